This is an optimization exercise on Yosys and OpenROAD, whose aim is small area, a short achievable clock period and few clock cycles per item, not a production implementation. RTL that was checked went through simulation tests only; none was proved equivalent to the original. The runs stand in the order in which they began. Some may have run side by side, so a run need not build on the results above it, and the first need not be the original design. Some runs may be left out. An edit can pass the tests and still lose a function that they never use. For runs 4, 8, 12, 13 and 21, only the layout was checked, not whether the RTL still works.

$ cat flow/design.v
module aes_inv_cipher_iter #(
  parameter int NR    = 10,
  parameter int IDX_W = 4
) (
  input  logic             clk,
  input  logic             rst_n,
  input  logic             in_valid,
  output logic             in_ready,
  input  logic [127:0]     in_data,
  output logic [IDX_W-1:0] rk_idx,
  input  logic [127:0]     rk_data,
  output logic             out_valid,
  input  logic             out_ready,
  output logic [127:0]     out_data,
  output logic             busy
);
  function automatic logic [3:0] gf4_mul(input logic [3:0] a, input logic [3:0] b);
    logic [6:0] p;
    p = '0;
    for (int i = 0; i < 4; i++) if (b[i]) p = p ^ (7'(a) << i);
    if (p[6]) p = p ^ 7'b1001100;
    if (p[5]) p = p ^ 7'b0100110;
    if (p[4]) p = p ^ 7'b0010011;
    gf4_mul = p[3:0];
  endfunction
  function automatic logic [3:0] gf4_inv(input logic [3:0] a);
    case (a)
      4'h0: gf4_inv = 4'h0; 4'h1: gf4_inv = 4'h1; 4'h2: gf4_inv = 4'h9; 4'h3: gf4_inv = 4'he; 4'h4: gf4_inv = 4'hd; 4'h5: gf4_inv = 4'hb; 4'h6: gf4_inv = 4'h7; 4'h7: gf4_inv = 4'h6; 4'h8: gf4_inv = 4'hf; 4'h9: gf4_inv = 4'h2; 4'ha: gf4_inv = 4'hc; 4'hb: gf4_inv = 4'h5; 4'hc: gf4_inv = 4'ha; 4'hd: gf4_inv = 4'h4; 4'he: gf4_inv = 4'h3; 4'hf: gf4_inv = 4'h8;
      default: gf4_inv = 4'h0;
    endcase
  endfunction
  function automatic logic [7:0] inv_sbox(input logic [7:0] b);
    logic [7:0] x, o;
    logic [3:0] a1, a0, d, di, q1, q0;
    x[0] = ~(b[4] ^ b[5]);
    x[1] = ~(b[0] ^ b[1] ^ b[5]);
    x[2] = b[1] ^ b[4] ^ b[5];
    x[3] = b[0] ^ b[1] ^ b[2] ^ b[4];
    x[4] = ~(b[1] ^ b[2] ^ b[7]);
    x[5] = ~(b[0] ^ b[4] ^ b[5] ^ b[6]);
    x[6] = b[1] ^ b[2] ^ b[3] ^ b[4] ^ b[5] ^ b[7];
    x[7] = b[1] ^ b[2] ^ b[6] ^ b[7];
    a1 = x[7:4];
    a0 = x[3:0];
    d  = {a1[0] ^ a1[1] ^ a1[2] ^ a0[3], a1[1] ^ a1[2] ^ a0[1] ^ a0[3], a1[0] ^ a1[1] ^ a0[2], a1[2] ^ a1[3] ^ a0[0] ^ a0[2]} ^ gf4_mul(a1, a0);
    di = gf4_inv(d);
    q1 = gf4_mul(a1, di);
    q0 = gf4_mul(a1 ^ a0, di);
    o  = {q1, q0};
    inv_sbox[0] = o[0] ^ o[1] ^ o[5] ^ o[7];
    inv_sbox[1] = o[4] ^ o[5] ^ o[6];
    inv_sbox[2] = o[2] ^ o[3] ^ o[5] ^ o[7];
    inv_sbox[3] = o[2] ^ o[3];
    inv_sbox[4] = o[2] ^ o[6] ^ o[7];
    inv_sbox[5] = o[1] ^ o[5] ^ o[7];
    inv_sbox[6] = o[1] ^ o[2] ^ o[4] ^ o[6];
    inv_sbox[7] = o[1] ^ o[5];
  endfunction
  function automatic logic [7:0] sb_front(input logic [7:0] b);
    logic [7:0] x;
    logic [3:0] a1, a0, d, di;
    x[0] = ~(b[4] ^ b[5]);
    x[1] = ~(b[0] ^ b[1] ^ b[5]);
    x[2] = b[1] ^ b[4] ^ b[5];
    x[3] = b[0] ^ b[1] ^ b[2] ^ b[4];
    x[4] = ~(b[1] ^ b[2] ^ b[7]);
    x[5] = ~(b[0] ^ b[4] ^ b[5] ^ b[6]);
    x[6] = b[1] ^ b[2] ^ b[3] ^ b[4] ^ b[5] ^ b[7];
    x[7] = b[1] ^ b[2] ^ b[6] ^ b[7];
    a1 = x[7:4];
    a0 = x[3:0];
    d  = {a1[0] ^ a1[1] ^ a1[2] ^ a0[3], a1[1] ^ a1[2] ^ a0[1] ^ a0[3], a1[0] ^ a1[1] ^ a0[2], a1[2] ^ a1[3] ^ a0[0] ^ a0[2]} ^ gf4_mul(a1, a0);
    di = gf4_inv(d);
    sb_front = {gf4_mul(a1, di), gf4_mul(a1 ^ a0, di)};
  endfunction
  function automatic logic [7:0] sb_back(input logic [7:0] o);
    sb_back[0] = o[0] ^ o[1] ^ o[5] ^ o[7];
    sb_back[1] = o[4] ^ o[5] ^ o[6];
    sb_back[2] = o[2] ^ o[3] ^ o[5] ^ o[7];
    sb_back[3] = o[2] ^ o[3];
    sb_back[4] = o[2] ^ o[6] ^ o[7];
    sb_back[5] = o[1] ^ o[5] ^ o[7];
    sb_back[6] = o[1] ^ o[2] ^ o[4] ^ o[6];
    sb_back[7] = o[1] ^ o[5];
  endfunction
  function automatic logic [7:0] sb_back_inv(input logic [7:0] b);
    sb_back_inv[0] = b[0] ^ b[5];
    sb_back_inv[1] = b[2] ^ b[3] ^ b[5];
    sb_back_inv[2] = b[1] ^ b[6] ^ b[7];
    sb_back_inv[3] = b[1] ^ b[3] ^ b[6] ^ b[7];
    sb_back_inv[4] = b[2] ^ b[3] ^ b[4] ^ b[6] ^ b[7];
    sb_back_inv[5] = b[2] ^ b[3] ^ b[5] ^ b[7];
    sb_back_inv[6] = b[1] ^ b[4] ^ b[5] ^ b[6];
    sb_back_inv[7] = b[5] ^ b[7];
  endfunction
  function automatic logic [7:0] xtime(input logic [7:0] a);
    xtime = {a[6:0], 1'b0} ^ (a[7] ? 8'h1b : 8'h00);
  endfunction
  function automatic logic [127:0] inv_mix_columns(input logic [127:0] s);
    logic [127:0] o;
    logic [7:0]   a0, a1, a2, a3, u, v, t;
    o = '0;
    for (int c = 0; c < 4; c++) begin
      a0 = s[127-32*c -: 8];
      a1 = s[119-32*c -: 8];
      a2 = s[111-32*c -: 8];
      a3 = s[103-32*c -: 8];
      u  = xtime(xtime(a0 ^ a2));
      v  = xtime(xtime(a1 ^ a3));
      a0 = a0 ^ u;
      a1 = a1 ^ v;
      a2 = a2 ^ u;
      a3 = a3 ^ v;
      t  = a0 ^ a1 ^ a2 ^ a3;
      o[127-32*c -: 8] = a0 ^ t ^ xtime(a0 ^ a1);
      o[119-32*c -: 8] = a1 ^ t ^ xtime(a1 ^ a2);
      o[111-32*c -: 8] = a2 ^ t ^ xtime(a2 ^ a3);
      o[103-32*c -: 8] = a3 ^ t ^ xtime(a3 ^ a0);
    end
    inv_mix_columns = o;
  endfunction
  logic [127:0] sa, sb;         
  logic         a_v, a_done;    
  logic [3:0]   a_k;            
  logic         b_v, b_new;     
  logic [3:0]   b_k;            
  logic         stall, take, hold_a;
  logic [127:0] s1, u, t, s2;
  assign busy      = a_v | b_v;
  assign out_valid = a_v & a_done;
  assign out_data  = sa;
  assign in_ready  = !a_v | (a_done & !b_v);
  assign hold_a    = a_v & a_done & !out_ready;
  assign stall     = hold_a & b_v;
  assign rk_idx    = (a_v & !a_done) ? a_k - 4'd1 : ((a_v & a_done & b_v) ? b_k : 4'd10);
  function automatic logic [127:0] stage1(input logic [127:0] s);
    for (int r = 0; r < 4; r++)
      for (int c = 0; c < 4; c++)
        stage1[127-8*(r+4*c) -: 8] = sb_front(s[127-8*(r+4*((c-r+4)%4)) -: 8]);
  endfunction
  function automatic logic [127:0] sb_back_all(input logic [127:0] s);
    for (int i = 0; i < 16; i++) sb_back_all[127-8*i -: 8] = sb_back(s[127-8*i -: 8]);
  endfunction
  assign s1 = stage1(sa);
  assign u  = b_new ? sb : sb_back_all(sb);
  assign t  = u ^ rk_data;
  assign s2 = (b_new || b_k == 4'd0) ? t : inv_mix_columns(t);
  always_ff @(posedge clk) begin
    if (!hold_a) sa <= s2;
    if (!stall)  sb <= in_ready ? in_data : s1;
  end
  always_ff @(posedge clk or negedge rst_n) begin
    if (!rst_n) begin
      a_v    <= 1'b0;
      a_done <= 1'b0;
      a_k    <= 4'd0;
      b_v    <= 1'b0;
      b_new  <= 1'b0;
      b_k    <= 4'd0;
    end else if (!stall) begin
      if (b_v) begin
        a_v    <= 1'b1;
        a_done <= (b_k == 4'd0);
        a_k    <= b_k;
      end else if (!hold_a) begin
        a_v    <= 1'b0;
      end
      if (in_ready) begin
        b_v   <= in_valid;
        b_new <= 1'b1;
        b_k   <= 4'd10;
      end else begin
        b_v   <= a_v & !a_done;
        b_new <= 1'b0;
        b_k   <= a_k - 4'd1;
      end
    end
  end
endmodule
$ cat flow/run.sh
#!/bin/bash
# synth_recipe.tcl (not shown) runs the flow's synth.tcl, then flattens the netlist and writes it again
# the make line also repeats each setting of config.mk as NAME=value (left out here)
make -C /OpenROAD-flow-scripts/flow DESIGN_CONFIG=/design/flow/config.mk WORK_HOME=/design/flow/orfs CLKGATE_MAP_FILE= SYNTH_SCRIPT=/design/flow/synth_recipe.tcl finish
$ cat flow/config.mk
export PLATFORM = sky130hd
export DESIGN_NAME = aes_inv_cipher_iter
export DESIGN_NICKNAME = aes_inv_cipher_iter
export VERILOG_FILES = /design/flow/design.v
export SDC_FILE = /design/flow/constraint.sdc
export NUM_CORES = 4
export LEC_CHECK = 0
export CAP_MARGIN = 20
export CORE_MARGIN = 2
export CORE_UTILIZATION = 30
export PLACE_DENSITY = 0.42
export SLEW_MARGIN = 20
$ cat flow/constraint.sdc
create_clock -name core_clock -period 6.0 [get_ports {clk}]
set_input_delay 1.2000 -clock core_clock [delete_from_list [all_inputs] [get_ports {clk}]]
set_output_delay 1.2000 -clock core_clock [all_outputs]
set_load 0.01 [all_outputs]
==> results of run 1 <==
## kinds of logic (layout without fill, tap and decap cells)
| group | Yosys count | count (layout) | share of synthesized area |
|---|---|---|---|
| flip-flops | 268 | 268 | 0.1776 |
| XOR/XNOR | 1897 | 1897 | 0.4264 |
| other | 0 | 9 | 0 |
| buffers and inverters | 454 | 803 | 0.04131 |
| multiplexers | 169 | 169 | 0.04059 |
| adder cells (fa/ha/maj) | 132 | 132 | 0.03656 |
| AND/OR/NAND/NOR | 1505 | 1505 | 0.1507 |
| AO/OA/AOI/OAI | 887 | 887 | 0.1269 |
## cell usage in the layout (no fill, tap or decap), drive strengths merged, types with 129 or more instances in the layout
cell type      netlist  routed
o21ai              372     372
inv                166     171
nor2               378     378
buf                117     159
a21oi              131     131
clkdlybuf4s50        0     394
xnor2             1225    1225
xor2               523     523
nand2              612     612
ha                 129     129
edfxtp             256     256
## registers in the layout (all words and copies together), names as in the netlist
| signal | count |
|---|---|
| b_k | 4 |
| a_done | 1 |
| sa | 128 |
| sb | 128 |
| b_v | 1 |
| a_v | 1 |
| a_k | 4 |
| b_new | 1 |
## routing by layer
layer  wire [um]  global-route usage  vias to the layer above
li1            -                   -                    18630
met1       74960              0.2819                    17880
met2       72250              0.3248                      734
met3        8599             0.03895                      139
met4        3334             0.04352                       36
met5         224                   0                        -
## per-stage QoR
| stage | setup slack [ns] | utilization | area (sq um) | hold WS [ns] | instances |
|---|---|---|---|---|---|
| global route | 0.1321 | 0.3550 | 53050 | 0.5368 | 7681 |
| floorplan | 0.05525 | - | 44980 | 0.4899 | 5312 |
| detailed placement | 0.7142 | 0.3449 | 51540 | 0.5211 | 7602 |
| finish | 0.6914 | 0.3551 | 53060 | 0.5246 | 7686 |
| CTS | 0.6978 | 0.3550 | 53040 | 0.5279 | 7677 |
| global placement | 0.7503 | 0.3449 | 51540 | 0.5154 | 7602 |
## worst max-delay path: stages (launching register included)
cell	delay [ns]
sky130_fd_sc_hd__edfxtp_1	0.69
sky130_fd_sc_hd__xor2_1	0.29
sky130_fd_sc_hd__xor2_2	0.41
sky130_fd_sc_hd__inv_2	0.17
sky130_fd_sc_hd__nand3_1	0.13
sky130_fd_sc_hd__a21oi_1	0.08
sky130_fd_sc_hd__o41ai_2	0.48
sky130_fd_sc_hd__xnor2_1	0.24
sky130_fd_sc_hd__xor2_1	0.40
sky130_fd_sc_hd__inv_1	0.15
sky130_fd_sc_hd__ha_1	0.22
sky130_fd_sc_hd__o221ai_1	0.79
sky130_fd_sc_hd__nand2_1	0.16
sky130_fd_sc_hd__xor2_1	0.23
sky130_fd_sc_hd__xnor3_1	0.35
sky130_fd_sc_hd__xnor2_1	0.13
sky130_fd_sc_hd__o21ai_0	0.09
## how the worst min path moves through the flow
| stage | to | depth (start not counted) |
|---|---|---|
| finish | b_k[0] | 1 |
| floorplan | b_k[0] | 1 |
| global route | b_k[0] | 1 |
| detailed placement | b_k[0] | 1 |
| global placement | a_k[3] | 1 |
| CTS | b_k[0] | 1 |
## final cells by class
class                           count  area (sq um)
Clock buffer                       44          1080
Tap cell                         2016          2522
Fill cell                       15440         96360
Antenna cell                        9         22.52
Sequential cell                   268          7991
Timing Repair Buffer              553          5200
Multi-Input combinational cell   4590         35160
Inverter                          175         670.6
Clock inverter                     31         419.2
==> out/results.txt, run 1 <==
Following the worst setup path forward leads to its endpoint at sb[41]. For the number of distinct library cells after synthesis, the log shows 104. STA classifies the critical path endpoint as a flip-flop. The initial antenna violation count was 31; the synthesized area divided by synthesized cell count was 8.466 sq um. After detailed routing, the number of remaining DRC violations is 0.

The headroom to the max-slew limit is 0.3099, and the final global-route overflow total is 0. The share of final-layout standard cells stronger than drive strength 1 was 0.07225; the width of the chip was 391.2 um. The number of clock buffers added by TritonCTS is 41. Between clock sinks in the finished design, the worst skew comes to 0.03537 ns. The clock-pin slew reported for the worst setup and hold paths after clock tree synthesis is 0.06 ns. Buffers inserted to repair hold after CTS numbered 0. The fraction of post-synthesis cell area in the top cell type by area was 0.2327. Of all nets on the critical path, the largest fanout is 14.

Routed via count divided by cell count: 4.869. The average wire length per cell after detail routing came out at 20.74 um. The via count of the first global-routing pass was 36,490; the number of max-cap violations was 0.

Number of pins exceeding their max-slew limit in the final report: 0. Ranked by instance count, the synthesized netlist is headed by sky130_fd_sc_hd__xnor2_1 (1,195), sky130_fd_sc_hd__nand2_1 (612), sky130_fd_sc_hd__xor2_1 (502). Count of buffers added by post-CTS timing repair for setup: 0.

The kind of critical path was flip-flop to flip-flop. For this design the top-level I/O count stands at 395. The combined global-route utilization of all metal layers is 0.2030, and the maximum number of pins on one net before global-route repair is 169. The later pin in the worst-skew pair is clocked with a latency of 0.63 ns. Timing would allow up to 188.4 MHz. The sequential share of the synthesized area was 0.1776; the netlist area before placement was 0.04497 sq mm. Summed over all failing endpoints, the final setup total negative slack is 0 ns. STA classifies the critical path startpoint as a flip-flop. The tree built by TritonCTS fans out to 268 sinks. The first global-routing pass estimated 237,200 um of wire.

The logs give 0 for the final-report setup violation count and 126,500 um for the detailed-placement wirelength estimate. The share of synthesized registers carrying an async set or reset works out to 0.04478. For the pin with the worst max-slew slack, the measured transition is 1.035 ns. The number of resized instances in the post-cts repair step was 0.

Setup repair after global routing left no endpoint under its margin. The endpoint identified for the worst register-to-register timing path is sb[41]. The time the worst path needs with I/O delays and setup was 5.309 ns. For this run, the detailed router's first-pass iteration total came to 7. Ranked by total cell area, the synthesized netlist is headed by sky130_fd_sc_hd__xnor2_1 (23%), sky130_fd_sc_hd__edfxtp_1 (17%), sky130_fd_sc_hd__xor2_1 (9.8%).

In this run the standard cell core region covers 0.1494 sq mm. The floorplan step defined a die boundary enclosing 0.1530 sq mm. The synthesis-stage register bit count is 268.

The maximum buffer depth of the clock tree is 3. The cell type contributing the most total cell area after synthesis is sky130_fd_sc_hd__xnor2_1. Final antenna-violating net count: 0. The library cell with the highest instance count after synthesis was sky130_fd_sc_hd__xnor2_1. Final count of hold timing violations: 0. The run finished with no timing, DRC or antenna violations.

From synthesis to final layout, the design area changed by 17.99%. The post-route clock period utilization came out at 0.8848. The tools report the H-tree depth as 2. The tools report the count of yosys warnings during synthesis as 1. The tools report the clock root buffer master as sky130_fd_sc_hd__clkbuf_16. From bottom edge to top edge, the die measures 391.2 um.

TritonCTS built the clock tree. The first routing iteration left 2,269 violations. Synthesis produced a netlist with a net count of 5,701. The logs give 6,018 for the total number of nets in the final design and 0.8779 for the final estimated routing congestion in global placement. Tracing the worst setup path back leads to its startpoint at sa[104]. The tightest min-delay check is of the flip-flop to flip-flop type. In this run the critical register-to-register path is launched from sa[104]. For this run, the leading register cell type out of synthesis is sky130_fd_sc_hd__edfxtp_1.

In this run the core area contains 142 standard-cell rows. The effective utilization at floorplan was 0.3010. The required time of the critical path is 6.33 ns, and the path depth of the worst reg2reg path is 16. The count of input and output buffers came out at 394.

The cell count after synthesis came out at 5,312. The startpoint identified for the worst hold timing path is a_k[0]. For the minimum setup slack among reg-to-reg paths, the log shows 0.69 ns. The number of vias in the routed layout was 37,430. The arrival time at the worst endpoint was 5.64 ns; the number of flops mapped to enable cells by yosys was 256. For the overall routed net length, the log shows 159,400 um.
Testbench counts, summed over its fixed seeds: cycles 2,216, blocks 192.
Power of run 1 is left out: the tool's default activity adds up to more than one toggle a clock period on the data nets, which glitch-free logic cannot reach.
==> inputs of run 2 (changes only) <==
--- a/flow/config.mk
+++ b/flow/config.mk
@@ -9,4 +9,5 @@
 export CORE_MARGIN = 2
 export CORE_UTILIZATION = 30
 export PLACE_DENSITY = 0.42
+export SETUP_SLACK_MARGIN = 2.0
 export SLEW_MARGIN = 20
==> run 2 against run 1 <==
Die area is the same. Hold slack gained 0.0015 ns. Fmax grew 24%. Non-clock buffer count grew 796. Clock skew grew 0.010 ns. Global-route usage grew 1.8 points. Routed wire length grew 11%. Worst setup slack gained 1.0 ns. Sequential share of layout area shrank 3.4 points. Via count grew 11%.
==> out/results.txt, run 2 <==
The area share of and/or/nand/nor cells after synthesis came out at 0.1507. Among all flip-flop cells after synthesis, the most frequent one is sky130_fd_sc_hd__edfxtp_1. Synthesis produced a netlist whose cell count is 5,312.

The fraction of post-synthesis cell area in the top cell type by area was 0.2327; the fraction of synthesized cell area in xor and xnor cells was 0.4264. The commonest cells after synthesis are sky130_fd_sc_hd__xnor2_1 (1,195), sky130_fd_sc_hd__nand2_1 (612), sky130_fd_sc_hd__xor2_1 (502). Leaving out fill and tap cells, the most frequent cells in the layout are sky130_fd_sc_hd__xnor2_1 (894), sky130_fd_sc_hd__buf_4 (751), sky130_fd_sc_hd__nand2_1 (550). The logs give 0.3010 for the effective utilization at floorplan and 126,300 um for the detailed-placement wirelength estimate.

The die extent in y is 391.2 um. The path with the worst hold slack has its endpoint at a_k[3]. At the end of routability-driven placement, the weighted congestion stood at 0.8772. The placed instances occupy a cell area of 0.05313 sq mm.

Of all cell types, the one taking the most synthesized area is sky130_fd_sc_hd__xnor2_1. The headroom to the max-slew limit came out at 0.3140. The worst setup path is launched from a flip-flop.

After detailed routing, the average wire length per cell comes to 20.83 um. By area the synthesized netlist is led by sky130_fd_sc_hd__xnor2_1 (23%), sky130_fd_sc_hd__edfxtp_1 (17%), sky130_fd_sc_hd__xor2_1 (9.8%). The H-tree depth is 2. Share of final-layout standard cells stronger than drive strength 1: 0.3384. The core occupancy in the finished layout is 0.4567. In this run the worst hold path is classified as flip-flop to flip-flop. The logs give 0 ns for the setup total negative slack and 41,480 for the number of vias in the routed layout. Count of yosys warnings during synthesis: 1. The final count of hold timing violations was 0; the portion of netlist area occupied by mux cells was 0.04059. Between clock sinks in the finished design, the worst skew comes to 0.04560 ns. The flow ran to the end and the layout has no timing, DRC or antenna violations. The synthesized-area fraction occupied by ao, oa, aoi and oai cells was 0.1269. In the post-synthesis netlist, the cell with the most instances is sky130_fd_sc_hd__xnor2_1.

The number of standard-cell rows in the floorplan is 142. The via count of the first global-routing pass was 40,490; the area growth from synthesis to layout was 51.74%. The core region is 0.1494 sq mm. Yosys mapped a number of flops with a built-in enable equal to 256. By area, the combinational part of the netlist is dominated by XOR/XNOR gates. Across all register-to-register paths, the minimum setup slack is 1.72 ns. Max-cap violations in this run came to 0. The die area is 0.1530 sq mm. The root buffer cell chosen for the clock tree is sky130_fd_sc_hd__clkbuf_16.

Post-synthesis adder-cell area fraction: 0.03656. TritonCTS built the clock tree. The sink count of the clock tree is 268. The routed via count divided by cell count came out at 4.891. The layout has 14,340 filler cells. The total area of sequential cells is 0.007991 sq mm. For the worst setup path, the data required time is 6.34 ns. The total nets after synthesis is 5,701. The time the worst path needs with I/O delays and setup came out at 4.275 ns.

Arrival time at the worst endpoint: 4.62 ns. The maximum number of pins on one net before global-route repair was 135; the number of pins exceeding their max-slew limit in the final report was 0. The logs give 104 for the number of distinct library cells after synthesis and 259,300 um for the global-route wire length before repair. The number of clock buffers inserted by TritonCTS came out at 41. The final antenna-violating net count came out at 0. Critical register-to-register path startpoint: sa[74].

The count of input and output buffers was 394; the sequential share of the synthesized area was 0.1776. The final-report setup violation count came out at 0. The area of the multi-input gates was 0.04329 sq mm. Derived from the worst setup path, the maximum achievable clock frequency is 233.9 MHz. Each instance of the synthesized netlist takes up on average 8.466 sq um. Destination of the worst register-to-register timing path: sb[10].

The share of synthesized registers carrying an async set or reset was 0.04478. The worst setup path is captured at a flip-flop. The count of cells along the worst hold path is 1, and the maximum buffer depth of the clock tree is 3. The netlist area before placement is 0.04497 sq mm.

For the worst flop-to-flop path, the logic depth is 19. The library cell used most frequently in the layout, excluding fill and tap cells, is sky130_fd_sc_hd__xnor2_1. In this run, synthesis produced a sequential element count of 268. Origin of the worst min-delay path: a_k[3]. The combined global-route utilization of all metal layers was 0.2209. The largest registers in the layout are sa: 128 flops, sb: 128 flops. The routed design has 176,700 um of wire. For the initial antenna violation count, the log shows 18. For this block, the initial DRC count from the detailed router was 2,369.

The clock-pin slew reported for the worst setup and hold paths after clock tree synthesis was 0.06 ns. After detailed routing, the number of remaining DRC violations is 0. Setup repair after global routing could not meet its margin everywhere.

Clock network latency to the later pin of the worst-skew pair: 0.63 ns. The final global-route overflow total is 0, and the hold slack is 0.5261 ns. For this run, the detailed router's first-pass iteration total came to 5. In this run the horizontal extent of the chip is 391.2 um.

For the pin with the worst max-slew slack, the measured transition is 1.020 ns. In the final design database the tool counted 6,820 nets. The kind of critical path is flip-flop to flip-flop.

Of all nets on the critical path, the largest fanout is 6. During I/O placement, the number of pins put on the boundary was 395. After routing the design area is 0.06824 sq mm. Post-route clock period utilization: 0.7125.
-- run 2: cell counts after synthesis --
Identical to the previous run, type by type.
-- run 2: metrics by stage --
step / instances / worst slack, ns
6_report: 8481 / 1.725
5_1_grt: 8478 / 1.471
4_1_cts: 8282 / 1.761
3_5_place_dp: 7554 / 0.6101
3_3_place_gp: 7554 / 0.4817
2_1_floorplan: 5312 / 1.250
-- run 2: metal layers --
layer,global-route usage,vias up,part of all wire
met5,0,-,0.00089
met4,0.03931,26,0.018
met3,0.03595,152,0.048
met2,0.3736,802,0.48
met1,0.2975,20280,0.45
li1,-,20230,-
-- run 2: worst max-delay path, stage by stage (launching register included) --
cell                       delay [ns]
sky130_fd_sc_hd__edfxtp_1        0.40
sky130_fd_sc_hd__buf_6           0.15
sky130_fd_sc_hd__xnor2_4         0.14
sky130_fd_sc_hd__buf_6           0.13
sky130_fd_sc_hd__xnor2_4         0.18
sky130_fd_sc_hd__inv_2           0.09
sky130_fd_sc_hd__xnor2_4         0.14
sky130_fd_sc_hd__ha_4            0.19
sky130_fd_sc_hd__xnor2_2         0.13
sky130_fd_sc_hd__xnor2_1         0.17
sky130_fd_sc_hd__xnor2_1         0.14
sky130_fd_sc_hd__xnor3_2         0.34
sky130_fd_sc_hd__and3_4          0.24
sky130_fd_sc_hd__nor2_4          0.13
sky130_fd_sc_hd__xnor3_2         0.31
sky130_fd_sc_hd__o221a_4         0.31
sky130_fd_sc_hd__xnor2_2         0.16
sky130_fd_sc_hd__mux2i_1         0.11
sky130_fd_sc_hd__o2111a_1        0.24
sky130_fd_sc_hd__a221o_1         0.31
-- run 2: worst max-delay path by stage --
stage,startpoint,end,slack (ns)
floorplan,out_ready,sb[0],1.25
global placement,rk_data[38],sa[36],0.48
finish,sa[74],sb[10],1.72
global route,sa[105],sb[41],1.47
CTS,sa[105],sb[47],1.76
detailed placement,rk_data[38],sa[36],0.61
-- run 2: layout make-up --
class                           instances  area share
Clock buffer                           48     0.01573
Multi-Input combinational cell       4594      0.6344
Antenna cell                            3   0.0001100
Timing Repair Buffer                 1349      0.1798
Inverter                              175     0.01117
Sequential cell                       268      0.1171
Clock inverter                         26    0.004639
Timing Repair inverter                  2   0.0001283
Tap cell                             2016     0.03696
-- run 2: timing repair --
item	4_1_cts	5_1_grt
hold buffers	0	0
gates cloned	8	2
endpoints found under the setup margin	232	193
pin swaps	422	346
resized for setup	794	513
setup buffers	646	194
-- run 2: cell families (layout without fill, tap and decap cells) --
logic type      after synthesis  count (layout)
flops                       268             268
other cells                   0               3
xor+xnor                   1897            1898
fa+ha+maj                   132             132
buf+inv                     454            1600
compound gates              887             889
simple gates               1505            1505
mux                         169             170
Power of run 2 is left out for the same reason.
==> inputs of run 3 (changes only) <==
==> flow/design.v (replaced) <==
module aes_inv_cipher_iter #(
  parameter int NR    = 10,
  parameter int IDX_W = 4
) (
  input  logic             clk,
  input  logic             rst_n,
  input  logic             in_valid,
  output logic             in_ready,
  input  logic [127:0]     in_data,
  output logic [IDX_W-1:0] rk_idx,
  input  logic [127:0]     rk_data,
  output logic             out_valid,
  input  logic             out_ready,
  output logic [127:0]     out_data,
  output logic             busy
);
  function automatic logic [3:0] gf4_mul(input logic [3:0] a, input logic [3:0] b);
    logic [6:0] p;
    p = '0;
    for (int i = 0; i < 4; i++) p = p ^ ((b[i] ? 7'(a) : 7'd0) << i);
    if (p[6]) p = p ^ 7'b1100100;
    if (p[5]) p = p ^ 7'b0110010;
    if (p[4]) p = p ^ 7'b0011001;
    gf4_mul = p[3:0];
  endfunction
  function automatic logic [3:0] gf4_inv(input logic [3:0] a);
    case (a)
      4'h0: gf4_inv = 4'h0; 4'h1: gf4_inv = 4'h1; 4'h2: gf4_inv = 4'hc; 4'h3: gf4_inv = 4'h8; 4'h4: gf4_inv = 4'h6; 4'h5: gf4_inv = 4'hf; 4'h6: gf4_inv = 4'h4; 4'h7: gf4_inv = 4'he; 4'h8: gf4_inv = 4'h3; 4'h9: gf4_inv = 4'hd; 4'ha: gf4_inv = 4'hb; 4'hb: gf4_inv = 4'ha; 4'hc: gf4_inv = 4'h2; 4'hd: gf4_inv = 4'h9; 4'he: gf4_inv = 4'h7; 4'hf: gf4_inv = 4'h5;
      default: gf4_inv = 4'h0;
    endcase
  endfunction
  function automatic logic [11:0] sb_f1(input logic [7:0] b);
    logic [7:0] x;
    logic [3:0] a1, a0, d, di;
    x[0] = ~(b[1] ^ b[7]);
    x[1] = ~(b[1] ^ b[3] ^ b[7]);
    x[2] = b[1] ^ b[2] ^ b[6];
    x[3] = b[2] ^ b[3] ^ b[5] ^ b[6];
    x[4] = b[0] ^ b[4] ^ b[5];
    x[5] = ~(b[0] ^ b[1] ^ b[2] ^ b[4] ^ b[5] ^ b[7]);
    x[6] = ~(b[0] ^ b[3]);
    x[7] = b[3] ^ b[4] ^ b[5] ^ b[6];
    a1 = x[7:4];
    a0 = x[3:0];
    d  = {a1[1] ^ a1[2] ^ a0[2] ^ a0[3], a1[3] ^ a0[1] ^ a0[3], a1[0] ^ a1[2] ^ a1[3] ^ a0[3], a1[2] ^ a1[3] ^ a0[0] ^ a0[2] ^ a0[3]} ^ gf4_mul(a1, a0);
    di = gf4_inv(d);
    sb_f1 = {a1, a0, di};
  endfunction
  function automatic logic [7:0] sb_f2(input logic [11:0] v);
    sb_f2 = {gf4_mul(v[11:8], v[3:0]), gf4_mul(v[11:8] ^ v[7:4], v[3:0])};
  endfunction
  function automatic logic [7:0] sb_back(input logic [7:0] o);
    sb_back[0] = o[0] ^ o[1] ^ o[2] ^ o[3] ^ o[4] ^ o[5];
    sb_back[1] = o[4] ^ o[7];
    sb_back[2] = o[3] ^ o[4] ^ o[5] ^ o[7];
    sb_back[3] = o[3] ^ o[4] ^ o[7];
    sb_back[4] = o[1] ^ o[2] ^ o[4] ^ o[5];
    sb_back[5] = o[2] ^ o[3] ^ o[5] ^ o[6];
    sb_back[6] = o[1] ^ o[3] ^ o[5] ^ o[7];
    sb_back[7] = o[2] ^ o[3] ^ o[7];
  endfunction
  function automatic logic [7:0] xtime(input logic [7:0] a);
    xtime = {a[6:0], 1'b0} ^ (a[7] ? 8'h1b : 8'h00);
  endfunction
  function automatic logic [127:0] inv_mix_columns(input logic [127:0] s);
    logic [127:0] o;
    logic [7:0]   a0, a1, a2, a3, u, v, t;
    o = '0;
    for (int c = 0; c < 4; c++) begin
      a0 = s[127-32*c -: 8];
      a1 = s[119-32*c -: 8];
      a2 = s[111-32*c -: 8];
      a3 = s[103-32*c -: 8];
      u  = xtime(xtime(a0 ^ a2));
      v  = xtime(xtime(a1 ^ a3));
      a0 = a0 ^ u;
      a1 = a1 ^ v;
      a2 = a2 ^ u;
      a3 = a3 ^ v;
      t  = a0 ^ a1 ^ a2 ^ a3;
      o[127-32*c -: 8] = a0 ^ t ^ xtime(a0 ^ a1);
      o[119-32*c -: 8] = a1 ^ t ^ xtime(a1 ^ a2);
      o[111-32*c -: 8] = a2 ^ t ^ xtime(a2 ^ a3);
      o[103-32*c -: 8] = a3 ^ t ^ xtime(a3 ^ a0);
    end
    inv_mix_columns = o;
  endfunction
  logic [191:0] r1;
  logic [127:0] r0, r2;
  logic         v0, done0, v1, new1, v2;
  logic [3:0]   k0, k1, k2;        
  logic         hold0, frozen;
  logic [191:0] s1;
  logic [127:0] u, s2, s3;
  logic         ov_q, busy_q, ir_q;
  logic [3:0]   idx_q;
  logic         v0_nx, done0_nx, v1_nx, new1_nx, v2_nx;
  logic [3:0]   k0_nx, k1_nx, k2_nx;
  assign out_valid = ov_q;
  assign busy      = busy_q;
  assign in_ready  = ir_q;
  assign rk_idx    = idx_q;
  assign out_data  = r0;
  function automatic logic [191:0] stage1(input logic [127:0] s);
    for (int r = 0; r < 4; r++)
      for (int c = 0; c < 4; c++)
        stage1[191-12*(r+4*c) -: 12] = sb_f1(s[127-8*(r+4*((c-r+4)%4)) -: 8]);
  endfunction
  function automatic logic [127:0] stage2(input logic [191:0] s, input logic raw);
    logic [11:0] v;
    for (int i = 0; i < 16; i++) begin
      v = s[191-12*i -: 12];
      stage2[127-8*i -: 8] = raw ? v[11:4] : sb_back(sb_f2(v));
    end
  endfunction
  assign s1 = stage1(r0);
  assign s2 = stage2(r1, new1) ^ rk_data;
  assign s3 = (k2 == 4'd10 || k2 == 4'd0) ? r2 : inv_mix_columns(r2);
  assign hold0  = v0 & done0 & !out_ready;
  assign frozen = hold0 & v2;
  always_ff @(posedge clk) begin
    if (!hold0)          r0 <= s3;
    if (!frozen || !v1)  r1 <= ir_q ? {in_data[127:120], 4'h0, in_data[119:112], 4'h0,
                                       in_data[111:104], 4'h0, in_data[103:96], 4'h0,
                                       in_data[95:88], 4'h0, in_data[87:80], 4'h0,
                                       in_data[79:72], 4'h0, in_data[71:64], 4'h0,
                                       in_data[63:56], 4'h0, in_data[55:48], 4'h0,
                                       in_data[47:40], 4'h0, in_data[39:32], 4'h0,
                                       in_data[31:24], 4'h0, in_data[23:16], 4'h0,
                                       in_data[15:8], 4'h0, in_data[7:0], 4'h0} : s1;
    if (!frozen)         r2 <= s2;
  end
  always_comb begin
    v0_nx = v0;  done0_nx = done0;  k0_nx = k0;
    v1_nx = v1;  new1_nx  = new1;   k1_nx = k1;
    v2_nx = v2;  k2_nx    = k2;
    if (!hold0) begin
      v0_nx    = v2;
      done0_nx = (k2 == 4'd0);
      k0_nx    = k2;
    end
    if (!frozen) begin
      v2_nx = v1;
      k2_nx = k1;
    end
    if (!frozen || !v1) begin
      if (ir_q) begin
        v1_nx   = in_valid;
        new1_nx = 1'b1;
        k1_nx   = 4'd10;
      end else begin
        v1_nx   = v0 & !done0;
        new1_nx = 1'b0;
        k1_nx   = k0 - 4'd1;
      end
    end
  end
  always_ff @(posedge clk or negedge rst_n) begin
    if (!rst_n) begin
      v0 <= 1'b0;  done0 <= 1'b0;  k0 <= 4'd0;
      v1 <= 1'b0;  new1  <= 1'b0;  k1 <= 4'd0;
      v2 <= 1'b0;  k2    <= 4'd0;
      ov_q   <= 1'b0;
      busy_q <= 1'b0;
      ir_q   <= 1'b1;
      idx_q  <= 4'd10;
    end else begin
      v0 <= v0_nx;  done0 <= done0_nx;  k0 <= k0_nx;
      v1 <= v1_nx;  new1  <= new1_nx;   k1 <= k1_nx;
      v2 <= v2_nx;  k2    <= k2_nx;
      ov_q   <= v0_nx & done0_nx;
      busy_q <= v0_nx | v1_nx | v2_nx;
      ir_q   <= !v0_nx | (done0_nx & !(v1_nx & v2_nx));
      idx_q  <= (v0_nx & !done0_nx) ? k0_nx - 4'd1 : ((v0_nx & done0_nx & v1_nx & v2_nx) ? k1_nx : 4'd10);
    end
  end
endmodule
--- a/flow/config.mk
+++ b/flow/config.mk
@@ -9,5 +9,4 @@
 export CORE_MARGIN = 2
 export CORE_UTILIZATION = 30
 export PLACE_DENSITY = 0.42
-export SETUP_SLACK_MARGIN = 2.0
 export SLEW_MARGIN = 20
==> run 3 against run 2 <==
Non-clock buffer count shrank 927. Synthesized cell count grew 4.0%. Final area shrank 17%. Core utilization shrank 11 points. Critical path type unchanged. Global-route usage shrank 2.7 points. Register-to-register slack gained 0.39 ns. Fmax grew 10%. Clock-buffer cell count grew 35. Synthesized area grew 9.3%. Flip-flop and latch count grew 204.
==> out/results.txt, run 3 <==
Post-CTS repair changed the size of 0 cells. Leaving out fill and tap cells, the most frequent cells in the layout are sky130_fd_sc_hd__xnor2_1 (1,172), sky130_fd_sc_hd__nand2_1 (850), sky130_fd_sc_hd__xor2_1 (630). The time the worst path needs with I/O delays and setup is 3.880 ns, and the met1 wire length is 79,030 um. The run gives 0.1671 sq mm as the die area.

Origin of the worst min-delay path: k1[2]. Counting every sink on the clock net gives 472. The count of cells along the worst hold path was 1.

Number of max-cap violations: 0. In the post-synthesis netlist, the cell with the most instances is sky130_fd_sc_hd__xnor2_1. Destination of the worst register-to-register timing path: r1[51]. Once detailed placement completed, the half-perimeter wirelength came to 126,500 um. The met2 wire length is 74,990 um. The run finished with no timing, DRC or antenna violations. After filler insertion, the fill cell instance count of the layout stands at 16,600. The congestion estimate from routability-driven global placement came to 0.8596. The synthesized design contains 472 register bits. The die is 408.7 um wide. After the first detailed-routing iteration, the DRC count stood at 2,722. After routing, the total negative slack on setup checks comes to 0 ns. The most used flip-flop cell after synthesis is sky130_fd_sc_hd__edfxtp_1. The run gives 5,803 as the total nets after synthesis.

The largest register by flop count was r1. The tools report the total number of nets in the final design as 5,938. The final count of hold timing violations came out at 0. Port buffering added 394 buffers. The final layout contains routed wiring with a total length of 166,200 um. The first detailed-routing pass ran for 6 iterations. The remaining routing DRC violations was 0; the count of yosys warnings during synthesis was 1. Dividing the detail-routed wire length by the instance count gives 21.05 um. In this run the number of H-tree levels came out at 3. In the detailed route, the total length drawn on met3 is 8665 um. The tools report the sequential share of the synthesized area as 0.2861. Kind of path behind the tightest hold check: flip-flop to flip-flop. After technology mapping, the gate count stands at 5,525. The critical register-to-register path startpoint was r0[5]. Dividing the detail-routed via count by the number of cells gives 4.901.

The count of nets left with antenna violations once routing finished came out at 0. In this run, CTS created clock tree buffers numbering 66. For the maximum clock frequency, the log shows 257.7 MHz.

STA classifies the critical path startpoint as a flip-flop. The die extent in y works out to 408.7 um. Setup repair after global routing left no endpoint under its margin. The final clock skew came out at 0.02250 ns.

The register with the most flip-flops in the layout has 192 of them. Setup violations remaining at the end of the flow were counted as 0. The final global-route overflow total is 0. The clock root buffer master was sky130_fd_sc_hd__clkbuf_16. The share of final-layout standard cells stronger than drive strength 1 is 0.04767. The initial antenna violation count was 18. The highest metal layer carrying signal wires in the routed design is met5. The run gives 0 as the count of buffers added by post-CTS timing repair for setup. The startpoint of the most critical setup path is r0[5]. In this run the cell area of the synthesized design comes to 0.04914 sq mm.

The tools report the combined global-route utilization of all metal layers as 0.1934. The post-route clock period utilization was 0.6467; the number of standard-cell rows in the floorplan was 148. The biggest area contributor in the post-synthesis netlist is sky130_fd_sc_hd__edfxtp_1. The largest registers in the layout are r1: 192 flops, r0: 128 flops, r2: 128 flops.

The share of synthesized registers carrying an async set or reset is 0.05085. TritonCTS built the clock tree. After clock tree synthesis, the clock-pin slew on the worst setup and hold paths is 0.06 ns. The run gives 4.35 ns as the arrival time at the worst endpoint. The fraction of post-synthesis cell area in the top cell type by area was 0.2738; the number of I/O pins was 395. The path with the worst hold slack has its endpoint at k2[2]. After synthesis, the cell types taking the most area are sky130_fd_sc_hd__edfxtp_1 (27%), sky130_fd_sc_hd__xnor2_1 (21%), sky130_fd_sc_hd__xor2_1 (11%). The tools report the via count of the first global-routing pass as 37,150.

The region available for standard cell placement spans 0.1628 sq mm. The kind of end point of the critical path was a flip-flop. The effective utilization at floorplan is 0.3019, and the path depth of the worst reg2reg path is 11. The number of vias in the routed layout is 38,680, and the synthesized area divided by synthesized cell count is 8.894 sq um. At the pin with the least slew margin, the transition time is 1.062 ns. The required time of the critical path came out at 6.47 ns. By startpoint and endpoint, the worst setup path is classified as flip-flop to flip-flop. The maximum fanout along the worst path came out at 11.

The first global-routing pass estimated 246,600 um of wire. The run gives 0.2867 as the headroom to the max-slew limit. For the core occupancy in the finished layout, the log shows 0.3491.

The most common cell after layout, fill and taps aside was sky130_fd_sc_hd__xnor2_1. After synthesis, the netlist uses 98 different library cells. For this design, the CTS-stage hold fixing added 0 buffers.

The area growth from synthesis to layout is 15.64%. The clock passes through at most 3 buffers. The number of pins exceeding their max-slew limit in the final report is 0. In this run the register-to-register setup slack is 2.12 ns.

The logs give 0.65 ns for the clock network latency to the later pin of the worst-skew pair and 127 for the maximum number of pins on one net before global-route repair. In the synthesized netlist, the cells that appear most often are sky130_fd_sc_hd__xnor2_1 (1,172), sky130_fd_sc_hd__nand2_1 (851), sky130_fd_sc_hd__xor2_1 (630). Counting flops with a built-in enable in the synthesized netlist gives 448.
[run 3: cell types whose count changed after synthesis, moves of 46 or more]
cell	change
sky130_fd_sc_hd__ha_1	-111
sky130_fd_sc_hd__nand2_1	+239
sky130_fd_sc_hd__nand3_1	-46
sky130_fd_sc_hd__o21ai_0	+81
sky130_fd_sc_hd__xor2_1	+128
sky130_fd_sc_hd__edfxtp_1	+192
sky130_fd_sc_hd__inv_1	-84
sky130_fd_sc_hd__clkbuf_1	+83
sky130_fd_sc_hd__nor2_1	-153
[run 3: worst max-delay path by stage]
| stage | cells past startpoint | slack (ns) | endpoint |
|---|---|---|---|
| 2_1_floorplan | 5 | 0.64 | idx_q[0] |
| 3_3_place_gp | 5 | 1.83 | r1[124] |
| 3_5_place_dp | 5 | 1.78 | r1[120] |
| 4_1_cts | 9 | 2.08 | r1[13] |
| 5_1_grt | 9 | 1.77 | r1[169] |
| 6_report | 11 | 2.12 | r1[51] |
[run 3: cell type report]
class	count	area, sq um	area share
well taps	2175	2721	0.04789
repair buffers	422	4204	0.07398
clock inverters	31	346.6	0.006099
diodes	11	27.53	0.0004844
clock buffers	83	1798	0.03164
inverters	75	295.3	0.005197
multi-input cells	4623	33370	0.5872
flip-flops and latches	472	14060	0.2475
[run 3: kinds of logic (layout without fill, tap and decap cells)]
logic type | count (synthesis) | in the layout | share of synthesized area
fa+ha+maj | 18 | 18 | 0.004583
mux | 180 | 180 | 0.03896
flops | 472 | 472 | 0.2861
compound gates | 990 | 990 | 0.1237
buf+inv | 430 | 611 | 0.03519
other cells | 0 | 11 | 0
simple gates | 1517 | 1517 | 0.1395
xor+xnor | 1918 | 1918 | 0.3721
[run 3: through the flow]
stage | hold slack (ns) | area [sq um] | cells | setup WS, ns
after floorplan | 0.4567 | 49140 | 5525 | 0.6401
after global placement | 0.4993 | 54650 | 7767 | 1.831
after detailed placement | 0.4975 | 54650 | 7767 | 1.775
after CTS | 0.5072 | 56800 | 7881 | 2.076
after global routing | 0.5259 | 56820 | 7889 | 1.772
final | 0.5057 | 56820 | 7892 | 2.120
[run 3: routing by layer]
metal,vias to the layer above,GRT usage
li1,19150,-
met5,-,0
met2,805,0.3038
met1,18580,0.2720
met3,131,0.03679
met4,8,0.04657
[run 3: critical path, stage by stage (launching register included)]
cell and delay [ns]:
sky130_fd_sc_hd__edfxtp_1 0.60, sky130_fd_sc_hd__xnor2_1 0.42, sky130_fd_sc_hd__xnor2_1 0.27, sky130_fd_sc_hd__inv_1 0.29, sky130_fd_sc_hd__ha_1 0.36, sky130_fd_sc_hd__and3_1 0.18
sky130_fd_sc_hd__nor4_1 0.28, sky130_fd_sc_hd__nand4_1 0.42, sky130_fd_sc_hd__or2_0 0.36, sky130_fd_sc_hd__mux2i_1 0.19, sky130_fd_sc_hd__nor3_1 0.07, sky130_fd_sc_hd__a311oi_1 0.27
Testbench counts for the RTL of run 3, summed over its fixed seeds: cycles 2,192, blocks 192.
Power of run 3 is left out for the same reason.
==> inputs of run 4 (changes only) <==
--- a/flow/design.v
+++ b/flow/design.v
@@ -18,31 +18,31 @@
     logic [6:0] p;
     p = '0;
     for (int i = 0; i < 4; i++) p = p ^ ((b[i] ? 7'(a) : 7'd0) << i);
-    if (p[6]) p = p ^ 7'b1100100;
-    if (p[5]) p = p ^ 7'b0110010;
-    if (p[4]) p = p ^ 7'b0011001;
+    if (p[6]) p = p ^ 7'b1001100;
+    if (p[5]) p = p ^ 7'b0100110;
+    if (p[4]) p = p ^ 7'b0010011;
     gf4_mul = p[3:0];
   endfunction
   function automatic logic [3:0] gf4_inv(input logic [3:0] a);
     case (a)
-      4'h0: gf4_inv = 4'h0; 4'h1: gf4_inv = 4'h1; 4'h2: gf4_inv = 4'hc; 4'h3: gf4_inv = 4'h8; 4'h4: gf4_inv = 4'h6; 4'h5: gf4_inv = 4'hf; 4'h6: gf4_inv = 4'h4; 4'h7: gf4_inv = 4'he; 4'h8: gf4_inv = 4'h3; 4'h9: gf4_inv = 4'hd; 4'ha: gf4_inv = 4'hb; 4'hb: gf4_inv = 4'ha; 4'hc: gf4_inv = 4'h2; 4'hd: gf4_inv = 4'h9; 4'he: gf4_inv = 4'h7; 4'hf: gf4_inv = 4'h5;
+      4'h0: gf4_inv = 4'h0; 4'h1: gf4_inv = 4'h1; 4'h2: gf4_inv = 4'h9; 4'h3: gf4_inv = 4'he; 4'h4: gf4_inv = 4'hd; 4'h5: gf4_inv = 4'hb; 4'h6: gf4_inv = 4'h7; 4'h7: gf4_inv = 4'h6; 4'h8: gf4_inv = 4'hf; 4'h9: gf4_inv = 4'h2; 4'ha: gf4_inv = 4'hc; 4'hb: gf4_inv = 4'h5; 4'hc: gf4_inv = 4'ha; 4'hd: gf4_inv = 4'h4; 4'he: gf4_inv = 4'h3; 4'hf: gf4_inv = 4'h8;
       default: gf4_inv = 4'h0;
     endcase
   endfunction
   function automatic logic [11:0] sb_f1(input logic [7:0] b);
     logic [7:0] x;
     logic [3:0] a1, a0, d, di;
-    x[0] = ~(b[1] ^ b[7]);
-    x[1] = ~(b[1] ^ b[3] ^ b[7]);
-    x[2] = b[1] ^ b[2] ^ b[6];
-    x[3] = b[2] ^ b[3] ^ b[5] ^ b[6];
-    x[4] = b[0] ^ b[4] ^ b[5];
-    x[5] = ~(b[0] ^ b[1] ^ b[2] ^ b[4] ^ b[5] ^ b[7]);
-    x[6] = ~(b[0] ^ b[3]);
-    x[7] = b[3] ^ b[4] ^ b[5] ^ b[6];
+    x[0] = b[3];
+    x[1] = b[1] ^ b[3] ^ b[5];
+    x[2] = ~(b[2] ^ b[3] ^ b[6] ^ b[7]);
+    x[3] = ~(b[5] ^ b[7]);
+    x[4] = ~(b[1] ^ b[2] ^ b[7]);
+    x[5] = ~(b[0] ^ b[4] ^ b[5] ^ b[6]);
+    x[6] = b[1] ^ b[2] ^ b[3] ^ b[4] ^ b[5] ^ b[7];
+    x[7] = b[1] ^ b[2] ^ b[6] ^ b[7];
     a1 = x[7:4];
     a0 = x[3:0];
-    d  = {a1[1] ^ a1[2] ^ a0[2] ^ a0[3], a1[3] ^ a0[1] ^ a0[3], a1[0] ^ a1[2] ^ a1[3] ^ a0[3], a1[2] ^ a1[3] ^ a0[0] ^ a0[2] ^ a0[3]} ^ gf4_mul(a1, a0);
+    d  = {a1[0] ^ a0[3], a1[0] ^ a1[2] ^ a0[1] ^ a0[3], a1[3] ^ a0[2], a1[0] ^ a1[1] ^ a1[3] ^ a0[0] ^ a0[2]} ^ gf4_mul(a1, a0);
     di = gf4_inv(d);
     sb_f1 = {a1, a0, di};
   endfunction
@@ -50,14 +50,14 @@
     sb_f2 = {gf4_mul(v[11:8], v[3:0]), gf4_mul(v[11:8] ^ v[7:4], v[3:0])};
   endfunction
   function automatic logic [7:0] sb_back(input logic [7:0] o);
-    sb_back[0] = o[0] ^ o[1] ^ o[2] ^ o[3] ^ o[4] ^ o[5];
-    sb_back[1] = o[4] ^ o[7];
-    sb_back[2] = o[3] ^ o[4] ^ o[5] ^ o[7];
-    sb_back[3] = o[3] ^ o[4] ^ o[7];
-    sb_back[4] = o[1] ^ o[2] ^ o[4] ^ o[5];
-    sb_back[5] = o[2] ^ o[3] ^ o[5] ^ o[6];
-    sb_back[6] = o[1] ^ o[3] ^ o[5] ^ o[7];
-    sb_back[7] = o[2] ^ o[3] ^ o[7];
+    sb_back[0] = o[0] ^ o[1] ^ o[4];
+    sb_back[1] = o[4] ^ o[5] ^ o[6];
+    sb_back[2] = o[2] ^ o[3] ^ o[4] ^ o[6] ^ o[7];
+    sb_back[3] = o[2] ^ o[3] ^ o[4] ^ o[5] ^ o[6];
+    sb_back[4] = o[2] ^ o[4];
+    sb_back[5] = o[1] ^ o[6];
+    sb_back[6] = o[1] ^ o[2] ^ o[5] ^ o[6];
+    sb_back[7] = o[1] ^ o[6] ^ o[7];
   endfunction
   function automatic logic [7:0] xtime(input logic [7:0] a);
     xtime = {a[6:0], 1'b0} ^ (a[7] ? 8'h1b : 8'h00);
@@ -120,14 +120,9 @@
   assign frozen = hold0 & v2;
   always_ff @(posedge clk) begin
     if (!hold0)          r0 <= s3;
-    if (!frozen || !v1)  r1 <= ir_q ? {in_data[127:120], 4'h0, in_data[119:112], 4'h0,
-                                       in_data[111:104], 4'h0, in_data[103:96], 4'h0,
-                                       in_data[95:88], 4'h0, in_data[87:80], 4'h0,
-                                       in_data[79:72], 4'h0, in_data[71:64], 4'h0,
-                                       in_data[63:56], 4'h0, in_data[55:48], 4'h0,
-                                       in_data[47:40], 4'h0, in_data[39:32], 4'h0,
-                                       in_data[31:24], 4'h0, in_data[23:16], 4'h0,
-                                       in_data[15:8], 4'h0, in_data[7:0], 4'h0} : s1;
+    if (!frozen || !v1)
+      for (int i = 0; i < 16; i++)
+        r1[191-12*i -: 12] <= {ir_q ? in_data[127-8*i -: 8] : s1[191-12*i -: 8], s1[183-12*i -: 4]};
     if (!frozen)         r2 <= s2;
   end
   always_comb begin
==> run 4 against run 3 <==
Routed wire length down 3.0%. Sequential share of layout area is 0.43 points lower. Hold slack got worse by 0.0046 ns. Flip-flop and latch count did not move. Die area is 1.7% higher. Worst setup slack worse by 0.29 ns. Clock skew is 0.017 ns higher. Via count down 2.6%. Core utilization increased by 0.11 points. Critical path depth unchanged. Critical path type unchanged. Critical endpoint is now r1[12].
==> out/results.txt, run 4 <==
After detailed routing, the number of remaining DRC violations is 0. The run gives 17,120 as the layout filler cell count. The number of max-cap violations was 0. The H-tree depth was 3. The number of pins exceeding their max-slew limit in the final report was 0.

The critical path is of the flip-flop to flip-flop type. The run gives 0.1857 as the combined global-route utilization of all metal layers. The path with the worst hold slack has its endpoint at k2[3]. For the worst setup path, the data arrival time is 4.55 ns.

The routed design could run at a clock period as short as 4.172 ns. Synthesized area divided by synthesized cell count: 8.945 sq um. In the final layout, the registers with the most flip-flops are r1: 192 flops, r0: 128 flops, r2: 128 flops. The final count of hold timing violations is 0, and the area growth from synthesis to layout is 15.77%. Along the worst path, the maximum fanout reaches 17. The run gives 149 as the number of standard-cell rows in the floorplan. By area the synthesized netlist is led by sky130_fd_sc_hd__edfxtp_1 (27%), sky130_fd_sc_hd__xnor2_1 (23%), sky130_fd_sc_hd__xor2_1 (11%). The area of the core region is 0.1652 sq mm, and the fraction of post-synthesis cell area in the top cell type by area is 0.2693. The post-route clock period utilization is 0.6954, and the final antenna-violating net count is 0. No sink is reached through more buffers than the 3 on the longest clock path. The origin of the worst min-delay path is k1[3]. Maximum number of pins on one net before global-route repair: 154. STA classifies the critical path startpoint as a flip-flop. Routed via count divided by cell count: 4.715. The portion of netlist area occupied by mux cells came out at 0.05272. Summed over all failing endpoints, the final setup total negative slack is 0 ns. Sorting the synthesized cells by how often they occur yields sky130_fd_sc_hd__xnor2_1 (1,308), sky130_fd_sc_hd__nand2_1 (938), sky130_fd_sc_hd__xor2_1 (628). For this design the top-level I/O count stands at 395. The slew at the pin with the worst max-slew slack is 1.055 ns, and the area share of and/or/nand/nor cells after synthesis is 0.1211. Yosys mapped the design onto 90 distinct sky130hd cell types. Post-CTS timing repair inserted 0 buffers for setup. The run finished with no timing, DRC or antenna violations. The final clock skew came out at 0.03931 ns. The worst register-to-register path has a setup slack of 1.83 ns. For this run, the detailed router's first-pass iteration total came to 5. The headroom to the max-slew limit was 0.2917; the global-route wire length before repair was 240,100 um. The fraction of synthesized cell area in xor and xnor cells works out to 0.3824.

The run gives 0.2814 as the sequential share of the synthesized area. The kind of path behind the tightest hold check is flip-flop to flip-flop. In this run, placement finished with an instance count of 7,863. Synthesized instance count: 5,585. For the required time of the critical path, the log shows 6.38 ns. The detailed-placement wirelength estimate came out at 123,700 um. The number of clock buffers added by TritonCTS is 67. After detailed routing, the average wire length per cell comes to 20.19 um. The path depth of the worst reg2reg path was 11.

The clock root buffer master was sky130_fd_sc_hd__clkbuf_16. The run gives 1 as the count of yosys warnings during synthesis. The die extent in y came out at 412.1 um. The tools report the sink count of the clock tree as 472. The post-synthesis adder-cell area fraction is 0.03055. Startpoint of the most critical setup path: r0[77]. Count of input and output buffers: 394. For the final global-route overflow total, the log shows 0. Summed over all layers, the routed wires come to 161,200 um. The number of flip-flops under the largest register name was 192. The synthesized-area fraction occupied by ao, oa, aoi and oai cells was 0.09439; the final-report setup violation count was 0.

The finished layout holds 7,986 standard cells, fillers aside. The width of the chip was 412.1 um; the number of vias in the routed layout was 37,660. Cell type contributing the most total cell area after synthesis: sky130_fd_sc_hd__edfxtp_1. For this run, the leading register cell type out of synthesis is sky130_fd_sc_hd__edfxtp_1. Clock network latency to the later pin of the worst-skew pair: 0.66 ns. The share of synthesized registers carrying an async set or reset came out at 0.05085. The die covers 0.1698 sq mm. The worst register-to-register path begins at r0[77]. Leaving out fill and tap cells, the most frequent cell in the layout is sky130_fd_sc_hd__xnor2_1.

The netlist area before placement came out at 0.04996 sq mm. sky130_fd_sc_hd__xnor2_1 is the most common cell in the netlist. The count of cells along the worst hold path works out to 1.

By area, the combinational part of the netlist is dominated by XOR/XNOR gates. The destination of the worst register-to-register timing path is r1[12]. Setup repair after global routing left no endpoint under its margin. The number of hold buffers added after CTS was 0. In the final design database the tool counted 6,118 nets.

The number of flops mapped to enable cells by yosys was 448. Synthesis produced a netlist with a net count of 5,959. The top cell types in the final layout, fill and taps aside, are sky130_fd_sc_hd__xnor2_1 (1,308), sky130_fd_sc_hd__nand2_1 (937), sky130_fd_sc_hd__xor2_1 (628). The largest register by flop count was r1. For the number of violations reported at the end of detailed-routing iteration 0, the log shows 2,482. The logs give 239.7 MHz for the maximum clock frequency and 0.8444 for the final estimated routing congestion in global placement. The run gives 0.3025 as the effective utilization at floorplan. The tools report the number of resized instances in the post-cts repair step as 0. After synthesis the netlist holds a flip-flop and latch count of 472. The initial antenna violation count came out at 21. The tools report the via count of the first global-routing pass as 36,800. TritonCTS built the clock tree. The share of final-layout standard cells stronger than drive strength 1 was 0.05454. Clock-pin slew was measured on the worst setup and hold paths at 0.06 ns. The kind of end point of the critical path is a flip-flop.
-- run 4: metrics by stage --
| step | setup WS [ns] | util | hold WS (ns) | area, sq um |
|---|---|---|---|---|
| global placement | 1.617 | 0.3364 | 0.5005 | 55560 |
| CTS | 1.851 | 0.3501 | 0.5089 | 57820 |
| global route | 1.458 | 0.3501 | 0.5339 | 57830 |
| finish | 1.828 | 0.3502 | 0.5011 | 57840 |
| detailed placement | 1.525 | 0.3364 | 0.4960 | 55560 |
| floorplan | 0.6402 | - | 0.4567 | 49960 |
-- run 4: critical path, cell delays in order, from the launching register on --
cell                       delay (ns)
sky130_fd_sc_hd__edfxtp_1        0.62
sky130_fd_sc_hd__xnor2_1         0.39
sky130_fd_sc_hd__xor2_1          0.71
sky130_fd_sc_hd__mux2i_1         0.26
sky130_fd_sc_hd__a211oi_1        0.07
sky130_fd_sc_hd__a211oi_1        0.26
sky130_fd_sc_hd__xor2_1          0.14
sky130_fd_sc_hd__xnor2_1         0.46
sky130_fd_sc_hd__inv_1           0.17
sky130_fd_sc_hd__ha_1            0.34
sky130_fd_sc_hd__inv_1           0.04
sky130_fd_sc_hd__mux4_2          0.45
-- run 4: final cells by class --
cell class                      count  area, sq um  share of cell area
Antenna cell                        3        7.507           0.0001298
Inverter                          141        541.8            0.009367
Clock buffer                       85         1851             0.03200
Sequential cell                   472        14060              0.2432
Clock inverter                     34        407.9            0.007052
Tap cell                         2189         2739             0.04736
Multi-Input combinational cell   4643        34040              0.5886
Timing Repair Buffer              419         4182             0.07230
-- run 4: how the worst max path moves through the flow --
stage | endpoint | slack [ns] | cells after the start
2_1_floorplan | idx_q[0] | 0.64 | 5
3_3_place_gp | r1[48] | 1.62 | 6
3_5_place_dp | r1[30] | 1.52 | 6
4_1_cts | r1[120] | 1.85 | 9
5_1_grt | r1[120] | 1.46 | 9
6_report | r1[12] | 1.83 | 11
-- run 4: cell families after synthesis --
family,after synthesis
muxes,229
AOI/OAI and AO/OA,801
DFF,472
and+or+nand+nor,1442
xor gates and xnor gates,2047
adders and majority gates,124
buffers and inverters,470
-- run 4: per-layer routing --
layer  wire length [um]  global-route usage  share of wire  up-vias
li1                   -                   -              -    18910
met1              75100              0.2514           0.47    17980
met2              75620              0.3058           0.47      596
met3               7314             0.03433          0.045      145
met4               3012             0.04159          0.019       24
met5                156                   0        0.00097        -
Power of run 4 is left out for the same reason.
==> inputs of run 5 (changes only) <==
==> flow/design.v: back to that of run 3 <==
--- a/flow/config.mk
+++ b/flow/config.mk
@@ -9,4 +9,5 @@
 export CORE_MARGIN = 2
 export CORE_UTILIZATION = 30
 export PLACE_DENSITY = 0.42
+export SETUP_SLACK_MARGIN = 2.8
 export SLEW_MARGIN = 20
==> run 5 against run 4 <==
Still clean. Synthesized cell count is 1.1% lower. Clock skew is 0.014 ns lower. Sequential share of layout area is 1.9 points lower.
==> out/results.txt, run 5 <==
By count the netlist is led by sky130_fd_sc_hd__xnor2_1 (1,172), sky130_fd_sc_hd__nand2_1 (851), sky130_fd_sc_hd__xor2_1 (630). For the count of yosys warnings during synthesis, the log shows 1. The clock-pin slew reported for the worst setup and hold paths after clock tree synthesis came out at 0.06 ns. Setup violations remaining at the end of the flow were counted as 0. Derived from the worst setup path, the maximum achievable clock frequency is 319.2 MHz.

Ranked by total cell area, the synthesized netlist is headed by sky130_fd_sc_hd__edfxtp_1 (27%), sky130_fd_sc_hd__xnor2_1 (21%), sky130_fd_sc_hd__xor2_1 (11%). The tools report the netlist area before placement as 0.04914 sq mm. At the placement stage, the worst setup path has a slack of 2.130 ns.

The sequential share of the synthesized area is 0.2861. The maximum number of pins on one net before global-route repair came out at 217. The logs give 0.3019 for the effective utilization at floorplan and 395 for the number of I/O pins.

The flow ran to the end and the layout has no timing, DRC or antenna violations. CTS placed an instance of sky130_fd_sc_hd__clkbuf_16 at the clock tree root. The first detailed-routing pass ran for 6 iterations. Of all cell types, the one taking the most synthesized area is sky130_fd_sc_hd__edfxtp_1.

The largest registers in the layout are r1: 192 flops, r0: 128 flops, r2: 128 flops. The combined global-route utilization of all metal layers came out at 0.1980. TritonCTS built the clock tree. The tools report the number of violations reported at the end of detailed-routing iteration 0 as 2,634. The total nets after synthesis is 5,803. The critical path is of the input pin to flip-flop type. Share of final-layout standard cells stronger than drive strength 1: 0.1640. Kind of end point of the critical path: a flip-flop. The logs give 0.1628 sq mm for the area of the core region and 16,360 for the layout filler cell count. For this run, the slowest stage of the critical path takes 0.83 ns.

The buffer and inverter count on the worst path was 2; the total area of sequential cells was 0.01406 sq mm. The final global-route overflow total came out at 0. The maximum fanout along the worst path was 12; the final count of hold timing violations was 0. At the worst endpoint, the required time is 6.13 ns. At the later pin of the worst-skew pair, clock insertion delay measures 0.66 ns.

The run gives 472 as the sink count of the clock tree. Library cell with the highest instance count after synthesis: sky130_fd_sc_hd__xnor2_1. The final route contains 40,720 vias.

Once detailed placement completed, the half-perimeter wirelength came to 126,200 um. The run gives 38,170 as the via count of the first global-routing pass. The tools report the arrival time at the worst endpoint as 3.27 ns.

The die covers 0.1671 sq mm. The share of synthesized registers carrying an async set or reset was 0.05085; the synthesized instance count was 5,525. The largest individual stage delay along the critical path comes from the cell sky130_fd_sc_hd__clkinvlp_2. Across all hold checks on the routed design, the worst slack comes to 0.5189 ns. The tools report the final antenna-violating net count as 0.

The width of the chip came out at 408.7 um. Among all flip-flop cells after synthesis, the most frequent one is sky130_fd_sc_hd__edfxtp_1. The final layout contains 6,385 nets.

The longest clock path from root to sink contains 3 buffers. The library cell used most frequently in the layout, excluding fill and tap cells, is sky130_fd_sc_hd__xnor2_1. Fraction of post-synthesis cell area in the top cell type by area: 0.2738. Among cell families on the critical path, the largest total delay comes from buffers and inverters.

The run gives 173,700 um as the overall routed net length. The synthesized area divided by synthesized cell count works out to 8.894 sq um. The synthesized design contains 448 enable-type register cells.

Number of flip-flops under the largest register name: 192. Buffers placed on the I/O ports in this run total 394. Summed over all failing endpoints, the final setup total negative slack is 0 ns.

Counting flops per register, the top entry is r1. The headroom to the max-slew limit was 0.3367. STA classifies the critical path startpoint as an input pin.

The die extent in y is 408.7 um, and the number of pins exceeding their max-slew limit in the final report is 0. The H-tree was split into 3 levels. The global-route wire length before repair came out at 252,300 um. The congestion estimate from routability-driven global placement came to 0.8700. The number of clock buffers inserted by TritonCTS is 68, and the initial antenna violation count is 9. In this run, synthesis produced a sequential element count of 472.

Relative to the synthesized area, the layout overhead comes to 27.92%. The number of standard-cell rows in the floorplan was 148; the number of max-cap violations was 0. For the pin with the worst max-slew slack, the measured transition is 0.9879 ns.

In the final layout, the multi-input gates occupy 0.03597 sq mm. In the layout the commonest cells are sky130_fd_sc_hd__xnor2_1 (1,035), sky130_fd_sc_hd__nand2_1 (849), sky130_fd_sc_hd__xor2_1 (542). The average wire length per cell after detail routing came out at 20.83 um. On the final layout, the worst clock skew is 0.02495 ns. The path class of the tightest hold or removal check is flip-flop to flip-flop. The post-route clock period utilization works out to 0.5222. Setup repair after global routing could not meet its margin everywhere. In the post-route analysis, the smallest setup slack over all paths is 2.867 ns. The critical path goes through clkdlybuf4s50_1 -> nor2_4 -> and3_1 -> clkinvlp_2. For this design, the CTS-stage hold fixing added 0 buffers. The smallest clock period supported by the final layout is computed as 3.133 ns. The remaining routing DRC violations is 0, and the routed via count divided by cell count is 4.883. After synthesis, the netlist uses 98 different library cells.
run 5: changes by cell type after synthesis, sizes merged, moves of 45 or more:
cell / change
xnor2: -175
ha: -96
nand2: -86
inv: -66
o21ai: +63
xnor3: +45
run 5: cell families after synthesis:
logic type      after synthesis  share of synthesized area
compound gates              990                     0.1237
fa+ha+maj                    18                   0.004583
simple gates               1517                     0.1395
flops                       472                     0.2861
xor+xnor                   1918                     0.3721
mux                         180                    0.03896
buf+inv                     430                    0.03519
run 5: through the flow:
step,cells,utilization,area [sq um]
3_5_place_dp,7761,0.3360,54680
2_1_floorplan,5525,-,49210
4_1_cts,8053,0.3632,59110
5_1_grt,8338,0.3862,62860
3_3_place_gp,7761,0.3360,54680
6_report,8340,0.3862,62860
run 5: metal layers:
layer | vias up | GRT usage | wire length, um
met5 | - | 0 | 13
met4 | 2 | 0.05491 | 4738
met3 | 188 | 0.03206 | 7282
met2 | 834 | 0.3208 | 80670
met1 | 19670 | 0.2713 | 81020
li1 | 20030 | - | -
run 5: layout make-up:
class,instances,share of cell area
antenna,7,0.0002787
clock inverter,39,0.005872
multi-input combinational,4628,0.5722
inverter,75,0.004797
timing repair inverter,1,0.00007962
tap,2175,0.04329
clock buffer,82,0.02942
timing repair buffer,861,0.1203
sequential,472,0.2237
run 5: final timing paths:
path | cells after the start | start | slack [ns] | to
setup reg to reg | 12 | r0[29] | 2.88 | r1[39]
max in group asynchronous | 2 | rst_n | 4.81 | idx_q[1]
hold reg to reg | 1 | k1[3] | 0.52 | k2[3]
setup / recovery | 4 | out_ready | 2.87 | r1[100]
hold / removal | 1 | k1[3] | 0.52 | k2[3]
min in group asynchronous | 2 | rst_n | 0.90 | k2[0]
run 5: worst register-to-register path: stages, from the launching register on:
cell                       delay [ns]
sky130_fd_sc_hd__edfxtp_1        0.48
sky130_fd_sc_hd__buf_4           0.21
sky130_fd_sc_hd__xor2_4          0.20
sky130_fd_sc_hd__xnor2_2         0.16
sky130_fd_sc_hd__buf_4           0.16
sky130_fd_sc_hd__or4_1           0.52
sky130_fd_sc_hd__nand4_1         0.10
sky130_fd_sc_hd__a31oi_1         0.09
sky130_fd_sc_hd__xnor2_2         0.20
sky130_fd_sc_hd__buf_4           0.18
sky130_fd_sc_hd__and3_1          0.14
sky130_fd_sc_hd__o32ai_1         0.25
sky130_fd_sc_hd__a21oi_1         0.12
run 5: timing repair:
| action | CTS | global route |
|---|---|---|
| gates cloned | 1 | 5 |
| pin swaps | 13 | 49 |
| setup buffers | 170 | 275 |
| endpoints found under the setup margin | 183 | 317 |
| gates resized for setup | 145 | 230 |
Testbench counts for the RTL of run 5, summed over its fixed seeds: cycles 2,192, blocks 192.
Power of run 5 is left out for the same reason.
==> inputs of run 6 (changes only) <==
--- a/flow/config.mk
+++ b/flow/config.mk
@@ -9,5 +9,5 @@
 export CORE_MARGIN = 2
 export CORE_UTILIZATION = 30
 export PLACE_DENSITY = 0.42
-export SETUP_SLACK_MARGIN = 2.8
+export SETUP_SLACK_MARGIN = 2.5
 export SLEW_MARGIN = 20
==> run 6 against run 5 <==
Clock-buffer cell count is 2 higher. Sequential share of layout area rose by 1.6 points. Register-to-register slack got worse by 0.27 ns. First-iteration DRC count increased by 8.6%. Die area unchanged. Routed wire length shrank 3.9%. Final area decreased by 6.8%. Fmax down 8.0%. Flip-flop and latch count stayed put. Hold slack got worse by 0.018 ns. Largest cell class unchanged. Highest routed layer unchanged.
==> out/results.txt, run 6 <==
In this run the vertical extent of the chip is 408.7 um. The detailed-placement wirelength estimate was 125,300 um. The kind of critical path was flip-flop to primary output.

The post-route clock period utilization was 0.5674. The run gives 0 as the final global-route overflow total. The library cell with the highest instance count after synthesis is sky130_fd_sc_hd__xnor2_1. In this run the deepest clock path goes through 3 buffers.

The run finished with no timing, DRC or antenna violations. Origin of the worst min-delay path: k1[1]. The combined global-route utilization of all metal layers was 0.1925; the sink count of the clock tree was 472. The synthesized netlist occupies a cell area of 0.04914 sq mm. The tools report the overall routed net length as 167,000 um. The fraction of post-synthesis cell area in the top cell type by area was 0.2738. Ranked by flip-flop count, first place goes to r1. Dividing the detail-routed wire length by the instance count gives 20.92 um.

The remaining routing DRC violations came out at 0. By area the synthesized netlist is led by sky130_fd_sc_hd__edfxtp_1 (27%), sky130_fd_sc_hd__xnor2_1 (21%), sky130_fd_sc_hd__xor2_1 (11%). Synthesized instance count: 5,525.

Slowest cell on the critical path: sky130_fd_sc_hd__clkdlybuf4s50_1. Final antenna-violating net count: 0. In this run the tool buffered the top-level ports with 394 buffer cells. The number of I/O pins is 395, and the H-tree depth is 3. The register with the most flip-flops in the layout has 192 of them.

Setup repair after global routing could not meet its margin everywhere. The number of flops mapped to enable cells by yosys is 448. The final layout contains 6,028 nets.

The congestion estimate from routability-driven global placement came to 0.8557. The area share of and/or/nand/nor cells after synthesis is 0.1395. The fraction of synthesized cell area in xor and xnor cells is 0.3721, and the number of violations reported at the end of detailed-routing iteration 0 is 2,860. Cell type contributing the most total cell area after synthesis: sky130_fd_sc_hd__edfxtp_1. Area growth from synthesis to layout: 19.23%. The run gives 0.3550 as the headroom to the max-slew limit. Most common cell after layout, fill and taps aside: sky130_fd_sc_hd__xnor2_1.

The routed layout has 39,050 vias. Between clock sinks in the finished design, the worst skew comes to 0.02938 ns. The cell count along the critical path came out at 1. The clock root buffer master is sky130_fd_sc_hd__clkbuf_16. Counting the buffers created by CTS gives 67.

Total nets after synthesis: 5,803. The setup total negative slack was 0 ns. The count of cells along the worst hold path works out to 1. For the worst setup path, the data required time is 4.80 ns. The first detailed-routing pass ran for 6 iterations. In the layout the commonest cells are sky130_fd_sc_hd__xnor2_1 (1,115), sky130_fd_sc_hd__nand2_1 (850), sky130_fd_sc_hd__xor2_1 (593).

In the final layout, the registers with the most flip-flops are r1: 192 flops, r0: 128 flops, r2: 128 flops. Along the worst path, the maximum fanout reaches 7. The clock-pin slew reported for the worst setup and hold paths after clock tree synthesis works out to 0.05 ns. Delay contributed by the slowest stage of the critical path: 0.92 ns.

The kind of path behind the tightest hold check was flip-flop to flip-flop. The run gives 0.1628 sq mm as the area of the core region. The share of final-layout standard cells stronger than drive strength 1 was 0.08190; the global-route wire length before repair was 246,500 um. The via count of the first global-routing pass came out at 37,180. The time the worst path needs with I/O delays and setup is 3.404 ns, and the number of max-cap violations is 0. The width of the chip works out to 408.7 um. The startpoint type of the worst setup path is a flip-flop.

The portion of netlist area occupied by mux cells is 0.03896. The main combinational cell family by area after synthesis is XOR/XNOR gates. STA classifies the critical path endpoint as a primary output. The final count of hold timing violations is 0.

For the minimum setup slack among reg-to-reg paths, the log shows 2.61 ns. The clock network latency to the later pin of the worst-skew pair came out at 0.67 ns. For the pin with the worst max-slew slack, the measured transition is 0.9606 ns. TritonCTS built the clock tree. Among all flip-flop cells after synthesis, the most frequent one is sky130_fd_sc_hd__edfxtp_1. The share of synthesized registers carrying an async set or reset was 0.05085; the number of pins exceeding their max-slew limit in the final report was 0. Setup violations remaining at the end of the flow were counted as 0. Yosys mapped the design onto 98 distinct sky130hd cell types. The buffer and inverter count on the worst path is 1, and the routed via count divided by cell count is 4.892. After floorplanning, the core was divided into 148 placement rows.

In this run, post-CTS hold repair placed 0 buffers. For the maximum clock frequency, the log shows 293.7 MHz. The post-synthesis adder-cell area fraction works out to 0.004583. The count of yosys warnings during synthesis is 1.

The tools report the sequential share of the synthesized area as 0.2861. The critical register-to-register path startpoint is r1[58]. The logs give 0.1671 sq mm for the die area and 136 for the maximum number of pins on one net before global-route repair. For hold timing, the worst endpoint is k2[1].

The synthesized-area fraction occupied by ao, oa, aoi and oai cells came out at 0.1237. The initial antenna violation count was 14. The path depth of the worst reg2reg path is 9. After synthesis the netlist holds a flip-flop and latch count of 472. Counting instances in the post-synthesis netlist gives the leading cell types as sky130_fd_sc_hd__xnor2_1 (1,172), sky130_fd_sc_hd__nand2_1 (851), sky130_fd_sc_hd__xor2_1 (630). The destination of the worst register-to-register timing path was r2[32]. The run gives 0.3019 as the effective utilization at floorplan.

The cell type group with the largest total delay on the critical path was buffers and inverters. Walking the worst path, the cells encountered are clkdlybuf4s50_1. Data on the critical path arrives at its endpoint at 2.20 ns. The average instance in the mapped netlist occupies 8.894 sq um.
run 6: cell types whose count changed in the layout (fill, tap and decap cells not counted), sizes merged, moves of 2 or more:
cell,previous run,this run
buf,467,117
clkdlybuf4s50,382,393
clkinv,26,20
bufinv,6,10
clkbuf,82,84
xnor2,1190,1186
inv,76,72
dlygate4sd2,9,0
run 6: repair_timing:
| action | CTS | global route |
|---|---|---|
| cloned | 0 | 0 |
| endpoints found under the setup margin | 36 | 108 |
| gates resized for setup | 21 | 97 |
| pin swaps | 1 | 7 |
| setup buffers | 16 | 74 |
run 6: layer usage:
metal / track usage / share of wire / wire length [um]
met4: 0.04250 / 0.017 / 2856
met5: 0 / 0.00016 / 27
met1: 0.2674 / 0.47 / 78590
met3: 0.02944 / 0.045 / 7488
met2: 0.3136 / 0.47 / 78060
run 6: worst max-delay path by stage:
stage / startpoint / end / slack, ns
4_1_cts: r0[73] / r1[12] / 2.46
6_report: r0[105] / out_data[105] / 2.60
2_1_floorplan: out_ready / r1[0] / 1.06
3_5_place_dp: out_ready / r1[88] / 1.90
3_3_place_gp: out_ready / r1[88] / 1.96
5_1_grt: r0[29] / r1[37] / 2.49
run 6: per-stage QoR:
| stage | area, sq um | std cells | util | setup WS, ns | hold slack (ns) |
|---|---|---|---|---|---|
| global route | 58580 | 7978 | 0.3599 | 2.491 | 0.5227 |
| CTS | 57320 | 7901 | 0.3522 | 2.462 | 0.5040 |
| floorplan | 49160 | 5525 | - | 1.061 | 0.4559 |
| global placement | 54660 | 7766 | 0.3358 | 1.960 | 0.4997 |
| finish | 58590 | 7982 | 0.3600 | 2.596 | 0.5011 |
| detailed placement | 54660 | 7766 | 0.3358 | 1.902 | 0.4913 |
run 6: cell type report:
type | instances | area [sq um]
Clock inverter | 35 | 440.4
Clock buffer | 84 | 1921
Multi-Input combinational cell | 4623 | 34210
Tap cell | 2175 | 2721
Inverter | 75 | 295.3
Sequential cell | 472 | 14060
Antenna cell | 7 | 17.52
Fill cell | 16550 | 104200
Timing Repair Buffer | 511 | 4922
run 6: cell families (layout without fill, tap and decap cells):
group           count (synthesis)  in the layout
xor+xnor                     1918           1918
simple gates                 1517           1517
compound gates                990            990
flops                         472            472
buf+inv                       430            705
mux                           180            180
fa+ha+maj                      18             18
other cells                     0              7
Power of run 6 is left out for the same reason.
==> inputs of run 7 (changes only) <==
--- a/flow/config.mk
+++ b/flow/config.mk
@@ -9,5 +9,5 @@
 export CORE_MARGIN = 2
 export CORE_UTILIZATION = 30
 export PLACE_DENSITY = 0.42
-export SETUP_SLACK_MARGIN = 2.5
+export SETUP_SLACK_MARGIN = 2.3
 export SLEW_MARGIN = 20
==> run 7 against run 6 <==
Final cell count is 0.90% lower. Largest cell class unchanged. Synthesized area stayed put. First-iteration DRC count is 4.9% lower. Hold slack better by 0.0023 ns. Critical path depth stayed put. Critical endpoint is now in_ready.
==> out/results.txt, run 7 <==
Routability-driven placement finished with a final weighted congestion of 0.8511. The detailed router finished its first iteration with 2,720 violations. The number of different library cells used by synthesis comes to 98. The combined global-route utilization of all metal layers came out at 0.1931.

The area growth from synthesis to layout was 16.80%. The cell type contributing the most total cell area after synthesis was sky130_fd_sc_hd__edfxtp_1. The register with the most flip-flops in the layout has 192 of them.

The delay contributed by the slowest stage of the critical path was 1.00 ns. The share of final-layout standard cells stronger than drive strength 1 is 0.05796, and the area of the core region is 0.1628 sq mm. For the final count of hold timing violations, the log shows 0. For the final routed database, the setup TNS stands at 0 ns.

TritonCTS built the clock tree. The post-cts hold buffer count is 0. The overall routed net length is 166,200 um, and the clock-pin slew reported for the worst setup and hold paths after clock tree synthesis is 0.06 ns. The largest registers in the layout are r1: 192 flops, r0: 128 flops, r2: 128 flops. 395 I/O pins were placed.

Setup violations remaining at the end of the flow were counted as 0. The run finished with no timing, DRC or antenna violations. The headroom to the max-slew limit came out at 0.3418. The routed via count divided by cell count works out to 4.903. Broken down by cell family, the worst path's largest delay share belongs to flip-flops. Summed over all layers, the global routing overflow is 0. In this run the remaining antenna-violating nets after routing total 0.

The logs give 37,280 for the via count of the first global-routing pass and 472 for the sink count of the clock tree. Kind of critical path: flip-flop to primary output. Setup repair after global routing could not meet its margin everywhere. The effective utilization at floorplan was 0.3019. The run gives 0.04914 sq mm as the netlist area before placement. The library cells used most frequently in the layout, excluding fill and tap cells, are sky130_fd_sc_hd__xnor2_1 (1,148), sky130_fd_sc_hd__nand2_1 (850), sky130_fd_sc_hd__xor2_1 (623).

For the sequential share of the synthesized area, the log shows 0.2861. By area the synthesized netlist is led by sky130_fd_sc_hd__edfxtp_1 (27%), sky130_fd_sc_hd__xnor2_1 (21%), sky130_fd_sc_hd__xor2_1 (11%). The first global-routing pass estimated 247,200 um of wire. In this run the deepest clock path goes through 3 buffers.

Buffers placed on the I/O ports in this run total 394. Walking the worst path, the cells encountered are clkdlybuf4s50_1. The initial antenna violation count is 16, and the synthesis-stage register bit count is 472. Startpoint type of the worst setup path: a flip-flop. The buffer and inverter count on the worst path was 1. The post-route clock period utilization was 0.5843; the arrival time at the worst endpoint was 2.31 ns. The number of max-cap violations is 0. The number of pins exceeding their max-slew limit in the final report is 0. The floorplan step set the die width to 408.7 um. Static timing analysis puts the maximum clock frequency at 285.3 MHz.

From bottom edge to top edge, the die measures 408.7 um. The library cell with the highest instance count after synthesis was sky130_fd_sc_hd__xnor2_1. The cell sitting at the root of the clock tree is a sky130_fd_sc_hd__clkbuf_16. TritonCTS created 69 clock buffers. In the synthesized netlist, the number of instances is 5,525. The fraction of post-synthesis cell area in the top cell type by area was 0.2738; the number of detailed-route iterations in the first pass was 5. The most common cell after layout, fill and taps aside is sky130_fd_sc_hd__xnor2_1. Detailed placement finished with a half-perimeter wire length of 125,900 um. After detailed routing, the average wire length per cell comes to 21.01 um.

At the pin with the least slew margin, the transition time is 0.9803 ns. For this run, design rule violations remaining after detail routing come to 0. The tools report the kind of end point of the critical path as a primary output. For the finished layout, the period the worst path requires is 3.506 ns. The commonest cells after synthesis are sky130_fd_sc_hd__xnor2_1 (1,172), sky130_fd_sc_hd__nand2_1 (851), sky130_fd_sc_hd__xor2_1 (630). The number of nets in the synthesized netlist is 5,803. The synthesized area divided by synthesized cell count was 8.894 sq um. The clock network latency to the later pin of the worst-skew pair is 0.66 ns, and the share of synthesized registers carrying an async set or reset is 0.05085.

In this run the worst path has a maximum fanout of 49. The number of flops mapped to enable cells by yosys works out to 448. In this run the worst hold path is classified as flip-flop to flip-flop. After floorplanning, the core was divided into 148 placement rows. Data on the critical path is required at its endpoint by 4.80 ns. The most used flip-flop cell after synthesis is sky130_fd_sc_hd__edfxtp_1. The detailed router placed 38,780 vias in this run. For the final clock skew, the log shows 0.03655 ns.

The largest register by flop count is r1. For the count of yosys warnings during synthesis, the log shows 1. The maximum number of pins on one net before global-route repair was 128. The floorplan step defined a die boundary enclosing 0.1671 sq mm. The largest individual stage delay along the critical path comes from the cell sky130_fd_sc_hd__dfstp_4. The clock tree synthesis step divided the H-tree into 3 levels. The run gives 5,953 as the total number of nets in the final design.
[run 7: cell counts after synthesis]
Identical to the previous run, type by type.
[run 7: final timing paths]
path                       slack [ns]   start  cells after the start       end
setup reg to reg                 2.50  r1[71]                      9    r2[46]
min in group asynchronous        0.90   rst_n                      2     k0[0]
max in group asynchronous        4.80   rst_n                      2      ir_q
hold / removal                   0.50   k1[1]                      1     k2[1]
setup / recovery                 2.49    ir_q                      1  in_ready
hold reg to reg                  0.50   k1[1]                      1     k2[1]
[run 7: cell type report]
type	instances	area, sq um
clock inverters	43	471.7
flip-flops and latches	472	14060
fillers	16660	105400
inverters	75	295.3
multi-input cells	4623	33650
clock buffers	81	1867
well taps	2175	2721
diodes	7	17.52
repair buffers	434	4307
[run 7: kinds of logic after synthesis]
logic type | synth area share
adder cells (fa/ha/maj) | 0.004583
AO/OA/AOI/OAI | 0.1237
XOR/XNOR | 0.3721
flip-flops | 0.2861
AND/OR/NAND/NOR | 0.1395
buffers and inverters | 0.03519
multiplexers | 0.03896
[run 7: layer usage]
metal | part of all wire | vias up | wire length [um] | global-route usage
met5 | 0.00028 | - | 46 | 0
met4 | 0.021 | 8 | 3467 | 0.04199
met3 | 0.042 | 162 | 6996 | 0.03240
met2 | 0.46 | 743 | 76630 | 0.3106
met1 | 0.48 | 18680 | 79080 | 0.2699
li1 | - | 19190 | - | -
[run 7: metrics by stage]
step	util	instances	cell area (sq um)	worst slack [ns]	hold WS [ns]
finish	0.3526	7910	57400	2.494	0.5034
global route	0.3526	7910	57400	2.261	0.5389
CTS	0.3503	7889	57010	2.348	0.5027
detailed placement	0.3357	7764	54640	2.082	0.4935
global placement	0.3357	7764	54640	2.250	0.4947
floorplan	-	5525	49160	1.061	0.4559
[run 7: repair_timing]
action                                  in CTS  in global routing
setup buffers                                1                 14
pin swaps                                    1                  0
resized for setup                            3                 34
cloned                                       0                  0
endpoints found under the setup margin       9                 50
Power of run 7 is left out for the same reason.
==> inputs of run 8 (changes only) <==
--- a/flow/design.v
+++ b/flow/design.v
@@ -92,14 +92,15 @@
   logic         hold0, frozen;
   logic [191:0] s1;
   logic [127:0] u, s2, s3;
-  logic         ov_q, busy_q, ir_q;
+  logic         ov_q, busy_q, ir_q, s_q, ir;
   logic [3:0]   idx_q;
   logic         v0_nx, done0_nx, v1_nx, new1_nx, v2_nx;
   logic [3:0]   k0_nx, k1_nx, k2_nx;
   assign out_valid = ov_q;
   assign busy      = busy_q;
-  assign in_ready  = ir_q;
-  assign rk_idx    = idx_q;
+  assign ir        = ir_q | (s_q & out_ready);
+  assign in_ready  = ir;
+  assign rk_idx    = (s_q & out_ready) ? 4'd10 : idx_q;
   assign out_data  = r0;
   function automatic logic [191:0] stage1(input logic [127:0] s);
     for (int r = 0; r < 4; r++)
@@ -120,7 +121,7 @@
   assign frozen = hold0 & v2;
   always_ff @(posedge clk) begin
     if (!hold0)          r0 <= s3;
-    if (!frozen || !v1)  r1 <= ir_q ? {in_data[127:120], 4'h0, in_data[119:112], 4'h0,
+    if (!frozen || !v1)  r1 <= (ir_q | s_q) ? {in_data[127:120], 4'h0, in_data[119:112], 4'h0,
                                        in_data[111:104], 4'h0, in_data[103:96], 4'h0,
                                        in_data[95:88], 4'h0, in_data[87:80], 4'h0,
                                        in_data[79:72], 4'h0, in_data[71:64], 4'h0,
@@ -144,7 +145,7 @@
       k2_nx = k1;
     end
     if (!frozen || !v1) begin
-      if (ir_q) begin
+      if (ir) begin
         v1_nx   = in_valid;
         new1_nx = 1'b1;
         k1_nx   = 4'd10;
@@ -163,6 +164,7 @@
       ov_q   <= 1'b0;
       busy_q <= 1'b0;
       ir_q   <= 1'b1;
+      s_q    <= 1'b0;
       idx_q  <= 4'd10;
     end else begin
       v0 <= v0_nx;  done0 <= done0_nx;  k0 <= k0_nx;
@@ -171,6 +173,7 @@
       ov_q   <= v0_nx & done0_nx;
       busy_q <= v0_nx | v1_nx | v2_nx;
       ir_q   <= !v0_nx | (done0_nx & !(v1_nx & v2_nx));
+      s_q    <= v0_nx & done0_nx & v1_nx & v2_nx;
       idx_q  <= (v0_nx & !done0_nx) ? k0_nx - 4'd1 : ((v0_nx & done0_nx & v1_nx & v2_nx) ? k1_nx : 4'd10);
     end
   end
==> run 8 against run 7 <==
Still clean on timing, DRC and antenna. Routed wire length is 7.1% higher. Fmax is 1.2% lower. Synthesized cell count is 10% higher. Sequential share of layout area is 1.6 points lower. Non-clock buffer count is 85 higher. Flip-flop and latch count is 1 higher. Die area is 6.8% higher. Critical path type is now flip-flop to flip-flop.
==> out/results.txt, run 8 <==
Setup total negative slack on the finished layout was measured at 0 ns. In this run the vertical extent of the chip is 422.4 um. The mapped netlist covers 0.05253 sq mm. In this run the horizontal extent of the chip is 422.4 um. The setup check on the worst reg-to-reg path leaves a slack of 2.45 ns. The finished layout holds 8,688 standard cells, fillers aside. After filler insertion, the fill cell instance count of the layout stands at 17,880. Maximum number of pins on one net before global-route repair: 157. The run gives 0.1914 as the combined global-route utilization of all metal layers. By instance count, the leading cell after synthesis is sky130_fd_sc_hd__xnor2_1. The synthesis-stage register bit count was 473. The top cell types in the final layout, fill and taps aside, are sky130_fd_sc_hd__xnor2_1 (1,071), sky130_fd_sc_hd__nand2_1 (992), sky130_fd_sc_hd__xor2_1 (558). CTS placed an instance of sky130_fd_sc_hd__clkbuf_16 at the clock tree root. The first global-routing pass estimated 264,300 um of wire. The HPWL after detailed placement is 133,900 um. The total number of nets in the final design was 6,577. The tools report the synthesized instance count as 6,098. For this run, the leading register cell type out of synthesis is sky130_fd_sc_hd__edfxtp_1.

At the pin with the least slew margin, the transition time is 1.066 ns. Share of final-layout standard cells stronger than drive strength 1: 0.07460. The clock tree synthesis step divided the H-tree into 3 levels. For the maximum buffer depth of the clock tree, the log shows 3. For this run, the top clock speed supported by timing is 281.9 MHz. TritonCTS created 70 clock buffers. The floorplan step defined a core boundary enclosing 0.1740 sq mm. Routed via count divided by cell count: 4.972. For the area of the multi-input gates, the log shows 0.03689 sq mm.

The area growth from synthesis to layout was 17.24%; the sink count of the clock tree was 473. The final count of hold timing violations is 0. In this run the count of I/O pins placed on the die edge is 395. In this run the mean area of a mapped cell was 8.614 sq um. The path class of the tightest hold or removal check is flip-flop to flip-flop.

The via count of the first global-routing pass was 41,360; the count of cells along the worst hold path was 1. The fraction of post-synthesis cell area in the top cell type by area is 0.2561. The number of max-cap violations came out at 0. The count of input and output buffers works out to 394. The congestion estimate from routability-driven global placement came to 0.8696.

The run gives 0.69 ns as the clock network latency to the later pin of the worst-skew pair. The final-report setup violation count is 0. In the routed design, unresolved DRC markers number 0. The detail route stage leaves a number of antenna-violating nets equal to 0. The number of detailed-route iterations in the first pass was 7; the number of standard-cell rows in the floorplan was 153. Sequential share of the synthesized area: 0.2681. The flow ran to the end and the layout has no timing, DRC or antenna violations. Kind of end point of the critical path: a flip-flop. Yosys attributes the largest share of cell area to sky130_fd_sc_hd__edfxtp_1 (26%), sky130_fd_sc_hd__xnor2_1 (18%), sky130_fd_sc_hd__xor2_1 (9.6%). The arrival time at the worst endpoint came out at 3.94 ns. The logs give 177,900 um for the overall routed net length and 0.2894 for the headroom to the max-slew limit. Leaving out fill and tap cells, the most frequent cell in the layout is sky130_fd_sc_hd__xnor2_1. Summing over every cut layer, the via total after detailed routing is 43,200.

The clock-pin slew reported for the worst setup and hold paths after clock tree synthesis is 0.05 ns. After global routing the overflow that remains totals 0. Yosys mapped a number of flops with a built-in enable equal to 448. The tools report the initial antenna violation count as 31. The share of synthesized registers carrying an async set or reset was 0.05285.

The netlist uses 110 different library cells. The largest registers in the layout are r1: 192 flops, r0: 128 flops, r2: 128 flops. Dividing the detail-routed wire length by the instance count gives 20.48 um.

The effective utilization at floorplan is 0.3019, and the hold slack is 0.5223 ns. The largest register by flop count is r1. Setup repair after global routing could not meet its margin everywhere. Time the worst path needs with I/O delays and setup: 3.547 ns. The count of yosys warnings during synthesis is 1, and the total nets after synthesis is 6,376. The worst setup path is launched from a flip-flop. Kind of critical path: flip-flop to flip-flop.

The run gives 0 as the number of pins exceeding their max-slew limit in the final report. For this block, the initial DRC count from the detailed router was 2,856. For the worst setup path, the data required time is 6.39 ns.

Along the worst path, the maximum fanout reaches 12. Final clock skew: 0.04062 ns. The core occupancy in the finished layout came out at 0.3539. Once placement completed, the tool counted placed cells totaling 8,453.

The post-route clock period utilization is 0.5912, and the total area of sequential cells is 0.01409 sq mm. Sorting the synthesized cells by how often they occur yields sky130_fd_sc_hd__xnor2_1 (1,107), sky130_fd_sc_hd__nand2_1 (993), sky130_fd_sc_hd__xor2_1 (576). The path depth of the worst reg2reg path works out to 8.

The floorplan step defined a die boundary enclosing 0.1785 sq mm. The cell type contributing the most total cell area after synthesis is sky130_fd_sc_hd__edfxtp_1. TritonCTS built the clock tree. The number of flip-flops under the largest register name is 192.
run 8: path summary, 6_finish.rpt:
path                               from  endpoint
worst max-delay path            r1[165]   r2[109]
worst min-delay path              k1[2]     k2[2]
worst max register to register  r1[165]   r2[109]
worst min register to register    k1[2]     k2[2]
max in group asynchronous         rst_n  idx_q[1]
min in group asynchronous         rst_n        v0
run 8: routing by layer:
layer	GRT usage	wire length, um	share of wire	vias to the layer above
li1	-	-	-	21510
met1	0.2521	80500	0.45	20690
met2	0.3266	86900	0.49	809
met3	0.02459	6314	0.035	169
met4	0.05446	4125	0.023	16
met5	0	114	0.00064	-
run 8: worst max-delay path, stage by stage (launching register included):
cell,delay (ns)
sky130_fd_sc_hd__edfxtp_1,0.65
sky130_fd_sc_hd__xor2_1,0.43
sky130_fd_sc_hd__xnor2_1,0.14
sky130_fd_sc_hd__a22oi_1,0.15
sky130_fd_sc_hd__o22ai_1,0.11
sky130_fd_sc_hd__a221o_1,0.43
sky130_fd_sc_hd__xnor3_1,0.54
sky130_fd_sc_hd__mux2_2,0.36
sky130_fd_sc_hd__or4_1,0.48
run 8: cell families after synthesis:
kind of cell,Yosys count,share of synthesized area
buffers and inverters,490,0.03866
AOI/OAI and AO/OA,1194,0.1423
adders and majority gates,31,0.006765
xor gates and xnor gates,1848,0.3472
DFF,473,0.2681
muxes,149,0.03056
and+or+nand+nor,1913,0.1664
run 8: repair_timing:
action,in CTS,in global routing
setup endpoints to repair,23,68
pin swaps,0,3
resized for setup,10,61
hold buffers,0,0
setup buffers,3,95
run 8: per-stage QoR:
stage	instance area (sq um)	setup WS, ns
after floorplan	52550	1.032
after CTS	60400	2.304
final	61580	2.453
after detailed placement	58060	1.992
after global routing	61580	2.104
after global placement	58060	1.977
run 8: area by class of cell:
class | count | share of cell area
Multi-Input combinational cell | 5135 | 0.5990
Sequential cell | 473 | 0.2287
Timing Repair Buffer | 519 | 0.08149
Tap cell | 2325 | 0.04724
Clock buffer | 83 | 0.03025
Clock inverter | 44 | 0.006542
Inverter | 100 | 0.006319
Antenna cell | 9 | 0.0003657
Power of run 8 is left out for the same reason.
==> inputs of run 9 (changes only) <==
--- a/flow/design.v
+++ b/flow/design.v
@@ -92,15 +92,14 @@
   logic         hold0, frozen;
   logic [191:0] s1;
   logic [127:0] u, s2, s3;
-  logic         ov_q, busy_q, ir_q, s_q, ir;
+  logic         ov_q, busy_q, ir_q;
   logic [3:0]   idx_q;
   logic         v0_nx, done0_nx, v1_nx, new1_nx, v2_nx;
   logic [3:0]   k0_nx, k1_nx, k2_nx;
   assign out_valid = ov_q;
   assign busy      = busy_q;
-  assign ir        = ir_q | (s_q & out_ready);
-  assign in_ready  = ir;
-  assign rk_idx    = (s_q & out_ready) ? 4'd10 : idx_q;
+  assign in_ready  = ir_q;
+  assign rk_idx    = idx_q;
   assign out_data  = r0;
   function automatic logic [191:0] stage1(input logic [127:0] s);
     for (int r = 0; r < 4; r++)
@@ -121,7 +120,7 @@
   assign frozen = hold0 & v2;
   always_ff @(posedge clk) begin
     if (!hold0)          r0 <= s3;
-    if (!frozen || !v1)  r1 <= (ir_q | s_q) ? {in_data[127:120], 4'h0, in_data[119:112], 4'h0,
+    if (!frozen || !v1)  r1 <= ir_q ? {in_data[127:120], 4'h0, in_data[119:112], 4'h0,
                                        in_data[111:104], 4'h0, in_data[103:96], 4'h0,
                                        in_data[95:88], 4'h0, in_data[87:80], 4'h0,
                                        in_data[79:72], 4'h0, in_data[71:64], 4'h0,
@@ -145,7 +144,7 @@
       k2_nx = k1;
     end
     if (!frozen || !v1) begin
-      if (ir) begin
+      if (ir_q) begin
         v1_nx   = in_valid;
         new1_nx = 1'b1;
         k1_nx   = 4'd10;
@@ -164,7 +163,6 @@
       ov_q   <= 1'b0;
       busy_q <= 1'b0;
       ir_q   <= 1'b1;
-      s_q    <= 1'b0;
       idx_q  <= 4'd10;
     end else begin
       v0 <= v0_nx;  done0 <= done0_nx;  k0 <= k0_nx;
@@ -173,7 +171,6 @@
       ov_q   <= v0_nx & done0_nx;
       busy_q <= v0_nx | v1_nx | v2_nx;
       ir_q   <= !v0_nx | (done0_nx & !(v1_nx & v2_nx));
-      s_q    <= v0_nx & done0_nx & v1_nx & v2_nx;
       idx_q  <= (v0_nx & !done0_nx) ? k0_nx - 4'd1 : ((v0_nx & done0_nx & v1_nx & v2_nx) ? k1_nx : 4'd10);
     end
   end
==> flow/flow/run.sh (new file) <==
#!/bin/bash
set -e
export BUFFER_PORTS_ARGS="-buffer_cell sky130_fd_sc_hd__buf_1"
cp standard.sh standard.sh.txt
bash standard.sh > standard.log 2>&1
==> flow/standard.sh (new file) <==
#!/bin/bash
# synth_recipe.tcl (not shown) runs the flow's synth.tcl, then flattens the netlist and writes it again
# the make line also repeats each setting of config.mk as NAME=value (left out here)
make -C /OpenROAD-flow-scripts/flow DESIGN_CONFIG=/design/flow/config.mk WORK_HOME=/design/flow/orfs CLKGATE_MAP_FILE= SYNTH_SCRIPT=/design/flow/synth_recipe.tcl "${@:-finish}"
--- a/flow/config.mk
+++ b/flow/config.mk
@@ -9,5 +9,5 @@
 export CORE_MARGIN = 2
 export CORE_UTILIZATION = 30
 export PLACE_DENSITY = 0.42
-export SETUP_SLACK_MARGIN = 2.3
+export SETUP_SLACK_MARGIN = 2.5
 export SLEW_MARGIN = 20
removed: flow/run.sh
==> run 9 against run 8 <==
Global-route usage grew 0.16 points. Fmax grew 4.3%. Synthesized cell count shrank 9.4%. Flip-flop and latch count shrank 1. Critical path depth grew 1. Final area shrank 9.1%. Hold slack lost 0.017 ns. First-iteration DRC count shrank 5.6%. Core utilization shrank 0.99 points. Critical endpoint is now r2[40]. Largest cell class unchanged.
==> out/results.txt, run 9 <==
At the end of routability-driven placement, the weighted congestion stood at 0.8778. In the routed design, unresolved DRC markers number 0. The tools report the overall routed net length as 167,700 um.

The clock network latency to the later pin of the worst-skew pair was 0.65 ns. The final count of hold timing violations was 0. The tools report the global-route wire length before repair as 246,000 um.

The run gives 6.39 ns as the required time of the critical path. The number of clock buffers inserted by TritonCTS is 68, and the sink count of the clock tree is 472. The tools report the final antenna-violating net count as 0. Maximum fanout along the worst path: 13. The number of vias in the routed layout is 39,200, and the width of the chip is 408.7 um. The register with the most flip-flops in the layout has 192 of them. After synthesis, the most frequently instantiated cells are sky130_fd_sc_hd__xnor2_1 (1,172), sky130_fd_sc_hd__nand2_1 (851), sky130_fd_sc_hd__xor2_1 (630). The number of nets handed over by synthesis was 5,803.

The run gives 3.79 ns as the arrival time at the worst endpoint. Traced cell by cell, the critical path runs through nand2b_1 -> o21ai_0 -> a22oi_1 -> xnor2_2 -> xor2_1 -> xnor3_1 -> xnor2_1 -> mux2i_1 -> xnor2_1. Share of synthesized registers carrying an async set or reset: 0.05085. The via count of the first global-routing pass is 36,880. The final-report setup violation count is 0, and the die extent in y is 408.7 um. For this design the top-level I/O count stands at 395.

After floorplanning, the core was divided into 148 placement rows. The post-route clock period utilization is 0.5670, and the number of max-cap violations is 0. For the setup total negative slack, the log shows 0 ns.

The biggest area contributor in the post-synthesis netlist is sky130_fd_sc_hd__edfxtp_1. Clock tree synthesis selected as its root buffer the cell sky130_fd_sc_hd__clkbuf_16. For this run the aggregate overflow at the end of global routing stands at 0.

The critical path contains buffers and inverters numbering 0 combined. Delay contributed by the slowest stage of the critical path: 0.64 ns. The flow ran to the end and the layout has no timing, DRC or antenna violations.

The effective utilization at floorplan was 0.3019. The count of yosys warnings during synthesis is 1, and the combined global-route utilization of all metal layers is 0.1930. Among all stages on the critical path, the largest delay is contributed by sky130_fd_sc_hd__edfxtp_1. The layout filler cell count was 16,910; the number of flops mapped to enable cells by yosys was 448. Synthesis instantiated 98 different standard cells from the library.

The cell type group with the largest total delay on the critical path is XOR/XNOR gates. The number of detailed-route iterations in the first pass was 5; the maximum clock frequency was 294.0 MHz. The run gives 132 as the maximum number of pins on one net before global-route repair. The slew at the pin with the worst max-slew slack is 1.084 ns. The synthesized design contains 472 register bits.

Setup repair after global routing could not meet its margin everywhere. The library cells used most frequently in the layout, excluding fill and tap cells, are sky130_fd_sc_hd__xnor2_1 (1,115), sky130_fd_sc_hd__nand2_1 (850), sky130_fd_sc_hd__xor2_1 (600). In the post-synthesis netlist, the biggest area contributors are sky130_fd_sc_hd__edfxtp_1 (27%), sky130_fd_sc_hd__xnor2_1 (21%), sky130_fd_sc_hd__xor2_1 (11%).

TritonCTS built the clock tree. The post-cts hold buffer count was 0; the final clock skew was 0.03057 ns. The largest registers in the layout are r1: 192 flops, r0: 128 flops, r2: 128 flops. The total number of nets in the final design was 6,033; the number of pins exceeding their max-slew limit in the final report was 0.

Dividing the detail-routed via count by the number of cells gives 4.907. The run gives 0.2775 as the headroom to the max-slew limit. The register with the most flip-flops in the final layout is r1. The logs give 0.2861 for the sequential share of the synthesized area and 2,697 for the number of violations reported at the end of detailed-routing iteration 0. The synthesized area divided by synthesized cell count came out at 8.894 sq um. sky130_fd_sc_hd__xnor2_1 is the most common cell in the netlist.

The most frequently used flop master after synthesis was sky130_fd_sc_hd__edfxtp_1. The die covers 0.1671 sq mm. The tools report the startpoint type of the worst setup path as a flip-flop. The library cell used most frequently in the layout, excluding fill and tap cells, is sky130_fd_sc_hd__xnor2_1.

For the maximum buffer depth of the clock tree, the log shows 3. The HPWL after detailed placement is 125,000 um. Counting stages on the worst path, the most repeated cell is sky130_fd_sc_hd__xnor2_1. Counting tap cells, the placed design contains a total of 7,760 instances. The mapped netlist covers 0.04914 sq mm. Excluding fillers, the count of instances in the completed layout stands at 7,987. The tightest min-delay check is of the flip-flop to flip-flop type. The setup path with the least slack is of type flip-flop to flip-flop.

The H-tree depth came out at 3. The share of final-layout standard cells stronger than drive strength 1 works out to 0.08218. The average wire length per cell after detail routing was 20.99 um.

Buffers placed on the I/O ports in this run total 394. The core region is 0.1628 sq mm. The fraction of post-synthesis cell area in the top cell type by area works out to 0.2738.

The area growth from synthesis to layout came out at 13.93%. The worst path needs 3.402 ns of the cycle, external delays included. The clock-pin slew reported for the worst setup and hold paths after clock tree synthesis came out at 0.06 ns.

The tools report the kind of end point of the critical path as a flip-flop. The initial antenna violation count was 24; the synthesized instance count was 5,525.
==> run 9: changes by cell type after synthesis, sizes merged, moves of 49 or more <==
cell,delta
nand2,-141
nor2,-79
a21oi,-71
nor3,-61
xnor2,+52
mux2,+49
o21ai,-49
==> run 9: worst paths after layout <==
path                       startpoint     end  slack (ns)  cells after the start
max reg2reg                    r1[62]  r2[40]        2.60                      9
max                            r1[62]  r2[40]        2.60                      9
min                             k1[3]   k2[3]        0.51                      1
min reg2reg                     k1[3]   k2[3]        0.51                      1
max in group asynchronous       rst_n    ir_q        5.17                      2
min in group asynchronous       rst_n   k1[3]        0.54                      2
==> run 9: final cells by class <==
class	count	area, sq um	share of cell area
multi-input cells	4624	34150	0.6100
flip-flops and latches	472	14060	0.2512
well taps	2175	2721	0.04861
repair buffers	514	2417	0.04318
clock buffers	82	1881	0.03359
clock inverters	37	436.7	0.007800
inverters	75	295.3	0.005274
diodes	8	20.02	0.0003576
==> run 9: cells by family after synthesis <==
family                     after synthesis  share of synthesized area
AOI/OAI and AO/OA                      990                     0.1237
xor gates and xnor gates              1918                     0.3721
buffers and inverters                  430                    0.03519
muxes                                  180                    0.03896
and+or+nand+nor                       1517                     0.1395
DFF                                    472                     0.2861
adders and majority gates               18                   0.004583
==> run 9: metrics by stage <==
step                      hold WS [ns]  setup WS, ns  instance area [sq um]  utilization
after floorplan                 0.4559         1.061                  49160            -
after global placement          0.4955         2.099                  52140       0.3203
after detailed placement        0.4898         2.054                  52140       0.3203
after CTS                       0.4872         2.498                  54750       0.3364
after global routing            0.5346         2.424                  55980       0.3439
final                           0.5052         2.598                  55980       0.3439
==> run 9: timing repair <==
action | CTS | global route
cloned | 0 | 1
endpoints found under the setup margin | 42 | 102
gates resized for setup | 24 | 88
setup buffers | 17 | 82
pin swaps | 1 | 4
==> run 9: metal layers <==
metal,share of wire,wire [um],vias up,GRT usage
met3,0.046,7663,154,0.03240
li1,-,-,19340,-
met5,0.00058,97,-,0
met2,0.46,77490,744,0.3111
met1,0.47,79290,18940,0.2682
met4,0.019,3148,16,0.04492
Testbench counts for the RTL of run 9, summed over its fixed seeds: cycles 2,192, blocks 192.
Power of run 9 is left out for the same reason.
==> inputs of run 10 (changes only) <==
==> flow/flow/run.sh (replaced) <==
#!/bin/bash
# Layout flow: the standard flow (standard.sh), with two changes.
#  1. After the standard synthesis, the combinational logic is mapped again by Yosys/ABC with
#     ABC's default area-oriented script; every register instance of the standard synthesis is
#     kept as it is (same name, same cell). See resynth.ys.
#  2. The port buffers are buf_1 cells (buffer_ports otherwise picks clkdlybuf4s50_1).
# Each tool's output goes to a log file in this folder.
set -euo pipefail
export BUFFER_PORTS_ARGS="-buffer_cell sky130_fd_sc_hd__buf_1"
R=orfs/results/sky130hd/aes_inv_cipher_iter/base

bash standard.sh synth > standard_synth.log 2>&1

cp $R/1_2_yosys.v $R/1_2_yosys_standard.v
LIB=$FLOW_HOME/platforms/sky130hd/lib/sky130_fd_sc_hd__tt_025C_1v80.lib
DONT_USE=$(sed -n '/^export DONT_USE_CELLS += /,/^$/p' $FLOW_HOME/platforms/sky130hd/config.mk \
  | grep -o 'sky130_fd_sc_hd__[A-Za-z0-9_]*' | sed 's/^/-dont_use /' | tr '\n' ' ')
SEQ=$(grep -o 'sky130_fd_sc_hd__[A-Za-z0-9_]*' $R/1_2_yosys_standard.v | sort -u | grep -E '__(e?dfx|e?dfr|e?dfs|e?dfb|sdf|dl|sedf)' | tr '\n' ' ')
sed -e "s#@SEQ@#$SEQ#g" -e "s#@LIB@#$LIB#g" -e "s#@NETLIST@#$R/1_2_yosys_standard.v#g" -e "s#@OUT@#$R/1_2_yosys.v#g" \
    -e "s#@DONT_USE@#$DONT_USE#g" flow/resynth.ys > resynth_run.ys
yosys -l resynth.log -q resynth_run.ys > resynth_stdout.log 2>&1
rm -f $R/1_synth.odb $R/1_synth.sdc

bash standard.sh > standard.log 2>&1
==> flow/flow/resynth.ys (new file) <==
# Map the combinational logic of the standard synthesis again; keep the registers as they are.
read_liberty -ignore_miss_func @LIB@
read_verilog @NETLIST@
hierarchy -top aes_inv_cipher_iter
# the register cells stay instances of their library cells; everything else is flattened
setattr -mod -set keep_hierarchy 1 @SEQ@
flatten
rename -hide w:*.*
hierarchy -top aes_inv_cipher_iter
opt -purge
abc -liberty @LIB@ @DONT_USE@
opt_clean -purge
hilomap -singleton -hicell sky130_fd_sc_hd__conb_1 HI -locell sky130_fd_sc_hd__conb_1 LO
blackbox @SEQ@
stat -liberty @LIB@
write_verilog -noattr -noexpr -nohex -nodec @OUT@
--- a/flow/config.mk
+++ b/flow/config.mk
@@ -7,7 +7,7 @@
 export LEC_CHECK = 0
 export CAP_MARGIN = 20
 export CORE_MARGIN = 2
-export CORE_UTILIZATION = 30
-export PLACE_DENSITY = 0.42
+export CORE_UTILIZATION = 50
+export PLACE_DENSITY = 0.6
 export SETUP_SLACK_MARGIN = 2.5
 export SLEW_MARGIN = 20
==> run 10 against run 9 <==
Hold slack lost 0.014 ns. Final cell count shrank 15%. Core utilization grew 23 points.
==> out/results.txt, run 10 <==
The H-tree depth is 2, and the final global-route overflow total is 0. Counting flops per register, the top entry is r1. The tools report the netlist area before placement as 0.04552 sq mm. Kind of critical path: flip-flop to flip-flop.

For the initial antenna violation count, the log shows 16. Clock tree synthesis found a total of 472 sinks. Counting the buffers created by CTS gives 60. The routed layout has 37,680 vias. Clock-pin slew was measured on the worst setup and hold paths at 0.06 ns. The core region is 0.09015 sq mm. At the worst endpoint, the required time is 6.32 ns. Subtracting the final worst setup slack from the clock period gives 3.427 ns.

OpenSTA, run right after detailed placement, puts the worst setup slack at 2.249 ns. Setup repair after global routing could not meet its margin everywhere. Final worst slack: 2.573 ns. TritonCTS built the clock tree. Maximum fanout along the worst path: 4. The root buffer cell chosen for the clock tree is sky130_fd_sc_hd__clkbuf_16. The post-route clock period utilization was 0.5712; the synthesized area divided by synthesized cell count was 9.033 sq um.

The number of hold buffers added after CTS was 0. Buffers placed on the I/O ports in this run total 394. The die area is 0.09346 sq mm, and the number of max-cap violations is 0. Slew at the pin with the worst max-slew slack: 1.042 ns. The tools report the setup total negative slack as 0 ns. Count of cells along the worst hold path: 1. The origin of the worst min-delay path was k1[1].

Measured along the y axis, the die boundary spans 305.7 um. The global-route wire length before repair is 201,300 um, and the number of I/O pins is 395. The tools report the kind of end point of the critical path as a flip-flop. After filler insertion, the fill cell instance count of the layout stands at 8,258.

After the first detailed-routing iteration, the DRC count stood at 2,963. The tools report the maximum number of pins on one net before global-route repair as 189. In this run the remaining antenna-violating nets after routing total 0.

At the worst endpoint, the arrival time is 3.75 ns. For the combined global-route utilization of all metal layers, the log shows 0.2729. Setup slack on the worst reg-to-reg path comes out at 2.57 ns. Compared with the post-synthesis result, the final layout area differs by 13.03%.

The logs give 291.8 MHz for the maximum clock frequency and 0.65 ns for the clock network latency to the later pin of the worst-skew pair. After the last flow step, the layout net total stands at 5,814. The share of final-layout standard cells stronger than drive strength 1 was 0.04034; the count of yosys warnings during synthesis was 1. The tools report the destination of the worst register-to-register timing path as r0[21]. The synthesized instance count was 5,039. After legalization and detailed placement, the total HPWL measured 98,790 um. Number of standard-cell rows in the floorplan: 110. For hold timing, the worst endpoint is k2[1]. The congestion estimate from routability-driven global placement came to 0.9422. In the layout the commonest cells are sky130_fd_sc_hd__xnor2_1 (1,171), sky130_fd_sc_hd__nand2_1 (797), sky130_fd_sc_hd__xor2_1 (564). The largest registers in the layout are r1: 192 flops, r0: 128 flops, r2: 128 flops.

The placed instances occupy a cell area of 0.04871 sq mm. After detailed routing, the number of vias per cell comes to 5.558. The startpoint type of the worst setup path was a flip-flop. The tools report the overall routed net length as 133,000 um. Measured in cells, the most critical reg-to-reg path has a length of 7.

The clock arrives with 0.01750 ns of skew. The logs give 0 for the remaining routing DRC violations and 34,830 for the via count of the first global-routing pass. The number of detailed-route iterations in the first pass is 5, and the width of the chip is 305.7 um. Average wire length per cell after detail routing: 19.61 um.

The finished cells cover 0.05145 sq mm. Setup violations remaining at the end of the flow were counted as 0. The flow ran to the end and the layout has no timing, DRC or antenna violations. The final count of hold timing violations is 0, and the total nets after synthesis is 5,299. Leaving out fill and tap cells, the most frequent cell in the layout is sky130_fd_sc_hd__xnor2_1. The number of flip-flops under the largest register name came out at 192. The tools report the headroom to the max-slew limit as 0.3054.

The min-delay analysis places its worst path in the category flip-flop to flip-flop. The tools report the effective utilization at floorplan as 0.5049. The maximum buffer depth of the clock tree is 3. The critical register-to-register path startpoint is r2[22]. The tools report the number of pins exceeding their max-slew limit in the final report as 0.
==> run 10: metal layers <==
layer  wire [um]  global-route usage
met1       61120              0.3871
met3        7731             0.03966
met2       60500              0.4366
met4        3400             0.06919
met5         198                   0
==> run 10: how the worst max path moves through the flow <==
stage               endpoint  slack (ns)   start  cells after the start
global route          r1[85]        2.31  r0[56]                      9
global placement     r1[170]        2.30  r0[20]                      9
detailed placement   r1[170]        2.25  r0[20]                      9
CTS                  r1[170]        2.46  r0[16]                      9
floorplan             r0[31]        1.92   k2[1]                      6
finish                r0[21]        2.57  r2[22]                      7
==> run 10: through the flow <==
stage                     instances    util  hold WS [ns]
after global placement         6623  0.5403        0.4696
after floorplan                5039       -        0.4434
after CTS                      6738  0.5637        0.4961
after detailed placement       6623  0.5403        0.4820
after global routing           6779  0.5706        0.5272
final                          6780  0.5707        0.4909
==> run 10: timing repair <==
item	in CTS	in global routing
setup buffers	4	41
setup endpoints to repair	7	54
resized for setup	5	50
pin swaps	0	4
==> run 10: worst max-delay path, stage by stage, from the launching register on <==
cell and delay, ns:
sky130_fd_sc_hd__edfxtp_1 0.44, sky130_fd_sc_hd__xor2_1 0.57, sky130_fd_sc_hd__xor2_1 0.26, sky130_fd_sc_hd__xnor2_1 0.42
sky130_fd_sc_hd__xnor2_1 0.23, sky130_fd_sc_hd__xnor2_1 0.39, sky130_fd_sc_hd__xnor2_1 0.15, sky130_fd_sc_hd__a21oi_1 0.66
==> run 10: layout make-up <==
class | instances | area (sq um) | area share
inverters | 69 | 299.0 | 0.005813
diodes | 1 | 2.502 | 0.00004864
clock buffers | 70 | 1613 | 0.03135
multi-input cells | 4498 | 31600 | 0.6143
clock inverters | 41 | 434.2 | 0.008439
well taps | 1176 | 1471 | 0.02860
flip-flops and latches | 472 | 14060 | 0.2734
repair buffers | 453 | 1959 | 0.03809
Power of run 10 is left out for the same reason.
==> inputs of run 11 (changes only) <==
--- a/flow/config.mk
+++ b/flow/config.mk
@@ -7,7 +7,7 @@
 export LEC_CHECK = 0
 export CAP_MARGIN = 20
 export CORE_MARGIN = 2
-export CORE_UTILIZATION = 50
-export PLACE_DENSITY = 0.6
+export CORE_UTILIZATION = 30
+export PLACE_DENSITY = 0.42
 export SETUP_SLACK_MARGIN = 2.5
 export SLEW_MARGIN = 20
==> run 11 against run 10 <==
Still clean on timing, DRC and antenna. Via count fell by 0.50%. Final cell count increased by 13%. Non-clock buffer count is 1 higher. Clock skew rose by 0.010 ns. Core utilization is 22 points lower. Hold slack got worse by 0.011 ns. Synthesized cell count is the same. Sequential share of layout area shrank 0.71 points. Critical path depth grew 1. Critical endpoint is now r1[85].
==> out/results.txt, run 11 <==
The largest register by flop count is r1. Headroom to the max-slew limit: 0.3438. Setup repair after global routing could not meet its margin everywhere. The core occupancy in the finished layout is 0.3514. The width of the chip is 393.5 um, and the maximum number of pins on one net before global-route repair is 156. The run gives 295.8 MHz as the maximum clock frequency. The largest registers in the layout are r1: 192 flops, r0: 128 flops, r2: 128 flops. The logs give 0 for the final count of hold timing violations and 0.04552 sq mm for the netlist area before placement. At the pin with the least slew margin, the transition time is 0.9843 ns. The met2 wire length was 69,560 um. The tools report the count of yosys warnings during synthesis as 1. The run gives 0.04979 sq mm as the post-detailed-placement cell area. The average wire length per cell after detail routing is 20.25 um.

The logs give 230,800 um for the global-route wire length before repair and 5,299 for the total nets after synthesis. For the initial antenna violation count, the log shows 32. The logs give 0 for the final global-route overflow total and 0 ns for the setup total negative slack. The number of clock buffers inserted by TritonCTS is 66. In the layout the commonest cells are sky130_fd_sc_hd__xnor2_1 (1,166), sky130_fd_sc_hd__nand2_1 (797), sky130_fd_sc_hd__xor2_1 (557). The clock passes through at most 3 buffers.

The time the worst path needs with I/O delays and setup came out at 3.381 ns. The number of pins exceeding their max-slew limit in the final report came out at 0. For the combined global-route utilization of all metal layers, the log shows 0.1937. The routed via count divided by cell count was 4.904. The cell type group with the largest total delay on the critical path is compound AO/OA/AOI/OAI gates. The final layout contains 5,821 nets. TritonCTS built the clock tree. For the H-tree depth, the log shows 3.

Summed over all nets, wire length on met3 after detailed routing comes to 8216 um. The post-route clock period utilization was 0.5635. Setup violations remaining at the end of the flow were counted as 0.

The synthesized instance count came out at 5,039. After detailed routing, no signal wire sits above met5. Traced cell by cell, the critical path runs through xor2_2 -> nand2_1 -> a32o_1 -> a221oi_1 -> a41oi_1 -> xnor2_1 -> nor3_1 -> a2111oi_0. The logs give 0.05283 sq mm for the final cell area excluding filler cells and 37,500 for the number of vias in the routed layout. The clock network latency to the later pin of the worst-skew pair was 0.66 ns.

The floorplan has 142 rows. The detailed router finished its first iteration with 2,561 violations. 395 I/O pins were placed. The congestion estimate from routability-driven global placement came to 0.8440.

The flow ran to the end and the layout has no timing, DRC or antenna violations. The run gives 35,990 as the via count of the first global-routing pass. The core region is 0.1503 sq mm. The clock arrives with 0.02769 ns of skew. The library cell used most frequently in the layout, excluding fill and tap cells, is sky130_fd_sc_hd__xnor2_1. Buffer and inverter count on the worst path: 0. The maximum fanout along the worst path was 13; the number of flip-flops under the largest register name was 192.

Kind of end point of the critical path: a flip-flop. For this design, the sink count on the clock tree is 472. Kind of critical path: flip-flop to flip-flop. The die covers 0.1549 sq mm. Buffers placed on the I/O ports in this run total 394.

At the worst endpoint, the required time is 6.41 ns. After detailed routing, the number of remaining DRC violations is 0. In the final layout, the multi-input gates occupy 0.03179 sq mm.

Clock root buffer master: sky130_fd_sc_hd__clkbuf_16. Max-cap violations in this run came to 0. The met1 wire length came out at 73,970 um. The slowest cell on the critical path was sky130_fd_sc_hd__xor2_2. The layout has 15,630 filler cells. The die is 393.5 um tall. After detailed routing, the total wire length is 154,800 um. The share of final-layout standard cells stronger than drive strength 1 came out at 0.04311. Before antenna repair, the detailed router went through 5 iterations. The effective utilization at floorplan was 0.3028.

The final antenna-violating net count was 0. The path class of the tightest hold or removal check is flip-flop to flip-flop. The detailed-placement wirelength estimate is 117,000 um, and the delay contributed by the slowest stage of the critical path is 0.59 ns. STA puts the critical path data arrival time at 3.79 ns. Startpoint type of the worst setup path: a flip-flop. The total area of sequential cells is 0.01406 sq mm, and the clock-pin slew reported for the worst setup and hold paths after clock tree synthesis is 0.07 ns. The synthesized area divided by synthesized cell count works out to 9.033 sq um. The hold slack is 0.4803 ns. The area growth from synthesis to layout is 16.06%.
-- run 11: cell types whose count changed in the layout (fill, tap and decap cells not counted), sizes merged --
cell,before,now
diode,1,17
clkbuf,70,79
clkinv,89,97
clkinvlp,7,4
bufinv,8,3
buf,453,454
-- run 11: area by class of cell --
class / count / area share
inverters: 69 / 0.005685
well taps: 2016 / 0.04775
flip-flops and latches: 472 / 0.2662
repair buffers: 454 / 0.03730
multi-input cells: 4498 / 0.6018
clock buffers: 79 / 0.03399
clock inverters: 41 / 0.006371
diodes: 17 / 0.0008053
-- run 11: worst paths after layout --
check                        from  slack (ns)     end  cells past startpoint
max in group asynchronous   rst_n        5.19    ir_q                      2
hold / removal              k1[3]        0.48   k2[3]                      1
min in group asynchronous   rst_n        0.51   k2[3]                      2
hold reg to reg             k1[3]        0.48   k2[3]                      1
setup reg to reg           r0[60]        2.62  r1[85]                      8
setup / recovery           r0[60]        2.62  r1[85]                      8
-- run 11: metrics by stage --
step	setup slack, ns	cells
global placement	2.266	7466
CTS	2.505	7594
floorplan	1.916	5039
detailed placement	2.184	7466
finish	2.619	7646
global route	2.239	7636
-- run 11: timing repair --
action | CTS | global route
cloned | 0 | 0
hold buffers | 0 | 0
gates resized for setup | 17 | 59
setup endpoints to repair | 16 | 61
pin swaps | 1 | 3
setup buffers | 8 | 35
-- run 11: metal layers --
metal / global-route usage / vias up
met2: 0.3036 / 825
met1: 0.2761 / 17900
met4: 0.04249 / 22
met5: 0 / -
li1: - / 18580
met3: 0.03435 / 166
Power of run 11 is left out for the same reason.
==> inputs of run 12 (changes only) <==
--- a/flow/design.v
+++ b/flow/design.v
@@ -92,14 +92,15 @@
   logic         hold0, frozen;
   logic [191:0] s1;
   logic [127:0] u, s2, s3;
-  logic         ov_q, busy_q, ir_q;
+  logic         ov_q, busy_q, ir_q, s_q, ir;
   logic [3:0]   idx_q;
   logic         v0_nx, done0_nx, v1_nx, new1_nx, v2_nx;
   logic [3:0]   k0_nx, k1_nx, k2_nx;
   assign out_valid = ov_q;
   assign busy      = busy_q;
-  assign in_ready  = ir_q;
-  assign rk_idx    = idx_q;
+  assign ir        = ir_q | (s_q & out_ready);
+  assign in_ready  = ir;
+  assign rk_idx    = (s_q & out_ready) ? 4'd10 : idx_q;
   assign out_data  = r0;
   function automatic logic [191:0] stage1(input logic [127:0] s);
     for (int r = 0; r < 4; r++)
@@ -120,7 +121,7 @@
   assign frozen = hold0 & v2;
   always_ff @(posedge clk) begin
     if (!hold0)          r0 <= s3;
-    if (!frozen || !v1)  r1 <= ir_q ? {in_data[127:120], 4'h0, in_data[119:112], 4'h0,
+    if (!frozen || !v1)  r1 <= (ir_q | s_q) ? {in_data[127:120], 4'h0, in_data[119:112], 4'h0,
                                        in_data[111:104], 4'h0, in_data[103:96], 4'h0,
                                        in_data[95:88], 4'h0, in_data[87:80], 4'h0,
                                        in_data[79:72], 4'h0, in_data[71:64], 4'h0,
@@ -144,7 +145,7 @@
       k2_nx = k1;
     end
     if (!frozen || !v1) begin
-      if (ir_q) begin
+      if (ir) begin
         v1_nx   = in_valid;
         new1_nx = 1'b1;
         k1_nx   = 4'd10;
@@ -163,6 +164,7 @@
       ov_q   <= 1'b0;
       busy_q <= 1'b0;
       ir_q   <= 1'b1;
+      s_q    <= 1'b0;
       idx_q  <= 4'd10;
     end else begin
       v0 <= v0_nx;  done0 <= done0_nx;  k0 <= k0_nx;
@@ -171,6 +173,7 @@
       ov_q   <= v0_nx & done0_nx;
       busy_q <= v0_nx | v1_nx | v2_nx;
       ir_q   <= !v0_nx | (done0_nx & !(v1_nx & v2_nx));
+      s_q    <= v0_nx & done0_nx & v1_nx & v2_nx;
       idx_q  <= (v0_nx & !done0_nx) ? k0_nx - 4'd1 : ((v0_nx & done0_nx & v1_nx & v2_nx) ? k1_nx : 4'd10);
     end
   end
==> run 12 against run 11 <==
Register-to-register slack improved by 0.03 ns. Die area increased by 1.1%. Worst setup slack improved by 0.030 ns. Critical path depth increased by 1. Flip-flop and latch count increased by 1. First-iteration DRC count increased by 7.9%. Synthesized cell count increased by 4.2%. Routed wire length decreased by 0.11%. Non-clock buffer count decreased by 4. Synthesized area increased by 1.1%. Final area increased by 1.6%. Largest cell class unchanged. Highest routed layer unchanged.
==> out/results.txt, run 12 <==
The detailed-placement wirelength estimate was 116,100 um. The worst setup path is captured at a flip-flop. The final count of hold timing violations is 0. Setup repair after global routing left no endpoint under its margin. The run gives 36,830 as the via count of the first global-routing pass. The final estimated routing congestion in global placement is 0.8660, and the width of the chip is 395.7 um.

Count of input and output buffers: 394. The run gives 3.84 ns as the arrival time at the worst endpoint. The H-tree depth came out at 3. OpenSTA, run right after detailed placement, puts the worst setup slack at 1.833 ns.

For the worst setup path, the data required time is 6.49 ns. Based on the critical path, the design can be clocked at up to 298.4 MHz. The register with the most flip-flops in the layout has 192 of them. The clock-pin slew reported for the worst setup and hold paths after clock tree synthesis came out at 0.06 ns. In this run the vertical extent of the chip is 395.7 um.

The run gives 0.3576 as the headroom to the max-slew limit. Average wire length per cell after detail routing: 19.65 um. In the routed design, unresolved DRC markers number 0.

The effective utilization at floorplan came out at 0.3026. The flow ran to the end and the layout has no timing, DRC or antenna violations. The routed via count divided by cell count was 4.914; the overall routed net length was 154,600 um. The synthesized area divided by synthesized cell count was 8.761 sq um.

Kind of path behind the tightest hold check: flip-flop to flip-flop. The post-route clock period utilization was 0.5585; the number of max-cap violations was 0. The clock network latency to the later pin of the worst-skew pair is 0.66 ns, and the count of yosys warnings during synthesis is 1.

The die covers 0.1566 sq mm. The logs give 473 for the sink count of the clock tree and 27 for the initial antenna violation count. After global routing the overflow that remains totals 0.

The logs give 3 for the maximum buffer depth of the clock tree and 6,033 for the total number of nets in the final design. The number of pins exceeding their max-slew limit in the final report came out at 0. Largest register by flop count: r1. The number of clock buffers added by TritonCTS is 68.

The tools report the hold slack as 0.4944 ns. The number of detailed-route iterations in the first pass was 5. The run gives 0.1913 as the combined global-route utilization of all metal layers. The tools report the startpoint type of the worst setup path as a flip-flop. At the pin with the least slew margin, the transition time is 0.9603 ns. The synthesized netlist occupies a cell area of 0.04602 sq mm. For the maximum number of pins on one net before global-route repair, the log shows 137. Leaving out fill and tap cells, the most frequent cell in the layout is sky130_fd_sc_hd__xnor2_1.

In the final layout, the registers with the most flip-flops are r1: 192 flops, r0: 128 flops, r2: 128 flops. For the finished layout, the period the worst path requires is 3.351 ns. TritonCTS built the clock tree. The logs give 0.1521 sq mm for the area of the core region and 231,400 um for the global-route wire length before repair.

Number of vias in the routed layout: 38,660. The maximum fanout along the worst path works out to 11. On the final layout, the worst clock skew is 0.03798 ns. Counting every net in the synthesized netlist gives 5,513. Pin placement for this block handled 395 I/O pins. The run gives 0 as the final-report setup violation count. The share of final-layout standard cells stronger than drive strength 1 was 0.04497; the synthesized instance count was 5,253. The logs give 0 ns for the setup total negative slack and 0 for the post-cts hold buffer count. The number of standard-cell rows in the floorplan came out at 143. Number of violations reported at the end of detailed-routing iteration 0: 2,764. For the final worst slack, the log shows 2.649 ns. The critical path is of the flip-flop to flip-flop type. The clock root buffer master was sky130_fd_sc_hd__clkbuf_16.

The top cell types in the final layout, fill and taps aside, are sky130_fd_sc_hd__xnor2_1 (1,229), sky130_fd_sc_hd__nand2_1 (817), sky130_fd_sc_hd__xor2_1 (560). The area growth from synthesis to layout was 16.64%. For the final antenna-violating net count, the log shows 0.
## run 12: changes by cell type in the layout (fill, tap and decap cells not counted), moves of 10 or more
| cell | delta |
|---|---|
| sky130_fd_sc_hd__nor2_1 | +30 |
| sky130_fd_sc_hd__bufinv_16 | +10 |
| sky130_fd_sc_hd__o21ai_0 | +34 |
| sky130_fd_sc_hd__xnor2_1 | +63 |
| sky130_fd_sc_hd__a31oi_1 | +12 |
| sky130_fd_sc_hd__mux2i_1 | -30 |
| sky130_fd_sc_hd__a21oi_1 | +77 |
| sky130_fd_sc_hd__nand2_1 | +20 |
| sky130_fd_sc_hd__xnor2_2 | +15 |
| sky130_fd_sc_hd__o22ai_1 | +13 |
| sky130_fd_sc_hd__nand2b_1 | +25 |
| sky130_fd_sc_hd__xnor3_1 | -30 |
| sky130_fd_sc_hd__o22a_1 | +10 |
## run 12: cell type report
type	count	area (sq um)
Multi-Input combinational cell	4707	32350
Clock buffer	76	1815
Sequential cell	473	14090
Inverter	73	294.0
Antenna cell	12	30.03
Fill cell	15910	98400
Timing Repair Buffer	450	1962
Clock inverter	47	600.6
Tap cell	2030	2540
## run 12: per-layer routing
layer | track usage | wire length (um) | vias to the layer above
met3 | 0.04089 | 8926 | 183
li1 | - | - | 19230
met1 | 0.2717 | 73800 | 18400
met5 | 0 | 136 | -
met4 | 0.04583 | 3476 | 22
met2 | 0.2942 | 68280 | 831
## run 12: critical path, stage by stage (launching register included)
cell and delay [ns]:
sky130_fd_sc_hd__edfxtp_1 0.59, sky130_fd_sc_hd__xor2_2 0.42, sky130_fd_sc_hd__xor2_1 0.48, sky130_fd_sc_hd__nand2_1 0.21, sky130_fd_sc_hd__and4_1 0.25, sky130_fd_sc_hd__nor3_1 0.29
sky130_fd_sc_hd__xnor2_2 0.22, sky130_fd_sc_hd__xnor2_1 0.15, sky130_fd_sc_hd__or3b_1 0.40, sky130_fd_sc_hd__a31oi_1 0.18
## run 12: worst paths after layout
kind | start | end | cells past startpoint | slack [ns]
min in group asynchronous | rst_n | idx_q[2] | 2 | 0.53
worst min register to register | k1[2] | k2[2] | 1 | 0.49
max in group asynchronous | rst_n | ir_q | 2 | 5.17
worst min-delay path | k1[2] | k2[2] | 1 | 0.49
worst max register to register | r0[107] | r1[63] | 9 | 2.65
worst max-delay path | r0[107] | r1[63] | 9 | 2.65
## run 12: what timing repair did
action                                  in CTS  in global routing
hold endpoints to repair                     0                  0
gates resized for setup                     18                 71
cloned                                       0                  0
endpoints found under the setup margin      25                125
pin swaps                                    0                  2
setup buffers                                2                 33
## run 12: per-stage QoR
| stage | cells | area (sq um) | util |
|---|---|---|---|
| after floorplan | 5253 | 46080 | - |
| after global placement | 7698 | 50340 | 0.3310 |
| after detailed placement | 7698 | 50340 | 0.3310 |
| after CTS | 7823 | 52890 | 0.3478 |
| after global routing | 7862 | 53670 | 0.3529 |
| final | 7868 | 53680 | 0.3530 |
Power of run 12 is left out for the same reason.
==> inputs of run 13 (changes only) <==
--- a/flow/flow/run.sh
+++ b/flow/flow/run.sh
@@ -16,7 +16,7 @@
 DONT_USE=$(sed -n '/^export DONT_USE_CELLS += /,/^$/p' $FLOW_HOME/platforms/sky130hd/config.mk \
   | grep -o 'sky130_fd_sc_hd__[A-Za-z0-9_]*' | sed 's/^/-dont_use /' | tr '\n' ' ')
 SEQ=$(grep -o 'sky130_fd_sc_hd__[A-Za-z0-9_]*' $R/1_2_yosys_standard.v | sort -u | grep -E '__(e?dfx|e?dfr|e?dfs|e?dfb|sdf|dl|sedf)' | tr '\n' ' ')
-sed -e "s#@SEQ@#$SEQ#g" -e "s#@LIB@#$LIB#g" -e "s#@NETLIST@#$R/1_2_yosys_standard.v#g" -e "s#@OUT@#$R/1_2_yosys.v#g" \
+sed -e "s#@ABC@#$PWD/flow/resynth.abc#g" -e "s#@SEQ@#$SEQ#g" -e "s#@LIB@#$LIB#g" -e "s#@NETLIST@#$R/1_2_yosys_standard.v#g" -e "s#@OUT@#$R/1_2_yosys.v#g" \
     -e "s#@DONT_USE@#$DONT_USE#g" flow/resynth.ys > resynth_run.ys
 yosys -l resynth.log -q resynth_run.ys > resynth_stdout.log 2>&1
 rm -f $R/1_synth.odb $R/1_synth.sdc
==> flow/flow/resynth.abc (new file) <==
strash; &get -n; &st; &syn2; &dch -f; &nf; &put
--- a/flow/flow/resynth.ys
+++ b/flow/flow/resynth.ys
@@ -8,7 +8,7 @@
 rename -hide w:*.*
 hierarchy -top aes_inv_cipher_iter
 opt -purge
-abc -liberty @LIB@ @DONT_USE@
+abc -liberty @LIB@ @DONT_USE@ -script @ABC@
 opt_clean -purge
 hilomap -singleton -hicell sky130_fd_sc_hd__conb_1 HI -locell sky130_fd_sc_hd__conb_1 LO
 blackbox @SEQ@
==> run 13 against run 12 <==
Still clean on timing, DRC and antenna. First-iteration DRC count grew 0.36%. Register-to-register slack lost 0.05 ns. Final cell count grew 2.0%. Core utilization grew 0.19 points. Worst setup slack lost 0.049 ns. Clock skew shrank 0.0068 ns. Flip-flop and latch count is the same. Clock-buffer cell count grew 5.
==> out/results.txt, run 13 <==
The clock root buffer master was sky130_fd_sc_hd__clkbuf_16. Maximum clock frequency: 294.1 MHz. Origin of the worst min-delay path: k1[3]. Input and output buffers added on the ports amount to 394.

The critical path is of the flip-flop to flip-flop type. Setup repair after global routing could not meet its margin everywhere. The largest register by flop count was r1. The final worst slack is 2.600 ns. In this run the vertical extent of the chip is 397.8 um. The run finished with no timing, DRC or antenna violations. The average wire length per cell after detail routing was 20.62 um; the number of clock buffers inserted by TritonCTS was 69. Worst setup timing slack at the placement stage: 2.233 ns. The worst setup path is captured at a flip-flop.

The logs give 37,510 for the via count of the first global-routing pass and 5 for the number of detailed-route iterations in the first pass. The initial antenna violation count came out at 25. The worst register-to-register path ends at r1[73].

The maximum buffer depth of the clock tree is 3, and the overall routed net length is 165,500 um. Summing every instance area after synthesis gives 0.04652 sq mm. The tools report the number of pins exceeding their max-slew limit in the final report as 0.

TritonCTS built the clock tree. The maximum number of pins on one net before global-route repair was 104; the required time of the critical path was 6.50 ns. Die area: 0.1582 sq mm.

The kind of path behind the tightest hold check is flip-flop to flip-flop. Counting I/O delays and the setup requirement, the final critical path takes 3.400 ns. Clock tree synthesis found a total of 473 sinks.

Clock-pin slew was measured on the worst setup and hold paths at 0.06 ns. The share of final-layout standard cells stronger than drive strength 1 is 0.05595. For this design the top-level I/O count stands at 395. The global-route wire length before repair is 244,200 um, and the number of flip-flops under the largest register name is 192. For flop-to-flop paths, the worst setup slack is 2.60 ns.

The remaining routing DRC violations is 0, and the area of the core region is 0.1540 sq mm. The run gives 6,178 as the total number of nets in the final design. The logs give 1 for the count of yosys warnings during synthesis and 125,800 um for the detailed-placement wirelength estimate. The synthesized area divided by synthesized cell count came out at 8.691 sq um. The headroom to the max-slew limit was 0.3076.

The run gives 0.65 ns as the clock network latency to the later pin of the worst-skew pair. The number of vias in the routed layout was 39,740. The area growth from synthesis to layout came out at 17.52%. The largest registers in the layout are r1: 192 flops, r0: 128 flops, r2: 128 flops. Leaving out fill and tap cells, the most frequent cell in the layout is sky130_fd_sc_hd__xnor2_1.

Row generation in the floorplan step produced 144 rows. The filler cells instantiated in the layout total 16,080. In this run the worst path has a maximum fanout of 9. Leaving out fill and tap cells, the most frequent cells in the layout are sky130_fd_sc_hd__xnor2_1 (1,178), sky130_fd_sc_hd__nand2_1 (774), sky130_fd_sc_hd__xor2_1 (555).

In this run the remaining antenna-violating nets after routing total 0. Post-route clock period utilization: 0.5667. The floorplan step set the die width to 397.8 um. The post-cts hold buffer count was 0. The run gives 0.03119 ns as the final clock skew.

The tools report the final global-route overflow total as 0. The path with the worst hold slack has its endpoint at k2[3]. The slew at the pin with the worst max-slew slack was 1.039 ns. For the total nets after synthesis, the log shows 5,613.

The setup total negative slack came out at 0 ns. Using the TritonRoute via totals, the vias-per-cell ratio works out to 4.952. The count of cells along the worst hold path is 1. The combined global-route utilization of all metal layers is 0.2023, and the number of max-cap violations is 0.

For the effective utilization at floorplan, the log shows 0.3020. The final count of hold timing violations came out at 0. Setup violations remaining at the end of the flow were counted as 0. Data on the critical path arrives at its endpoint at 3.90 ns. STA classifies the critical path startpoint as a flip-flop. For the H-tree depth, the log shows 3. Measured in cells, the most critical reg-to-reg path has a length of 9.

The final estimated routing congestion in global placement was 0.8846. After technology mapping, the gate count stands at 5,353. The tools report the critical register-to-register path startpoint as r0[84]. The first routing iteration left 2,774 violations.
==> run 13: area by class of cell <==
| class | count | area (sq um) | area share |
|---|---|---|---|
| Antenna cell | 12 | 30.03 | 0.0005492 |
| Multi-Input combinational cell | 4799 | 33090 | 0.6052 |
| Inverter | 82 | 315.3 | 0.005767 |
| Timing Repair Buffer | 493 | 2247 | 0.04110 |
| Tap cell | 2044 | 2557 | 0.04678 |
| Clock buffer | 81 | 1877 | 0.03433 |
| Clock inverter | 42 | 474.2 | 0.008673 |
| Sequential cell | 473 | 14090 | 0.2576 |
==> run 13: per-stage QoR <==
stage                     hold slack, ns  std cells    util  instance area (sq um)
after global placement            0.4898       7816  0.3301                  50850
final                             0.5048       8026  0.3549                  54670
after global routing              0.5413       8016  0.3548                  54650
after CTS                         0.4968       7946  0.3468                  53420
after detailed placement          0.4893       7816  0.3301                  50850
after floorplan                   0.4655       5353       -                  46580
==> run 13: how the worst max path moves through the flow <==
stage / start / end / slack [ns]
floorplan: out_ready / idx_q[1] / 1.97
global placement: r0[83] / r1[72] / 2.31
detailed placement: r0[37] / r1[99] / 2.23
CTS: r0[37] / r1[98] / 2.49
global route: r0[107] / r1[61] / 2.40
finish: r0[84] / r1[73] / 2.60
==> run 13: per-layer routing <==
| layer | GRT usage | vias up | routed length, um | share of wire |
|---|---|---|---|---|
| met5 | 0 | - | 160 | 0.00097 |
| met4 | 0.04600 | 26 | 2995 | 0.018 |
| met3 | 0.03661 | 159 | 10210 | 0.062 |
| met2 | 0.3303 | 854 | 77130 | 0.47 |
| met1 | 0.2763 | 19010 | 74960 | 0.45 |
| li1 | - | 19700 | - | - |
==> run 13: worst max-delay path, cell delays in order, from the launching register on <==
cell and delay (ns):
sky130_fd_sc_hd__edfxtp_1 0.52, sky130_fd_sc_hd__xnor3_2 0.60, sky130_fd_sc_hd__xor2_2 0.39, sky130_fd_sc_hd__a21oi_1 0.08, sky130_fd_sc_hd__a2111o_1 0.40, sky130_fd_sc_hd__a32oi_1 0.24, sky130_fd_sc_hd__xnor2_2 0.18, sky130_fd_sc_hd__and2_0 0.23
sky130_fd_sc_hd__or4_1 0.46, sky130_fd_sc_hd__a21oi_1 0.14
==> run 13: repair_timing <==
item | in CTS | in global routing
setup endpoints to repair | 28 | 96
gates resized for setup | 25 | 98
setup buffers | 7 | 67
pin swaps | 1 | 6
cloned | 0 | 1
Power of run 13 is left out for the same reason.
==> inputs of run 14 (changes only) <==
--- a/flow/design.v
+++ b/flow/design.v
@@ -92,7 +92,7 @@
   logic         hold0, frozen;
   logic [191:0] s1;
   logic [127:0] u, s2, s3;
-  logic         ov_q, busy_q, ir_q, s_q, ir;
+  logic         ov_q, busy_q, ir_q, s_q, ir, sel_q;
   logic [3:0]   idx_q;
   logic         v0_nx, done0_nx, v1_nx, new1_nx, v2_nx;
   logic [3:0]   k0_nx, k1_nx, k2_nx;
@@ -121,14 +121,9 @@
   assign frozen = hold0 & v2;
   always_ff @(posedge clk) begin
     if (!hold0)          r0 <= s3;
-    if (!frozen || !v1)  r1 <= (ir_q | s_q) ? {in_data[127:120], 4'h0, in_data[119:112], 4'h0,
-                                       in_data[111:104], 4'h0, in_data[103:96], 4'h0,
-                                       in_data[95:88], 4'h0, in_data[87:80], 4'h0,
-                                       in_data[79:72], 4'h0, in_data[71:64], 4'h0,
-                                       in_data[63:56], 4'h0, in_data[55:48], 4'h0,
-                                       in_data[47:40], 4'h0, in_data[39:32], 4'h0,
-                                       in_data[31:24], 4'h0, in_data[23:16], 4'h0,
-                                       in_data[15:8], 4'h0, in_data[7:0], 4'h0} : s1;
+    if (!frozen || !v1)
+      for (int i = 0; i < 16; i++)
+        r1[191-12*i -: 12] <= {sel_q ? in_data[127-8*i -: 8] : s1[191-12*i -: 8], s1[183-12*i -: 4]};
     if (!frozen)         r2 <= s2;
   end
   always_comb begin
@@ -165,6 +160,7 @@
       busy_q <= 1'b0;
       ir_q   <= 1'b1;
       s_q    <= 1'b0;
+      sel_q  <= 1'b1;
       idx_q  <= 4'd10;
     end else begin
       v0 <= v0_nx;  done0 <= done0_nx;  k0 <= k0_nx;
@@ -174,6 +170,7 @@
       busy_q <= v0_nx | v1_nx | v2_nx;
       ir_q   <= !v0_nx | (done0_nx & !(v1_nx & v2_nx));
       s_q    <= v0_nx & done0_nx & v1_nx & v2_nx;
+      sel_q  <= !v0_nx | done0_nx;
       idx_q  <= (v0_nx & !done0_nx) ? k0_nx - 4'd1 : ((v0_nx & done0_nx & v1_nx & v2_nx) ? k1_nx : 4'd10);
     end
   end
--- a/flow/flow/run.sh
+++ b/flow/flow/run.sh
@@ -16,7 +16,7 @@
 DONT_USE=$(sed -n '/^export DONT_USE_CELLS += /,/^$/p' $FLOW_HOME/platforms/sky130hd/config.mk \
   | grep -o 'sky130_fd_sc_hd__[A-Za-z0-9_]*' | sed 's/^/-dont_use /' | tr '\n' ' ')
 SEQ=$(grep -o 'sky130_fd_sc_hd__[A-Za-z0-9_]*' $R/1_2_yosys_standard.v | sort -u | grep -E '__(e?dfx|e?dfr|e?dfs|e?dfb|sdf|dl|sedf)' | tr '\n' ' ')
-sed -e "s#@ABC@#$PWD/flow/resynth.abc#g" -e "s#@SEQ@#$SEQ#g" -e "s#@LIB@#$LIB#g" -e "s#@NETLIST@#$R/1_2_yosys_standard.v#g" -e "s#@OUT@#$R/1_2_yosys.v#g" \
+sed -e "s#@SEQ@#$SEQ#g" -e "s#@LIB@#$LIB#g" -e "s#@NETLIST@#$R/1_2_yosys_standard.v#g" -e "s#@OUT@#$R/1_2_yosys.v#g" \
     -e "s#@DONT_USE@#$DONT_USE#g" flow/resynth.ys > resynth_run.ys
 yosys -l resynth.log -q resynth_run.ys > resynth_stdout.log 2>&1
 rm -f $R/1_synth.odb $R/1_synth.sdc
--- a/flow/flow/resynth.ys
+++ b/flow/flow/resynth.ys
@@ -8,7 +8,7 @@
 rename -hide w:*.*
 hierarchy -top aes_inv_cipher_iter
 opt -purge
-abc -liberty @LIB@ @DONT_USE@ -script @ABC@
+abc -liberty @LIB@ @DONT_USE@
 opt_clean -purge
 hilomap -singleton -hicell sky130_fd_sc_hd__conb_1 HI -locell sky130_fd_sc_hd__conb_1 LO
 blackbox @SEQ@
removed: flow/flow/resynth.abc
==> run 14 against run 13 <==
Still clean. Non-clock buffer count decreased by 70. Worst setup slack better by 0.12 ns. Hold slack better by 0.0096 ns. Fmax is 3.6% higher. Synthesized area down 7.2%. Clock-buffer cell count down 10. Final area down 9.2%. First-iteration DRC count fell by 35%. Routed wire length decreased by 17%. Die area down 7.1%.
==> out/results.txt, run 14 <==
The flow ran to the end and the layout has no timing, DRC or antenna violations. TritonCTS built the clock tree. The routed via count divided by cell count works out to 4.692. Input and output buffers added on the ports amount to 394. The tools report the startpoint type of the worst setup path as a flip-flop.

Setup violations remaining at the end of the flow were counted as 0. The tools report the initial antenna violation count as 13. In this design, the largest share of critical-path delay is due to XOR/XNOR gates. The count of yosys warnings during synthesis is 1. The routed layout has 32,890 vias. The first global-routing pass estimated 204,000 um of wire.

Across all setup checks in the final design, the least slack found is 2.718 ns. For the final antenna-violating net count, the log shows 0. For this design the top-level I/O count stands at 395. The register with the most flip-flops in the final layout is r1. The effective utilization at floorplan is 0.3014, and the area growth from synthesis to layout is 14.92%. The tools report the startpoint of the most critical setup path as r0[5]. The logs give 0 for the number of pins exceeding their max-slew limit in the final report and 0.04319 sq mm for the netlist area before placement. The capture point of the worst path is r1[50].

Destination of the worst register-to-register timing path: r1[50]. A synthesized cell averages 9.470 sq um. The smallest clock period supported by the final layout is computed as 3.282 ns. In the final layout, the registers with the most flip-flops are r1: 192 flops, r0: 128 flops, r2: 128 flops. The minimum setup slack among reg-to-reg paths was 2.72 ns; the die extent in y was 383.4 um. Leaving out fill and tap cells, the most frequent cell in the layout is sky130_fd_sc_hd__xnor2_1.

Across the routed clock network, the largest skew measured is 0.02822 ns. The post-route clock period utilization is 0.5469, and the buffer and inverter count on the worst path is 0. The average wire length per cell after detail routing came out at 19.61 um. The delay contributed by the slowest stage of the critical path is 0.50 ns, and the path depth of the worst reg2reg path is 9. The area of the core region came out at 0.1433 sq mm. Clock-pin slew was measured on the worst setup and hold paths at 0.06 ns. The share of final-layout standard cells stronger than drive strength 1 is 0.03433.

The floorplan step defined a die boundary enclosing 0.1470 sq mm. The number of nets in the synthesized netlist is 4,821. Along the worst path, the maximum fanout reaches 7. The critical path in this run is classified as flip-flop to flip-flop. In this run, CTS created clock tree buffers numbering 61. Before CTS, the worst setup slack after placement is 1.933 ns.

The tool flagged a number of max-cap violations equal to 0. The maximum buffer depth of the clock tree came out at 3. Setup total negative slack on the finished layout was measured at 0 ns. The via count of the first global-routing pass was 31,980; the overall routed net length was 137,500 um. The remaining routing DRC violations is 0.

The congestion estimate from routability-driven global placement came to 0.8310. Setup repair after global routing left no endpoint under its margin. H-tree depth: 2. The headroom to the max-slew limit came out at 0.3580. The number of flip-flops under the largest register name was 192; the combined global-route utilization of all metal layers was 0.1810. The maximum clock frequency was 304.7 MHz.

The run gives 0 as the final count of hold timing violations. Entering global routing, the biggest net connects 155 pins. The clock reaches the later pin of the worst-skew pair after 0.68 ns.

The worst hold path belongs to the class flip-flop to flip-flop. The worst setup path is captured at a flip-flop. Summed over all nets, the half-perimeter wirelength after detailed placement is 105,200 um. For the total number of nets in the final design, the log shows 5,308. For the number of violations reported at the end of detailed-routing iteration 0, the log shows 1,802. The floorplan step set the die width to 383.4 um.

Data arrives at the worst endpoint at 3.70 ns. For this design, the sink count on the clock tree is 474. Walking the worst path, the cells encountered are xnor2_2 -> xor2_2 -> xor2_1 -> a311oi_1 -> a21oi_1 -> xnor3_1 -> nor2b_1 -> or2_0 -> a2bb2o_1. For the synthesized instance count, the log shows 4,561. The slowest stage of the critical path is the sky130_fd_sc_hd__edfxtp_1 cell. For the pin with the worst max-slew slack, the measured transition is 0.9630 ns.

For the worst setup path, the data required time is 6.42 ns. The number of hold buffers added after CTS was 0. For this run the aggregate overflow at the end of global routing stands at 0. Leaving out fill and tap cells, the most frequent cells in the layout are sky130_fd_sc_hd__xnor2_1 (1,163), sky130_fd_sc_hd__nand2_1 (703), sky130_fd_sc_hd__xor2_1 (581). The first TritonRoute pass finished after 5 iterations.

The tree is rooted in a sky130_fd_sc_hd__clkbuf_16. Number of standard-cell rows in the floorplan: 139. The tools report the critical register-to-register path startpoint as r0[5]. In this run the number of cells on the critical path is 9. The origin of the worst min-delay path is v1.
[run 14: per-layer routing]
metal	global-route usage	wire length (um)
met1	0.2556	65570
met2	0.2920	63300
met3	0.02776	6360
met4	0.03682	2192
met5	0	52
[run 14: final cells by class]
type / instances / area, sq um
flip-flops and latches: 474 / 14120
inverters: 52 / 222.7
clock inverters: 42 / 367.9
well taps: 1903 / 2381
fillers: 14940 / 93670
clock buffers: 71 / 1647
multi-input cells: 4036 / 29160
repair buffers: 423 / 1722
diodes: 8 / 20.02
[run 14: worst min path at each step]
stage                        end  slack [ns]  cells after the start
after floorplan           busy_q        0.44                      1
after global routing      busy_q        0.52                      2
after detailed placement  busy_q        0.50                      1
after global placement     k2[3]        0.51                      1
final                         v2        0.51                      1
after CTS                  done0        0.48                      2
[run 14: stage by stage]
stage               hold WS (ns)  cells    util  area (sq um)
floorplan                 0.4443   4561       -         43240
global placement          0.5101   6876  0.3299         47280
detailed placement        0.5025   6876  0.3299         47280
CTS                       0.4757   6990  0.3442         49320
global route              0.5230   7005  0.3463         49630
finish                    0.5144   7009  0.3464         49640
[run 14: what timing repair did]
item	CTS	global route
pin swaps	0	1
setup buffers	1	10
resized for setup	2	30
endpoints found under the setup margin	4	78
cloned	0	1
Testbench counts for the RTL of run 14, summed over its fixed seeds: cycles 2,136, blocks 192.
Power of run 14 is left out for the same reason.
==> inputs of run 15 (changes only) <==
--- a/flow/config.mk
+++ b/flow/config.mk
@@ -9,5 +9,5 @@
 export CORE_MARGIN = 2
 export CORE_UTILIZATION = 30
 export PLACE_DENSITY = 0.42
-export SETUP_SLACK_MARGIN = 2.5
+export SETUP_SLACK_MARGIN = 2.2
 export SLEW_MARGIN = 20
==> run 15 against run 14 <==
Via count is essentially flat. Final area is 0.51% lower. Die area unchanged. Synthesized cell count stayed put. Hold slack got worse by 0.022 ns. Global-route usage is 0.19 points higher. Flip-flop and latch count is the same. First-iteration DRC count is 0.67% lower. Critical path depth unchanged. Sequential share of layout area rose by 0.15 points. Clock-buffer cell count shrank 7. Critical path type unchanged. Highest routed layer unchanged.
==> out/results.txt, run 15 <==
The buffer and inverter count on the worst path works out to 0. The synthesized area divided by synthesized cell count was 9.470 sq um. Counting along the longest clock path gives a buffer depth of 3. The largest registers in the layout are r1: 192 flops, r0: 128 flops, r2: 128 flops.

After routing, the total negative slack on setup checks comes to 0 ns. For this design, the CTS-stage hold fixing added 0 buffers. The run gives 32,000 as the via count of the first global-routing pass. Number of detailed-route iterations in the first pass: 6.

After legalization and detailed placement, the total HPWL measured 106,500 um. For the final global-route overflow total, the log shows 0. The run gives 6.43 ns as the required time of the critical path. The H-tree was split into 2 levels. For the combined global-route utilization of all metal layers, the log shows 0.1829.

The total nets after synthesis is 4,821. After clock tree synthesis, the clock-pin slew on the worst setup and hold paths is 0.06 ns. Cell type group with the largest total delay on the critical path: XOR/XNOR gates. The run gives 0 as the final-report setup violation count. Counting every instance in the synthesized netlist gives 4,561. The most common cell after layout, fill and taps aside was sky130_fd_sc_hd__xnor2_1.

Port buffering added 394 buffers. In the routed design, unresolved DRC markers number 0. Timing would allow up to 287.8 MHz. The first global-routing pass estimated 205,800 um of wire. In this run the remaining antenna-violating nets after routing total 0.

Setup repair after global routing left no endpoint under its margin. Slowest cell on the critical path: sky130_fd_sc_hd__xnor2_1. CTS placed an instance of sky130_fd_sc_hd__clkbuf_16 at the clock tree root.

Largest register by flop count: r1. The run gives 138,300 um as the overall routed net length. TritonCTS built the clock tree. The number of vias in the routed layout is 32,890. The headroom to the max-slew limit was 0.3198. The tools report the layout filler cell count as 14,940.

The number of violations reported at the end of detailed-routing iteration 0 was 1,790. The clock reaches the later pin of the worst-skew pair after 0.67 ns. The number of I/O pins was 395; the number of flip-flops under the largest register name was 192. The critical path in this run is classified as flip-flop to flip-flop. The run gives 139 as the number of standard-cell rows in the floorplan. Walking the worst path, the cells encountered are xnor2_1 -> xnor2_1 -> or2_0 -> o21ai_0 -> a221oi_1 -> xnor3_1 -> or2_0 -> mux2i_1 -> a21o_1. The die area was 0.1470 sq mm; the area of the core region was 0.1433 sq mm.

The logs give 0 for the final count of hold timing violations and 0.04319 sq mm for the netlist area before placement. Width of the chip: 383.4 um. The area growth from synthesis to layout was 14.34%; the delay contributed by the slowest stage of the critical path was 0.60 ns.

The post-route clock period utilization is 0.5792, and the initial antenna violation count is 21. The die is 383.4 um tall. The number of pins exceeding their max-slew limit in the final report is 0, and the number of clock buffers inserted by TritonCTS is 61. The maximum fanout along the worst path is 8, and the average wire length per cell after detail routing is 19.76 um.

Entering global routing, the biggest net connects 178 pins. Leaving out fill and tap cells, the most frequent cells in the layout are sky130_fd_sc_hd__xnor2_1 (1,177), sky130_fd_sc_hd__nand2_1 (703), sky130_fd_sc_hd__xor2_1 (592). The count of yosys warnings during synthesis is 1. STA puts the critical path data arrival time at 3.91 ns. The clock drives 474 sinks. The share of final-layout standard cells stronger than drive strength 1 is 0.02634. The run gives 5,296 as the total number of nets in the final design. In this run the worst hold path is classified as flip-flop to flip-flop.

For the effective utilization at floorplan, the log shows 0.3014. The worst setup path is captured at a flip-flop. The congestion estimate from routability-driven global placement came to 0.8472. The number of max-cap violations is 0.

The run finished with no timing, DRC or antenna violations. The time the worst path needs with I/O delays and setup was 3.475 ns. STA classifies the critical path startpoint as a flip-flop. The routed via count divided by cell count was 4.700; the slew at the pin with the worst max-slew slack was 1.013 ns. Between clock sinks in the finished design, the worst skew comes to 0.03578 ns.
run 15: layout make-up:
type,count,area (sq um),share of cell area
diodes,9,22.52,0.0004560
clock buffers,64,1538,0.03114
clock inverters,50,558.0,0.01130
inverters,52,210.2,0.004256
multi-input cells,4035,28920,0.5856
flip-flops and latches,474,14120,0.2858
well taps,1903,2381,0.04821
repair buffers,412,1639,0.03319
run 15: metrics by stage:
step                utilization  setup WS, ns  area [sq um]  instances  hold WS (ns)
finish                   0.3446         2.525         49380       6999        0.4927
global route             0.3445         2.266         49370       6995        0.5233
CTS                      0.3443         2.374         49350       6989        0.4556
detailed placement       0.3297         2.373         47250       6875        0.4789
global placement         0.3297         2.465         47250       6875        0.4824
floorplan                     -         1.939         43220       4561        0.4443
run 15: path summary, 6_finish.rpt:
check	start	end	slack, ns	cells past startpoint
max	r0[75]	r1[14]	2.53	9
min	k1[1]	k2[1]	0.49	1
max reg2reg	r0[75]	r1[14]	2.53	9
min reg2reg	k1[1]	k2[1]	0.49	1
max in group asynchronous	rst_n	sel_q	5.18	2
min in group asynchronous	rst_n	idx_q[2]	0.50	2
run 15: per-layer routing:
layer / global-route usage / wire length [um] / vias up
met5: 0 / 90 / -
met1: 0.2555 / 65570 / 15620
met4: 0.04764 / 3540 / 14
met3: 0.03224 / 6918 / 143
met2: 0.2902 / 62190 / 569
li1: - / - / 16550
run 15: timing repair:
item	in CTS	in global routing
setup buffers	0	1
resized for setup	0	1
setup endpoints to repair	0	3
Power of run 15 is left out for the same reason.
==> inputs of run 16 (changes only) <==
--- a/flow/config.mk
+++ b/flow/config.mk
@@ -9,5 +9,5 @@
 export CORE_MARGIN = 2
 export CORE_UTILIZATION = 30
 export PLACE_DENSITY = 0.42
-export SETUP_SLACK_MARGIN = 2.2
+export SETUP_SLACK_MARGIN = 2.8
 export SLEW_MARGIN = 20
==> run 16 against run 15 <==
Still clean. Register-to-register slack improved by 0.37 ns. Flip-flop and latch count did not move. Global-route usage rose by 0.087 points. Final cell count rose by 1.9%. Largest cell class unchanged. Highest routed layer unchanged.
==> out/results.txt, run 16 <==
The pre-antenna-repair detailed-routing pass consisted of 7 iterations. The final count of hold timing violations is 0. The combined global-route utilization of all metal layers came out at 0.1837. Setup repair after global routing could not meet its margin everywhere. Data on the critical path arrives at its endpoint at 3.52 ns. The total nets after synthesis is 4,821.

At the pin with the least slew margin, the transition time is 1.031 ns. The tree is rooted in a sky130_fd_sc_hd__clkbuf_16. Setup violations remaining at the end of the flow were counted as 0. From bottom edge to top edge, the die measures 383.4 um. The count of input and output buffers is 394. The post-route clock period utilization came out at 0.5182. Synthesis produced a netlist whose cell count is 4,561. At the end of the flow, the number of nets in the layout was 5,426. The library cells used most frequently in the layout, excluding fill and tap cells, are sky130_fd_sc_hd__xnor2_1 (1,086), sky130_fd_sc_hd__nand2_1 (703), sky130_fd_sc_hd__xor2_1 (507).

The remaining routing DRC violations was 0. The run gives 0.03004 as the met3 track utilization from global routing. The maximum fanout along the worst path was 10. At the worst endpoint, the required time is 6.41 ns. The run gives 0.2988 as the global routing met2 resource utilization.

Counting the buffers created by CTS gives 60. In this run the standard cell core region covers 0.1433 sq mm. For the final routed database, the setup TNS stands at 0 ns.

Relative to the synthesized area, the layout overhead comes to 20.36%. The synthesized netlist occupies a cell area of 0.04319 sq mm. After detailed routing, the average wire length per cell comes to 19.68 um. The share of final-layout standard cells stronger than drive strength 1 was 0.09239; the H-tree depth was 2. Wires add up to 140,300 um. The logs give 321.6 MHz for the maximum clock frequency and 33,350 for the number of vias in the routed layout. TritonCTS built the clock tree. The tools report the startpoint type of the worst setup path as a flip-flop. In the routed layout, each cell is associated on average with a via count of 4.678. For the number of max-cap violations, the log shows 0.

The tools report the kind of end point of the critical path as a flip-flop. The most common cell after layout, fill and taps aside is sky130_fd_sc_hd__xnor2_1. The width of the chip is 383.4 um, and the delay contributed by the slowest stage of the critical path is 0.57 ns. Layer with the highest usage after global routing: met2. In this run the count of I/O pins placed on the die edge is 395. The tools report the number of pins exceeding their max-slew limit in the final report as 0. The kind of path behind the tightest hold check is flip-flop to flip-flop. The final clock skew was 0.03435 ns; the die area was 0.1470 sq mm. Buffer and inverter count on the worst path: 0. By startpoint and endpoint, the worst setup path is classified as flip-flop to flip-flop.

In this run the deepest clock path goes through 3 buffers. The headroom to the max-slew limit was 0.3129. Traced cell by cell, the critical path runs through xor2_2 -> nand2_1 -> xnor3_1 -> xor2_1 -> xnor2_2 -> xor2_2 -> xnor3_1 -> o21ai_0 -> xor2_1. Broken down by cell family, the worst path's largest delay share belongs to XOR/XNOR gates. The synthesized area divided by synthesized cell count was 9.470 sq um; the global-route wire length before repair was 206,200 um.

For the via count of the first global-routing pass, the log shows 31,980. The detailed-placement wirelength estimate is 106,400 um, and the number of violations reported at the end of detailed-routing iteration 0 is 1,879. The run gives 1 as the count of yosys warnings during synthesis. The number of flip-flops under the largest register name is 192, and the effective utilization at floorplan is 0.3014. The register with the most flip-flops in the final layout is r1. Routing usage on met1: 0.2545. Entering global routing, the biggest net connects 137 pins.

The later pin in the worst-skew pair is clocked with a latency of 0.68 ns. Time the worst path needs with I/O delays and setup: 3.109 ns. Row generation in the floorplan step produced 139 rows. The congestion estimate from routability-driven global placement came to 0.8503. The final global-route overflow total was 0. The flow ran to the end and the layout has no timing, DRC or antenna violations.

The initial antenna violation count was 15; the layout filler cell count was 14,810. In the final layout, the registers with the most flip-flops are r1: 192 flops, r0: 128 flops, r2: 128 flops. For the final antenna-violating net count, the log shows 0.

Clock-pin slew was measured on the worst setup and hold paths at 0.06 ns. The slowest cell on the critical path was sky130_fd_sc_hd__edfxtp_1. The sink count of the clock tree is 474.
-- run 16: cell count changes in the layout (fill, tap and decap cells not counted), sizes merged --
| cell | change |
|---|---|
| bufinv | -5 |
| clkinvlp | -4 |
| clkinv | -1 |
| buf | +131 |
| clkbuf | +3 |
| inv | +6 |
-- run 16: layout make-up --
cell class,count,area [sq um],area share
multi-input cells,4035,30580,0.5883
flip-flops and latches,474,14120,0.2715
repair buffers,543,2639,0.05076
well taps,1903,2381,0.04580
clock buffers,67,1590,0.03059
clock inverters,46,416.7,0.008015
inverters,52,236.5,0.004549
diodes,9,22.52,0.0004332
-- run 16: metal layers --
layer	routed length, um	share of wire	vias to the layer above
met2	65180	0.46	538
li1	-	-	16750
met5	52	0.00037	-
met1	65410	0.47	15930
met3	6946	0.050	123
met4	2702	0.019	10
-- run 16: worst paths after layout --
check	from	to	slack, ns	cells after the start
max in group asynchronous	rst_n	idx_q[1]	5.19	2
hold reg to reg	k1[3]	k2[3]	0.49	1
setup / recovery	r1[141]	r2[90]	2.89	9
setup reg to reg	r1[141]	r2[90]	2.89	9
hold / removal	k1[3]	k2[3]	0.49	1
min in group asynchronous	rst_n	s_q	0.50	2
-- run 16: repair_timing --
action / in CTS / in global routing
endpoints found under the hold margin: 0 / 0
hold buffers: 0 / 0
gates resized for setup: 58 / 184
setup endpoints to repair: 59 / 144
setup buffers: 15 / 119
pin swaps: 3 / 19
-- run 16: worst register-to-register path: stages, from the launching register on --
cell	delay, ns
sky130_fd_sc_hd__edfxtp_1	0.57
sky130_fd_sc_hd__xor2_2	0.35
sky130_fd_sc_hd__nand2_1	0.09
sky130_fd_sc_hd__xnor3_1	0.38
sky130_fd_sc_hd__xor2_1	0.33
sky130_fd_sc_hd__xnor2_2	0.22
sky130_fd_sc_hd__xor2_2	0.27
sky130_fd_sc_hd__xnor3_1	0.25
sky130_fd_sc_hd__o21ai_0	0.28
sky130_fd_sc_hd__xor2_1	0.10
-- run 16: metrics by stage --
step	cells	worst slack [ns]	util	area, sq um	hold WS, ns
after floorplan	4561	1.941	-	43270	0.4438
after global placement	6873	2.256	0.3299	47280	0.4834
after detailed placement	6873	2.273	0.3299	47280	0.4810
after CTS	7001	2.757	0.3473	49770	0.4434
after global routing	7125	2.672	0.3627	51980	0.4913
final	7129	2.891	0.3628	51990	0.4933
Power of run 16 is left out for the same reason.
==> inputs of run 17 (changes only) <==
--- a/flow/config.mk
+++ b/flow/config.mk
@@ -9,5 +9,5 @@
 export CORE_MARGIN = 2
 export CORE_UTILIZATION = 30
 export PLACE_DENSITY = 0.42
-export SETUP_SLACK_MARGIN = 2.8
+export SETUP_SLACK_MARGIN = 3.1
 export SLEW_MARGIN = 20
==> run 17 against run 16 <==
Die area stayed put. Clock skew is 0.0024 ns lower. Non-clock buffer count rose by 367. Global-route usage increased by 1.1 points. Via count rose by 6.3%. Core utilization grew 4.0 points.
==> out/results.txt, run 17 <==
The number of violations reported at the end of detailed-routing iteration 0 is 1,875, and the H-tree depth is 3. The die area came out at 0.1470 sq mm. In the routed design, unresolved DRC markers number 0.

The register with the most flip-flops in the layout has 192 of them. Entering global routing, the biggest net connects 143 pins. The mapped netlist covers 0.04319 sq mm. The run gives 395 as the number of I/O pins.

The largest registers in the layout are r1: 192 flops, r0: 128 flops, r2: 128 flops. The library cells used most frequently in the layout, excluding fill and tap cells, are sky130_fd_sc_hd__xnor2_1 (963), sky130_fd_sc_hd__nand2_1 (701), sky130_fd_sc_hd__buf_4 (496). The post-route clock period utilization was 0.4916; the via count of the first global-routing pass was 33,750. The clock root buffer master is sky130_fd_sc_hd__clkbuf_16.

The worst setup timing slack at the placement stage is 2.449 ns. Total nets after synthesis: 4,821. The die is 383.4 um wide. At the end of the flow, the number of nets in the layout was 5,801.

The average wire length per cell after detail routing came out at 20.12 um. Effective utilization at floorplan: 0.3014. In this run the worst path has a maximum fanout of 4. The logs give 0 for the final count of hold timing violations and 0 for the number of pins exceeding their max-slew limit in the final report. Once detail routing completed, the nets flagged for antenna violations numbered 0. Headroom to the max-slew limit: 0.3927. Detailed-placement wirelength estimate: 108,400 um. A synthesized cell averages 9.470 sq um. STA classifies the critical path startpoint as a flip-flop. The number of clock buffers added by TritonCTS is 68.

The kind of critical path is flip-flop to flip-flop. Setup repair after global routing could not meet its margin everywhere. Based on the critical path, the design can be clocked at up to 339.0 MHz. The final clock skew was 0.03190 ns; the share of final-layout standard cells stronger than drive strength 1 was 0.2050. More flip-flops sit in one register than any other, and that register is r1. Number of max-cap violations: 0. Clock-pin slew was measured on the worst setup and hold paths at 0.05 ns. In the synthesized netlist, the number of instances is 4,561. The tools report the post-cts hold buffer count as 0.

For the worst setup path, the data required time is 6.49 ns. The run gives 0.8549 as the final estimated routing congestion in global placement. The min-delay analysis places its worst path in the category flip-flop to flip-flop.

The run finished with no timing, DRC or antenna violations. For the pin with the worst max-slew slack, the measured transition is 0.9109 ns. The clock passes through at most 3 buffers. TritonCTS built the clock tree. The die extent in y was 383.4 um; the final worst slack was 3.050 ns.

Wires add up to 151,000 um. Across all layers, the routed design uses 35,440 vias. From synthesis to final layout, the design area changed by 33.56%. The layout filler cell count is 14,360.

In the final timing run, aggregate negative setup slack is 0 ns. Leaving out fill and tap cells, the most frequent cell in the layout is sky130_fd_sc_hd__xnor2_1. Data arrives at the worst endpoint at 3.44 ns.

The number of standard-cell rows in the floorplan is 139. STA classifies the critical path endpoint as a flip-flop. The final global-route overflow total was 0. Setup violations remaining at the end of the flow were counted as 0. The count of input and output buffers was 394. Counting I/O delays and the setup requirement, the final critical path takes 2.950 ns. The run gives 21 as the initial antenna violation count. The global-route wire length before repair was 217,000 um; the combined global-route utilization of all metal layers was 0.1950. Clock tree synthesis found a total of 474 sinks. The routed via count divided by cell count was 4.724; the number of detailed-route iterations in the first pass was 5.

The logs give 0.1433 sq mm for the area of the core region and 1 for the count of yosys warnings during synthesis. The clock network latency to the later pin of the worst-skew pair was 0.66 ns.
run 17: path summary, 6_finish.rpt:
check | from | end | slack, ns | cells after the start
worst min-delay path | k1[2] | k2[2] | 0.51 | 1
worst max register to register | r0[23] | r1[170] | 3.05 | 11
worst max-delay path | r0[23] | r1[170] | 3.05 | 11
worst min register to register | k1[2] | k2[2] | 0.51 | 1
min in group asynchronous | rst_n | k0[1] | 0.54 | 2
max in group asynchronous | rst_n | idx_q[3] | 5.15 | 2
run 17: critical path, cell delays in order, from the launching register on:
cell and delay, ns:
sky130_fd_sc_hd__edfxtp_1 0.47, sky130_fd_sc_hd__xnor2_2 0.31, sky130_fd_sc_hd__buf_4 0.16, sky130_fd_sc_hd__xnor3_1 0.25
sky130_fd_sc_hd__xnor2_2 0.16, sky130_fd_sc_hd__buf_4 0.17, sky130_fd_sc_hd__xnor2_2 0.13, sky130_fd_sc_hd__mux2i_2 0.27
sky130_fd_sc_hd__buf_4 0.19, sky130_fd_sc_hd__a21oi_4 0.04, sky130_fd_sc_hd__or4_4 0.50, sky130_fd_sc_hd__o221ai_2 0.15
run 17: area by class of cell:
| type | count | area [sq um] | share of cell area |
|---|---|---|---|
| Inverter | 52 | 252.7 | 0.004381 |
| Clock inverter | 40 | 384.1 | 0.006658 |
| Timing Repair Buffer | 910 | 5494 | 0.09523 |
| Antenna cell | 4 | 10.01 | 0.0001735 |
| Sequential cell | 474 | 14120 | 0.2447 |
| Clock buffer | 84 | 1867 | 0.03236 |
| Tap cell | 1903 | 2381 | 0.04127 |
| Multi-Input combinational cell | 4035 | 33180 | 0.5752 |
run 17: layer usage:
layer | vias up | GRT usage | wire [um]
li1 | 17430 | - | -
met3 | 210 | 0.04293 | 8098
met4 | 28 | 0.05418 | 3876
met5 | - | 0 | 181
met1 | 17070 | 0.2658 | 68590
met2 | 704 | 0.3097 | 70220
run 17: per-stage QoR:
step / cell area, sq um / hold slack [ns] / instances / util
floorplan: 43450 / 0.4544 / 4561 / -
global placement: 47450 / 0.5038 / 6874 / 0.3311
detailed placement: 47450 / 0.4952 / 6874 / 0.3311
CTS: 53400 / 0.4923 / 7204 / 0.3727
global route: 57690 / 0.5207 / 7502 / 0.4026
finish: 57690 / 0.5091 / 7502 / 0.4026
run 17: what timing repair did:
item / 4_1_cts / 5_1_grt
pin swaps: 73 / 183
gates cloned: 0 / 0
gates resized for setup: 318 / 320
setup buffers: 206 / 294
setup endpoints to repair: 212 / 192
Power of run 17 is left out for the same reason.
==> inputs of run 18 (changes only) <==
--- a/flow/config.mk
+++ b/flow/config.mk
@@ -8,6 +8,7 @@
 export CAP_MARGIN = 20
 export CORE_MARGIN = 2
 export CORE_UTILIZATION = 30
+export CTS_BUF_LIST = sky130_fd_sc_hd__clkbuf_4 sky130_fd_sc_hd__clkbuf_8
 export PLACE_DENSITY = 0.42
-export SETUP_SLACK_MARGIN = 3.1
+export SETUP_SLACK_MARGIN = 2.5
 export SLEW_MARGIN = 20
==> run 18 against run 17 <==
Sequential share of layout area increased by 4.0 points. Non-clock buffer count decreased by 490. Critical endpoint is now r1[86]. Worst setup slack got worse by 0.37 ns. Register-to-register slack got worse by 0.34 ns. Final area decreased by 14%. Clock skew increased by 0.018 ns. Still clean on timing, DRC and antenna. Via count decreased by 6.6%. Clock-buffer cell count increased by 36.
==> out/results.txt, run 18 <==
The flow ran to the end and the layout has no timing, DRC or antenna violations. A synthesized cell averages 9.470 sq um. For this block, the initial DRC count from the detailed router was 1,847.

The number of max-cap violations is 0, and the required time of the critical path is 6.44 ns. The kind of critical path was input pin to flip-flop. The worst hold path belongs to the class input pin to async pin.

For the total area of sequential cells, the log shows 0.01412 sq mm. The tools report the hold slack as 0.4232 ns. Post-route clock period utilization: 0.5532. Number of pins exceeding their max-slew limit in the final report: 0. The path depth of the worst reg2reg path was 9; the global-route wire length before repair was 204,700 um. In this run, CTS created clock tree buffers numbering 93. The tools report the initial antenna violation count as 14.

Synthesis handed over a netlist of 4,561 instances. Port buffering added 394 buffers. The area of the core region is 0.1433 sq mm, and the share of final-layout standard cells stronger than drive strength 1 is 0.04346. Excluding fillers, the count of instances in the completed layout stands at 7,063. The smallest clock period supported by the final layout is computed as 3.319 ns. For the sink count of the clock tree, the log shows 474.

Die area: 0.1470 sq mm. The largest registers in the layout are r1: 192 flops, r0: 128 flops, r2: 128 flops. When the netlist entered floorplanning its net count stood at 4,821. The maximum clock frequency was 301.3 MHz.

The top cell types in the final layout, fill and taps aside, are sky130_fd_sc_hd__xnor2_1 (1,162), sky130_fd_sc_hd__nand2_1 (703), sky130_fd_sc_hd__xor2_1 (581). The delay contributed by the slowest stage of the critical path is 0.69 ns. TritonCTS built the clock tree.

The die is 383.4 um tall. Detailed placement finished with a half-perimeter wire length of 105,200 um. The H-tree was split into 3 levels.

Arrival time at the worst endpoint: 3.76 ns. After detailed routing, the average wire length per cell comes to 19.59 um. The critical path runs through a total of 5 cells. Headroom to the max-slew limit: 0.3575.

For the post-cts hold buffer count, the log shows 0. Destination of the worst register-to-register timing path: r1[50]. The tools report the number of I/O pins as 395. In the final timing run, aggregate negative setup slack is 0 ns. The count of nets left with antenna violations once routing finished came out at 0. Area of the multi-input gates: 0.02917 sq mm. The final count of hold timing violations was 0. Minimum setup slack among reg-to-reg paths: 2.71 ns. The tools report the combined global-route utilization of all metal layers as 0.1824.

Number of detailed-route iterations in the first pass: 5. The via count of the first global-routing pass is 32,290, and the post-detailed-placement cell area is 0.04728 sq mm. The clock arrives with 0.05006 ns of skew.

Area growth from synthesis to layout: 14.85%. Leaving out fill and tap cells, the most frequent cell in the layout is sky130_fd_sc_hd__xnor2_1. For the effective utilization at floorplan, the log shows 0.3014. The tools report the final-report setup violation count as 0.

The critical path contains buffers and inverters numbering 3 combined. The slew at the pin with the worst max-slew slack was 0.9638 ns. The clock root buffer master was sky130_fd_sc_hd__clkbuf_8. The kind of cell with the highest combined delay along the critical path is simple AND/OR/NAND/NOR gates. Setup repair after global routing left no endpoint under its margin. No sink is reached through more buffers than the 3 on the longest clock path. Row generation in the floorplan step produced 139 rows. The tools report the startpoint type of the worst setup path as an input pin.

From left edge to right edge, the die measures 383.4 um. More flip-flops sit in one register than any other, and that register is r1. Entering global routing, the biggest net connects 155 pins. The worst setup path is captured at a flip-flop. Once placement completed, the tool counted placed cells totaling 6,876. Count of yosys warnings during synthesis: 1. The worst register-to-register path begins at r0[5]. In this run the cell area of the synthesized design comes to 0.04319 sq mm.

Walking the worst path, the cells encountered are buf_1 -> nor2_1 -> and3_1 -> clkinv_8 -> buf_4. For this run, the post-layout net count is 5,337. The run gives 0 as the final global-route overflow total. The overall routed net length is 138,400 um, and the clock network latency to the later pin of the worst-skew pair is 0.78 ns. The remaining routing DRC violations is 0, and the layout filler cell count is 14,950. In this run the worst path has a maximum fanout of 135. The routed layout has 33,090 vias.

The register with the most flip-flops in the layout has 192 of them. The run gives 0.04961 sq mm as the final cell area excluding filler cells. At the end of routability-driven placement, the weighted congestion stood at 0.8310.

After clock tree synthesis, the clock-pin slew on the worst setup and hold paths is 0.06 ns. Slowest cell on the critical path: sky130_fd_sc_hd__nor2_1. The routed via count divided by cell count works out to 4.685.
run 18: worst max-delay path by stage:
stage / slack (ns) / start / to
finish: 2.68 / out_ready / r1[86]
global route: 2.50 / r0[5] / r1[50]
CTS: 2.52 / r0[5] / r1[50]
detailed placement: 1.93 / out_ready / r1[92]
global placement: 1.95 / out_ready / idx_q[3]
floorplan: 1.94 / k2[3] / r0[31]
run 18: routing by layer:
metal,share of wire,vias up,global-route usage
met5,0.00035,-,0
met4,0.018,8,0.03972
met3,0.044,129,0.03396
met2,0.46,579,0.2921
met1,0.48,15730,0.2546
li1,-,16640,-
run 18: area by class of cell:
class	count	share of cell area
Timing Repair Buffer	420	0.03425
Inverter	52	0.004490
Multi-Input combinational cell	4036	0.5880
Antenna cell	6	0.0003027
Tap cell	1903	0.04800
Clock buffer	120	0.03014
Clock inverter	52	0.01029
Sequential cell	474	0.2846
run 18: stage by stage:
step                  util  setup WS, ns
floorplan                -         1.941
global placement    0.3299         1.949
detailed placement  0.3299         1.933
CTS                 0.3441         2.525
global route        0.3461         2.498
finish              0.3462         2.681
run 18: timing repair:
action / in CTS / in global routing
endpoints found under the setup margin: 4 / 37
setup buffers: 1 / 7
pin swaps: 0 / 1
hold endpoints to repair: 0 / 0
resized for setup: 2 / 30
cloned: 0 / 1
Power of run 18 is left out for the same reason.
==> inputs of run 19 (changes only) <==
--- a/flow/design.v
+++ b/flow/design.v
@@ -87,48 +87,45 @@
   endfunction
   logic [191:0] r1;
   logic [127:0] r0, r2;
-  logic         v0, done0, v1, new1, v2;
+  logic         v0, done0, v1, v2;
   logic [3:0]   k0, k1, k2;        
-  logic         hold0, frozen;
+  logic         hold0, frozen, acc;
   logic [191:0] s1;
-  logic [127:0] u, s2, s3;
-  logic         ov_q, busy_q, ir_q, s_q, ir, sel_q;
+  logic [127:0] s2, s3;
+  logic         ov_q, busy_q, ir_q, irt_q, rr_q, sel_q, ir;
   logic [3:0]   idx_q;
-  logic         v0_nx, done0_nx, v1_nx, new1_nx, v2_nx;
-  logic [3:0]   k0_nx, k1_nx, k2_nx;
+  logic         v0_nx, done0_nx, v1_nx, v2_nx;
+  logic [3:0]   k0_nx, k1_nx, k2_nx, idx_nx;
   assign out_valid = ov_q;
   assign busy      = busy_q;
-  assign ir        = ir_q | (s_q & out_ready);
+  assign ir        = ir_q | (irt_q & out_ready);
   assign in_ready  = ir;
-  assign rk_idx    = (s_q & out_ready) ? 4'd10 : idx_q;
+  assign rk_idx    = (rr_q & out_ready) ? 4'd10 : idx_q;
   assign out_data  = r0;
+  assign acc       = in_valid & ir;
   function automatic logic [191:0] stage1(input logic [127:0] s);
     for (int r = 0; r < 4; r++)
       for (int c = 0; c < 4; c++)
         stage1[191-12*(r+4*c) -: 12] = sb_f1(s[127-8*(r+4*((c-r+4)%4)) -: 8]);
   endfunction
-  function automatic logic [127:0] stage2(input logic [191:0] s, input logic raw);
-    logic [11:0] v;
-    for (int i = 0; i < 16; i++) begin
-      v = s[191-12*i -: 12];
-      stage2[127-8*i -: 8] = raw ? v[11:4] : sb_back(sb_f2(v));
-    end
+  function automatic logic [127:0] stage2(input logic [191:0] s, input logic [127:0] d,
+                                          input logic sel);
+    for (int i = 0; i < 16; i++)
+      stage2[127-8*i -: 8] = sel ? d[127-8*i -: 8] : sb_back(sb_f2(s[191-12*i -: 12]));
   endfunction
   assign s1 = stage1(r0);
-  assign s2 = stage2(r1, new1) ^ rk_data;
+  assign s2 = stage2(r1, in_data, sel_q) ^ rk_data;
   assign s3 = (k2 == 4'd10 || k2 == 4'd0) ? r2 : inv_mix_columns(r2);
   assign hold0  = v0 & done0 & !out_ready;
   assign frozen = hold0 & v2;
   always_ff @(posedge clk) begin
     if (!hold0)          r0 <= s3;
-    if (!frozen || !v1)
-      for (int i = 0; i < 16; i++)
-        r1[191-12*i -: 12] <= {sel_q ? in_data[127-8*i -: 8] : s1[191-12*i -: 8], s1[183-12*i -: 4]};
+    if (!frozen || !v1)  r1 <= s1;
     if (!frozen)         r2 <= s2;
   end
   always_comb begin
     v0_nx = v0;  done0_nx = done0;  k0_nx = k0;
-    v1_nx = v1;  new1_nx  = new1;   k1_nx = k1;
+    v1_nx = v1;  k1_nx    = k1;
     v2_nx = v2;  k2_nx    = k2;
     if (!hold0) begin
       v0_nx    = v2;
@@ -136,42 +133,40 @@
       k0_nx    = k2;
     end
     if (!frozen) begin
-      v2_nx = v1;
-      k2_nx = k1;
+      v2_nx = v1 | acc;
+      k2_nx = acc ? 4'd10 : k1;
     end
     if (!frozen || !v1) begin
-      if (ir) begin
-        v1_nx   = in_valid;
-        new1_nx = 1'b1;
-        k1_nx   = 4'd10;
-      end else begin
-        v1_nx   = v0 & !done0;
-        new1_nx = 1'b0;
-        k1_nx   = k0 - 4'd1;
-      end
+      v1_nx = v0 & !done0;
+      k1_nx = k0 - 4'd1;
     end
+    if (v0_nx & !done0_nx)                       idx_nx = k0_nx - 4'd1;
+    else if (v1_nx & v0_nx & done0_nx & v2_nx)   idx_nx = k1_nx;
+    else                                         idx_nx = 4'd10;
   end
   always_ff @(posedge clk or negedge rst_n) begin
     if (!rst_n) begin
       v0 <= 1'b0;  done0 <= 1'b0;  k0 <= 4'd0;
-      v1 <= 1'b0;  new1  <= 1'b0;  k1 <= 4'd0;
+      v1 <= 1'b0;  k1    <= 4'd0;
       v2 <= 1'b0;  k2    <= 4'd0;
       ov_q   <= 1'b0;
       busy_q <= 1'b0;
       ir_q   <= 1'b1;
-      s_q    <= 1'b0;
+      irt_q  <= 1'b0;
+      rr_q   <= 1'b0;
       sel_q  <= 1'b1;
       idx_q  <= 4'd10;
     end else begin
       v0 <= v0_nx;  done0 <= done0_nx;  k0 <= k0_nx;
-      v1 <= v1_nx;  new1  <= new1_nx;   k1 <= k1_nx;
+      v1 <= v1_nx;  k1    <= k1_nx;
       v2 <= v2_nx;  k2    <= k2_nx;
       ov_q   <= v0_nx & done0_nx;
       busy_q <= v0_nx | v1_nx | v2_nx;
-      ir_q   <= !v0_nx | (done0_nx & !(v1_nx & v2_nx));
-      s_q    <= v0_nx & done0_nx & v1_nx & v2_nx;
-      sel_q  <= !v0_nx | done0_nx;
-      idx_q  <= (v0_nx & !done0_nx) ? k0_nx - 4'd1 : ((v0_nx & done0_nx & v1_nx & v2_nx) ? k1_nx : 4'd10);
+      ir_q   <= !v1_nx & !(v0_nx & done0_nx & v2_nx) & (rk_idx == 4'd10);
+      irt_q  <= !v1_nx & v0_nx & done0_nx & v2_nx & (rk_idx == 4'd10);
+      rr_q   <= v0_nx & done0_nx & v1_nx & v2_nx;
+      sel_q  <= !v1_nx;
+      idx_q  <= idx_nx;
     end
   end
 endmodule
--- a/flow/config.mk
+++ b/flow/config.mk
@@ -8,7 +8,6 @@
 export CAP_MARGIN = 20
 export CORE_MARGIN = 2
 export CORE_UTILIZATION = 30
-export CTS_BUF_LIST = sky130_fd_sc_hd__clkbuf_4 sky130_fd_sc_hd__clkbuf_8
 export PLACE_DENSITY = 0.42
-export SETUP_SLACK_MARGIN = 2.5
+export SETUP_SLACK_MARGIN = 2.8
 export SLEW_MARGIN = 20
==> run 19 against run 18 <==
Core utilization is 2.4 points higher. Via count is 1.9% lower. Global-route usage is 0.35 points lower. Critical endpoint is now r1[170]. Non-clock buffer count is 157 higher. Sequential share of layout area is 0.73 points lower. Routed wire length is 4.1% lower. Hold slack better by 0.075 ns. Synthesized area is 3.4% lower. Largest cell class unchanged. First-iteration DRC count is 3.7% higher.
==> out/results.txt, run 19 <==
The path depth of the worst reg2reg path was 9; the number of detailed-route iterations in the first pass was 5. H-tree depth: 2. The detailed router finished its first iteration with 1,916 violations. The clock root buffer master is sky130_fd_sc_hd__clkbuf_16.

Traced cell by cell, the critical path runs through xnor2_2 -> xor2_1 -> xnor2_1 -> xor2_1 -> mux2i_1 -> xnor2_2 -> nor2_1 -> o211a_1 -> or4_1. The largest registers in the layout are r1: 192 flops, r0: 128 flops, r2: 128 flops. The most common cell after layout, fill and taps aside is sky130_fd_sc_hd__xnor2_1. In this run the count of I/O pins placed on the die edge is 395.

After global routing, the most crowded layer is met2. Synthesis handed over a netlist of 4,410 instances. Entering global routing, the biggest net connects 144 pins. Final estimated routing congestion in global placement: 0.8421.

The routed via count divided by cell count was 4.708; the sink count of the clock tree was 474. The kind of cell with the highest combined delay along the critical path is XOR/XNOR gates. The share of final-layout standard cells stronger than drive strength 1 came out at 0.1051. For this block, the via count after detailed routing is 32,460.

The detailed-placement wirelength estimate came out at 101,000 um. After detailed routing, the average wire length per cell comes to 19.25 um. Slowest cell on the critical path: sky130_fd_sc_hd__xnor2_2. The global-route wire length before repair was 194,000 um. Number of flip-flops under the largest register name: 192. The floorplan step defined a die boundary enclosing 0.1420 sq mm. The run finished with no timing, DRC or antenna violations.

The clock network latency to the later pin of the worst-skew pair came out at 0.68 ns. Number of clock buffers inserted by TritonCTS: 61. TritonCTS built the clock tree. The critical path in this run is classified as flip-flop to flip-flop.

For this run, the post-layout net count is 5,310. Setup repair after global routing could not meet its margin everywhere. Measured along the y axis, the die boundary spans 376.9 um. The post-detailed-placement cell area was 0.04563 sq mm; the post-route clock period utilization was 0.5341. After floorplanning, the core was divided into 136 placement rows.

The run gives 0.05090 sq mm as the final cell area excluding filler cells. The effective utilization at floorplan came out at 0.3030. The synthesized area divided by synthesized cell count is 9.459 sq um. The largest register by flop count was r1. The routing usage on met1 was 0.2424; the maximum fanout along the worst path was 10. For the headroom to the max-slew limit, the log shows 0.4433.

The worst setup path is captured at a flip-flop. The run gives 1 as the count of yosys warnings during synthesis. For the area of the core region, the log shows 0.1377 sq mm. Initial antenna violation count: 14. The via count of the first global-routing pass was 30,710; the final worst slack was 2.796 ns.

The tools report the required time of the critical path as 6.42 ns. At the pin with the least slew margin, the transition time is 0.8322 ns. Port buffering added 394 buffers. The run gives 0 ns as the setup total negative slack.

The run gives 0 as the number of pins exceeding their max-slew limit in the final report. The final layout contains routed wiring with a total length of 132,700 um. The final count of hold timing violations was 0. STA classifies the critical path startpoint as a flip-flop. The tools report the worst setup timing slack at the placement stage as 2.054 ns. The met3 track utilization from global routing came out at 0.03031. For the final database, setup skew stands at 0.03325 ns.

The longest clock path from root to sink contains 3 buffers. The cell count along the critical path was 9; the arrival time at the worst endpoint was 3.63 ns. The tightest hold path in the finished design has a slack of 0.4986 ns.

For this run, the top clock speed supported by timing is 312.1 MHz. For this run, design rule violations remaining after detail routing come to 0. The number of max-cap violations is 0, and the buffer and inverter count on the worst path is 0. The width of the chip was 376.9 um. The time the worst path needs with I/O delays and setup works out to 3.205 ns. In the layout the commonest cells are sky130_fd_sc_hd__xnor2_1 (1,052), sky130_fd_sc_hd__nand2_1 (606), sky130_fd_sc_hd__xor2_1 (465). After global routing the overflow that remains totals 0. The global routing met2 resource utilization is 0.2960. The delay contributed by the slowest stage of the critical path is 0.52 ns, and the area growth from synthesis to layout is 22.02%.

The combined global-route utilization of all metal layers is 0.1788. The final antenna-violating net count was 0; the final-report setup violation count was 0. The kind of path behind the tightest hold check is input pin to async pin.

The total nets after synthesis is 4,670, and the clock-pin slew reported for the worst setup and hold paths after clock tree synthesis is 0.06 ns. Counting the fill cells in the layout gives 13,940. The run gives 0.04171 sq mm as the netlist area before placement.
==> run 19: layout make-up <==
class | count | area, sq um | area share
flip-flops and latches | 474 | 14110 | 0.2773
inverters | 129 | 516.7 | 0.01015
repair buffers | 577 | 2885 | 0.05669
multi-input cells | 3807 | 29070 | 0.5711
diodes | 2 | 5.005 | 0.00009833
clock buffers | 68 | 1553 | 0.03051
well taps | 1794 | 2245 | 0.04410
clock inverters | 45 | 511.7 | 0.01005
==> run 19: metrics by stage <==
step	std cells	util
6_report	6896	0.3697
5_1_grt	6894	0.3697
4_1_cts	6753	0.3528
3_5_place_dp	6613	0.3315
3_3_place_gp	6613	0.3315
2_1_floorplan	4410	-
==> run 19: metal layers <==
metal  vias to the layer above  wire [um]  part of all wire
met5                         -         65           0.00049
met4                        12       2905             0.022
met3                       133       6296             0.047
met2                       576      62580              0.47
met1                     15530      60900              0.46
li1                      16210          -                 -
==> run 19: what timing repair did <==
item,4_1_cts,5_1_grt
pin swaps,11,29
resized for setup,96,175
setup buffers,27,140
hold buffers,0,0
setup endpoints to repair,128,145
==> run 19: worst paths after layout <==
kind	start	endpoint	slack (ns)
max in group asynchronous	rst_n	idx_q[1]	5.20
max	r0[17]	r1[170]	2.80
max reg2reg	r0[17]	r1[170]	2.80
min reg2reg	k1[3]	k2[3]	0.50
min in group core_clock	k1[3]	k2[3]	0.50
min	rst_n	v1	0.50
Testbench counts for the RTL of run 19, summed over its fixed seeds: cycles 2,128, blocks 192.
Power of run 19 is left out for the same reason.
==> inputs of run 20 (changes only) <==
--- a/flow/config.mk
+++ b/flow/config.mk
@@ -9,5 +9,5 @@
 export CORE_MARGIN = 2
 export CORE_UTILIZATION = 30
 export PLACE_DENSITY = 0.42
-export SETUP_SLACK_MARGIN = 2.8
+export SETUP_SLACK_MARGIN = 2.5
 export SLEW_MARGIN = 20
==> run 20 against run 19 <==
Routed wire length decreased by 1.7%. Global-route usage increased by 0.082 points. Worst setup slack got worse by 0.13 ns. Non-clock buffer count decreased by 153. Synthesized cell count unchanged. Clock skew decreased by 0.0037 ns. Final area decreased by 4.8%. Via count decreased by 1.8%. Critical path depth decreased by 1. First-iteration DRC count increased by 3.7%. Fmax decreased by 3.8%. Register-to-register slack got worse by 0.13 ns. Largest cell class unchanged.
==> out/results.txt, run 20 <==
The flow ran to the end and the layout has no timing, DRC or antenna violations. Detailed routing placed a total of 5096 um of wire on met3. The count of nets left with antenna violations once routing finished came out at 0. In this run the cell area of the synthesized design comes to 0.04171 sq mm. TritonCTS built the clock tree. Tracing the worst setup path back leads to its startpoint at r0[21]. Measured along the x axis, the die boundary spans 376.9 um. The arrival time at the worst endpoint came out at 3.70 ns.

Leaving out fill and tap cells, the most frequent cell in the layout is sky130_fd_sc_hd__xnor2_1. The area growth from synthesis to layout works out to 16.12%. The logs give 300.3 MHz for the maximum clock frequency and 0 for the number of pins exceeding their max-slew limit in the final report.

Counting cells, the worst reg-to-reg path comes to 8. Excluding fillers, the count of instances in the completed layout stands at 6,750. For the finished layout, the period the worst path requires is 3.330 ns.

The area of the core region was 0.1377 sq mm. The top layer used by detailed routing was met5. The tools report the clock root buffer master as sky130_fd_sc_hd__clkbuf_16. Entering global routing, the biggest net connects 190 pins. The routed design has 130,400 um of wire. The logs give 0 ns for the setup total negative slack and 60,600 um for the met2 wire length.

In the routed design, unresolved DRC markers number 0. In this run, CTS created clock tree buffers numbering 66. The total number of nets in the final design is 5,162.

Post-route clock period utilization: 0.5550. In the final layout, the registers with the most flip-flops are r1: 192 flops, r0: 128 flops, r2: 128 flops. The die extent in y is 376.9 um. The synthesized instance count was 4,410.

The run gives 0.8370 as the final estimated routing congestion in global placement. The final count of hold timing violations came out at 0. Slew at the pin with the worst max-slew slack: 0.9799 ns. The effective utilization at floorplan is 0.3030, and the H-tree depth is 3. The path class of the tightest hold or removal check is flip-flop to flip-flop. The final global-route overflow total came out at 0.

Dividing the detail-routed wire length by the instance count gives 19.32 um. The HPWL after detailed placement is 100,900 um. The tools report the final clock skew as 0.02954 ns.

The first global-routing pass estimated 194,700 um of wire. The tools report the final-report setup violation count as 0. The headroom to the max-slew limit was 0.3467; the share of final-layout standard cells stronger than drive strength 1 was 0.04056. Of all nets on the critical path, the largest fanout is 7.

The minimum setup slack among reg-to-reg paths came out at 2.67 ns. In the routed layout, each cell is associated on average with a via count of 4.721. After the first detailed-routing iteration, the DRC count stood at 1,986.

Initial antenna violation count: 8. The number of antenna diodes in the final layout is 0. Max-cap violations in this run came to 0.

Setup repair after global routing could not meet its margin everywhere. The top cell types in the final layout, fill and taps aside, are sky130_fd_sc_hd__xnor2_1 (1,119), sky130_fd_sc_hd__nand2_1 (606), sky130_fd_sc_hd__xor2_1 (541). The count of input and output buffers came out at 394.

The kind of critical path is flip-flop to flip-flop. Via count of the first global-routing pass: 30,980. The maximum buffer depth of the clock tree was 3.

The count of yosys warnings during synthesis was 1. Largest register by flop count: r1. Detailed routing inserted a total of 31,870 vias. STA classifies the critical path endpoint as a flip-flop. For the worst setup path, the data required time is 6.37 ns. In this run the critical register-to-register path is launched from r0[21]. The clock network latency to the later pin of the worst-skew pair is 0.64 ns. The clock-pin slew reported for the worst setup and hold paths after clock tree synthesis came out at 0.06 ns. STA classifies the critical path startpoint as a flip-flop. In the final routing, the length of wire on met1 measures 61,230 um.

The first detailed-routing pass ran for 5 iterations. The synthesized area divided by synthesized cell count works out to 9.459 sq um. The combined global-route utilization of all metal layers is 0.1797, and the count of placed standard cells including taps is 6,614. The register with the most flip-flops in the layout has 192 of them.

The floorplan has 136 rows. The die area is 0.1420 sq mm. The destination of the worst register-to-register timing path was r1[170]. During I/O placement, the number of pins put on the boundary was 395. The tools report the sink count of the clock tree as 474. The worst hold path begins at k1[1]. The total nets after synthesis was 4,670.

The most critical setup path has its endpoint at r1[170].
==> run 20: worst min-delay path by stage <==
stage | cells after the start | end
4_1_cts | 2 | k1[1]
2_1_floorplan | 1 | k2[1]
5_1_grt | 1 | k2[1]
3_5_place_dp | 1 | k2[1]
6_report | 1 | k2[1]
3_3_place_gp | 1 | k2[1]
==> run 20: worst max-delay path: stages, from the launching register on <==
cell                       delay [ns]
sky130_fd_sc_hd__edfxtp_1        0.47
sky130_fd_sc_hd__xnor2_1         0.22
sky130_fd_sc_hd__xnor2_1         0.52
sky130_fd_sc_hd__mux2_1          0.37
sky130_fd_sc_hd__mux2_1          0.32
sky130_fd_sc_hd__xnor2_2         0.29
sky130_fd_sc_hd__nor2_1          0.14
sky130_fd_sc_hd__o211a_1         0.24
sky130_fd_sc_hd__or4_1           0.49
==> run 20: what timing repair did <==
| item | in CTS | in global routing |
|---|---|---|
| setup buffers | 0 | 14 |
| hold buffers | 0 | 0 |
| setup endpoints to repair | 4 | 51 |
| pin swaps | 0 | 1 |
| gates resized for setup | 6 | 60 |
==> run 20: stage by stage <==
step                setup WS, ns    util  hold slack (ns)  instance area, sq um
finish                     2.670  0.3519           0.5068                 48440
floorplan                  1.928       -           0.4607                 41760
global placement           2.177  0.3314           0.4826                 45630
global route               2.430  0.3519           0.5339                 48440
detailed placement         2.093  0.3314           0.4915                 45630
CTS                        2.412  0.3480           0.5012                 47900
==> run 20: final cells by class <==
type                            instances  area, sq um
Timing Repair Buffer                  424         1729
Multi-Input combinational cell       3807        27620
Tap cell                             1794         2245
Sequential cell                       474        14110
Inverter                              129        496.7
Clock buffer                           78         1718
Clock inverter                         44        520.5
Fill cell                           14280        89230
==> run 20: metal layers <==
metal / vias to the layer above / track usage
li1: 16000 / -
met1: 15140 / 0.2461
met2: 586 / 0.2923
met3: 139 / 0.02448
met4: 8 / 0.05562
met5: - / 0
Power of run 20 is left out for the same reason.
==> inputs of run 21 (changes only) <==
--- a/flow/design.v
+++ b/flow/design.v
@@ -44,10 +44,10 @@
     a0 = x[3:0];
     d  = {a1[1] ^ a1[2] ^ a0[2] ^ a0[3], a1[3] ^ a0[1] ^ a0[3], a1[0] ^ a1[2] ^ a1[3] ^ a0[3], a1[2] ^ a1[3] ^ a0[0] ^ a0[2] ^ a0[3]} ^ gf4_mul(a1, a0);
     di = gf4_inv(d);
-    sb_f1 = {a1, a0, di};
+    sb_f1 = {a1, a1 ^ a0, di};
   endfunction
   function automatic logic [7:0] sb_f2(input logic [11:0] v);
-    sb_f2 = {gf4_mul(v[11:8], v[3:0]), gf4_mul(v[11:8] ^ v[7:4], v[3:0])};
+    sb_f2 = {gf4_mul(v[11:8], v[3:0]), gf4_mul(v[7:4], v[3:0])};
   endfunction
   function automatic logic [7:0] sb_back(input logic [7:0] o);
     sb_back[0] = o[0] ^ o[1] ^ o[2] ^ o[3] ^ o[4] ^ o[5];
==> run 21 against run 20 <==
Register-to-register slack better by 0.03 ns. Highest routed layer is now met4. Fmax is 0.77% higher. Critical endpoint is now r1[1]. Global-route usage is 0.27 points lower. Still clean. Hold slack worse by 0.0085 ns. Critical path type unchanged.
==> out/results.txt, run 21 <==
The number of violations reported at the end of detailed-routing iteration 0 was 2,167; the maximum clock frequency was 302.6 MHz. Cell type group with the largest total delay on the critical path: XOR/XNOR gates. The final global-route overflow total came out at 0.

The clock network latency to the later pin of the worst-skew pair was 0.63 ns; the count of yosys warnings during synthesis was 1. The tool flagged a number of max-cap violations equal to 0. The run gives 0 as the number of pins exceeding their max-slew limit in the final report. Routability-driven placement finished with a final weighted congestion of 0.8303.

0 antenna diodes ended up in the layout. Fill cells in the final layout number 14,780. The headroom to the max-slew limit is 0.3807. The share of final-layout standard cells stronger than drive strength 1 was 0.04176. STA classifies the critical path endpoint as a flip-flop. The final count of hold timing violations came out at 0. In this run, CTS created clock tree buffers numbering 69.

The worst setup path is launched from a flip-flop. CTS saw 474 sinks. Number of flip-flops under the largest register name: 192. In this run the remaining antenna-violating nets after routing total 0. The tightest min-delay check is of the flip-flop to flip-flop type. The clock passes through at most 3 buffers. The slew at the pin with the worst max-slew slack was 0.9289 ns.

The tools report the number of detailed-route iterations in the first pass as 5. The slowest cell on the critical path is sky130_fd_sc_hd__xnor3_1. Across all hold checks on the routed design, the worst slack comes to 0.4983 ns. The area growth from synthesis to layout is 16.24%.

The final clock skew is 0.02476 ns, and the arrival time at the worst endpoint is 3.66 ns. The number of I/O pins is 395, and the synthesized instance count is 4,681. The clock period could shrink to 3.304 ns.

In this run the cell area of the synthesized design comes to 0.04317 sq mm. For this run, design rule violations remaining after detail routing come to 0. Area of the core region: 0.1431 sq mm. For the overall routed net length, the log shows 133,300 um. The largest register by flop count was r1.

TritonCTS built the clock tree. The most common cell after layout, fill and taps aside is sky130_fd_sc_hd__xnor2_1. The tree is rooted in a sky130_fd_sc_hd__clkbuf_16. During placement, the flow inserted port buffers numbering 394.

The top cell types in the final layout, fill and taps aside, are sky130_fd_sc_hd__xnor2_1 (1,238), sky130_fd_sc_hd__nand2_1 (614), sky130_fd_sc_hd__xor2_1 (542). On the worst path, the slowest cell contributes a delay of 0.55 ns. The signal on the critical path passes through xnor3_1 -> xnor2_1 -> nand2_1 -> xnor2_1 -> xnor3_1 -> nand2b_1 -> and2_0 -> a21boi_0 -> o22ai_1. The total nets after synthesis is 4,941. The tools report the number of standard-cell rows in the floorplan as 139. For the combined global-route utilization of all metal layers, the log shows 0.1770. Dividing the detail-routed wire length by the instance count gives 18.65 um. The buffer and inverter count on the worst path is 0. For the final routed database, the setup TNS stands at 0 ns. Including well taps, the total number of placed cells is 6,990. Entering global routing, the biggest net connects 135 pins. The H-tree generated during clock tree synthesis spans 3 levels.

Summed over all nets, the half-perimeter wirelength after detailed placement is 102,100 um. Clock-pin slew was measured on the worst setup and hold paths at 0.06 ns. The logs give 5 for the initial antenna violation count and 0.3016 for the effective utilization at floorplan. The synthesized area divided by synthesized cell count is 9.222 sq um, and the global-route wire length before repair is 200,500 um. For the via count of the first global-routing pass, the log shows 32,320. The floorplan step defined a die boundary enclosing 0.1469 sq mm.

The flow ran to the end and the layout has no timing, DRC or antenna violations. In this run the worst path has a maximum fanout of 5. At the end of the flow, the number of nets in the layout was 5,448. The die extent in y is 383.3 um. Using the TritonRoute via totals, the vias-per-cell ratio works out to 4.683. The run gives 33,470 as the number of vias in the routed layout. The setup path with the least slack is of type flip-flop to flip-flop. The final-report setup violation count came out at 0. In the final layout, the registers with the most flip-flops are r1: 192 flops, r0: 128 flops, r2: 128 flops.

For the non-filler instance count after layout, the log shows 7,147. Setup repair after global routing could not meet its margin everywhere. The width of the chip was 383.3 um.

The post-route clock period utilization is 0.5507, and the required time of the critical path is 6.35 ns.
-- run 21: cell type report --
cell class              count  area, sq um  area share
clock buffers              85         1871     0.03728
clock inverters            42        442.9    0.008827
inverters                 102        394.1    0.007855
multi-input cells        4105        29150      0.5808
flip-flops and latches    474        14110      0.2812
well taps                1903         2381     0.04745
repair buffers            436         1832     0.03651
-- run 21: metal layers --
| layer | share of wire | vias up | global-route usage | wire length, um |
|---|---|---|---|---|
| met5 | 0 | - | 0 | 0 |
| met4 | 0.017 | 0 | 0.03878 | 2201 |
| met3 | 0.043 | 106 | 0.02529 | 5691 |
| met2 | 0.46 | 606 | 0.2878 | 61210 |
| met1 | 0.48 | 15790 | 0.2481 | 64210 |
| li1 | - | 16970 | - | - |
-- run 21: worst paths after layout --
path / start / depth (start not counted) / slack, ns / to
worst max register to register: r0[100] / 9 / 2.70 / r1[1]
worst min register to register: k1[3] / 1 / 0.50 / k2[3]
min in group asynchronous: rst_n / 2 / 0.54 / irt_q
worst min-delay path: k1[3] / 1 / 0.50 / k2[3]
worst max-delay path: r0[100] / 9 / 2.70 / r1[1]
max in group asynchronous: rst_n / 2 / 5.15 / idx_q[1]
-- run 21: worst reg2reg max path, cell delays in order (launching register included) --
cell and delay (ns):
sky130_fd_sc_hd__edfxtp_1 0.54, sky130_fd_sc_hd__xnor3_1 0.44, sky130_fd_sc_hd__xnor2_1 0.38, sky130_fd_sc_hd__nand2_1 0.12, sky130_fd_sc_hd__xnor2_1 0.29, sky130_fd_sc_hd__xnor3_1 0.55, sky130_fd_sc_hd__nand2b_1 0.22, sky130_fd_sc_hd__and2_0 0.21
sky130_fd_sc_hd__a21boi_0 0.19, sky130_fd_sc_hd__o22ai_1 0.09
-- run 21: per-stage QoR --
| step | util | setup WS, ns | instance area [sq um] |
|---|---|---|---|
| 2_1_floorplan | - | 1.598 | 43220 |
| 3_3_place_gp | 0.3298 | 2.078 | 47210 |
| 3_5_place_dp | 0.3298 | 2.067 | 47210 |
| 4_1_cts | 0.3465 | 2.519 | 49590 |
| 5_1_grt | 0.3506 | 2.485 | 50180 |
| 6_report | 0.3506 | 2.696 | 50180 |
-- run 21: repair_timing --
item,in CTS,in global routing
setup endpoints to repair,11,58
hold buffers,0,0
setup buffers,0,30
pin swaps,0,3
resized for setup,9,48
Power of run 21 is left out for the same reason.
==> inputs of run 22 (changes only) <==
--- a/flow/design.v
+++ b/flow/design.v
@@ -44,10 +44,10 @@
     a0 = x[3:0];
     d  = {a1[1] ^ a1[2] ^ a0[2] ^ a0[3], a1[3] ^ a0[1] ^ a0[3], a1[0] ^ a1[2] ^ a1[3] ^ a0[3], a1[2] ^ a1[3] ^ a0[0] ^ a0[2] ^ a0[3]} ^ gf4_mul(a1, a0);
     di = gf4_inv(d);
-    sb_f1 = {a1, a1 ^ a0, di};
+    sb_f1 = {a1, a0, di};
   endfunction
   function automatic logic [7:0] sb_f2(input logic [11:0] v);
-    sb_f2 = {gf4_mul(v[11:8], v[3:0]), gf4_mul(v[7:4], v[3:0])};
+    sb_f2 = {gf4_mul(v[11:8], v[3:0]), gf4_mul(v[11:8] ^ v[7:4], v[3:0])};
   endfunction
   function automatic logic [7:0] sb_back(input logic [7:0] o);
     sb_back[0] = o[0] ^ o[1] ^ o[2] ^ o[3] ^ o[4] ^ o[5];
--- a/flow/flow/run.sh
+++ b/flow/flow/run.sh
@@ -16,7 +16,7 @@
 DONT_USE=$(sed -n '/^export DONT_USE_CELLS += /,/^$/p' $FLOW_HOME/platforms/sky130hd/config.mk \
   | grep -o 'sky130_fd_sc_hd__[A-Za-z0-9_]*' | sed 's/^/-dont_use /' | tr '\n' ' ')
 SEQ=$(grep -o 'sky130_fd_sc_hd__[A-Za-z0-9_]*' $R/1_2_yosys_standard.v | sort -u | grep -E '__(e?dfx|e?dfr|e?dfs|e?dfb|sdf|dl|sedf)' | tr '\n' ' ')
-sed -e "s#@SEQ@#$SEQ#g" -e "s#@LIB@#$LIB#g" -e "s#@NETLIST@#$R/1_2_yosys_standard.v#g" -e "s#@OUT@#$R/1_2_yosys.v#g" \
+sed -e "s#@ABC@#$PWD/flow/resynth.abc#g" -e "s#@SEQ@#$SEQ#g" -e "s#@LIB@#$LIB#g" -e "s#@NETLIST@#$R/1_2_yosys_standard.v#g" -e "s#@OUT@#$R/1_2_yosys.v#g" \
     -e "s#@DONT_USE@#$DONT_USE#g" flow/resynth.ys > resynth_run.ys
 yosys -l resynth.log -q resynth_run.ys > resynth_stdout.log 2>&1
 rm -f $R/1_synth.odb $R/1_synth.sdc
==> flow/flow/resynth.abc (new file) <==
strash; &get -n; &st; &dch; &syn2; &dch -f; &nf; &put; strash; &get -n; &dch -f; &nf; &put
--- a/flow/flow/resynth.ys
+++ b/flow/flow/resynth.ys
@@ -8,7 +8,7 @@
 rename -hide w:*.*
 hierarchy -top aes_inv_cipher_iter
 opt -purge
-abc -liberty @LIB@ @DONT_USE@
+abc -liberty @LIB@ @DONT_USE@ -script @ABC@
 opt_clean -purge
 hilomap -singleton -hicell sky130_fd_sc_hd__conb_1 HI -locell sky130_fd_sc_hd__conb_1 LO
 blackbox @SEQ@
==> run 22 against run 21 <==
Critical path depth unchanged. Core utilization is 0.13 points higher. Synthesized cell count down 3.7%. Sequential share of layout area grew 1.2 points. Clock skew up 0.0065 ns. Final cell count shrank 4.3%. Routed wire length fell by 2.3%. Flip-flop and latch count is the same. First-iteration DRC count is 2.2% lower. Final area fell by 4.0%. Global-route usage increased by 0.46 points. Highest routed layer is now met5.
==> out/results.txt, run 22 <==
The area growth from synthesis to layout was 16.74%. The count of yosys warnings during synthesis is 1. 395 I/O pins were placed. Leaving out fill and tap cells, the most frequent cells in the layout are sky130_fd_sc_hd__xnor2_1 (1,143), sky130_fd_sc_hd__nand2_1 (676), sky130_fd_sc_hd__xor2_1 (582). At the pin with the least slew margin, the transition time is 1.007 ns.

The post-route clock period utilization works out to 0.5492. Via count of the first global-routing pass: 31,210. The effective utilization at floorplan was 0.3014.

The largest registers in the layout are r1: 192 flops, r0: 128 flops, r2: 128 flops. Entering global routing, the biggest net connects 191 pins. The tools report the combined global-route utilization of all metal layers as 0.1816. After detailed routing, the average wire length per cell comes to 19.04 um. The run finished with no timing, DRC or antenna violations.

The number of pins exceeding their max-slew limit in the final report came out at 0. STA classifies the critical path endpoint as a flip-flop. In this run the remaining antenna-violating nets after routing total 0. The number of vias in the routed layout was 32,070. The number of buffers and inverters on the critical path is 0. The register with the most flip-flops in the layout has 192 of them. The clock drives 474 sinks.

For the worst-skew pair, the clock arrives at the later sink with an insertion delay of 0.65 ns. Among all stages on the critical path, the largest delay is contributed by sky130_fd_sc_hd__edfxtp_1. For the worst flop-to-flop path, the logic depth is 9. The first detailed-routing pass ran for 6 iterations.

The run gives 136 as the number of standard-cell rows in the floorplan. The cell count along the critical path came out at 9. STA classifies the critical path startpoint as a flip-flop.

CTS placed an instance of sky130_fd_sc_hd__clkbuf_16 at the clock tree root. The synthesized area divided by synthesized cell count was 9.154 sq um. Walking the worst path, the cells encountered are xor2_1 -> nand2_1 -> xor2_1 -> xnor2_1 -> xnor3_1 -> xnor2_1 -> xnor2_1 -> o21ai_0 -> xor2_1. The H-tree depth is 3, and the total number of nets in the final design is 5,254. After detailed routing, the number of remaining DRC violations is 0. The floorplan step set the die width to 375.0 um. The number of nets handed over by synthesis was 4,770. Derived from the worst setup path, the maximum achievable clock frequency is 303.5 MHz. The kind of critical path is flip-flop to flip-flop. Kind of path behind the tightest hold check: flip-flop to flip-flop. Routed via count divided by cell count: 4.688. For the final count of hold timing violations, the log shows 0.

Setup total negative slack on the finished layout was measured at 0 ns. Setup repair after global routing could not meet its margin everywhere. The most common cell after layout, fill and taps aside was sky130_fd_sc_hd__xnor2_1.

The largest register by flop count was r1. Data on the critical path arrives at its endpoint at 3.69 ns. The share of final-layout standard cells stronger than drive strength 1 is 0.04241. The die area is 0.1406 sq mm.

The count of cells along the worst hold path works out to 1. Of all nets on the critical path, the largest fanout is 9. The filler cells instantiated in the layout total 14,120. The core occupancy in the finished layout is 0.3518, and the number of antenna diodes is 0. For this block, the initial DRC count from the detailed router was 2,120.

Across the whole layout, storage elements account for 0.01411 sq mm. For the worst setup path, the data required time is 6.39 ns. Summed over all layers, the routed wires come to 130,200 um.

TritonCTS built the clock tree. Broken down by cell family, the worst path's largest delay share belongs to XOR/XNOR gates. For this run the aggregate overflow at the end of global routing stands at 0. The area of the core region is 0.1370 sq mm, and the maximum buffer depth of the clock tree is 3. Input and output buffers added on the ports amount to 394. The time the worst path needs with I/O delays and setup works out to 3.295 ns.

The final clock skew is 0.03124 ns, and the clock-pin slew reported for the worst setup and hold paths after clock tree synthesis is 0.05 ns. Detailed placement finished with a half-perimeter wire length of 100,300 um. Setup slack on the worst reg-to-reg path comes out at 2.70 ns. The logs give 196,600 um for the global-route wire length before repair and 0.3284 for the headroom to the max-slew limit.

On the worst path, the slowest cell contributes a delay of 0.53 ns. In this run, CTS created clock tree buffers numbering 66. The mapped netlist covers 0.04128 sq mm. Summing all multi-input logic gate instances after layout gives 0.02735 sq mm. The initial antenna violation count was 3; the final estimated routing congestion in global placement was 0.8300. Setup violations remaining at the end of the flow were counted as 0. In this run, post-CTS hold repair placed 0 buffers.

Max-cap violations in this run came to 0. The die extent in y came out at 375.0 um. The synthesized instance count came out at 4,510.
## run 22: worst reg2reg max path: stages (launching register included)
cell                       delay, ns
sky130_fd_sc_hd__edfxtp_1       0.53
sky130_fd_sc_hd__xor2_1         0.40
sky130_fd_sc_hd__nand2_1        0.12
sky130_fd_sc_hd__xor2_1         0.18
sky130_fd_sc_hd__xnor2_1        0.29
sky130_fd_sc_hd__xnor3_1        0.48
sky130_fd_sc_hd__xnor2_1        0.21
sky130_fd_sc_hd__xnor2_1        0.45
sky130_fd_sc_hd__o21ai_0        0.20
sky130_fd_sc_hd__xor2_1         0.19
## run 22: per-stage QoR
step,worst slack [ns],std cells,hold slack [ns],cell area (sq um)
global route,2.465,6840,0.5181,48190
CTS,2.503,6834,0.4840,47590
floorplan,1.446,4510,0.4607,41350
finish,2.705,6840,0.4983,48190
detailed placement,2.215,6714,0.4789,45210
global placement,2.255,6714,0.4865,45210
## run 22: cell type report
class	count	share of cell area
multi-input combinational	3920	0.5674
sequential	474	0.2929
tap	1794	0.04658
clock buffer	78	0.03694
timing repair buffer	416	0.03463
clock inverter	42	0.01228
inverter	116	0.009268
## run 22: layer usage
metal	track usage	vias up	part of all wire
met4	0.04131	4	0.020
met5	0	-	0.00022
li1	-	16230	-
met1	0.2429	15100	0.46
met3	0.03146	125	0.042
met2	0.3043	602	0.48
## run 22: final timing paths
path / startpoint / endpoint
max: r1[155] / r2[103]
min in group asynchronous: rst_n / idx_q[0]
min: k1[3] / k2[3]
max reg2reg: r1[155] / r2[103]
min reg2reg: k1[3] / k2[3]
max in group asynchronous: rst_n / idx_q[1]
## run 22: what timing repair did
item	CTS	global route
endpoints found under the setup margin	4	69
pin swaps	0	4
setup buffers	0	6
resized for setup	2	73
Testbench counts for the RTL of run 22, summed over its fixed seeds: cycles 2,128, blocks 192.
Power of run 22 is left out for the same reason.
==> inputs of run 23 (changes only) <==
--- a/flow/design.v
+++ b/flow/design.v
@@ -59,31 +59,144 @@
     sb_back[6] = o[1] ^ o[3] ^ o[5] ^ o[7];
     sb_back[7] = o[2] ^ o[3] ^ o[7];
   endfunction
-  function automatic logic [7:0] xtime(input logic [7:0] a);
-    xtime = {a[6:0], 1'b0} ^ (a[7] ? 8'h1b : 8'h00);
-  endfunction
-  function automatic logic [127:0] inv_mix_columns(input logic [127:0] s);
-    logic [127:0] o;
-    logic [7:0]   a0, a1, a2, a3, u, v, t;
-    o = '0;
-    for (int c = 0; c < 4; c++) begin
-      a0 = s[127-32*c -: 8];
-      a1 = s[119-32*c -: 8];
-      a2 = s[111-32*c -: 8];
-      a3 = s[103-32*c -: 8];
-      u  = xtime(xtime(a0 ^ a2));
-      v  = xtime(xtime(a1 ^ a3));
-      a0 = a0 ^ u;
-      a1 = a1 ^ v;
-      a2 = a2 ^ u;
-      a3 = a3 ^ v;
-      t  = a0 ^ a1 ^ a2 ^ a3;
-      o[127-32*c -: 8] = a0 ^ t ^ xtime(a0 ^ a1);
-      o[119-32*c -: 8] = a1 ^ t ^ xtime(a1 ^ a2);
-      o[111-32*c -: 8] = a2 ^ t ^ xtime(a2 ^ a3);
-      o[103-32*c -: 8] = a3 ^ t ^ xtime(a3 ^ a0);
-    end
-    inv_mix_columns = o;
+  function automatic logic [31:0] imcx_col(input logic [31:0] a);
+    logic [157:0] t;
+    t[31:0] = a;
+    t[32] = t[5] ^ t[21];
+    t[33] = t[13] ^ t[29];
+    t[34] = t[14] ^ t[30];
+    t[35] = t[6] ^ t[22];
+    t[36] = t[32] ^ t[33];
+    t[37] = t[7] ^ t[23];
+    t[38] = t[15] ^ t[31];
+    t[39] = t[34] ^ t[35];
+    t[40] = t[2] ^ t[18];
+    t[41] = t[12] ^ t[28];
+    t[42] = t[9] ^ t[25];
+    t[43] = t[8] ^ t[24];
+    t[44] = t[4] ^ t[20];
+    t[45] = t[3] ^ t[19];
+    t[46] = t[11] ^ t[27];
+    t[47] = t[1] ^ t[17];
+    t[48] = t[0] ^ t[16];
+    t[49] = t[10] ^ t[26];
+    t[50] = t[36] ^ t[42];
+    t[51] = t[37] ^ t[38];
+    t[52] = t[41] ^ t[44];
+    t[53] = t[45] ^ t[46];
+    t[54] = t[43] ^ t[48];
+    t[55] = t[40] ^ t[49];
+    t[56] = t[39] ^ t[55];
+    t[57] = t[47] ^ t[50];
+    t[58] = t[36] ^ t[54];
+    t[59] = t[7] ^ t[15];
+    t[60] = t[23] ^ t[31];
+    t[61] = t[7] ^ t[31];
+    t[62] = t[15] ^ t[23];
+    t[63] = t[34] ^ t[61];
+    t[64] = t[34] ^ t[62];
+    t[65] = t[35] ^ t[60];
+    t[66] = t[35] ^ t[59];
+    t[67] = t[51] ^ t[53];
+    t[68] = t[51] ^ t[52];
+    t[69] = t[38] ^ t[56];
+    t[70] = t[39] ^ t[67];
+    t[71] = t[37] ^ t[56];
+    t[72] = t[52] ^ t[57];
+    t[73] = t[12] ^ t[36];
+    t[74] = t[26] ^ t[53];
+    t[75] = t[28] ^ t[36];
+    t[76] = t[10] ^ t[53];
+    t[77] = t[50] ^ t[54];
+    t[78] = t[30] ^ t[68];
+    t[79] = t[14] ^ t[68];
+    t[80] = t[58] ^ t[65];
+    t[81] = t[58] ^ t[66];
+    t[82] = t[43] ^ t[71];
+    t[83] = t[21] ^ t[70];
+    t[84] = t[46] ^ t[71];
+    t[85] = t[5] ^ t[70];
+    t[86] = t[8] ^ t[57];
+    t[87] = t[45] ^ t[69];
+    t[88] = t[48] ^ t[69];
+    t[89] = t[24] ^ t[57];
+    t[90] = t[49] ^ t[72];
+    t[91] = t[40] ^ t[72];
+    t[92] = t[19] ^ t[27];
+    t[93] = t[17] ^ t[25];
+    t[94] = t[1] ^ t[25];
+    t[95] = t[3] ^ t[27];
+    t[96] = t[1] ^ t[9];
+    t[97] = t[11] ^ t[19];
+    t[98] = t[3] ^ t[11];
+    t[99] = t[9] ^ t[17];
+    t[100] = t[22] ^ t[33];
+    t[101] = t[13] ^ t[44];
+    t[102] = t[6] ^ t[32];
+    t[103] = t[29] ^ t[44];
+    t[104] = t[6] ^ t[33];
+    t[105] = t[22] ^ t[32];
+    t[106] = t[2] ^ t[47];
+    t[107] = t[18] ^ t[47];
+    t[108] = t[13] ^ t[41];
+    t[109] = t[29] ^ t[41];
+    t[110] = t[16] ^ t[65];
+    t[111] = t[0] ^ t[64];
+    t[112] = t[63] ^ t[92];
+    t[113] = t[16] ^ t[63];
+    t[114] = t[0] ^ t[66];
+    t[115] = t[64] ^ t[98];
+    t[116] = t[18] ^ t[63];
+    t[117] = t[66] ^ t[95];
+    t[118] = t[65] ^ t[97];
+    t[119] = t[2] ^ t[64];
+    t[120] = t[4] ^ t[75];
+    t[121] = t[74] ^ t[107];
+    t[122] = t[20] ^ t[73];
+    t[123] = t[20] ^ t[75];
+    t[124] = t[4] ^ t[73];
+    t[125] = t[76] ^ t[106];
+    t[126] = t[58] ^ t[63];
+    t[127] = t[58] ^ t[64];
+    t[128] = t[76] ^ t[116];
+    t[129] = t[74] ^ t[119];
+    t[130] = t[80] ^ t[125];
+    t[131] = t[77] ^ t[128];
+    t[132] = t[78] ^ t[105];
+    t[133] = t[81] ^ t[121];
+    t[134] = t[77] ^ t[129];
+    t[135] = t[79] ^ t[102];
+    t[136] = t[79] ^ t[100];
+    t[137] = t[78] ^ t[104];
+    t[138] = t[87] ^ t[123];
+    t[139] = t[82] ^ t[99];
+    t[140] = t[87] ^ t[124];
+    t[141] = t[89] ^ t[113];
+    t[142] = t[88] ^ t[93];
+    t[143] = t[89] ^ t[114];
+    t[144] = t[84] ^ t[120];
+    t[145] = t[83] ^ t[103];
+    t[146] = t[88] ^ t[96];
+    t[147] = t[83] ^ t[108];
+    t[148] = t[82] ^ t[94];
+    t[149] = t[86] ^ t[110];
+    t[150] = t[85] ^ t[109];
+    t[151] = t[84] ^ t[122];
+    t[152] = t[86] ^ t[111];
+    t[153] = t[85] ^ t[101];
+    t[154] = t[90] ^ t[117];
+    t[155] = t[90] ^ t[118];
+    t[156] = t[91] ^ t[112];
+    t[157] = t[91] ^ t[115];
+    imcx_col = {t[137], t[150], t[144], t[154], t[134], t[148], t[143], t[126], t[132], t[145], t[138], t[156], t[133], t[142], t[141], t[80], t[136], t[147], t[151], t[155], t[131], t[139], t[149], t[127], t[135], t[153], t[140], t[157], t[130], t[146], t[152], t[81]};
+  endfunction
+  function automatic logic [127:0] inv_mix_columns_x(input logic [127:0] s);
+    logic [31:0] c, y;
+    for (int k = 0; k < 4; k++) begin
+      c = s[127-32*k -: 32];
+      y = imcx_col({c[7:0], c[15:8], c[23:16], c[31:24]});
+      inv_mix_columns_x[127-32*k -: 32] = {y[7:0], y[15:8], y[23:16], y[31:24]};
+    end
   endfunction
   logic [191:0] r1;
   logic [127:0] r0, r2;
@@ -115,7 +228,7 @@
   endfunction
   assign s1 = stage1(r0);
   assign s2 = stage2(r1, in_data, sel_q) ^ rk_data;
-  assign s3 = (k2 == 4'd10 || k2 == 4'd0) ? r2 : inv_mix_columns(r2);
+  assign s3 = r2 ^ ({128{k2 != 4'd10 && k2 != 4'd0}} & inv_mix_columns_x(r2));
   assign hold0  = v0 & done0 & !out_ready;
   assign frozen = hold0 & v2;
   always_ff @(posedge clk) begin
--- a/flow/flow/run.sh
+++ b/flow/flow/run.sh
@@ -1,8 +1,8 @@
 #!/bin/bash
 # Layout flow: the standard flow (standard.sh), with two changes.
 #  1. After the standard synthesis, the combinational logic is mapped again by Yosys/ABC with
-#     ABC's default area-oriented script; every register instance of the standard synthesis is
-#     kept as it is (same name, same cell). See resynth.ys.
+#     the area-oriented ABC script in resynth.abc; every register instance of the standard
+#     synthesis is kept as it is (same name, same cell). See resynth.ys.
 #  2. The port buffers are buf_1 cells (buffer_ports otherwise picks clkdlybuf4s50_1).
 # Each tool's output goes to a log file in this folder.
 set -euo pipefail
==> run 23 against run 22 <==
Clock skew down 0.0032 ns. Non-clock buffer count up 3. Critical path depth unchanged.
==> out/results.txt, run 23 <==
The flow ran to the end and the layout has no timing, DRC or antenna violations. Initial antenna violation count: 5. In the routed design, unresolved DRC markers number 0. The initialized floorplan defines 136 standard-cell rows. The number of max-cap violations is 0. The count of nets left with antenna violations once routing finished came out at 0. Buffers inserted during clock tree synthesis total 61. The path with the worst hold slack has its endpoint at k2[2]. The synthesized area divided by synthesized cell count was 9.516 sq um; the clock network latency to the later pin of the worst-skew pair was 0.68 ns. The combined global-route utilization of all metal layers was 0.1730. Summing every instance area after synthesis gives 0.04129 sq mm. For the final global-route overflow total, the log shows 0. The number of violations reported at the end of detailed-routing iteration 0 is 1,666, and the final clock skew is 0.02803 ns. The tools report the clock root buffer master as sky130_fd_sc_hd__clkbuf_16. The sink count of the clock tree is 474, and the detailed-placement wirelength estimate is 95,570 um. The routing usage on met1 is 0.2390. The arrival time at the worst endpoint is 3.92 ns. Critical register-to-register path startpoint: r0[13]. No sink is reached through more buffers than the 3 on the longest clock path. Final-report setup violation count: 0. The final count of hold timing violations was 0; the maximum number of pins on one net before global-route repair was 152.

The tools report the overall routed net length as 125,500 um. The post-route clock period utilization is 0.5637, and the area growth from synthesis to layout is 15.51%. The path class of the tightest hold or removal check is flip-flop to flip-flop.

Clock-pin slew was measured on the worst setup and hold paths at 0.06 ns. The pre-antenna-repair detailed-routing pass consisted of 5 iterations. The register with the most flip-flops in the final layout is r1.

In this run the worst path has a maximum fanout of 9. The region available for standard cell placement spans 0.1370 sq mm. The run gives 0.3014 as the effective utilization at floorplan. In this run the critical register-to-register path is captured at r1[110]. The most common cell after layout, fill and taps aside is sky130_fd_sc_hd__xnor2_1. Using the TritonRoute via totals, the vias-per-cell ratio works out to 4.690. The congestion estimate from routability-driven global placement came to 0.8334. The register with the most flip-flops in the layout has 192 of them. After routing, the total negative slack on setup checks comes to 0 ns.

The worst hold path begins at k1[2]. The number of nets handed over by synthesis was 4,599. Met3 track utilization from global routing: 0.02316. For this design the top-level I/O count stands at 395. The average wire length per cell after detail routing came out at 18.82 um. The count of yosys warnings during synthesis was 1.

The largest registers in the layout are r1: 192 flops, r0: 128 flops, r2: 128 flops. The count of cells along the worst hold path was 1; the synthesized instance count was 4,339. Setup repair after global routing could not meet its margin everywhere. Share of final-layout standard cells stronger than drive strength 1: 0.03695.

TritonCTS built the clock tree. The die extent in y came out at 375.0 um. For the number of pins exceeding their max-slew limit in the final report, the log shows 0. The run gives 0.1406 sq mm as the die area. The H-tree generated during clock tree synthesis spans 2 levels. In this run the tool buffered the top-level ports with 394 buffer cells. For the finished layout, the period the worst path requires is 3.382 ns. The worst setup path is of the flip-flop to flip-flop kind.

Layer with the highest usage after global routing: met2. In this run the horizontal extent of the chip is 375.0 um. The logs give 0.2840 for the global routing met2 resource utilization and 0.2628 for the headroom to the max-slew limit. The maximum clock frequency was 295.6 MHz. Fill cells in the final layout number 14,190. At the worst endpoint, the required time is 6.54 ns. For the pin with the worst max-slew slack, the measured transition is 1.092 ns.

The library cells used most frequently in the layout, excluding fill and tap cells, are sky130_fd_sc_hd__xnor2_1 (1,049), sky130_fd_sc_hd__nand2_1 (721), sky130_fd_sc_hd__xor2_1 (578). The via count of the first global-routing pass came out at 30,120. STA classifies the critical path endpoint as a flip-flop.

Number of vias in the routed layout: 31,270. Global-route wire length before repair: 187,700 um. The worst setup path is launched from a flip-flop.

For the worst flop-to-flop path, the logic depth is 9. The tools report the total number of nets in the final design as 5,081. Setup slack on the worst reg-to-reg path comes out at 2.62 ns.
run 23: worst max path at each step:
stage / start / end / slack, ns
detailed placement: out_ready / r2[29] / 1.91
floorplan: out_ready / idx_q[3] / 2.50
global placement: out_ready / r2[27] / 1.99
CTS: r0[9] / r1[110] / 2.44
finish: r0[13] / r1[110] / 2.62
global route: r0[13] / r1[110] / 2.43
run 23: repair_timing:
item	in CTS	in global routing
setup buffers	1	13
resized for setup	6	53
pin swaps	2	7
hold buffers	0	0
endpoints found under the setup margin	13	92
run 23: final cells by class:
type	count	area, sq um	share of cell area
Antenna cell	3	7.507	0.0001574
Clock buffer	75	1579	0.03311
Tap cell	1794	2245	0.04707
Timing Repair Buffer	419	1680	0.03523
Sequential cell	474	14110	0.2959
Inverter	108	426.7	0.008946
Clock inverter	38	459.2	0.009628
Multi-Input combinational cell	3757	27180	0.5700
run 23: layer usage:
layer / share of wire / vias to the layer above
li1: - / 15800
met1: 0.47 / 14820
met2: 0.47 / 512
met3: 0.037 / 135
met4: 0.023 / 0
met5: 0 / -
run 23: through the flow:
step / cells / instance area (sq um) / util / hold slack [ns] / setup slack, ns
3_3_place_gp: 6538 / 45160 / 0.3297 / 0.4909 / 1.989
4_1_cts: 6652 / 47250 / 0.3449 / 0.4925 / 2.437
2_1_floorplan: 4339 / 41330 / - / 0.4607 / 2.501
5_1_grt: 6667 / 47690 / 0.3481 / 0.5152 / 2.434
3_5_place_dp: 6538 / 45160 / 0.3297 / 0.4791 / 1.914
6_report: 6668 / 47690 / 0.3482 / 0.4913 / 2.618
run 23: critical path, stage by stage (launching register included):
cell and delay (ns):
sky130_fd_sc_hd__edfxtp_1 0.48, sky130_fd_sc_hd__xnor3_2 0.54, sky130_fd_sc_hd__xnor3_1 0.37, sky130_fd_sc_hd__a21oi_1 0.24, sky130_fd_sc_hd__a21oi_1 0.06, sky130_fd_sc_hd__o32a_1 0.35, sky130_fd_sc_hd__nor3_2 0.37, sky130_fd_sc_hd__xnor2_2 0.20
sky130_fd_sc_hd__or4b_1 0.52, sky130_fd_sc_hd__nand3b_1 0.10
Testbench counts for the RTL of run 23, summed over its fixed seeds: cycles 2,128, blocks 192.
Power of run 23 is left out for the same reason.
==> inputs of run 24 (changes only) <==
==> flow/flow/run.sh (replaced) <==
#!/bin/bash
# Layout flow: the standard flow (standard.sh), with two changes.
#  1. After the standard synthesis, the combinational logic is mapped again by Yosys/ABC with
#     ABC's default area-oriented script; every register instance of the standard synthesis is
#     kept as it is (same name, same cell). See resynth.ys.
#  2. The port buffers are buf_1 cells (buffer_ports otherwise picks clkdlybuf4s50_1).
# Each tool's output goes to a log file in this folder.
set -euo pipefail
export BUFFER_PORTS_ARGS="-buffer_cell sky130_fd_sc_hd__buf_1"
R=orfs/results/sky130hd/aes_inv_cipher_iter/base

bash standard.sh synth > standard_synth.log 2>&1

cp $R/1_2_yosys.v $R/1_2_yosys_standard.v
LIB=$FLOW_HOME/platforms/sky130hd/lib/sky130_fd_sc_hd__tt_025C_1v80.lib
DONT_USE=$(sed -n '/^export DONT_USE_CELLS += /,/^$/p' $FLOW_HOME/platforms/sky130hd/config.mk \
  | grep -o 'sky130_fd_sc_hd__[A-Za-z0-9_]*' | sed 's/^/-dont_use /' | tr '\n' ' ')
SEQ=$(grep -o 'sky130_fd_sc_hd__[A-Za-z0-9_]*' $R/1_2_yosys_standard.v | sort -u | grep -E '__(e?dfx|e?dfr|e?dfs|e?dfb|sdf|dl|sedf)' | tr '\n' ' ')
sed -e "s#@SEQ@#$SEQ#g" -e "s#@LIB@#$LIB#g" -e "s#@NETLIST@#$R/1_2_yosys_standard.v#g" -e "s#@OUT@#$R/1_2_yosys.v#g" \
    -e "s#@DONT_USE@#$DONT_USE#g" flow/resynth.ys > resynth_run.ys
yosys -l resynth.log -q resynth_run.ys > resynth_stdout.log 2>&1
rm -f $R/1_synth.odb $R/1_synth.sdc

bash standard.sh > standard.log 2>&1
--- a/flow/flow/resynth.ys
+++ b/flow/flow/resynth.ys
@@ -8,7 +8,7 @@
 rename -hide w:*.*
 hierarchy -top aes_inv_cipher_iter
 opt -purge
-abc -liberty @LIB@ @DONT_USE@ -script @ABC@
+abc -liberty @LIB@ @DONT_USE@
 opt_clean -purge
 hilomap -singleton -hicell sky130_fd_sc_hd__conb_1 HI -locell sky130_fd_sc_hd__conb_1 LO
 blackbox @SEQ@
removed: flow/flow/resynth.abc
==> run 24 against run 23 <==
Still clean. Via count down 1.4%. Hold slack better by 0.010 ns. Final cell count down 1.5%. Final area down 2.6%. Clock skew down 0.0065 ns. Flip-flop and latch count unchanged. Core utilization up 0.088 points. Critical path type unchanged.
==> out/results.txt, run 24 <==
Routed via count divided by cell count: 4.692. Setup repair after global routing left no endpoint under its margin. In the layout the commonest cells are sky130_fd_sc_hd__xnor2_1 (1,049), sky130_fd_sc_hd__nand2_1 (607), sky130_fd_sc_hd__xor2_1 (594). Global routing finished with a remaining overflow of 0. The final clock skew came out at 0.02156 ns. The worst register-to-register path has a setup slack of 2.70 ns.

Number of detailed-route iterations in the first pass: 5. The dominant cell type by count on the critical path was sky130_fd_sc_hd__xor2_1. TritonCTS built the clock tree. No sink is reached through more buffers than the 3 on the longest clock path. After detailed routing, the total wire length is 121,900 um. The maximum clock frequency is 302.8 MHz.

From synthesis to final layout, the design area changed by 15.79%. The critical path is of the flip-flop to flip-flop type. The time the worst path needs with I/O delays and setup was 3.303 ns; the remaining routing DRC violations was 0.

The run gives 0.3277 as the headroom to the max-slew limit. The synthesized netlist occupies a cell area of 0.04013 sq mm. The count of input and output buffers is 394. On the worst path, the slowest cell contributes a delay of 0.59 ns. The run gives 91,970 um as the detailed-placement wirelength estimate. The slew at the pin with the worst max-slew slack was 0.9958 ns. The initial antenna violation count was 16. The clock root buffer master is sky130_fd_sc_hd__clkbuf_16. The congestion estimate from routability-driven global placement came to 0.8285. The first global-routing pass estimated 184,100 um of wire.

After routing, the total negative slack on setup checks comes to 0 ns. The clock drives 474 sinks. Setup violations remaining at the end of the flow were counted as 0.

Dividing the detail-routed wire length by the instance count gives 18.55 um. The register with the most flip-flops in the layout has 192 of them. Post-route clock period utilization: 0.5505. In this run, CTS created clock tree buffers numbering 60. The largest registers in the layout are r1: 192 flops, r0: 128 flops, r2: 128 flops.

Entering global routing, the biggest net connects 129 pins. The combined global-route utilization of all metal layers is 0.1740. The final count of hold timing violations was 0. The floorplan step set the die width to 369.7 um.

Along the worst path, the maximum fanout reaches 7. Counting every net in the synthesized netlist gives 4,528. The required time of the critical path was 6.41 ns; the share of final-layout standard cells stronger than drive strength 1 was 0.03609. In this run the count of I/O pins placed on the die edge is 395. The largest register by flop count was r1. The count of yosys warnings during synthesis is 1. The core occupancy in the finished layout came out at 0.3490. The kind of end point of the critical path was a flip-flop.

The kind of path behind the tightest hold check is flip-flop to flip-flop. The effective utilization at floorplan is 0.3014. The synthesized instance count came out at 4,268.

Measured along the y axis, the die boundary spans 369.7 um. The number of violations reported at the end of detailed-routing iteration 0 was 2,037. STA classifies the critical path startpoint as a flip-flop. The synthesized area divided by synthesized cell count works out to 9.402 sq um. Walking the worst path, the cells encountered are xnor3_2 -> xnor3_1 -> xor2_1 -> a21oi_1 -> o22ai_1 -> xor2_1 -> xnor2_1 -> and2_0 -> a22oi_1 -> o21ai_0. The H-tree depth was 2. Data on the critical path arrives at its endpoint at 3.72 ns. The run finished with no timing, DRC or antenna violations. The clock-pin slew reported for the worst setup and hold paths after clock tree synthesis came out at 0.06 ns. The floorplan has 134 rows. The floorplan step defined a die boundary enclosing 0.1367 sq mm. The total number of nets in the final design was 5,004. The most common cell after layout, fill and taps aside is sky130_fd_sc_hd__xnor2_1.

Counting tap cells, the placed design contains a total of 6,440 instances. The number of vias in the routed layout was 30,820. For this design, the slowest cell found on the critical path is sky130_fd_sc_hd__xnor3_2. Across the run, the number of max-cap violations was 0. Hold slack: 0.5017 ns. The run gives 0 as the number of pins exceeding their max-slew limit in the final report. The via count of the first global-routing pass was 29,650; the final antenna-violating net count was 0. The clock network latency to the later pin of the worst-skew pair was 0.67 ns; the non-filler instance count after layout was 6,569.

The core region is 0.1331 sq mm.
run 24: changes by cell type in the layout (fill, tap and decap cells not counted), sizes merged, moves of 14 or more:
cell	previous run	this run
nor3	37	17
xnor3	71	25
o211ai	49	19
nor2	221	263
nand2	722	608
nand2b	61	80
a21oi	178	208
o21ai	269	283
run 24: worst max-delay path, delay by kind of cell, from the launching register on:
family           cells  cell delay (ns)
AO/OA/AOI/OAI        4             0.54
XOR/XNOR             5             1.77
flip-flops           1             0.51
AND/OR/NAND/NOR      1             0.22
run 24: path summary, 6_finish.rpt:
check,end,startpoint,cells after the start
setup / recovery,r1[50],r0[4],10
max in group asynchronous,k2[2],rst_n,1
min in group asynchronous,k1[0],rst_n,1
setup reg to reg,r1[50],r0[4],10
hold / removal,k2[1],k1[1],1
hold reg to reg,k2[1],k1[1],1
run 24: cell type report:
type	instances	area (sq um)
fill	13810	86660
multi-input combinational	3674	25890
sequential	474	14110
tap	1768	2212
timing repair buffer	414	1668
clock buffer	66	1524
clock inverter	46	566.8
inverter	120	470.5
antenna	7	17.52
run 24: layer usage:
| metal | share of wire | up-vias | global-route usage |
|---|---|---|---|
| li1 | - | 15500 | - |
| met1 | 0.47 | 14670 | 0.2375 |
| met2 | 0.47 | 510 | 0.2858 |
| met3 | 0.046 | 125 | 0.02923 |
| met4 | 0.021 | 14 | 0.04120 |
| met5 | 0.00069 | - | 0 |
run 24: repair_timing:
action,CTS,global route
setup buffers,0,10
setup endpoints to repair,2,43
gates resized for setup,1,41
pin swaps,0,3
hold buffers,0,0
run 24: stage by stage:
| step | worst slack [ns] | instance area [sq um] |
|---|---|---|
| 4_1_cts | 2.610 | 46090 |
| 5_1_grt | 2.498 | 46460 |
| 6_report | 2.697 | 46470 |
| 3_3_place_gp | 2.000 | 43990 |
| 3_5_place_dp | 1.949 | 43990 |
| 2_1_floorplan | 2.519 | 40180 |
Power of run 24 is left out for the same reason.
==> inputs of run 25 (changes only) <==
--- a/flow/config.mk
+++ b/flow/config.mk
@@ -8,6 +8,7 @@
 export CAP_MARGIN = 20
 export CORE_MARGIN = 2
 export CORE_UTILIZATION = 30
+export CTS_BUF_LIST = sky130_fd_sc_hd__clkbuf_8
 export PLACE_DENSITY = 0.42
 export SETUP_SLACK_MARGIN = 2.5
 export SLEW_MARGIN = 20
==> run 25 against run 24 <==
Still clean on timing, DRC and antenna. Worst setup slack better by 0.0073 ns. Routed wire length is 0.36% higher. Clock skew is 0.041 ns higher. Clock-buffer cell count is 33 higher. Synthesized cell count stayed put. Global-route usage is 0.15 points higher.
==> out/results.txt, run 25 <==
The H-tree generated during clock tree synthesis spans 3 levels. In this run the remaining antenna-violating nets after routing total 0. Via count of the first global-routing pass: 30,080. TritonCTS built the clock tree. The worst register-to-register path begins at r0[5]. Dividing the detail-routed wire length by the instance count gives 18.44 um. The logs give 0.8285 for the final estimated routing congestion in global placement and 129 for the maximum number of pins on one net before global-route repair.

The largest register by flop count is r1. Along the worst path, the maximum fanout reaches 7. The run gives 303.4 MHz as the maximum clock frequency. The run gives 0 as the final global-route overflow total. The most common cell after layout, fill and taps aside was sky130_fd_sc_hd__xnor2_1. The cell count after synthesis came out at 4,268. After clock tree synthesis, the clock-pin slew on the worst setup and hold paths is 0.06 ns.

For the final-report setup violation count, the log shows 0. The final route contains 31,000 vias. The run gives 0 as the final count of hold timing violations. The count of input and output buffers is 394, and the number of flip-flops under the largest register name is 192. The worst setup path is captured at a flip-flop. Setup slack closes at 2.704 ns. The run finished with no timing, DRC or antenna violations. The floorplan has 134 rows. The slowest cell on the critical path is sky130_fd_sc_hd__edfxtp_1. For the setup total negative slack, the log shows 0 ns.

Clock root buffer master: sky130_fd_sc_hd__clkbuf_8. Startpoint type of the worst setup path: a flip-flop. The first TritonRoute pass finished after 5 iterations. The width of the chip was 369.7 um; the area growth from synthesis to layout was 15.52%. The post-route clock period utilization was 0.5493.

The share of final-layout standard cells stronger than drive strength 1 works out to 0.04487. The logs give 1.949 ns for the worst setup timing slack at the placement stage and 91,970 um for the detailed-placement wirelength estimate. From bottom edge to top edge, the die measures 369.7 um. Data on the critical path arrives at its endpoint at 3.81 ns.

For this run, the post-layout net count is 5,040. The tools report the die area as 0.1367 sq mm. The netlist area before placement is 0.04013 sq mm, and the synthesized area divided by synthesized cell count is 9.402 sq um. Clock latency on the worst-skew pair, taken at its later pin, is 0.82 ns.

The delay contributed by the slowest stage of the critical path came out at 0.55 ns. The worst setup path is of the flip-flop to flip-flop kind. Count of yosys warnings during synthesis: 1. No sink is reached through more buffers than the 3 on the longest clock path. Startpoint of the most critical setup path: r0[5]. At the pin with the least slew margin, the transition time is 0.9983 ns. The kind of path behind the tightest hold check was input pin to async pin.

The logs give 0 for the number of pins exceeding their max-slew limit in the final report and 0.3014 for the effective utilization at floorplan. Setup repair after global routing left no endpoint under its margin. The number of nets in the synthesized netlist is 4,528. The logs give 0.06295 ns for the final clock skew and 97 for the number of clock buffers inserted by TritonCTS.

In this design, the critical path's most frequently occurring cell is sky130_fd_sc_hd__xor2_1. The run gives 0.3345 as the headroom to the max-slew limit. The routed via count divided by cell count was 4.672. After detailed routing, the total wire length is 122,300 um. The sink count of the clock tree came out at 474. The largest registers in the layout are r1: 192 flops, r0: 128 flops, r2: 128 flops. The number of max-cap violations came out at 0. The initial antenna violation count came out at 19. Data on the critical path is required at its endpoint by 6.51 ns. For this block, the initial DRC count from the detailed router was 1,814. The run gives 0.1331 sq mm as the area of the core region. Traced cell by cell, the critical path runs through xnor3_2 -> xnor3_1 -> xor2_1 -> a21oi_1 -> o22ai_1 -> xor2_1 -> xnor2_1 -> and2_0 -> a22oi_1 -> o21ai_0. The first global-routing pass estimated 185,300 um of wire. The combined global-route utilization of all metal layers was 0.1755; the number of I/O pins was 395. The top cell types in the final layout, fill and taps aside, are sky130_fd_sc_hd__xnor2_1 (1,047), sky130_fd_sc_hd__nand2_1 (607), sky130_fd_sc_hd__xor2_1 (593).

In the routed design, unresolved DRC markers number 0. The clock period could shrink to 3.296 ns.
## run 25: cell types whose count changed in the layout (fill, tap and decap cells not counted), sizes merged
cell / before / now
clkinvlp: 15 / 6
clkinv: 135 / 158
buf: 413 / 412
diode: 7 / 9
bufinv: 11 / 8
clkbuf: 67 / 100
inv: 5 / 26
## run 25: final timing paths
| kind | endpoint | slack [ns] | cells after the start |
|---|---|---|---|
| max | r1[50] | 2.70 | 10 |
| min | k1[3] | 0.45 | 1 |
| max reg2reg | r1[50] | 2.70 | 10 |
| min reg2reg | k2[1] | 0.50 | 1 |
| max in group asynchronous | rr_q | 5.12 | 1 |
| min in group core_clock | k2[1] | 0.50 | 1 |
## run 25: cell type report
class                           instances  area, sq um
Fill cell                           13860        86760
Multi-Input combinational cell       3674        25920
Sequential cell                       474        14110
Tap cell                             1768         2212
Timing Repair Buffer                  413         1660
Clock buffer                           99         1363
Clock inverter                         78        600.6
Inverter                              120        470.5
Antenna cell                            9        22.52
## run 25: metal layers
layer  global-route usage  up-vias  part of all wire
met3              0.03543      154             0.045
met4              0.04487       14             0.023
li1                     -    15600                 -
met1               0.2357    14680              0.47
met2               0.2869      550              0.46
met5                    0        -           0.00072
## run 25: worst max-delay path, delay by kind of cell, from the launching register on
kind                      cells  cell delay [ns]
and+or+nand+nor               1             0.22
xor gates and xnor gates      5             1.72
AOI/OAI and AO/OA             4             0.53
DFF                           1             0.55
## run 25: through the flow
step,std cells,hold slack [ns],util,instance area [sq um]
detailed placement,6440,0.4839,0.3304,43990
CTS,6617,0.3597,0.3452,45960
finish,6635,0.4527,0.3482,46360
global route,6632,0.4237,0.3482,46350
floorplan,4268,0.4605,-,40180
global placement,6440,0.4827,0.3304,43990
## run 25: repair_timing
item | 4_1_cts | 5_1_grt
resized for setup | 1 | 44
hold buffers | 0 | 0
hold endpoints to repair | 0 | 0
gates cloned | 0 | 0
pin swaps | 0 | 3
setup buffers | 0 | 9
endpoints found under the setup margin | 2 | 47
Power of run 25 is left out for the same reason.
==> inputs of run 26 (changes only) <==
--- a/flow/config.mk
+++ b/flow/config.mk
@@ -8,7 +8,6 @@
 export CAP_MARGIN = 20
 export CORE_MARGIN = 2
 export CORE_UTILIZATION = 30
-export CTS_BUF_LIST = sky130_fd_sc_hd__clkbuf_8
 export PLACE_DENSITY = 0.42
-export SETUP_SLACK_MARGIN = 2.5
+export SETUP_SLACK_MARGIN = 2.2
 export SLEW_MARGIN = 20
==> run 26 against run 25 <==
Register-to-register slack worse by 0.13 ns. Via count down 1.4%. Still clean. Core utilization down 0.17 points. Critical path depth down 5. Routed wire length down 0.48%. Highest routed layer unchanged. Fmax down 7.1%. Synthesized cell count unchanged. Hold slack better by 0.052 ns. Worst setup slack worse by 0.25 ns.
==> out/results.txt, run 26 <==
The detailed router used layers up to and including met5. The clock tree synthesis step divided the H-tree into 2 levels. Number of max-cap violations: 0. For the combined global-route utilization of all metal layers, the log shows 0.1734.

The tree is rooted in a sky130_fd_sc_hd__clkbuf_16. For the number of I/O pins, the log shows 395. The final count of hold timing violations is 0. For the initial antenna violation count, the log shows 8. The startpoint type of the worst setup path was an input pin. The maximum number of pins on one net before global-route repair is 118. Most common cell after layout, fill and taps aside: sky130_fd_sc_hd__xnor2_1. The tools report the final estimated routing congestion in global placement as 0.8326. For this block, wires on met1 add up to 57,220 um. Remaining routing DRC violations: 0.

The layout has 13,740 filler cells. The final route contains 30,560 vias. The area growth from synthesis to layout is 14.97%. The count of input and output buffers is 394. The total area of sequential cells came out at 0.01411 sq mm. TritonCTS built the clock tree.

The worst hold path begins at k1[2]. The register with the most flip-flops in the layout has 192 of them. For the worst setup path, the data arrival time is 3.86 ns.

In the final timing run, aggregate negative setup slack is 0 ns. The tools report the number of pins exceeding their max-slew limit in the final report as 0. Kind of path behind the tightest hold check: flip-flop to flip-flop.

Clock skew on the completed layout was measured at 0.02160 ns. The final global-route overflow total is 0. The headroom to the max-slew limit was 0.3078; the slew at the pin with the worst max-slew slack was 1.031 ns.

The number of detailed-route iterations in the first pass is 5, and the detailed-placement wirelength estimate is 93,680 um. After floorplanning, the core was divided into 134 placement rows. Synthesis produced a netlist whose cell count is 4,268. The floorplan step defined a core boundary enclosing 0.1331 sq mm. STA puts the critical path data required time at 6.31 ns. The number of clock buffers inserted by TritonCTS was 59.

Tracing the worst setup path back leads to its startpoint at out_ready. The share of final-layout standard cells stronger than drive strength 1 is 0.02777, and the width of the chip is 369.7 um. In the layout the commonest cells are sky130_fd_sc_hd__xnor2_1 (1,072), sky130_fd_sc_hd__nand2_1 (607), sky130_fd_sc_hd__xor2_1 (604). Clock tree synthesis found a total of 474 sinks. Summed over all layers, the routed wires come to 121,700 um. The critical register-to-register path startpoint is r1[35]. The detailed router finished its first iteration with 1,900 violations. The largest register by flop count is r1. The average instance in the mapped netlist occupies 9.402 sq um. The first global-routing pass estimated 182,900 um of wire. The worst setup path is captured at a flip-flop. The number of nets handed over by synthesis was 4,528. The floorplan step set the die height to 369.7 um. The worst path needs 3.547 ns of the cycle, external delays included. The run gives 0.3466 as the core occupancy in the finished layout. Clock-pin slew was measured on the worst setup and hold paths at 0.06 ns. Setup repair after global routing left no endpoint under its margin.

The net count of the finished layout is 4,999. The multi-input combinational cells in the finished layout cover a total of 0.02563 sq mm. The flow ran to the end and the layout has no timing, DRC or antenna violations.

At the later pin of the worst-skew pair, clock insertion delay measures 0.66 ns. The post-route clock period utilization came out at 0.5912. The average wire length per cell after detail routing is 18.56 um. The largest registers in the layout are r1: 192 flops, r0: 128 flops, r2: 128 flops.

For the netlist area before placement, the log shows 0.04013 sq mm. Detailed routing placed a total of 56,550 um of wire on met2. Detailed routing placed a total of 5127 um of wire on met3.

The detail route stage leaves a number of antenna-violating nets equal to 0. No sink is reached through more buffers than the 3 on the longest clock path. The final-report setup violation count was 0; the routed via count divided by cell count was 4.660. The kind of critical path is input pin to flip-flop. For the effective utilization at floorplan, the log shows 0.3014.

The logs give 29,470 for the via count of the first global-routing pass and 1 for the count of yosys warnings during synthesis. The maximum fanout along the worst path works out to 66. The die covers 0.1367 sq mm. For this run, the top clock speed supported by timing is 281.9 MHz.
## run 26: path summary, 6_finish.rpt
check	end	slack, ns	cells after the start
worst max-delay path	r2[10]	2.45	5
worst max register to register	r2[19]	2.57	9
min in group asynchronous	k1[1]	0.53	2
worst min register to register	k2[2]	0.50	1
worst min-delay path	k2[2]	0.50	1
max in group asynchronous	sel_q	5.17	2
## run 26: metal layers
metal | vias to the layer above | GRT usage
li1 | 15500 | -
met1 | 14420 | 0.2379
met2 | 515 | 0.2842
met3 | 115 | 0.02728
met4 | 6 | 0.04292
met5 | - | 0
## run 26: final cells by class
type	instances	share of cell area
antenna	1	0.00005424
clock buffer	69	0.03534
clock inverter	42	0.01025
inverter	120	0.01003
multi-input combinational	3674	0.5556
sequential	474	0.3059
tap	1768	0.04795
timing repair buffer	410	0.03493
## run 26: repair_timing
action | 4_1_cts | 5_1_grt
resized for setup | 0 | 5
endpoints found under the setup margin | 0 | 5
hold buffers | 0 | 0
setup buffers | 0 | 0
## run 26: worst max-delay path: stages
cell,delay [ns]
sky130_fd_sc_hd__buf_1,0.13
sky130_fd_sc_hd__nor2_1,0.57
sky130_fd_sc_hd__and2_0,0.59
sky130_fd_sc_hd__clkinv_4,0.68
sky130_fd_sc_hd__buf_4,0.59
## run 26: through the flow
stage	setup slack (ns)	instance area (sq um)	hold slack, ns	instances
6_report	2.453	46140	0.5048	6558
5_1_grt	2.218	46140	0.5343	6558
4_1_cts	2.453	46100	0.4888	6557
3_5_place_dp	1.737	44000	0.4826	6446
3_3_place_gp	1.784	44000	0.4952	6446
2_1_floorplan	2.348	40170	0.4547	4268
Power of run 26 is left out for the same reason.
==> inputs of run 27 (changes only) <==
--- a/flow/config.mk
+++ b/flow/config.mk
@@ -9,5 +9,5 @@
 export CORE_MARGIN = 2
 export CORE_UTILIZATION = 30
 export PLACE_DENSITY = 0.42
-export SETUP_SLACK_MARGIN = 2.2
+export SETUP_SLACK_MARGIN = 2.6
 export SLEW_MARGIN = 20
==> run 27 against run 26 <==
Clock-buffer cell count fell by 6. Critical path depth rose by 5. Synthesized cell count did not move. Core utilization rose by 0.55 points. Still clean. Worst setup slack improved by 0.31 ns.
==> out/results.txt, run 27 <==
The finished cells cover 0.04686 sq mm. The worst setup path is captured at a flip-flop. The post-route clock period utilization works out to 0.5390.

The largest register by flop count is r1. Clock tree synthesis selected as its root buffer the cell sky130_fd_sc_hd__clkbuf_16. The logs give 3 for the maximum buffer depth of the clock tree and 1,735 for the number of violations reported at the end of detailed-routing iteration 0.

For the detailed-placement wirelength estimate, the log shows 92,960 um. The clock drives 474 sinks. In the final routing, the length of wire on met1 measures 56,870 um. The final count of hold timing violations was 0. The die covers 0.1367 sq mm. In this run the tool buffered the top-level ports with 394 buffer cells. The maximum fanout along the worst path works out to 6. Relative to the synthesized area, the layout overhead comes to 16.79%. In the detailed route, the total length drawn on met2 is 56,830 um. Setup violations remaining at the end of the flow were counted as 0.

Summed over all nets, wire length on met3 after detailed routing comes to 5862 um. The tools report the final global-route overflow total as 0. The via count of the first global-routing pass is 30,080, and the die extent in y is 369.7 um. By startpoint and endpoint, the worst setup path is classified as flip-flop to flip-flop. For the overall routed net length, the log shows 122,000 um. The combined global-route utilization of all metal layers is 0.1742. The tightest min-delay check is of the flip-flop to flip-flop type.

The net count of the finished layout is 5,010. Hold repair after CTS inserted 0 buffers. The floorplan has 134 rows. A synthesized cell averages 9.402 sq um. The run gives 0.04013 sq mm as the netlist area before placement.

For the pin with the worst max-slew slack, the measured transition is 1.009 ns. On the final layout, the worst hold slack is 0.4883 ns. The final clock skew is 0.01971 ns. The logs give 59 for the number of clock buffers inserted by TritonCTS and 4,528 for the total nets after synthesis. The share of final-layout standard cells stronger than drive strength 1 was 0.04583; the number of pins exceeding their max-slew limit in the final report was 0. After detailed routing, the average wire length per cell comes to 18.54 um. Setup repair after global routing could not meet its margin everywhere. The time the worst path needs with I/O delays and setup was 3.234 ns; the area of the core region was 0.1331 sq mm. The number of vias in the routed layout is 30,740, and the required time of the critical path is 6.40 ns.

In the layout the commonest cells are sky130_fd_sc_hd__xnor2_1 (1,024), sky130_fd_sc_hd__nand2_1 (607), sky130_fd_sc_hd__xor2_1 (574). Once placement finished, the instance area stood at 0.04398 sq mm. For the worst-skew pair, the clock arrives at the later sink with an insertion delay of 0.67 ns. The number of max-cap violations was 0. In this run the horizontal extent of the chip is 369.7 um. Leaving out fill and tap cells, the most frequent cell in the layout is sky130_fd_sc_hd__xnor2_1.

The pre-antenna-repair detailed-routing pass consisted of 5 iterations. 395 I/O pins were placed. Startpoint type of the worst setup path: a flip-flop. STA puts the critical path data arrival time at 3.63 ns. Final estimated routing congestion in global placement: 0.8291. For the initial antenna violation count, the log shows 28. In the final timing run, aggregate negative setup slack is 0 ns. The flow ran to the end and the layout has no timing, DRC or antenna violations. For the count of yosys warnings during synthesis, the log shows 1. The maximum number of pins on one net before global-route repair was 145; the routed via count divided by cell count was 4.674. In the final layout, the multi-input gates occupy 0.02624 sq mm. The global-route wire length before repair was 184,500 um. The layout has 13,860 filler cells.

The effective utilization at floorplan is 0.3014, and the clock-pin slew reported for the worst setup and hold paths after clock tree synthesis is 0.06 ns. The tools report the total area of sequential cells as 0.01411 sq mm. TritonCTS built the clock tree. The register with the most flip-flops in the layout has 192 of them. CTS built an H-tree with a depth of 2. The tools report the core occupancy in the finished layout as 0.3520. Top layer used by detailed routing: met5. The final antenna-violating net count was 0.

The remaining routing DRC violations came out at 0. The largest registers in the layout are r1: 192 flops, r0: 128 flops, r2: 128 flops. The headroom to the max-slew limit was 0.3275; the maximum clock frequency was 309.2 MHz. The cell count after synthesis came out at 4,268.
run 27: path summary, 6_finish.rpt:
kind	end	startpoint	slack [ns]	cells past startpoint
max	r2[85]	r1[128]	2.77	10
max in group asynchronous	idx_q[3]	rst_n	5.16	2
max reg2reg	r2[85]	r1[128]	2.77	10
min reg2reg	k2[1]	k1[1]	0.49	1
min in group asynchronous	k2[1]	rst_n	0.54	2
min	k2[1]	k1[1]	0.49	1
run 27: repair_timing:
item                       4_1_cts  5_1_grt
gates cloned                     0        0
pin swaps                        0        5
resized for setup                3       90
setup buffers                    0       15
setup endpoints to repair        8       87
run 27: cell type report:
class / count / share of cell area
Clock buffer: 63 / 0.03273
Clock inverter: 48 / 0.01193
Inverter: 120 / 0.009878
Multi-Input combinational cell: 3674 / 0.5600
Antenna cell: 9 / 0.0004806
Tap cell: 1768 / 0.04720
Sequential cell: 474 / 0.3011
Timing Repair Buffer: 421 / 0.03668
run 27: worst max-delay path: stages, from the launching register on:
cell	delay, ns
sky130_fd_sc_hd__edfxtp_1	0.50
sky130_fd_sc_hd__xor2_1	0.45
sky130_fd_sc_hd__a21oi_1	0.12
sky130_fd_sc_hd__a21o_1	0.16
sky130_fd_sc_hd__o21ai_0	0.09
sky130_fd_sc_hd__xor2_1	0.13
sky130_fd_sc_hd__xnor2_1	0.51
sky130_fd_sc_hd__xnor2_1	0.30
sky130_fd_sc_hd__xnor2_1	0.36
sky130_fd_sc_hd__mux2i_1	0.16
sky130_fd_sc_hd__xnor2_1	0.17
run 27: through the flow:
stage | cells | setup WS (ns)
floorplan | 4268 | 2.475
global placement | 6442 | 2.447
detailed placement | 6442 | 2.392
CTS | 6553 | 2.620
global route | 6575 | 2.538
finish | 6577 | 2.766
run 27: routing by layer:
layer  track usage  vias up
li1              -    15510
met1        0.2338    14570
met2        0.2886      491
met3       0.03515      143
met4       0.03713       30
met5             0        -
Power of run 27 is left out for the same reason.
==> inputs of run 28 (changes only) <==
--- a/flow/config.mk
+++ b/flow/config.mk
@@ -9,5 +9,5 @@
 export CORE_MARGIN = 2
 export CORE_UTILIZATION = 30
 export PLACE_DENSITY = 0.42
-export SETUP_SLACK_MARGIN = 2.6
+export SETUP_SLACK_MARGIN = 3.0
 export SLEW_MARGIN = 20
==> run 28 against run 27 <==
Core utilization increased by 3.8 points. First-iteration DRC count increased by 6.0%. Final cell count increased by 4.8%. Die area unchanged. Register-to-register slack improved by 0.31 ns. Clock skew increased by 0.0041 ns. Fmax increased by 9.2%. Critical path depth decreased by 6. Routed wire length increased by 4.5%. Worst setup slack improved by 0.27 ns.
==> out/results.txt, run 28 <==
The flow ran to the end and the layout has no timing, DRC or antenna violations. The number of violations reported at the end of detailed-routing iteration 0 was 1,839. The die extent in y is 369.7 um. During I/O placement, the number of pins put on the boundary was 395. TritonCTS created 66 clock buffers. In the layout the commonest cells are sky130_fd_sc_hd__xnor2_1 (879), sky130_fd_sc_hd__nand2_1 (607), sky130_fd_sc_hd__xor2_1 (494).

The delay contributed by the slowest stage of the critical path was 0.17 ns. The via count of the first global-routing pass is 30,330, and the layout filler cell count is 13,480. In the final design database the tool counted 5,333 nets. The maximum fanout along the worst path was 4.

The overall routed net length was 127,500 um; the initial antenna violation count was 16. For the final database, setup skew stands at 0.02381 ns. The die is 369.7 um wide.

Clock latency on the worst-skew pair, taken at its later pin, is 0.62 ns. After detailed routing, the number of remaining DRC violations is 0. For this run, the top clock speed supported by timing is 337.7 MHz. Setup violations remaining at the end of the flow were counted as 0. The count of buffers added on input and output ports is 394. The count of yosys warnings during synthesis was 1; the final antenna-violating net count was 0. For the total nets after synthesis, the log shows 4,528. TritonCTS built the clock tree. The clock-pin slew reported for the worst setup and hold paths after clock tree synthesis came out at 0.06 ns. Required time of the critical path: 4.80 ns.

The register with the most flip-flops in the final layout is r1. The critical path contains buffers and inverters numbering 2 combined. The detailed-placement wirelength estimate was 93,380 um.

STA classifies the critical path endpoint as a primary output. The number of vias in the routed layout is 32,250. Entering global routing, the biggest net connects 131 pins.

The number of pins exceeding their max-slew limit in the final report is 0. The cell type group with the largest total delay on the critical path is simple AND/OR/NAND/NOR gates. The kind of critical path was input pin to primary output.

The library cell used most frequently in the layout, excluding fill and tap cells, is sky130_fd_sc_hd__xnor2_1. The slew at the pin with the worst max-slew slack is 0.8631 ns. After detailed routing, the number of vias per cell comes to 4.679. The congestion estimate from routability-driven global placement came to 0.8229. The run gives 1.76 ns as the arrival time at the worst endpoint. The longest clock path from root to sink contains 3 buffers. The finished layout holds 6,894 standard cells, fillers aside. The run gives 0.4246 as the headroom to the max-slew limit. The H-tree depth is 3. The post-route clock period utilization is 0.4935. The effective utilization at floorplan was 0.3014; the total area of sequential cells was 0.01411 sq mm. The tightest min-delay check is of the flip-flop to flip-flop type. The tools report the startpoint type of the worst setup path as an input pin. Counting tap cells, the placed design contains a total of 6,442 instances.

In the final layout, the multi-input gates occupy 0.02882 sq mm. The total area inside the core boundary comes to 0.1331 sq mm. The first global-routing pass estimated 188,200 um of wire. The logs give 4,268 for the synthesized instance count and 0.1793 for the combined global-route utilization of all metal layers. The routed design could run at a clock period as short as 2.961 ns. The core occupancy in the finished layout was 0.3903.

Dividing the detail-routed wire length by the instance count gives 18.49 um. The number of standard-cell rows in the floorplan was 134. The pre-antenna-repair detailed-routing pass consisted of 5 iterations. The final count of hold timing violations is 0.

The total overflow left after global routing is 0. The tree built by TritonCTS fans out to 474 sinks. For the post-cts hold buffer count, the log shows 0.

The area growth from synthesis to layout is 29.47%, and the number of max-cap violations is 0. The largest registers in the layout are r1: 192 flops, r0: 128 flops, r2: 128 flops. The die area came out at 0.1367 sq mm.

The share of final-layout standard cells stronger than drive strength 1 came out at 0.1617. The clock root buffer master was sky130_fd_sc_hd__clkbuf_16. Setup repair after global routing could not meet its margin everywhere. The signal on the critical path passes through buf_2 -> nand2_1 -> and2_0 -> clkbuf_2. The slowest cell on the critical path is sky130_fd_sc_hd__and2_0.

Averaged over all synthesized cells, the footprint is 9.402 sq um. Summed over all failing endpoints, the final setup total negative slack is 0 ns. The netlist area before placement is 0.04013 sq mm.

The number of flip-flops under the largest register name was 192.
## run 28: cell type report
class                           instances  area share
Sequential cell                       474      0.2716
Multi-Input combinational cell       3674      0.5547
Timing Repair Buffer                  737     0.07945
Tap cell                             1768     0.04258
Clock inverter                         39    0.007947
Clock buffer                           76     0.03374
Antenna cell                            6   0.0002890
Inverter                              120    0.009705
## run 28: final timing paths
path,from,to,slack (ns),depth (start not counted)
worst max register to register,r0[116],r1[122],3.08,11
worst min register to register,k1[1],k2[1],0.51,1
max in group asynchronous,rst_n,v0,4.97,1
min in group asynchronous,rst_n,irt_q,0.60,1
worst max-delay path,out_ready,rk_idx[2],3.04,4
worst min-delay path,k1[1],k2[1],0.51,1
## run 28: per-stage QoR
stage          hold WS, ns  area, sq um  worst slack (ns)
5_1_grt             0.5495        51940             2.937
3_5_place_dp        0.4953        44020             2.509
4_1_cts             0.5077        48460             2.964
6_report            0.5113        51950             3.039
3_3_place_gp        0.4799        44020             2.534
2_1_floorplan       0.4576        40220             2.519
## run 28: worst reg2reg max path: stages, from the launching register on
cell and delay (ns):
sky130_fd_sc_hd__edfxtp_1 0.50, sky130_fd_sc_hd__xnor3_2 0.48, sky130_fd_sc_hd__xnor2_4 0.26, sky130_fd_sc_hd__xor2_4 0.28, sky130_fd_sc_hd__o311ai_4 0.16, sky130_fd_sc_hd__o311ai_4 0.10, sky130_fd_sc_hd__xor2_2 0.24, sky130_fd_sc_hd__buf_4 0.18
sky130_fd_sc_hd__xnor2_4 0.14, sky130_fd_sc_hd__nor2_2 0.07, sky130_fd_sc_hd__o22ai_1 0.17, sky130_fd_sc_hd__o21ai_1 0.09
## run 28: repair_timing
action / CTS / global route
pin swaps: 38 / 108
setup endpoints to repair: 156 / 153
setup buffers: 103 / 228
resized for setup: 219 / 253
## run 28: metal layers
layer	track usage	vias up	wire, um	part of all wire
met3	0.03330	159	5856	0.046
met4	0.04636	22	3310	0.026
met1	0.2456	15380	58630	0.46
li1	-	16110	-	-
met2	0.2897	582	59520	0.47
met5	0	-	149	0.0012
Power of run 28 is left out for the same reason.
==> inputs of run 29 (changes only) <==
--- a/flow/config.mk
+++ b/flow/config.mk
@@ -9,5 +9,5 @@
 export CORE_MARGIN = 2
 export CORE_UTILIZATION = 30
 export PLACE_DENSITY = 0.42
-export SETUP_SLACK_MARGIN = 3.0
+export SETUP_SLACK_MARGIN = 2.8
 export SLEW_MARGIN = 20
==> run 29 against run 28 <==
Still clean. First-iteration DRC count grew 11%. Clock skew rose by 0.014 ns. Die area did not move. Fmax shrank 3.8%. Sequential share of layout area up 1.7 points. Synthesized cell count did not move. Hold slack got worse by 0.018 ns. Final cell count decreased by 3.0%. Clock-buffer cell count is 9 lower. Critical endpoint unchanged.
==> out/results.txt, run 29 <==
The detailed router finished its first iteration with 2,046 violations. The largest register by flop count is r1. The number of pins exceeding their max-slew limit in the final report was 0.

Startpoint type of the worst setup path: an input pin. The number of max-cap violations was 0. The smallest clock period supported by the final layout is computed as 3.077 ns.

For this run the aggregate overflow at the end of global routing stands at 0. Counting every sink on the clock net gives 474. The most common cell after layout, fill and taps aside is sky130_fd_sc_hd__xnor2_1.

In this run the most critical hold path is launched from k1[0]. Once placement finished, the instance area stood at 0.04400 sq mm. For the routing usage on met1, the log shows 0.2344.

Maximum clock frequency: 325.0 MHz. The clock root buffer master was sky130_fd_sc_hd__clkbuf_16. The tools report the effective utilization at floorplan as 0.3014. After detailed routing, the total wire length is 122,500 um. The met3 track utilization from global routing was 0.02487.

The count of input and output buffers was 394; the final antenna-violating net count was 0. The tools report the die area as 0.1367 sq mm. In this run the deepest clock path goes through 3 buffers.

The flow ran to the end and the layout has no timing, DRC or antenna violations. The tools report the minimum setup slack among reg-to-reg paths as 2.93 ns. The maximum fanout along the worst path is 4.

TritonCTS built the clock tree. The first detailed-routing pass ran for 5 iterations. In this run the worst hold path is classified as flip-flop to flip-flop. The kind of critical path was input pin to primary output.

The critical path starts at out_ready. The logs give 17 for the initial antenna violation count and 6,687 for the non-filler instance count after layout. The via count of the first global-routing pass is 29,880, and the synthesized instance count is 4,268.

The tools report the headroom to the max-slew limit as 0.3680. The path depth of the worst reg2reg path was 10; the setup total negative slack was 0 ns. In this run the most used layer during global routing was met2.

The global-route wire length before repair is 183,000 um. STA classifies the critical path endpoint as a primary output. Setup violations remaining at the end of the flow were counted as 0.

The H-tree was split into 2 levels. The clock-pin slew reported for the worst setup and hold paths after clock tree synthesis works out to 0.06 ns. The final worst slack came out at 2.923 ns. Synthesized area divided by synthesized cell count: 9.402 sq um.

The later pin in the worst-skew pair is clocked with a latency of 0.68 ns. For the remaining routing DRC violations, the log shows 0. The tools report the maximum number of pins on one net before global-route repair as 131. For the count of yosys warnings during synthesis, the log shows 1.

In this run the critical register-to-register path is launched from r1[115]. With fillers left out, the area of the finished cells amounts to 0.04882 sq mm. The area of the core region is 0.1331 sq mm, and the number of flip-flops under the largest register name is 192. The netlist area before placement was 0.04013 sq mm. The logs give 0.03806 ns for the final clock skew and 0.1727 for the combined global-route utilization of all metal layers.

Prior to clock tree synthesis, the placed netlist has a worst setup slack of 2.273 ns. The final count of hold timing violations was 0; the post-cts hold buffer count was 0. The post-route clock period utilization was 0.5128; the required time of the critical path was 4.80 ns. Once detailed placement completed, the half-perimeter wirelength came to 92,060 um. The slew at the pin with the worst max-slew slack is 0.9481 ns, and the area growth from synthesis to layout is 21.66%. After detailed routing, the number of vias per cell comes to 4.662. For this run, the post-layout net count is 5,126. The share of final-layout standard cells stronger than drive strength 1 is 0.09418, and the average wire length per cell after detail routing is 18.32 um. The die extent in y was 369.7 um. Pin placement for this block handled 395 I/O pins.

The count of cells along the worst hold path works out to 1. The number of clock buffers added by TritonCTS is 60. The logs give 0.2841 for the global routing met2 resource utilization and 134 for the number of standard-cell rows in the floorplan. The library cells used most frequently in the layout, excluding fill and tap cells, are sky130_fd_sc_hd__xnor2_1 (962), sky130_fd_sc_hd__nand2_1 (607), sky130_fd_sc_hd__xor2_1 (534). The largest registers in the layout are r1: 192 flops, r0: 128 flops, r2: 128 flops. The tools report the count of placed standard cells including taps as 6,442. The total nets after synthesis was 4,528.

Setup repair after global routing could not meet its margin everywhere. For the number of vias in the routed layout, the log shows 31,180. The tools report the arrival time at the worst endpoint as 1.88 ns. The congestion estimate from routability-driven global placement came to 0.8251.

Measured along the x axis, the die boundary spans 369.7 um.
run 29: stage by stage:
| step | hold slack (ns) | util |
|---|---|---|
| finish | 0.4935 | 0.3667 |
| global route | 0.5166 | 0.3667 |
| CTS | 0.4514 | 0.3510 |
| detailed placement | 0.4829 | 0.3305 |
| global placement | 0.4711 | 0.3305 |
| floorplan | 0.4607 | - |
run 29: critical path: stages:
cell,delay (ns)
sky130_fd_sc_hd__buf_1,0.20
sky130_fd_sc_hd__nand2_1,0.14
sky130_fd_sc_hd__and2_0,0.20
sky130_fd_sc_hd__buf_1,0.13
run 29: path summary, 6_finish.rpt:
check | endpoint
hold / removal | k2[0]
hold reg to reg | k2[0]
min in group asynchronous | busy_q
max in group asynchronous | idx_q[1]
setup reg to reg | r2[78]
setup / recovery | rk_idx[2]
run 29: repair_timing:
item                       4_1_cts  5_1_grt
gates resized for setup         59      176
setup endpoints to repair       66      149
setup buffers                   15      115
pin swaps                        8       36
run 29: area by class of cell:
cell class	count	area, sq um
fill	13660	84300
multi-input combinational	3674	27250
sequential	474	14110
timing repair buffer	536	2570
tap	1768	2212
clock buffer	67	1549
clock inverter	45	643.1
inverter	120	473.0
antenna	3	7.507
run 29: metal layers:
layer / vias to the layer above / part of all wire
met3: 163 / 0.040
met1: 14790 / 0.46
met2: 508 / 0.47
met4: 20 / 0.028
li1: 15700 / -
met5: - / 0.00094
Power of run 29 is left out for the same reason.
==> inputs of run 30 (changes only) <==
--- a/flow/config.mk
+++ b/flow/config.mk
@@ -8,6 +8,6 @@
 export CAP_MARGIN = 20
 export CORE_MARGIN = 2
 export CORE_UTILIZATION = 30
-export PLACE_DENSITY = 0.42
+export PLACE_DENSITY = 0.6
 export SETUP_SLACK_MARGIN = 2.8
 export SLEW_MARGIN = 20
==> run 30 against run 29 <==
Clock-buffer cell count up 3. Synthesized area is the same. Fmax is 0.85% lower. Flip-flop and latch count did not move. Highest routed layer is now met4.
==> out/results.txt, run 30 <==
The netlist area before placement is 0.04013 sq mm, and the average wire length per cell after detail routing is 17.84 um. Tracing the worst setup path back leads to its startpoint at r0[125]. The startpoint identified for the worst hold timing path is k1[3]. Timing analysis after detailed placement gives a worst setup slack of 2.258 ns.

The total number of nets in the final design is 5,111, and the final clock skew is 0.03063 ns. The number of vias in the routed layout came out at 31,790. r1 holds more flip-flops than any other register. The first global-routing pass estimated 176,300 um of wire. For the count of yosys warnings during synthesis, the log shows 1.

The clock passes through at most 3 buffers. In the routed layout, each cell is associated on average with a via count of 4.762. In this run the worst path has a maximum fanout of 6. Setup repair after global routing could not meet its margin everywhere. The worst register-to-register path ends at r1[182].

The clock-pin slew reported for the worst setup and hold paths after clock tree synthesis works out to 0.06 ns. Clock tree synthesis found a total of 474 sinks. STA puts the critical path data required time at 6.40 ns. The clock tree synthesis step divided the H-tree into 2 levels.

The tools report the final count of hold timing violations as 0. The die is 369.7 um wide. For the area of the core region, the log shows 0.1331 sq mm.

The maximum clock frequency was 322.3 MHz; the detailed-placement wirelength estimate was 89,640 um. Slowest cell on the critical path: sky130_fd_sc_hd__xnor3_2. In this run, the number of DRC markers left after iteration 0 of detailed routing was 2,115. STA classifies the critical path endpoint as a flip-flop. In this run, post-CTS hold repair placed 0 buffers. The buffer and inverter count on the worst path came out at 0. The library cells used most frequently in the layout, excluding fill and tap cells, are sky130_fd_sc_hd__xnor2_1 (969), sky130_fd_sc_hd__nand2_1 (607), sky130_fd_sc_hd__xor2_1 (540). The startpoint type of the worst setup path was a flip-flop.

The number of standard-cell rows in the floorplan is 134. Post-route clock period utilization: 0.5172. The flow ran to the end and the layout has no timing, DRC or antenna violations. The worst hold path belongs to the class flip-flop to flip-flop. The first detailed-routing pass took 5 iterations. For the initial antenna violation count, the log shows 6. TritonCTS built the clock tree. Cell count along the critical path: 10.

395 I/O pins were placed. For the final antenna-violating net count, the log shows 0. The most common cell after layout, fill and taps aside was sky130_fd_sc_hd__xnor2_1.

The worst path meets setup with 2.897 ns of slack. The largest single stage delay on the critical path is 0.56 ns. The tools report the overall routed net length as 119,100 um. In this design, the largest share of critical-path delay is due to XOR/XNOR gates. The die covers 0.1367 sq mm.

The total nets after synthesis was 4,528. The area growth from synthesis to layout works out to 20.28%. The dominant cell type by count on the critical path was sky130_fd_sc_hd__xnor2_1. The critical path is of the flip-flop to flip-flop type. The count of placed standard cells including taps was 6,438; the time the worst path needs with I/O delays and setup was 3.103 ns. Counting the buffers created by CTS gives 61.

The number of flip-flops under the largest register name works out to 192. For this run, the number of standard cells in the final layout without fillers is 6,675. Entering global routing, the biggest net connects 131 pins.

The synthesized instance count is 4,268. The minimum setup slack among reg-to-reg paths came out at 2.90 ns. The floorplan step set the die height to 369.7 um. The run gives 0 as the number of pins exceeding their max-slew limit in the final report.

Combined global-route utilization of all metal layers: 0.1658. The count of input and output buffers works out to 394. The startpoint identified for the worst register-to-register timing path is r0[125]. Adding up every negative setup slack in the final design gives 0 ns. Share of final-layout standard cells stronger than drive strength 1: 0.08874.

The capture point of the worst path was r1[182]. Summed over all layers, the global routing overflow is 0. The run gives 0.9011 as the final estimated routing congestion in global placement.

The slew at the pin with the worst max-slew slack was 1.048 ns. In the final layout, the registers with the most flip-flops are r1: 192 flops, r0: 128 flops, r2: 128 flops. Max-cap violations in this run came to 0. The final-report setup violation count came out at 0. The tools report the headroom to the max-slew limit as 0.3012. The arrival time at the worst endpoint was 3.50 ns. The path depth of the worst reg2reg path is 10. A synthesized cell averages 9.402 sq um. Traced cell by cell, the critical path runs through xnor3_2 -> xnor2_2 -> xnor2_1 -> a32oi_1 -> o31ai_1 -> xor2_1 -> xnor2_1 -> nor2_1 -> a311oi_1 -> nand2_1. The effective utilization at floorplan was 0.3014; the via count of the first global-routing pass was 29,630. For this run, design rule violations remaining after detail routing come to 0. At the later pin of the worst-skew pair, clock insertion delay measures 0.67 ns. In this run the clock root is driven by a sky130_fd_sc_hd__clkbuf_16.
## run 30: through the flow
step                utilization  area [sq um]  hold slack [ns]
floorplan                     -         40200           0.4607
global placement         0.3302         43960           0.5007
detailed placement       0.3302         43960           0.5023
CTS                      0.3485         46390           0.4536
global route             0.3626         48270           0.5308
finish                   0.3626         48270           0.5081
## run 30: how the worst min path moves through the flow
stage	endpoint	slack [ns]	cells after the start
after detailed placement	k2[3]	0.50	1
after CTS	v1	0.45	2
final	k2[3]	0.51	1
after global routing	idx_q[2]	0.53	2
after global placement	k2[1]	0.50	1
after floorplan	k2[1]	0.46	1
## run 30: layer usage
metal,up-vias,part of all wire,track usage
met2,693,0.48,0.2769
met3,147,0.052,0.02747
met5,-,0,0
li1,15690,-,-
met4,0,0.029,0.04730
met1,15260,0.44,0.2198
## run 30: layout make-up
type / count / area [sq um]
flip-flops and latches: 474 / 14110
inverters: 120 / 488.0
multi-input cells: 3674 / 26990
well taps: 1768 / 2212
repair buffers: 520 / 2437
fillers: 13370 / 84860
clock buffers: 70 / 1655
clock inverters: 44 / 356.6
diodes: 5 / 12.51
## run 30: repair_timing
| item | in CTS | in global routing |
|---|---|---|
| resized for setup | 46 | 156 |
| pin swaps | 3 | 26 |
| endpoints found under the setup margin | 50 | 143 |
| setup buffers | 13 | 105 |
Power of run 30 is left out for the same reason.
==> inputs of run 31 (changes only) <==
--- a/flow/config.mk
+++ b/flow/config.mk
@@ -7,7 +7,7 @@
 export LEC_CHECK = 0
 export CAP_MARGIN = 20
 export CORE_MARGIN = 2
-export CORE_UTILIZATION = 30
+export CORE_UTILIZATION = 45
 export PLACE_DENSITY = 0.6
 export SETUP_SLACK_MARGIN = 2.8
 export SLEW_MARGIN = 20
==> run 31 against run 30 <==
Via count shrank 1.6%. Clock-buffer cell count shrank 9. Sequential share of layout area rose by 0.62 points. Die area down 33%. Flip-flop and latch count did not move. First-iteration DRC count is 14% lower. Synthesized area is the same. Worst setup slack better by 0.029 ns. Fmax up 0.94%. Critical path type unchanged.
==> out/results.txt, run 31 <==
The flow ran to the end and the layout has no timing, DRC or antenna violations. The number of max-cap violations was 0. Dividing the detail-routed via count by the number of cells gives 5.162.

For the pin with the worst max-slew slack, the measured transition is 0.9544 ns. Measured in cells, the most critical reg-to-reg path has a length of 10. For the setup total negative slack, the log shows 0 ns.

The library cell used most frequently in the layout, excluding fill and tap cells, is sky130_fd_sc_hd__xnor2_1. The congestion estimate from routability-driven global placement came to 0.8824. Counting along the longest clock path gives a buffer depth of 3. Leaving out fill and tap cells, the most frequent cells in the layout are sky130_fd_sc_hd__xnor2_1 (970), sky130_fd_sc_hd__nand2_1 (607), sky130_fd_sc_hd__xor2_1 (538). The run gives 0.02700 sq mm as the area of the multi-input gates. The tools report the initial antenna violation count as 10.

The arrival time at the worst endpoint was 3.42 ns. The run gives 1 as the count of yosys warnings during synthesis. TritonCTS built the clock tree.

Dividing the synthesized area by the synthesized cell count gives 9.402 sq um. The net count of the finished layout is 5,101. At the later pin of the worst-skew pair, clock insertion delay measures 0.62 ns. The post-route clock period utilization was 0.5124. For the worst setup path, the data required time is 6.35 ns.

Detailed placement finished with a half-perimeter wire length of 80,900 um. The number of violations reported at the end of detailed-routing iteration 0 is 1,810, and the number of I/O pins is 395. The floorplan has 109 rows.

Setup repair after global routing could not meet its margin everywhere. The run gives 0 as the number of pins exceeding their max-slew limit in the final report. For the final count of hold timing violations, the log shows 0. Buffers inserted during clock tree synthesis total 56. For the via count of the first global-routing pass, the log shows 28,560. The global-route wire length before repair is 162,400 um. The run gives 0 as the final-report setup violation count. The total nets after synthesis is 4,528, and the number of vias in the routed layout is 31,270. The die is 302.6 um wide.

Summing all non-filler instances in the final layout gives an area of 0.04726 sq mm. After detailed routing, the number of remaining DRC violations is 0. The path class of the tightest hold or removal check is flip-flop to flip-flop. The tree is rooted in a sky130_fd_sc_hd__clkbuf_16. Headroom to the max-slew limit: 0.3637.

The share of final-layout standard cells stronger than drive strength 1 is 0.08427. In this run the standard cell core region covers 0.08837 sq mm. The total area of sequential cells was 0.01411 sq mm. The first detailed-routing pass ran for 5 iterations. The largest registers in the layout are r1: 192 flops, r0: 128 flops, r2: 128 flops. The worst setup path is of the flip-flop to flip-flop kind.

The die extent in y was 302.6 um. The netlist area before placement came out at 0.04013 sq mm. Relative to the synthesized area, the layout overhead comes to 17.78%.

The final clock skew came out at 0.01823 ns. Count of cells along the worst hold path: 1. The filler cells instantiated in the layout total 8,138. The final global-route overflow total was 0; the overall routed net length was 108,700 um. The register with the most flip-flops in the layout has 192 of them.

The smallest clock period supported by the final layout is computed as 3.074 ns. The floorplan step defined a die boundary enclosing 0.09158 sq mm. The maximum fanout along the worst path works out to 9. The tools report the effective utilization at floorplan as 0.4541.

Kind of end point of the critical path: a flip-flop. The H-tree was split into 2 levels. The count of nets left with antenna violations once routing finished came out at 0. The count of input and output buffers was 394; the average wire length per cell after detail routing was 17.95 um.

Once placement finished, the instance area stood at 0.04322 sq mm. The register with the most flip-flops in the final layout is r1. The maximum number of pins on one net before global-route repair was 131; the clock-pin slew reported for the worst setup and hold paths after clock tree synthesis was 0.06 ns. Hold is met by 0.4982 ns. Static timing analysis puts the maximum clock frequency at 325.3 MHz.

The run gives 4,268 as the synthesized instance count. The worst setup path is launched from a flip-flop. The combined global-route utilization of all metal layers was 0.2265; the sink count of the clock tree was 474.
## run 31: layer usage
metal,GRT usage,share of wire,vias up
li1,-,-,15670
met1,0.3047,0.44,14790
met2,0.3707,0.47,629
met3,0.03845,0.052,174
met4,0.07448,0.032,14
met5,0,0.00074,-
## run 31: worst paths after layout
| check | to | startpoint | slack (ns) |
|---|---|---|---|
| min reg2reg | k2[2] | k1[2] | 0.50 |
| max reg2reg | r2[103] | r1[155] | 2.93 |
| max | r2[103] | r1[155] | 2.93 |
| min in group asynchronous | irt_q | rst_n | 0.57 |
| min | k2[2] | k1[2] | 0.50 |
| max in group asynchronous | idx_q[3] | rst_n | 5.13 |
## run 31: cell type report
cell class | instances | area share
clock inverter | 45 | 0.007836
antenna | 4 | 0.0002118
multi-input combinational | 3674 | 0.5712
clock buffer | 61 | 0.03050
tap | 1165 | 0.03084
timing repair buffer | 515 | 0.05078
sequential | 474 | 0.2986
inverter | 120 | 0.01001
## run 31: metrics by stage
step | util | cells | setup slack (ns)
after global placement | 0.4890 | 5838 | 2.348
after CTS | 0.5119 | 5949 | 2.790
final | 0.5348 | 6058 | 2.926
after detailed placement | 0.4890 | 5838 | 2.317
after floorplan | - | 4268 | 2.519
after global routing | 0.5347 | 6056 | 2.753
## run 31: what timing repair did
| item | in CTS | in global routing |
|---|---|---|
| pin swaps | 1 | 31 |
| resized for setup | 24 | 176 |
| setup endpoints to repair | 33 | 142 |
| setup buffers | 5 | 105 |
| hold buffers | 0 | 0 |
## run 31: worst max-delay path, cell delays in order (launching register included)
cell                       delay (ns)
sky130_fd_sc_hd__edfxtp_1        0.55
sky130_fd_sc_hd__xor2_2          0.30
sky130_fd_sc_hd__nand2_1         0.10
sky130_fd_sc_hd__xor2_1          0.18
sky130_fd_sc_hd__xnor2_1         0.14
sky130_fd_sc_hd__xnor2_1         0.33
sky130_fd_sc_hd__xnor2_2         0.19
sky130_fd_sc_hd__xnor2_2         0.32
sky130_fd_sc_hd__xor2_1          0.37
sky130_fd_sc_hd__mux2i_1         0.16
sky130_fd_sc_hd__xnor2_1         0.17
Power of run 31 is left out for the same reason.

## separate check: timing with driven ports
The results above use ideal ports. As a check the final layouts listed here were re-extracted and re-timed, cells and wires unchanged. Step 1, drivers: a clkbuf_16 drives clk and a buf_2 each remaining input, both assumed. Step 2 moves the port delays by t, midway between the first and last clock arrival at a register: inputs arrive t later, outputs are due t later. That takes back most of the time a late clock gives input paths. Slacks: ideal ports / drivers / drivers and shift; pairs: ideal ports / drivers.
run | shift t [ns] | setup slack, ns | worst setup path at the end | slew at the worst register clock pin (ns) | pins driven straight from the clock port
run 1 | 0.688 | 0.691 / 0.691 / 0.691 | register to register | 0.07 / 0.07 | 1
run 2 | 0.683 | 1.725 / 1.725 / 1.405 | input to register | 0.06 / 0.06 | 1
run 3 | 0.720 | 2.120 / 2.120 / 1.830 | input to register | 0.06 / 0.06 | 1
run 4 | 0.724 | 1.828 / 1.828 / 1.578 | input to register | 0.06 / 0.06 | 1
run 5 | 0.726 | 2.867 / 2.805 / 2.196 | input to register | 0.07 / 0.07 | 1
run 6 | 0.732 | 2.596 / 2.515 / 1.959 | input to register | 0.06 / 0.06 | 1
run 7 | 0.726 | 2.494 / 2.415 / 2.401 | input to register | 0.06 / 0.06 | 1
run 8 | 0.747 | 2.453 / 2.453 / 2.176 | input to register | 0.07 / 0.07 | 1
run 9 | 0.720 | 2.598 / 2.598 / 2.093 | input to register | 0.07 / 0.07 | 1
run 10 | 0.709 | 2.573 / 2.573 / 2.415 | input to register | 0.07 / 0.07 | 1
run 11 | 0.725 | 2.619 / 2.619 / 2.619 | register to register | 0.07 / 0.07 | 1
run 12 | 0.719 | 2.649 / 2.649 / 2.067 | input to register | 0.07 / 0.07 | 1
run 13 | 0.722 | 2.600 / 2.600 / 2.458 | input to register | 0.06 / 0.06 | 1
run 14 | 0.738 | 2.718 / 2.718 / 2.125 | input to register | 0.07 / 0.07 | 1
run 15 | 0.731 | 2.525 / 2.525 / 2.519 | input to register | 0.06 / 0.06 | 1
run 16 | 0.738 | 2.891 / 2.891 / 2.425 | input to register | 0.07 / 0.07 | 1
run 17 | 0.722 | 3.050 / 3.050 / 2.627 | input to register | 0.07 / 0.07 | 1
run 18 | 0.828 | 2.681 / 2.714 / 1.900 | input to register | 0.07 / 0.07 | 1
run 19 | 0.742 | 2.795 / 2.795 / 2.442 | input to register | 0.06 / 0.06 | 1
run 20 | 0.703 | 2.670 / 2.670 / 2.113 | input to register | 0.06 / 0.06 | 1
run 21 | 0.698 | 2.696 / 2.696 / 2.090 | input to register | 0.06 / 0.06 | 1
run 22 | 0.720 | 2.705 / 2.705 / 2.220 | input to register | 0.07 / 0.07 | 1
run 23 | 0.734 | 2.618 / 2.618 / 2.340 | input to register | 0.07 / 0.07 | 1
run 24 | 0.738 | 2.697 / 2.697 / 2.035 | input to register | 0.07 / 0.07 | 1
run 25 | 0.852 | 2.704 / 2.704 / 2.024 | input to register | 0.07 / 0.07 | 1
run 26 | 0.724 | 2.453 / 2.505 / 1.781 | input to register | 0.07 / 0.07 | 1
run 27 | 0.734 | 2.766 / 2.766 / 2.389 | input to register | 0.07 / 0.07 | 1
run 28 | 0.683 | 3.039 / 3.013 / 2.720 | input to register | 0.07 / 0.07 | 1
run 29 | 0.734 | 2.923 / 2.902 / 2.324 | input to register | 0.07 / 0.07 | 1
run 30 | 0.727 | 2.897 / 2.897 / 2.297 | input to register | 0.07 / 0.07 | 1
run 31 | 0.679 | 2.926 / 2.926 / 2.352 | input to register | 0.07 / 0.07 | 1
After both steps setup and hold are still met in every run listed. For run 18, which loses most, drivers alone change the setup slack by +0.033 ns; drivers and shift together by -0.781 ns.
